Background: an optimization exercise with open tools, aiming at small area and a short achievable clock period. Do not read the settings as production practice.
Where RTL was checked, it was by simulation tests only, not by an equivalence proof against the original.
Runs are listed by start time; runs that overlapped did not see each other's results, and the first one shown may already differ from the original design.
Some runs may be left out. An edit can pass the tests and still lose a function that they never use.
No functional check of the RTL was part of runs 3 to 7, 9, 12, 13 and 22.
No activity file was given, so power comes from the tool's default toggle rates.

**design/flow/config.mk**
```make
export PLATFORM = sky130hd
export DESIGN_NAME = cpu_bus_tracer
export DESIGN_NICKNAME = cpu_bus_tracer
export VERILOG_FILES = /design/flow/design.v
export SDC_FILE = /design/flow/constraint.sdc
export NUM_CORES = 4
export LEC_CHECK = 0
export CAP_MARGIN = 20
export CORE_MARGIN = 2
export CORE_UTILIZATION = 40
export SLEW_MARGIN = 20
```
**design/flow/constraint.sdc**
```tcl
create_clock -name core_clock -period 6.0 [get_ports {clk_i}]
set_input_delay 1.2000 -clock core_clock [delete_from_list [all_inputs] [get_ports {clk_i}]]
set_output_delay 1.2000 -clock core_clock [all_outputs]
set_load 0.01 [all_outputs]
```
**design/flow/design.v**
```verilog
module cpu_bus_tracer #(
  parameter int unsigned ADDR_W    = 16,
  parameter int unsigned DATA_W    = 8,
  parameter int unsigned DEPTH     = 64,
  parameter int unsigned POST_TRIG = 16,
  parameter int unsigned WDOG_W    = 20
) (
  input  logic                       clk_i,
  input  logic                       rst_i,
  input  logic [ADDR_W-1:0]          bus_a_i,
  input  logic [DATA_W-1:0]          bus_din_i,
  input  logic [DATA_W-1:0]          bus_dout_i,
  input  logic                       bus_rd_i,
  input  logic                       bus_wr_i,
  input  logic                       bus_done_i,
  input  logic                       bus_fault_i,
  input  logic                       tr_ready_i,
  output logic                       tr_valid_o,
  output logic [ADDR_W+DATA_W:0]     tr_data_o,
  input  logic                       arm_i,
  input  logic [ADDR_W-1:0]          trig_addr_i,
  input  logic [ADDR_W-1:0]          trig_mask_i,
  input  logic [WDOG_W-1:0]          wdog_limit_i,
  output logic [1:0]                 state_o,
  output logic [2:0]                 cause_o,
  output logic [$clog2(DEPTH+1)-1:0] count_o,
  output logic                       wrapped_o
);
  localparam int unsigned PtrW = $clog2(DEPTH);
  localparam int unsigned CntW = $clog2(DEPTH + 1);
  localparam int unsigned EntW = 1 + ADDR_W + DATA_W;
  localparam logic [2:0] CauseNone  = 3'd0;
  localparam logic [2:0] CauseAddr  = 3'd1;
  localparam logic [2:0] CauseFault = 3'd2;
  localparam logic [2:0] CauseWdog  = 3'd3;
  localparam logic [2:0] CauseDone  = 3'd4;
  typedef enum logic [1:0] {
    StIdle    = 2'd0,
    StArmed   = 2'd1,
    StPost    = 2'd2,
    StStopped = 2'd3
  } state_e;
  state_e              state_q, state_d;
  logic [2:0]          cause_q, cause_d;
  logic [PtrW-1:0]     wp_q, wp_d, rp_q, rp_d;
  logic [CntW-1:0]     count_q, count_d;
  logic                wrapped_q, wrapped_d;
  logic [PtrW-1:0]     post_q, post_d;
  logic [WDOG_W-1:0]   wdog_q, wdog_d;
  logic                rd_prev_q, wr_prev_q, fault_prev_q;
  logic                rd_pend_q, rd_pend_d;
  logic [ADDR_W-1:0]   rd_addr_q;
  logic                skid_vld_q, skid_vld_d;
  logic [EntW-1:0]     skid_q;
  logic [EntW-1:0]     mem_q [0:DEPTH-1];
  logic                wr_edge, rd_edge_raw, rd_edge, any_edge, fault_edge;
  logic                capturing, commit, addr_match, pop, wdog_hit;
  logic [EntW-1:0]     commit_entry;
  logic [ADDR_W-1:0]   commit_addr;
  assign wr_edge     = bus_wr_i & ~wr_prev_q;
  assign rd_edge_raw = bus_rd_i & ~rd_prev_q;
  assign rd_edge     = rd_edge_raw & ~wr_edge;
  assign any_edge    = wr_edge | rd_edge_raw;
  assign fault_edge  = bus_fault_i & ~fault_prev_q;
  assign capturing   = (state_q == StArmed) || (state_q == StPost);
  always_comb begin
    commit       = 1'b0;
    commit_entry = '0;
    if (capturing && !arm_i) begin
      if (rd_pend_q) begin
        commit       = 1'b1;
        commit_entry = {1'b0, rd_addr_q, bus_din_i};
      end else if (skid_vld_q) begin
        commit       = 1'b1;
        commit_entry = skid_q;
      end else if (wr_edge) begin
        commit       = 1'b1;
        commit_entry = {1'b1, bus_a_i, bus_dout_i};
      end
    end
  end
  assign rd_pend_d  = capturing && !arm_i && rd_edge;
  assign skid_vld_d = capturing && !arm_i && wr_edge && rd_pend_q;
  assign commit_addr = commit_entry[ADDR_W+DATA_W-1:DATA_W];
  assign addr_match  = (trig_mask_i != '0) &&
                       ((commit_addr & trig_mask_i) == (trig_addr_i & trig_mask_i));
  assign tr_valid_o = (state_q == StStopped) && (count_q != '0);
  assign tr_data_o  = tr_valid_o ? mem_q[rp_q] : '0;
  assign pop             = tr_valid_o && tr_ready_i;
  always_comb begin
    wp_d      = wp_q;
    rp_d      = rp_q;
    count_d   = count_q;
    wrapped_d = wrapped_q;
    if (arm_i) begin
      wp_d      = '0;
      rp_d      = '0;
      count_d   = '0;
      wrapped_d = 1'b0;
    end else if (commit) begin
      wp_d = wp_q + 1'b1;
      if (count_q == CntW'(DEPTH)) begin
        rp_d      = rp_q + 1'b1;
        wrapped_d = 1'b1;
      end else begin
        count_d = count_q + 1'b1;
      end
    end else if (pop) begin
      rp_d    = rp_q + 1'b1;
      count_d = count_q - 1'b1;
    end
  end
  always_comb begin
    state_d  = state_q;
    cause_d  = cause_q;
    post_d   = post_q;
    wdog_d   = wdog_q;
    wdog_hit = 1'b0;
    if (arm_i) begin
      state_d = StArmed;
      cause_d = CauseNone;
      post_d  = '0;
      wdog_d  = '0;
    end else if (capturing) begin
      wdog_d   = any_edge ? '0 : wdog_q + 1'b1;
      wdog_hit = !any_edge && (wdog_limit_i != '0) && (wdog_d == wdog_limit_i);
      if (bus_done_i) begin
        state_d = StStopped;
        cause_d = CauseDone;
      end else if (state_q == StArmed && (fault_edge || (commit && addr_match))) begin
        cause_d = fault_edge ? CauseFault : CauseAddr;
        post_d  = PtrW'(POST_TRIG);
        state_d = (POST_TRIG == 0) ? StStopped : StPost;
      end else if (state_q == StArmed && wdog_hit) begin
        state_d = StStopped;
        cause_d = CauseWdog;
      end else if (state_q == StPost && commit) begin
        post_d = post_q - 1'b1;
        if (post_q <= PtrW'(1)) begin
          state_d = StStopped;
        end
      end
    end
  end
  always_ff @(posedge clk_i) begin
    if (rst_i) begin
      state_q      <= StIdle;
      cause_q      <= CauseNone;
      wp_q         <= '0;
      rp_q         <= '0;
      count_q      <= '0;
      wrapped_q    <= 1'b0;
      post_q       <= '0;
      wdog_q       <= '0;
      rd_prev_q    <= 1'b0;
      wr_prev_q    <= 1'b0;
      fault_prev_q <= 1'b0;
      rd_pend_q    <= 1'b0;
      rd_addr_q    <= '0;
      skid_vld_q   <= 1'b0;
      skid_q       <= '0;
    end else begin
      state_q      <= state_d;
      cause_q      <= cause_d;
      wp_q         <= wp_d;
      rp_q         <= rp_d;
      count_q      <= count_d;
      wrapped_q    <= wrapped_d;
      post_q       <= post_d;
      wdog_q       <= wdog_d;
      rd_prev_q    <= bus_rd_i;
      wr_prev_q    <= bus_wr_i;
      fault_prev_q <= bus_fault_i;
      rd_pend_q    <= rd_pend_d;
      rd_addr_q    <= bus_a_i;
      skid_vld_q   <= skid_vld_d;
      skid_q       <= {1'b1, bus_a_i, bus_dout_i};
    end
  end
  always_ff @(posedge clk_i) begin
    if (commit) begin
      mem_q[wp_q] <= commit_entry;
    end
  end
  assign state_o   = state_q;
  assign cause_o   = cause_q;
  assign count_o   = count_q;
  assign wrapped_o = wrapped_q;
endmodule
```
**design/flow/run.sh**
```bash
#!/bin/bash
# synth_recipe.tcl (not shown) runs the flow's synth.tcl, then flattens the netlist and writes it again
# the make line also repeats each setting of config.mk as NAME=value (left out here)
make -C /OpenROAD-flow-scripts/flow DESIGN_CONFIG=/design/flow/config.mk WORK_HOME=/design/flow/orfs CLKGATE_MAP_FILE= SYNTH_SCRIPT=/design/flow/synth_recipe.tcl finish
```
==> results of run 1 <==
logic make-up after synthesis:
kind of cell / synth area share
adder cells (fa/ha/maj): 0.00277
AND/OR/NAND/NOR: 0.0290
flip-flops: 0.754
multiplexers: 0.180
AO/OA/AOI/OAI: 0.0167
XOR/XNOR: 0.00672
buffers and inverters: 0.0107
cell type report:
class	count	area share
timing repair buffer	282	0.0349
clock inverter	112	0.0158
clock buffer	210	0.0589
antenna	6	0.000194
tap	2189	0.0355
multi-input combinational	1127	0.209
inverter	18	0.000875
sequential	1687	0.645
power by group:
group          switching (uW)  total, uW  internal [uW]
clock                    4660      10900           6210
combinational             282        435            153
sequential               10.4      12800          12800
total                    4950      24100          19200
state kept, by name, summed over array words and instances, names as in the netlist, 2 cells and up, named ones only:
register / cells
cause_q: 3
count_q: 7
mem_q: 1600
post_q: 6
rd_addr_q: 16
rp_q: 6
skid_q: 9
state_q: 2
wdog_q: 20
wp_q: 6
worst max-delay path: cells and delay by family, from the launching register on:
family                 cells  cell delay, ns
and+or+nand+nor            1            0.20
muxes                      3            1.70
DFF                        1            0.49
buffers and inverters      2            1.13
routing by layer:
layer | vias to the layer above | wire [um] | global-route usage
met5 | - | 13 | 0
met4 | 2 | 3070 | 0.0460
met3 | 214 | 14100 | 0.0412
met2 | 1358 | 83500 | 0.328
met1 | 17400 | 69700 | 0.283
li1 | 13300 | - | -
worst max path at each step:
stage / startpoint / end / slack [ns]
finish: flop / tr_data_o[9] / 0.47
global route: flop / tr_data_o[12] / 0.27
CTS: flop / tr_data_o[7] / 0.37
detailed placement: arm_i / mem_q[38][9] / 1.16
global placement: arm_i / mem_q[38][24] / 1.18
floorplan: bus_wr_i / mem_q[0][24] / 1.03
through the flow:
| stage | hold slack, ns | util |
|---|---|---|
| 4_1_cts | 0.503 | 0.470 |
| 3_3_place_gp | 0.470 | 0.434 |
| 6_report | 0.495 | 0.470 |
| 3_5_place_dp | 0.467 | 0.435 |
| 5_1_grt | 0.525 | 0.470 |
| 2_1_floorplan | 0.459 | - |
layout by cell type, fill, tap and decap left out, types with 5 or more instances in the layout:
cell type and count:
edfxtp_1 1600, mux4_2 525, clkbuf_16 176, buf_4 133, clkdlybuf4s50_1 130, dfxtp_1 82, nor2_1 72, nor2_4 72
nor2b_1 58, a21oi_1 54, clkinv_1 44, xor2_1 34, clkbuf_1 32, nand2_1 29, clkinv_2 27, nand3_1 23
o21ai_0 23, inv_1 18, bufinv_16 17, buf_12 17, a22o_2 16, a22oi_1 16, nand4_1 16, nor3_1 16
or3_1 14, xnor2_1 14, ha_1 13, nor4_1 12, mux2i_1 10, a21o_1 9, or4_1 8, nand2b_1 7
clkinv_16 7, diode_2 6, a31oi_1 6, nand3b_1 5, inv_16 5
==> flow_summary.ini, run 1 <==
[clock_network]
post_cts_buffers = 0
clk_pin_slew_ns = 0.06
clock_latency_ns = 0.81
cts_tree = done
htreeDepth = 4
cts-root-buf = clkbuf_16
cts_inserted_buffers = 175
cts_resized = 0
cts.sinks = 1687
cts_hold_buf = 0
clk_path_buf_depth = 3

[synthesis]
netlist_top_cells_area = edfxtp_1 (73%), mux4_2 (18%), dfxtp_1 (2.6%)
avgSynthCellArea_um2 = 22.0
post_synth_num_cell_types = 69
yosysMostFrequentCell = edfxtp_1
synth-main-ff-cell = edfxtp_1
synth_top_area_share = 0.727
netlist_area_um2 = 66100
netlist_top_cells_count = edfxtp_1 (1600), mux4_2 (525), nor2_1 (144)
yosys_warnings = 1
synth_top_cell_by_area = edfxtp_1
ys_ff_latch = 1687
async_flop_share = 0
syn_inst = 3000
yosysSeqAreaShare = 0.754
synthesis.nets = 3106
synth_edf_count = 1600

[timing]
max_freq_ghz = 0.181
drv_slew = 0
hold_viol = 0
finalCritPeriodShare = 0.922
setup_viol = 0
relSlewSlack = 0.262
skew_ns = 0.0534
fin_crit_ns = 5.53
worst_slack_ns = 0.470
finalSetupTns_ns = 0
worst_pin_slew_ns = 1.10
rsz0062_at_grt = no

[setup_path]
cp-start-kind = flop
cpMostUsedCell = mux4_2
r2r_slack_ns = 2.17
endpoint_kind = output pin
r2r-end = mem_q[46][7]
timing_worst_setup_path_type = reg -> out
cp_slowest_cell = mux4_2
cpPeakStageDelay_ns = 0.62
ff2ff_path_depth = 10
cp.required_ns = 4.80
worstPathMaxFanout = 31
cp_cell_sequence = buf_4 -> mux4_2 -> mux4_2 -> mux4_2 -> nor2b_1 -> clkdlybuf4s50_1
arrival_ns = 4.33
r2r-start = state_q[0]

[worst_hold_path]
hold_class = reg -> reg
worst_hold_path.endpoint = wrapped_q
hold_start = wrapped_q
holdPathStages = 2

[floorplan]
die_area_um2 = 168000
core_area_um2 = 164000
die_h_um = 410
num_rows = 149
start_util = 0.402
die_w_um = 410
io_pins = 131

[final_layout]
fin_cells = 5631
nFillCells = 13500
final_cell_area_um2 = 77200
multi_input_area_um2 = 16100
fin_nets = 3397
seq_area_um2 = 49800
synthToLayoutAreaGrowth_pct = 16.9
drive_gt1_frac = 0.302

[route]
dr.pass1.iters = 5
wire_per_inst_um = 30.3
routed_wl_um = 170000
dr.first_iter.drc_count = 3952
ant_nets = 0
drc = 0
num_vias = 32300
via_per_inst = 5.73

[pwr]
p_total_uw = 24100
ir_worst_vdd_v = 0.000299
power_density_nw_per_um2 = 312
p_leak_uw = 0.0212

[placement]
gp_congestion = 0.846
placed_cell_area_um2 = 71500
dp_slack_ns = 1.16
io_buffers = 130
place_inst = 5303
hpwl_um = 98500

[grt]
grt_util_all_layers = 0.202
grt_max_degree = 101
grt_first_pass_wirelength_um = 242000
grt_overflow = 0
grt_pass1_vias = 32700
antenna_found_initial = 9

[flow_run]
drv_cap = 0

[run_status]
status = timing/DRC/antenna clean
==> inputs of run 2 (changes only) <==
--- a/design/flow/design.v
+++ b/design/flow/design.v
@@ -35,13 +35,11 @@
   localparam logic [2:0] CauseWdog  = 3'd3;
   localparam logic [2:0] CauseDone  = 3'd4;
-  typedef enum logic [1:0] {
-    StIdle    = 2'd0,
-    StArmed   = 2'd1,
-    StPost    = 2'd2,
-    StStopped = 2'd3
-  } state_e;
-  state_e              state_q, state_d;
+  localparam logic [1:0] StIdle    = 2'd0;
+  localparam logic [1:0] StArmed   = 2'd1;
+  localparam logic [1:0] StPost    = 2'd2;
+  localparam logic [1:0] StStopped = 2'd3;
+  logic [1:0]          state_q, state_d;
   logic [2:0]          cause_q, cause_d;
-  logic [PtrW-1:0]     wp_q, wp_d, rp_q, rp_d;
+  logic [PtrW-1:0]     wp_q, wp_d, nx_q, nx_d;
   logic [CntW-1:0]     count_q, count_d;
   logic                wrapped_q, wrapped_d;
@@ -49,12 +47,16 @@
   logic [WDOG_W-1:0]   wdog_q, wdog_d;
   logic                rd_prev_q, wr_prev_q, fault_prev_q;
-  logic                rd_pend_q, rd_pend_d;
-  logic [ADDR_W-1:0]   rd_addr_q;
-  logic                skid_vld_q, skid_vld_d;
-  logic [EntW-1:0]     skid_q;
+  logic                rd_pend_q, skid_vld_q;
+  logic [ADDR_W-1:0]   addr_q;
+  logic [DATA_W-1:0]   dout_q;
+  logic                pw_vld_q;
+  logic [EntW-1:0]     pw_data_q;
+  logic [EntW-1:0]     head_q, head_d;
+  logic                valid_q, valid_d;
   logic [EntW-1:0]     mem_q [0:DEPTH-1];
   logic                wr_edge, rd_edge_raw, rd_edge, any_edge, fault_edge;
-  logic                capturing, commit, addr_match, pop, wdog_hit;
-  logic [EntW-1:0]     commit_entry;
+  logic                capturing, cap_ok, commit, addr_match, pop, wdog_hit;
+  logic                full, empty;
+  logic [EntW-1:0]     commit_entry, rd_next;
   logic [ADDR_W-1:0]   commit_addr;
   assign wr_edge     = bus_wr_i & ~wr_prev_q;
@@ -63,50 +65,44 @@
   assign any_edge    = wr_edge | rd_edge_raw;
   assign fault_edge  = bus_fault_i & ~fault_prev_q;
-  assign capturing   = (state_q == StArmed) || (state_q == StPost);
+  assign capturing   = state_q[0] ^ state_q[1];
+  assign cap_ok      = capturing & ~arm_i;
+  assign full        = (count_q == CntW'(DEPTH));
+  assign empty       = (count_q == '0);
+  assign commit      = cap_ok & (rd_pend_q | skid_vld_q | wr_edge);
+  assign commit_addr = (rd_pend_q | skid_vld_q) ? addr_q : bus_a_i;
   always_comb begin
-    commit       = 1'b0;
-    commit_entry = '0;
-    if (capturing && !arm_i) begin
-      if (rd_pend_q) begin
-        commit       = 1'b1;
-        commit_entry = {1'b0, rd_addr_q, bus_din_i};
-      end else if (skid_vld_q) begin
-        commit       = 1'b1;
-        commit_entry = skid_q;
-      end else if (wr_edge) begin
-        commit       = 1'b1;
-        commit_entry = {1'b1, bus_a_i, bus_dout_i};
-      end
-    end
+    if (rd_pend_q)       commit_entry = {1'b0, addr_q, bus_din_i};
+    else if (skid_vld_q) commit_entry = {1'b1, addr_q, dout_q};
+    else                 commit_entry = {1'b1, bus_a_i, bus_dout_i};
   end
-  assign rd_pend_d  = capturing && !arm_i && rd_edge;
-  assign skid_vld_d = capturing && !arm_i && wr_edge && rd_pend_q;
-  assign commit_addr = commit_entry[ADDR_W+DATA_W-1:DATA_W];
   assign addr_match  = (trig_mask_i != '0) &&
-                       ((commit_addr & trig_mask_i) == (trig_addr_i & trig_mask_i));
-  assign tr_valid_o = (state_q == StStopped) && (count_q != '0);
-  assign tr_data_o  = tr_valid_o ? mem_q[rp_q] : '0;
-  assign pop             = tr_valid_o && tr_ready_i;
+                       (((commit_addr ^ trig_addr_i) & trig_mask_i) == '0);
+  assign pop         = valid_q & tr_ready_i;
+  assign rd_next = (pw_vld_q && count_q == CntW'(2)) ? pw_data_q : mem_q[nx_q];
   always_comb begin
     wp_d      = wp_q;
-    rp_d      = rp_q;
+    nx_d      = nx_q;
     count_d   = count_q;
     wrapped_d = wrapped_q;
+    head_d    = head_q;
     if (arm_i) begin
       wp_d      = '0;
-      rp_d      = '0;
+      nx_d      = PtrW'(1);
       count_d   = '0;
       wrapped_d = 1'b0;
     end else if (commit) begin
       wp_d = wp_q + 1'b1;
-      if (count_q == CntW'(DEPTH)) begin
-        rp_d      = rp_q + 1'b1;
+      if (full) begin
+        nx_d      = nx_q + 1'b1;
         wrapped_d = 1'b1;
+        head_d    = rd_next;
       end else begin
         count_d = count_q + 1'b1;
+        if (empty) head_d = commit_entry;
       end
     end else if (pop) begin
-      rp_d    = rp_q + 1'b1;
+      nx_d    = nx_q + 1'b1;
       count_d = count_q - 1'b1;
+      head_d  = rd_next;
     end
   end
@@ -124,5 +120,5 @@
     end else if (capturing) begin
       wdog_d   = any_edge ? '0 : wdog_q + 1'b1;
-      wdog_hit = !any_edge && (wdog_limit_i != '0) && (wdog_d == wdog_limit_i);
+      wdog_hit = !any_edge && (wdog_limit_i != '0) && (wdog_q + 1'b1 == wdog_limit_i);
       if (bus_done_i) begin
         state_d = StStopped;
@@ -143,4 +139,5 @@
     end
   end
+  assign valid_d = (state_d == StStopped) && (count_d != '0);
   always_ff @(posedge clk_i) begin
     if (rst_i) begin
@@ -148,5 +145,5 @@
       cause_q      <= CauseNone;
       wp_q         <= '0;
-      rp_q         <= '0;
+      nx_q         <= PtrW'(1);
       count_q      <= '0;
       wrapped_q    <= 1'b0;
@@ -157,12 +154,12 @@
       fault_prev_q <= 1'b0;
       rd_pend_q    <= 1'b0;
-      rd_addr_q    <= '0;
       skid_vld_q   <= 1'b0;
-      skid_q       <= '0;
+      pw_vld_q     <= 1'b0;
+      valid_q      <= 1'b0;
     end else begin
       state_q      <= state_d;
       cause_q      <= cause_d;
       wp_q         <= wp_d;
-      rp_q         <= rp_d;
+      nx_q         <= nx_d;
       count_q      <= count_d;
       wrapped_q    <= wrapped_d;
@@ -172,18 +169,26 @@
       wr_prev_q    <= bus_wr_i;
       fault_prev_q <= bus_fault_i;
-      rd_pend_q    <= rd_pend_d;
-      rd_addr_q    <= bus_a_i;
-      skid_vld_q   <= skid_vld_d;
-      skid_q       <= {1'b1, bus_a_i, bus_dout_i};
+      rd_pend_q    <= cap_ok & rd_edge;
+      skid_vld_q   <= cap_ok & wr_edge & rd_pend_q;
+      pw_vld_q     <= commit;
+      valid_q      <= valid_d;
     end
   end
   always_ff @(posedge clk_i) begin
-    if (commit) begin
-      mem_q[wp_q] <= commit_entry;
+    addr_q    <= bus_a_i;
+    dout_q    <= bus_dout_i;
+    pw_data_q <= commit_entry;
+    head_q    <= head_d;
+  end
+  always_ff @(posedge clk_i) begin
+    if (pw_vld_q) begin
+      mem_q[wp_q - 1'b1] <= pw_data_q;
     end
   end
-  assign state_o   = state_q;
-  assign cause_o   = cause_q;
-  assign count_o   = count_q;
-  assign wrapped_o = wrapped_q;
+  assign tr_valid_o = valid_q;
+  assign tr_data_o  = valid_q ? head_q : '0;
+  assign state_o    = state_q;
+  assign cause_o    = cause_q;
+  assign count_o    = count_q;
+  assign wrapped_o  = wrapped_q;
 endmodule
==> run 2 against run 1 <==
Against the previous run: sequential power increased by 5%; area after synthesis up 2.2%; worst setup slack improved by 1.5 ns; non-clock buffer count decreased by 24; clock-buffer cell count grew 14; total power is 0.69% higher; worst hold slack got worse by 0.018 ns.
==> flow_summary.ini, run 2 <==
[synthesis]
yosysSeqAreaShare = 0.756
post_synth_num_cell_types = 65
synth_edf_count = 1625
synth-main-ff-cell = edfxtp_1
yosysMostFrequentCell = edfxtp_1
yosys_warnings = 1
netlist_top_cells_count = edfxtp_1 (1625), mux4_2 (525), clkbuf_1 (121)
avgSynthCellArea_um2 = 21.7
async_flop_share = 0
synth_top_cell_by_area = edfxtp_1
synth_top_area_share = 0.722
synthesis.nets = 3221
netlist_top_cells_area = edfxtp_1 (72%), mux4_2 (18%), dfxtp_1 (3.3%)
netlist_area_um2 = 67500
ys_ff_latch = 1738
syn_inst = 3117

[clock_network]
clk_path_buf_depth = 3
cts_tree = done
cts.sinks = 1738
cts-root-buf = clkbuf_16
clock_latency_ns = 0.79
clk_pin_slew_ns = 0.06
cts_resized = 0
cts_inserted_buffers = 174
cts_hold_buf = 0
post_cts_buffers = 0
htreeDepth = 4

[setup_path]
timing_worst_setup_path_type = reg -> reg
worstPathMaxFanout = 23
ff2ff_path_depth = 7
r2r_slack_ns = 2.00
cp.required_ns = 6.49
r2r-end = mem_q[58][14]
worstSetupEndpoint = mem_q[58][14]
r2r-start = wp_q[0]
endpoint_kind = flop
arrival_ns = 4.49
cp-start-kind = flop
cp-startpoint = wp_q[0]

[timing]
setup_viol = 0
drv_slew = 0
hold_viol = 0
relSlewSlack = 0.218
skew_ns = 0.0236
fin_crit_ns = 4.00
max_freq_ghz = 0.250
worst_pin_slew_ns = 1.17
rsz0062_at_grt = no
worst_slack_ns = 2.00
finalCritPeriodShare = 0.666
finalSetupTns_ns = 0

[route]
via_per_inst = 5.79
routed_wl_um = 178000
wire_per_inst_um = 31.1
ant_nets = 0
num_vias = 33200
dr.pass1.iters = 5
dr.first_iter.drc_count = 4534
drc = 0

[grt]
use_met3 = 0.0352
grt_pass1_vias = 33000
grt_use_met1 = 0.295
grt_overflow = 0
grt_max_degree = 78
grt_util_all_layers = 0.206
met2_usage = 0.330
antenna_found_initial = 19
grt.busiest_layer = met2
grt_first_pass_wirelength_um = 252000

[final_layout]
layout_commonest_cell = edfxtp_1
drive_gt1_frac = 0.284
top_regs = mem_q x1600, head_q x25, pw_data_q x25
layout_common_cells = edfxtp_1 (1625), mux4_2 (525), clkbuf_16 (176)
largest_reg_flops = 1600
fin_nets = 3489
synthToLayoutAreaGrowth_pct = 15.9
top_register = mem_q

[run_status]
status = timing/DRC/antenna clean

[pwr]
ir_worst_vdd_v = 0.000260
power_density_nw_per_um2 = 310
p_leak_uw = 0.0240

[worst_hold_path]
hold_start = cause_q[0]
hold_class = reg -> reg

[placement]
hpwl_um = 102000
dp_slack_ns = 1.38
io_buffers = 130
gp_congestion = 0.889

[flow_run]
drv_cap = 0

[floorplan]
start_util = 0.403
core_area_um2 = 167000
die_h_um = 415
num_rows = 150
die_w_um = 415
io_pins = 131
die_area_um2 = 172000
-- run 2: area by class of cell --
| class | count | area [um2] |
|---|---|---|
| Fill cell | 13800 | 89200 |
| Sequential cell | 1738 | 51100 |
| Multi-Input combinational cell | 1179 | 16200 |
| Clock buffer | 224 | 4600 |
| Tap cell | 2204 | 2760 |
| Timing Repair Buffer | 258 | 2610 |
| Clock inverter | 91 | 791 |
| Inverter | 34 | 128 |
| Antenna cell | 8 | 20.0 |
-- run 2: layer usage --
metal	part of all wire	routed length, um	vias to the layer above
li1	-	-	13600
met1	0.42	75100	18000
met2	0.48	86400	1340
met3	0.073	13000	221
met4	0.020	3630	6
met5	0.00018	32	-
-- run 2: cell families (layout without fill, tap and decap cells) --
family                   Yosys count  count (layout)  share of synthesized area
buffers and inverters            200             607                     0.0113
flip-flops                      1738            1738                      0.756
other                              0               8                          0
AND/OR/NAND/NOR                  381             381                     0.0277
AO/OA/AOI/OAI                    171             171                     0.0156
multiplexers                     556             556                      0.180
XOR/XNOR                          59              59                    0.00765
adder cells (fa/ha/maj)           12              12                    0.00222
-- run 2: worst min path at each step --
stage	end	depth (start not counted)
after floorplan	pw_data_q[10]	2
after global placement	wrapped_q	2
after detailed placement	cause_q[0]	2
after CTS	cause_q[0]	2
after global routing	cause_q[0]	2
final	cause_q[0]	2
-- run 2: power by group --
| part | internal [uW] | switching, uW |
|---|---|---|
| logic | 150 | 371 |
| registers | 13300 | 51.2 |
| clock network | 5860 | 4560 |
| total | 19300 | 4980 |
-- run 2: worst max-delay path: stages, from the launching register on --
cell and delay (ns):
dfxtp_1 0.59, inv_1 0.13, ha_1 0.39, xor2_1 0.23, nor2_1 0.17, nand3_1 0.74
nor2_4 1.16, buf_4 0.27
-- run 2: metrics by stage --
stage	hold WS, ns	power, uW	area [um2]	util	cells
detailed placement	0.470	14100	72700	0.434	5407
global placement	0.472	14100	72600	0.434	5402
floorplan	0.463	13800	67500	-	3117
CTS	0.476	24400	78100	0.467	5722
finish	0.477	24300	78300	0.467	5736
global route	0.502	25000	78200	0.467	5729
==> inputs of run 3 (changes only) <==
--- a/design/flow/design.v
+++ b/design/flow/design.v
@@ -41,5 +41,4 @@
   logic [1:0]          state_q, state_d;
   logic [2:0]          cause_q, cause_d;
-  logic [PtrW-1:0]     wp_q, wp_d, nx_q, nx_d;
   logic [CntW-1:0]     count_q, count_d;
   logic                wrapped_q, wrapped_d;
@@ -50,14 +49,13 @@
   logic [ADDR_W-1:0]   addr_q;
   logic [DATA_W-1:0]   dout_q;
-  logic                pw_vld_q;
-  logic [EntW-1:0]     pw_data_q;
-  logic [EntW-1:0]     head_q, head_d;
   logic                valid_q, valid_d;
+  logic [EntW-1:0]     out_q, out_d;
   logic [EntW-1:0]     mem_q [0:DEPTH-1];
   logic                wr_edge, rd_edge_raw, rd_edge, any_edge, fault_edge;
-  logic                capturing, cap_ok, commit, addr_match, pop, wdog_hit;
+  logic                capturing, stopped, cap_ok, commit, addr_match, pop, wdog_hit;
   logic                full, empty;
-  logic [EntW-1:0]     commit_entry, rd_next;
+  logic [EntW-1:0]     commit_entry, rd_mem, oldest;
   logic [ADDR_W-1:0]   commit_addr;
+  logic [CntW-1:0]     rd_idx;
   assign wr_edge     = bus_wr_i & ~wr_prev_q;
   assign rd_edge_raw = bus_rd_i & ~rd_prev_q;
@@ -66,4 +64,5 @@
   assign fault_edge  = bus_fault_i & ~fault_prev_q;
   assign capturing   = state_q[0] ^ state_q[1];
+  assign stopped     = state_q[0] & state_q[1];
   assign cap_ok      = capturing & ~arm_i;
   assign full        = (count_q == CntW'(DEPTH));
@@ -79,30 +78,28 @@
                        (((commit_addr ^ trig_addr_i) & trig_mask_i) == '0);
   assign pop         = valid_q & tr_ready_i;
-  assign rd_next = (pw_vld_q && count_q == CntW'(2)) ? pw_data_q : mem_q[nx_q];
+  assign rd_idx = count_q - (stopped ? CntW'(2) : CntW'(1));
   always_comb begin
-    wp_d      = wp_q;
-    nx_d      = nx_q;
+    rd_mem = '0;
+    for (int i = 0; i < DEPTH; i++) begin
+      if (rd_idx == CntW'(i)) rd_mem = rd_mem | mem_q[i];
+    end
+  end
+  always_comb begin
+    if (stopped)                oldest = rd_mem;
+    else if (empty)             oldest = commit_entry;
+    else if (full && commit)    oldest = mem_q[DEPTH-2];
+    else                        oldest = rd_mem;
+  end
+  always_comb begin
     count_d   = count_q;
     wrapped_d = wrapped_q;
-    head_d    = head_q;
     if (arm_i) begin
-      wp_d      = '0;
-      nx_d      = PtrW'(1);
       count_d   = '0;
       wrapped_d = 1'b0;
     end else if (commit) begin
-      wp_d = wp_q + 1'b1;
-      if (full) begin
-        nx_d      = nx_q + 1'b1;
-        wrapped_d = 1'b1;
-        head_d    = rd_next;
-      end else begin
-        count_d = count_q + 1'b1;
-        if (empty) head_d = commit_entry;
-      end
+      if (full) wrapped_d = 1'b1;
+      else      count_d   = count_q + 1'b1;
     end else if (pop) begin
-      nx_d    = nx_q + 1'b1;
       count_d = count_q - 1'b1;
-      head_d  = rd_next;
     end
   end
@@ -140,10 +137,13 @@
   end
   assign valid_d = (state_d == StStopped) && (count_d != '0);
+  always_comb begin
+    if (!valid_d)               out_d = '0;
+    else if (valid_q && !pop)   out_d = out_q;
+    else                        out_d = oldest;
+  end
   always_ff @(posedge clk_i) begin
     if (rst_i) begin
       state_q      <= StIdle;
       cause_q      <= CauseNone;
-      wp_q         <= '0;
-      nx_q         <= PtrW'(1);
       count_q      <= '0;
       wrapped_q    <= 1'b0;
@@ -155,11 +155,9 @@
       rd_pend_q    <= 1'b0;
       skid_vld_q   <= 1'b0;
-      pw_vld_q     <= 1'b0;
       valid_q      <= 1'b0;
+      out_q        <= '0;
     end else begin
       state_q      <= state_d;
       cause_q      <= cause_d;
-      wp_q         <= wp_d;
-      nx_q         <= nx_d;
       count_q      <= count_d;
       wrapped_q    <= wrapped_d;
@@ -171,21 +169,20 @@
       rd_pend_q    <= cap_ok & rd_edge;
       skid_vld_q   <= cap_ok & wr_edge & rd_pend_q;
-      pw_vld_q     <= commit;
       valid_q      <= valid_d;
+      out_q        <= out_d;
     end
   end
   always_ff @(posedge clk_i) begin
-    addr_q    <= bus_a_i;
-    dout_q    <= bus_dout_i;
-    pw_data_q <= commit_entry;
-    head_q    <= head_d;
+    addr_q <= bus_a_i;
+    dout_q <= bus_dout_i;
   end
   always_ff @(posedge clk_i) begin
-    if (pw_vld_q) begin
-      mem_q[wp_q - 1'b1] <= pw_data_q;
+    if (commit) begin
+      mem_q[0] <= commit_entry;
+      for (int i = 1; i < DEPTH; i++) mem_q[i] <= mem_q[i-1];
     end
   end
   assign tr_valid_o = valid_q;
-  assign tr_data_o  = valid_q ? head_q : '0;
+  assign tr_data_o  = out_q;
   assign state_o    = state_q;
   assign cause_o    = cause_q;
--- a/design/flow/config.mk
+++ b/design/flow/config.mk
@@ -6,6 +6,8 @@
 export NUM_CORES = 4
 export LEC_CHECK = 0
+export ABC_CLOCK_PERIOD_IN_PS = 2500
 export CAP_MARGIN = 20
 export CORE_MARGIN = 2
 export CORE_UTILIZATION = 40
+export SETUP_SLACK_MARGIN = 3.2
 export SLEW_MARGIN = 20
==> run 3 against run 2 <==
Against the previous run: global-route usage up 12 points; worst hold slack worse by 0.059 ns; clock-buffer cell count down 1; highest routed layer unchanged.
==> flow_summary.ini, run 3 <==
[run_status]
status = timing/DRC/antenna clean

[route]
wire_per_inst_um = 39.0
via_per_inst = 6.74
ant_nets = 0
dr.pass1.iters = 9
num_vias = 47400
drc = 0
dr.first_iter.drc_count = 9012
routed_wl_um = 275000

[setup_path]
timing_worst_setup_path_type = reg -> reg
arrival_ns = 4.84
cp-start-kind = flop
endpoint_kind = flop
cp.required_ns = 6.75
cp_slowest_cell = fa_2
cpPeakStageDelay_ns = 0.40
worstPathMaxFanout = 13
cp_cell_sequence = ha_4 -> inv_4 -> ha_4 -> inv_2 -> fa_2 -> buf_12 -> o31a_1 -> buf_4 -> buf_4 -> nor4_4 -> o21ai_4 -> nor2_4 -> buf_8 -> a22o_1 -> nand4b_1 -> nor4_1 -> a221o_1 -> a21oi_1

[placement]
gp_congestion = 0.963
hpwl_um = 167000
place_inst = 6263
io_buffers = 130

[floorplan]
die_area_um2 = 165000
die_h_um = 406
start_util = 0.402
io_pins = 131
num_rows = 147
die_w_um = 406
core_area_um2 = 160000

[clock_network]
cts.sinks = 1694
clock_latency_ns = 0.86
clk_path_buf_depth = 3
cts_hold_buf = 0
htreeDepth = 4
cts_tree = done
cts-root-buf = clkbuf_16
clk_pin_slew_ns = 0.06
cts_inserted_buffers = 174

[timing]
max_freq_ghz = 0.245
finalSetupTns_ns = 0
fin_crit_ns = 4.09
finalCritPeriodShare = 0.681
worst_pin_slew_ns = 1.10
rsz0062_at_grt = yes
holdWs_ns = 0.417
drv_slew = 0
skew_ns = 0.0449
relSlewSlack = 0.264
hold_viol = 0
setup_viol = 0

[final_layout]
top_register = mem_q
layout_common_cells = edfxtp_1 (1600), a22oi_1 (502), buf_4 (361)
final_util = 0.516
synthToLayoutAreaGrowth_pct = 28.3
fin_nets = 4795
drive_gt1_frac = 0.257
fin_cells = 7040
top_regs = mem_q x1600, out_q x25, wdog_q x20
layout_commonest_cell = edfxtp_1
largest_reg_flops = 1600

[grt]
grt_pass1_vias = 43900
grt.busiest_layer = met2
antenna_found_initial = 26
grt_first_pass_wirelength_um = 364000
met2_usage = 0.459
grt_overflow = 0
use_met3 = 0.136
grt_util_all_layers = 0.326
grt_use_met1 = 0.421
grt_max_degree = 137

[synthesis]
syn_inst = 3976
netlist_top_cells_area = edfxtp_1 (74%), a22oi_1 (6.3%), dfxtp_1 (2.9%)
avgSynthCellArea_um2 = 16.2
synth_top_cell_by_area = edfxtp_1
netlist_top_cells_count = edfxtp_1 (1600), a22oi_1 (538), nand2_1 (182)
synth-main-ff-cell = edfxtp_1
synthesis.nets = 4080
async_flop_share = 0
netlist_area_um2 = 64500
yosys_warnings = 2
yosysMostFrequentCell = edfxtp_1
synth_top_area_share = 0.744
yosysSeqAreaShare = 0.774
synth_edf_count = 1600
post_synth_num_cell_types = 85
ys_ff_latch = 1694

[pwr]
p_total_uw = 25500
ir_worst_vdd_v = 0.000259
power_density_nw_per_um2 = 308
p_leak_uw = 0.0278

[worst_hold_path]
hold_class = reg -> reg

[flow_run]
drv_cap = 0
==> run 3: cell count changes after synthesis, sizes merged, moves of 58 or more <==
| cell | delta |
|---|---|
| nand3 | +72 |
| and3 | +120 |
| mux4 | -523 |
| nand2 | +84 |
| a22o | +65 |
| nor2 | +58 |
| nand4 | +85 |
| a22oi | +516 |
==> run 3: timing repair <==
| action | CTS | global route |
|---|---|---|
| setup endpoints to repair | 1679 | 960 |
| gates cloned | 17 | 6 |
| gates resized for setup | 576 | 102 |
| setup buffers | 348 | 41 |
| pin swaps | 189 | 45 |
==> run 3: logic make-up after synthesis <==
logic type | synth area share
simple gates | 0.0732
compound gates | 0.119
mux | 0.00993
flops | 0.774
buf+inv | 0.0152
xor+xnor | 0.00678
fa+ha+maj | 0.00244
==> run 3: area by class of cell <==
class,count,area [um2]
flip-flops and latches,1694,50000
repair buffers,749,8460
fillers,13000,77600
well taps,2160,2700
clock buffers,223,4610
inverters,23,95.1
clock inverters,102,1060
multi-input cells,2049,15700
diodes,40,100
==> run 3: critical path, delay by kind of cell, from the launching register on <==
kind | cells | cell delay (ns)
AOI/OAI and AO/OA | 5 | 1.20
adders and majority gates | 3 | 0.70
buffers and inverters | 6 | 0.88
DFF | 1 | 0.35
and+or+nand+nor | 4 | 0.86
==> run 3: stage by stage <==
stage | setup slack [ns] | instance area (um2)
detailed placement | 0.207 | 70200
global placement | 0.351 | 70200
global route | 1.88 | 82700
floorplan | -20.52 | 64600
CTS | 2.04 | 81800
finish | 1.91 | 82800
==> run 3: where the power goes <==
part	internal, uW	switching (uW)	leakage (uW)	total (uW)
Clock	6130	4840	0.00276	11000
Sequential	13200	227	0.0154	13500
Combinational	369	722	0.00966	1090
==> run 3: final timing paths <==
kind | start | to | slack, ns | cells after the start
worst max-delay path | state_q[1] | out_q[5] | 1.91 | 18
worst min-delay path | mem_q[31][15] | mem_q[32][15] | 0.42 | 0
worst max register to register | state_q[1] | out_q[5] | 1.91 | 18
worst min register to register | mem_q[31][15] | mem_q[32][15] | 0.42 | 0
==> run 3: layer usage <==
metal	wire, um	up-vias
met3	45700	1113
met5	287	-
li1	-	18000
met2	114000	4855
met1	94900	23500
met4	19700	24
==> inputs of run 4 (changes only) <==
--- a/design/flow/config.mk
+++ b/design/flow/config.mk
@@ -6,5 +6,4 @@
 export NUM_CORES = 4
 export LEC_CHECK = 0
-export ABC_CLOCK_PERIOD_IN_PS = 2500
 export CAP_MARGIN = 20
 export CORE_MARGIN = 2
==> run 4 against run 3 <==
Against the previous run: global-route usage stayed put; synthesized cell count unchanged; clock-buffer cell count stayed put; critical path depth unchanged; critical path type unchanged; core utilization is the same; clock power is essentially flat; die area did not move; sequential share of layout area did not move; total power unchanged; worst setup slack unchanged.
==> flow_summary.ini, run 4 <==
[grt]
antenna_found_initial = 26
grt_overflow = 0
grt_util_all_layers = 0.326
grt_first_pass_wirelength_um = 364000
grt_max_degree = 137
grt_pass1_vias = 43900

[synthesis]
post_synth_num_cell_types = 85
synth_top_area_share = 0.744
netlist_top_cells_count = edfxtp_1 (1600), a22oi_1 (538), nand2_1 (182)
yosysMostFrequentCell = edfxtp_1
netlist_top_cells_area = edfxtp_1 (74%), a22oi_1 (6.3%), dfxtp_1 (2.9%)
synthesis.nets = 4080
avgSynthCellArea_um2 = 16.2
synth-main-ff-cell = edfxtp_1
ys_ff_latch = 1694
synth_top_cell_by_area = edfxtp_1
synth_edf_count = 1600
netlist_area_um2 = 64500
async_flop_share = 0
yosysSeqAreaShare = 0.774
syn_inst = 3976
yosys_warnings = 2

[pwr]
p_leak_uw = 0.0278
pwr-share-comb = 0.043
seqPwrFrac = 0.528
power_density_nw_per_um2 = 308
ir_worst_vdd_v = 0.000259
p_sw_uw = 5790
p_int_uw = 19800
power_frac_clock = 0.430
swShare = 0.227

[timing]
holdWs_ns = 0.417
setup_viol = 0
relSlewSlack = 0.264
drv_slew = 0
fin_crit_ns = 4.09
worst_pin_slew_ns = 1.10
finalSetupTns_ns = 0
rsz0062_at_grt = yes
hold_viol = 0
skew_ns = 0.0449
max_freq_ghz = 0.245
finalCritPeriodShare = 0.681

[clock_network]
cts_tree = done
clk_pin_slew_ns = 0.06
cts.sinks = 1694
clk_path_buf_depth = 3
clock_latency_ns = 0.86
cts_inserted_buffers = 174
htreeDepth = 4
cts-root-buf = clkbuf_16
cts_hold_buf = 0

[final_layout]
top_register = mem_q
largest_reg_flops = 1600
fin_nets = 4795
top_regs = mem_q x1600, out_q x25, wdog_q x20
layout_common_cells = edfxtp_1 (1600), a22oi_1 (502), buf_4 (361)
fin_cells = 7040
synthToLayoutAreaGrowth_pct = 28.3
layout_commonest_cell = edfxtp_1
drive_gt1_frac = 0.257
nFillCells = 13000

[floorplan]
die_area_um2 = 165000
core_area_um2 = 160000
num_rows = 147
die_h_um = 406
start_util = 0.402
io_pins = 131
die_w_um = 406

[route]
ant_nets = 0
wire_per_inst_um = 39.0
drc = 0
routed_wl_um = 275000
num_vias = 47400
dr.first_iter.drc_count = 9012
dr.pass1.iters = 9
via_per_inst = 6.74

[setup_path]
r2r-start = state_q[1]
cp.required_ns = 6.75
cp-start-kind = flop
r2r-end = out_q[5]
cp_slowest_cell = fa_2
timing_worst_setup_path_type = reg -> reg
r2r_slack_ns = 1.91
arrival_ns = 4.84
cpPeakStageDelay_ns = 0.40
ff2ff_path_depth = 18
cp_cell_sequence = ha_4 -> inv_4 -> ha_4 -> inv_2 -> fa_2 -> buf_12 -> o31a_1 -> buf_4 -> buf_4 -> nor4_4 -> o21ai_4 -> nor2_4 -> buf_8 -> a22o_1 -> nand4b_1 -> nor4_1 -> a221o_1 -> a21oi_1
worstPathMaxFanout = 13
endpoint_kind = flop

[placement]
io_buffers = 130
hpwl_um = 167000
place_inst = 6263
gp_congestion = 0.963

[worst_hold_path]
holdPathStages = 0
hold_class = reg -> reg
hold_start = mem_q[31][15]
worst_hold_path.endpoint = mem_q[32][15]

[flow_run]
drv_cap = 0

[run_status]
status = timing/DRC/antenna clean
run 4: cell counts after synthesis:
No cell type changed its count.
run 4: worst max-delay path, delay by kind of cell, from the launching register on:
family                     cells  cell delay (ns)
AOI/OAI and AO/OA              5             1.20
and+or+nand+nor                4             0.86
adders and majority gates      3             0.70
buffers and inverters          6             0.88
DFF                            1             0.35
run 4: cell type report:
class / count / area, um2 / area share
Timing Repair Buffer: 749 / 8460 / 0.102
Antenna cell: 40 / 100 / 0.00121
Multi-Input combinational cell: 2049 / 15700 / 0.190
Sequential cell: 1694 / 50000 / 0.605
Inverter: 23 / 95.1 / 0.00115
Tap cell: 2160 / 2700 / 0.0326
Clock inverter: 102 / 1060 / 0.0128
Clock buffer: 223 / 4610 / 0.0557
run 4: cell families (layout without fill, tap and decap cells):
logic type | Yosys count | after routing | share of synthesized area
and+or+nand+nor | 897 | 899 | 0.0732
DFF | 1694 | 1694 | 0.774
xor gates and xnor gates | 50 | 50 | 0.00678
buffers and inverters | 237 | 1097 | 0.0152
other | 0 | 40 | 0
muxes | 58 | 58 | 0.00993
adders and majority gates | 12 | 12 | 0.00244
AOI/OAI and AO/OA | 1028 | 1030 | 0.119
run 4: how the worst max path moves through the flow:
stage                          start         to  slack (ns)
after global routing      state_q[1]  out_q[10]        1.88
after CTS                 state_q[1]  out_q[10]        2.04
after detailed placement  state_q[0]  out_q[23]        0.21
after global placement    state_q[0]   out_q[3]        0.35
final                     state_q[1]   out_q[5]        1.91
after floorplan             bus_wr_i  out_q[11]      -20.52
run 4: layer usage:
layer,up-vias,part of all wire,routed length (um),global-route usage
li1,18000,-,-,-
met1,23500,0.35,94900,0.421
met2,4855,0.41,114000,0.459
met3,1113,0.17,45700,0.136
met4,24,0.072,19700,0.184
met5,-,0.0010,287,0
run 4: timing repair:
action | in CTS | in global routing
resized for setup | 576 | 102
setup endpoints to repair | 1679 | 960
pin swaps | 189 | 45
setup buffers | 348 | 41
endpoints found under the hold margin | 0 | 0
cloned | 17 | 6
run 4: power by group through the flow:
stage	combinational (uW)	clock [uW]	sequential, uW
final	1090	11000	13500
after global routing	1110	11500	13500
after CTS	1010	11000	13500
after detailed placement	825	0	13700
after global placement	821	0	13700
after floorplan	423	0	14100
run 4: metrics by stage:
step           utilization  cell area, um2  total power (uW)  setup WS (ns)
2_1_floorplan            -           64600             14500         -20.52
3_3_place_gp         0.438           70200             14500          0.351
3_5_place_dp         0.438           70200             14500          0.207
4_1_cts              0.510           81800             25500           2.04
5_1_grt              0.516           82700             26100           1.88
6_report             0.516           82800             25500           1.91
==> inputs of run 5 (changes only) <==
--- a/design/flow/design.v
+++ b/design/flow/design.v
@@ -57,5 +57,5 @@
   logic [EntW-1:0]     commit_entry, rd_mem, oldest;
   logic [ADDR_W-1:0]   commit_addr;
-  logic [CntW-1:0]     rd_idx;
+  logic [PtrW-1:0]     idx_q, idx_d;
   assign wr_edge     = bus_wr_i & ~wr_prev_q;
   assign rd_edge_raw = bus_rd_i & ~rd_prev_q;
@@ -78,9 +78,8 @@
                        (((commit_addr ^ trig_addr_i) & trig_mask_i) == '0);
   assign pop         = valid_q & tr_ready_i;
-  assign rd_idx = count_q - (stopped ? CntW'(2) : CntW'(1));
   always_comb begin
     rd_mem = '0;
     for (int i = 0; i < DEPTH; i++) begin
-      if (rd_idx == CntW'(i)) rd_mem = rd_mem | mem_q[i];
+      if (idx_q == PtrW'(i)) rd_mem = rd_mem | mem_q[i];
     end
   end
@@ -137,4 +136,16 @@
   end
   assign valid_d = (state_d == StStopped) && (count_d != '0);
+  logic [PtrW-1:0] cnt_p0, cnt_m1, cnt_m2, cnt_m3;
+  logic            stop_d;
+  assign cnt_p0 = PtrW'(count_q);
+  assign cnt_m1 = PtrW'(count_q - CntW'(1));
+  assign cnt_m2 = PtrW'(count_q - CntW'(2));
+  assign cnt_m3 = PtrW'(count_q - CntW'(3));
+  assign stop_d = (state_d == StStopped);
+  always_comb begin
+    if (commit && !full) idx_d = stop_d ? cnt_m1 : cnt_p0;
+    else if (pop)        idx_d = cnt_m3;
+    else                 idx_d = stop_d ? cnt_m2 : cnt_m1;
+  end
   always_comb begin
     if (!valid_d)               out_d = '0;
@@ -172,4 +183,5 @@
       out_q        <= out_d;
     end
+    idx_q <= idx_d;
   end
   always_ff @(posedge clk_i) begin
--- a/design/flow/config.mk
+++ b/design/flow/config.mk
@@ -9,4 +9,4 @@
 export CORE_MARGIN = 2
 export CORE_UTILIZATION = 40
-export SETUP_SLACK_MARGIN = 3.2
+export SETUP_SLACK_MARGIN = 3.0
 export SLEW_MARGIN = 20
==> run 5 against run 4 <==
Against the previous run: still clean on timing, DRC and antenna; via count decreased by 13%; worst hold slack got worse by 0.0014 ns; worst setup slack better by 0.72 ns; flip-flop and latch count increased by 6; total power increased by 0.41%; clock power about the same; critical endpoint is now out_q[21].
==> flow_summary.ini, run 5 <==
[run_status]
status = timing/DRC/antenna clean

[placement]
hpwl_um = 132000
gp_congestion = 0.893
io_buffers = 130
placed_cell_area_um2 = 67400
dp_slack_ns = 1.20

[clock_network]
cts-root-buf = clkbuf_16
htreeDepth = 4
cts_tree = done
clk_path_buf_depth = 3
clock_latency_ns = 0.82
cts.sinks = 1700
clk_pin_slew_ns = 0.06
cts_hold_buf = 0
cts_inserted_buffers = 169

[pwr]
pwr-share-comb = 0.048
p_int_uw = 19900
ir_worst_vdd_v = 0.000223
p_sw_uw = 5710
power_frac_clock = 0.429
power_density_nw_per_um2 = 341
p_leak_uw = 0.0231
seqPwrFrac = 0.523
swShare = 0.223

[setup_path]
cp_top_family = simple AND/OR/NAND/NOR gates
timing_worst_setup_path_type = reg -> reg
cp-start-kind = flop
cp.required_ns = 6.75
cp_cell_sequence = nor2_1 -> nand3_2 -> nor2_4 -> buf_4 -> buf_4 -> a22o_1 -> a221oi_1 -> nand4_1 -> nor3_1 -> a21oi_1 -> o22ai_1 -> nor2_1
arrival_ns = 4.11
crit_buf_inv = 2
worstPathMaxFanout = 11
endpoint_kind = flop
cpPeakStageDelay_ns = 0.50
cp_slowest_cell = nor2_4

[synthesis]
netlist_area_um2 = 62700
netlist_top_cells_area = edfxtp_1 (77%), a22oi_1 (4.1%), a221oi_1 (3.3%)
synth-main-ff-cell = edfxtp_1
synthesis.nets = 3684
yosysMostFrequentCell = edfxtp_1
syn_inst = 3579
avgSynthCellArea_um2 = 17.5
yosys_warnings = 2
synth_edf_count = 1600
yosysSeqAreaShare = 0.799
synth_top_cell_by_area = edfxtp_1
ys_ff_latch = 1700
async_flop_share = 0
netlist_top_cells_count = edfxtp_1 (1600), a22oi_1 (346), a221oi_1 (239)
post_synth_num_cell_types = 75
synth_top_area_share = 0.767

[route]
wire_per_inst_um = 36.9
dr.pass1.iters = 6
routed_wl_um = 227000
ant_nets = 0
num_vias = 41100
via_per_inst = 6.68
dr.first_iter.drc_count = 7342
drc = 0

[floorplan]
num_rows = 145
core_area_um2 = 156000
io_pins = 131
die_w_um = 400
die_h_um = 400
start_util = 0.402
die_area_um2 = 160000

[final_layout]
synthToLayoutAreaGrowth_pct = 20.0
drive_gt1_frac = 0.175
top_regs = mem_q x1600, out_q x25, wdog_q x20
largest_reg_flops = 1600
layout_common_cells = edfxtp_1 (1600), a22oi_1 (344), a221oi_1 (239)
nFillCells = 12800
layout_commonest_cell = edfxtp_1
final_cell_area_um2 = 75200
fin_nets = 4050
top_register = mem_q

[timing]
drv_slew = 0
hold_viol = 0
worst_slack_ns = 2.63
skew_ns = 0.0586
max_freq_ghz = 0.297
worst_pin_slew_ns = 1.25
setup_viol = 0
finalSetupTns_ns = 0
fin_crit_ns = 3.37
finalCritPeriodShare = 0.561
holdWs_ns = 0.416
relSlewSlack = 0.166
rsz0062_at_grt = yes

[flow_run]
drv_cap = 0

[grt]
grt_max_degree = 197
grt_util_all_layers = 0.276
grt_pass1_vias = 38100
antenna_found_initial = 6
grt_first_pass_wirelength_um = 305000
grt_overflow = 0

[worst_hold_path]
hold_class = reg -> reg
run 5: cell type report:
cell class | count | area, um2 | share of cell area
Clock buffer | 216 | 4560 | 0.0606
Multi-Input combinational cell | 1677 | 12900 | 0.172
Timing Repair inverter | 2 | 17.5 | 0.000233
Clock inverter | 102 | 1140 | 0.0152
Sequential cell | 1700 | 50100 | 0.666
Timing Repair Buffer | 367 | 3710 | 0.0494
Antenna cell | 6 | 15.0 | 0.000200
Inverter | 28 | 125 | 0.00166
Tap cell | 2058 | 2570 | 0.0342
run 5: routing by layer:
metal  part of all wire  GRT usage  vias up
li1                   -          -    15900
met1               0.37      0.385    20900
met2               0.43      0.406     3663
met3               0.15     0.0802      678
met4              0.049      0.110        4
met5            0.00010          0        -
run 5: cell families after synthesis:
kind of cell,after synthesis,synth area share
flops,1700,0.799
compound gates,1026,0.128
simple gates,560,0.0465
buf+inv,205,0.0127
xor+xnor,43,0.00601
mux,32,0.00563
fa+ha+maj,13,0.00260
run 5: worst reg2reg max path, delay by kind of cell, from the launching register on:
kind / cells / cell delay [ns]
AOI/OAI and AO/OA: 4 / 0.61
and+or+nand+nor: 6 / 1.52
buffers and inverters: 2 / 0.80
DFF: 1 / 0.39
run 5: final timing paths:
kind	from	to	slack, ns	cells past startpoint
max	idx_q[2]	out_q[21]	2.63	12
min	mem_q[44][14]	mem_q[45][14]	0.42	0
max reg2reg	idx_q[2]	out_q[21]	2.63	12
min reg2reg	mem_q[44][14]	mem_q[45][14]	0.42	0
run 5: power groups by stage:
stage               logic (uW)  registers, uW  clock network (uW)
floorplan                  609          13600                   0
global placement          1080          13600                   0
detailed placement        1090          13600                   0
CTS                       1160          13400               11100
global route              1280          13400               11500
finish                    1240          13400               11000
run 5: metrics by stage:
step / cells / power (uW) / utilization
global placement: 5693 / 14700 / 0.432
global route: 6150 / 26200 / 0.482
finish: 6156 / 25600 / 0.483
floorplan: 3579 / 14200 / -
detailed placement: 5698 / 14700 / 0.433
CTS: 6115 / 25600 / 0.477
run 5: timing repair:
item,CTS,global route
gates cloned,6,5
setup buffers,93,30
gates resized for setup,126,111
endpoints found under the setup margin,1345,841
pin swaps,54,40
==> inputs of run 6 (changes only) <==
--- a/design/flow/config.mk
+++ b/design/flow/config.mk
@@ -9,4 +9,6 @@
 export CORE_MARGIN = 2
 export CORE_UTILIZATION = 40
+export CTS_CLUSTER_DIAMETER = 100
+export CTS_CLUSTER_SIZE = 30
 export SETUP_SLACK_MARGIN = 3.0
 export SLEW_MARGIN = 20
==> run 6 against run 5 <==
Against the previous run: clock power fell by 45%; first-iteration DRC count rose by 8.2%; critical path depth fell by 2; worst setup slack improved by 0.047 ns; largest power group unchanged.
==> flow_summary.ini, run 6 <==
[final_layout]
final_cell_area_um2 = 72000
layout_common_cells = edfxtp_1 (1600), a22oi_1 (345), a221oi_1 (239)
top_regs = mem_q x1600, out_q x25, wdog_q x20
drive_gt1_frac = 0.150
top_register = mem_q
layout_commonest_cell = edfxtp_1
final_util = 0.462
fin_nets = 3981
synthToLayoutAreaGrowth_pct = 14.9
largest_reg_flops = 1600

[run_status]
status = timing/DRC/antenna clean

[worst_hold_path]
hold_class = reg -> reg
holdPathStages = 0

[synthesis]
netlist_top_cells_area = edfxtp_1 (77%), a22oi_1 (4.1%), a221oi_1 (3.3%)
yosysMostFrequentCell = edfxtp_1
netlist_top_cells_count = edfxtp_1 (1600), a22oi_1 (346), a221oi_1 (239)
synth-main-ff-cell = edfxtp_1
synth_edf_count = 1600
avgSynthCellArea_um2 = 17.5
netlist_area_um2 = 62700
synth_top_area_share = 0.767
synthesis.nets = 3684
synth_top_cell_by_area = edfxtp_1
async_flop_share = 0
post_synth_num_cell_types = 75
ys_ff_latch = 1700
syn_inst = 3579
yosysSeqAreaShare = 0.799
yosys_warnings = 2

[route]
via_per_inst = 6.78
dr.first_iter.drc_count = 7943
ant_nets = 0
wire_per_inst_um = 37.6
routed_wl_um = 225000
num_vias = 40600
dr.pass1.iters = 6
drc = 0

[placement]
gp_congestion = 0.893
io_buffers = 130
hpwl_um = 132000
dp_slack_ns = 1.20
placed_cell_area_um2 = 67400

[clock_network]
cts_hold_buf = 0
clk_path_buf_depth = 3
clock_latency_ns = 0.72
clk_pin_slew_ns = 0.12
htreeDepth = 3
cts_inserted_buffers = 68
cts_tree = done
cts-root-buf = clkbuf_16
cts.sinks = 1700

[timing]
max_freq_ghz = 0.301
fin_crit_ns = 3.32
finalCritPeriodShare = 0.553
holdWs_ns = 0.441
setup_viol = 0
rsz0062_at_grt = yes
worst_pin_slew_ns = 1.20
hold_viol = 0
drv_slew = 0
worst_slack_ns = 2.68
relSlewSlack = 0.196
skew_ns = 0.0464
finalSetupTns_ns = 0

[grt]
grt_first_pass_wirelength_um = 301000
grt_overflow = 0
grt_pass1_vias = 37200
antenna_found_initial = 11
grt_max_degree = 197
grt_util_all_layers = 0.273

[pwr]
swShare = 0.225
pwr-share-comb = 0.061
power_density_nw_per_um2 = 287
power_frac_clock = 0.291
ir_worst_vdd_v = 0.000221
p_int_uw = 16000
p_leak_uw = 0.0212
seqPwrFrac = 0.648
p_sw_uw = 4650

[setup_path]
timing_worst_setup_path_type = in -> reg
ff2ff_path_depth = 11
worstPathMaxFanout = 6
endpoint_kind = flop
arrival_ns = 3.93
cp.required_ns = 6.61
cp-start-kind = primary input

[floorplan]
io_pins = 131
core_area_um2 = 156000
start_util = 0.402
die_area_um2 = 160000
die_h_um = 400
num_rows = 145
die_w_um = 400

[flow_run]
drv_cap = 0
[run 6: cell counts after synthesis]
Identical to the previous run, type by type.
[run 6: per-stage QoR]
step           std cells  power, uW
2_1_floorplan       3579      14200
3_3_place_gp        5693      14700
3_5_place_dp        5698      14700
4_1_cts             5953      20600
5_1_grt             5983      21100
6_report            5987      20700
[run 6: path summary, 6_finish.rpt]
kind / startpoint / end / slack, ns
worst min-delay path: mem_q[37][15] / mem_q[38][15] / 0.44
worst max register to register: idx_q[1] / out_q[10] / 2.72
worst min register to register: mem_q[37][15] / mem_q[38][15] / 0.44
worst max-delay path: bus_a_i[3] / idx_q[1] / 2.68
[run 6: layout make-up]
class | count | area (um2)
Fill cell | 13100 | 83900
Sequential cell | 1700 | 50100
Multi-Input combinational cell | 1677 | 13000
Timing Repair Buffer | 399 | 4030
Tap cell | 2058 | 2570
Clock buffer | 110 | 1920
Clock inverter | 9 | 149
Inverter | 28 | 128
Timing Repair inverter | 2 | 17.5
Antenna cell | 4 | 10.0
[run 6: kinds of logic (layout without fill, tap and decap cells)]
| family | count (synthesis) | in the layout | share of synthesized area |
|---|---|---|---|
| compound gates | 1026 | 1027 | 0.128 |
| xor+xnor | 43 | 43 | 0.00601 |
| fa+ha+maj | 13 | 13 | 0.00260 |
| buf+inv | 205 | 548 | 0.0127 |
| flops | 1700 | 1700 | 0.799 |
| mux | 32 | 32 | 0.00563 |
| other cells | 0 | 4 | 0 |
| simple gates | 560 | 562 | 0.0465 |
[run 6: repair_timing]
action                      CTS  global route
setup endpoints to repair  1336           656
cloned                        5             6
pin swaps                    82            28
setup buffers               131            24
resized for setup           148           120
[run 6: per-layer routing]
layer	vias up	wire length, um	GRT usage
met5	-	69	0
met2	3600	96300	0.400
met1	20700	82300	0.383
li1	15600	-	-
met3	654	34200	0.0748
met4	10	12000	0.114
[run 6: critical path, cell delays in order]
cell and delay [ns]:
clkdlybuf4s50_1 0.53, mux2i_4 0.10, xnor2_1 0.17, a2111oi_4 0.33, and4bb_2 0.32, a21boi_4 0.09, a22o_1 0.22, a211o_4 0.40
mux4_2 0.43, o31a_1 0.13
[run 6: power by group through the flow]
| stage | Clock [uW] | Combinational, uW | Sequential (uW) |
|---|---|---|---|
| 2_1_floorplan | 0 | 609 | 13600 |
| 3_3_place_gp | 0 | 1080 | 13600 |
| 3_5_place_dp | 0 | 1090 | 13600 |
| 4_1_cts | 6050 | 1170 | 13400 |
| 5_1_grt | 6400 | 1300 | 13400 |
| 6_report | 6010 | 1250 | 13400 |
==> inputs of run 7 (changes only) <==
--- a/design/flow/design.v
+++ b/design/flow/design.v
@@ -44,5 +44,5 @@
   logic                wrapped_q, wrapped_d;
   logic [PtrW-1:0]     post_q, post_d;
-  logic [WDOG_W-1:0]   wdog_q, wdog_d;
+  logic [WDOG_W-1:0]   wdog1_q, wdog1_d;   
   logic                rd_prev_q, wr_prev_q, fault_prev_q;
   logic                rd_pend_q, skid_vld_q;
@@ -56,5 +56,4 @@
   logic                full, empty;
   logic [EntW-1:0]     commit_entry, rd_mem, oldest;
-  logic [ADDR_W-1:0]   commit_addr;
   logic [PtrW-1:0]     idx_q, idx_d;
   assign wr_edge     = bus_wr_i & ~wr_prev_q;
@@ -69,5 +68,4 @@
   assign empty       = (count_q == '0);
   assign commit      = cap_ok & (rd_pend_q | skid_vld_q | wr_edge);
-  assign commit_addr = (rd_pend_q | skid_vld_q) ? addr_q : bus_a_i;
   always_comb begin
     if (rd_pend_q)       commit_entry = {1'b0, addr_q, bus_din_i};
@@ -75,11 +73,18 @@
     else                 commit_entry = {1'b1, bus_a_i, bus_dout_i};
   end
-  assign addr_match  = (trig_mask_i != '0) &&
-                       (((commit_addr ^ trig_addr_i) & trig_mask_i) == '0);
+  logic match_q, match_in;
+  assign match_q     = (((addr_q ^ trig_addr_i) & trig_mask_i) == '0);
+  assign match_in    = (((bus_a_i ^ trig_addr_i) & trig_mask_i) == '0);
+  assign addr_match  = (trig_mask_i != '0) && ((rd_pend_q | skid_vld_q) ? match_q : match_in);
   assign pop         = valid_q & tr_ready_i;
-  always_comb begin
+  logic [DEPTH:0]      idx_hot;
+  logic [DEPTH-1:0]    rd_sel;
+  always_comb begin
+    for (int i = 0; i < DEPTH; i++) idx_hot[i] = (idx_q == PtrW'(i));
+    idx_hot[DEPTH] = 1'b0;
+    for (int i = 0; i < DEPTH; i++) rd_sel[i] = stopped ? idx_hot[i+1] : idx_hot[i];
     rd_mem = '0;
     for (int i = 0; i < DEPTH; i++) begin
-      if (idx_q == PtrW'(i)) rd_mem = rd_mem | mem_q[i];
+      if (rd_sel[i]) rd_mem = rd_mem | mem_q[i];
     end
   end
@@ -107,5 +112,5 @@
     cause_d  = cause_q;
     post_d   = post_q;
-    wdog_d   = wdog_q;
+    wdog1_d  = wdog1_q;
     wdog_hit = 1'b0;
     if (arm_i) begin
@@ -113,8 +118,8 @@
       cause_d = CauseNone;
       post_d  = '0;
-      wdog_d  = '0;
+      wdog1_d = WDOG_W'(1);
     end else if (capturing) begin
-      wdog_d   = any_edge ? '0 : wdog_q + 1'b1;
-      wdog_hit = !any_edge && (wdog_limit_i != '0) && (wdog_q + 1'b1 == wdog_limit_i);
+      wdog1_d  = any_edge ? WDOG_W'(1) : wdog1_q + 1'b1;
+      wdog_hit = !any_edge && (wdog_limit_i != '0) && (wdog1_q == wdog_limit_i);
       if (bus_done_i) begin
         state_d = StStopped;
@@ -136,15 +141,8 @@
   end
   assign valid_d = (state_d == StStopped) && (count_d != '0);
-  logic [PtrW-1:0] cnt_p0, cnt_m1, cnt_m2, cnt_m3;
-  logic            stop_d;
-  assign cnt_p0 = PtrW'(count_q);
-  assign cnt_m1 = PtrW'(count_q - CntW'(1));
-  assign cnt_m2 = PtrW'(count_q - CntW'(2));
-  assign cnt_m3 = PtrW'(count_q - CntW'(3));
-  assign stop_d = (state_d == StStopped);
-  always_comb begin
-    if (commit && !full) idx_d = stop_d ? cnt_m1 : cnt_p0;
-    else if (pop)        idx_d = cnt_m3;
-    else                 idx_d = stop_d ? cnt_m2 : cnt_m1;
+  always_comb begin
+    if (commit && !full) idx_d = PtrW'(count_q);
+    else if (pop)        idx_d = PtrW'(count_q - CntW'(2));
+    else                 idx_d = PtrW'(count_q - CntW'(1));
   end
   always_comb begin
@@ -160,5 +158,5 @@
       wrapped_q    <= 1'b0;
       post_q       <= '0;
-      wdog_q       <= '0;
+      wdog1_q      <= WDOG_W'(1);
       rd_prev_q    <= 1'b0;
       wr_prev_q    <= 1'b0;
@@ -174,5 +172,5 @@
       wrapped_q    <= wrapped_d;
       post_q       <= post_d;
-      wdog_q       <= wdog_d;
+      wdog1_q      <= wdog1_d;
       rd_prev_q    <= bus_rd_i;
       wr_prev_q    <= bus_wr_i;
==> design/flow/flow/run.sh (new file) <==
#!/bin/bash
# The standard layout flow (standard.sh, unchanged synthesis), except that the port
# buffers are plain buf_4 cells instead of the default delay-buffer cell.
set -euo pipefail
export BUFFER_PORTS_ARGS="-buffer_cell sky130_fd_sc_hd__buf_4"
bash standard.sh finish > standard.log 2>&1
==> design/flow/standard.sh (new file) <==
#!/bin/bash
# synth_recipe.tcl (not shown) runs the flow's synth.tcl, then flattens the netlist and writes it again
# the make line also repeats each setting of config.mk as NAME=value (left out here)
make -C /OpenROAD-flow-scripts/flow DESIGN_CONFIG=/design/flow/config.mk WORK_HOME=/design/flow/orfs CLKGATE_MAP_FILE= SYNTH_SCRIPT=/design/flow/synth_recipe.tcl "${@:-finish}"
--- a/design/flow/config.mk
+++ b/design/flow/config.mk
@@ -8,7 +8,7 @@
 export CAP_MARGIN = 20
 export CORE_MARGIN = 2
-export CORE_UTILIZATION = 40
-export CTS_CLUSTER_DIAMETER = 100
-export CTS_CLUSTER_SIZE = 30
-export SETUP_SLACK_MARGIN = 3.0
+export CORE_UTILIZATION = 55
+export CTS_CLUSTER_DIAMETER = 70
+export CTS_CLUSTER_SIZE = 24
+export SETUP_SLACK_MARGIN = 3.3
 export SLEW_MARGIN = 20
removed: design/flow/run.sh
==> run 7 against run 6 <==
Against the previous run: combinational power up 93%; clock-buffer cell count grew 13; sequential power hardly changed; sequential share of layout area down 6.5 points; worst hold slack lost 0.0082 ns; via count rose by 14%; non-clock buffer count is 331 higher; critical path depth unchanged; critical endpoint is now out_q[0].
==> flow_summary.ini, run 7 <==
[synthesis]
synth-main-ff-cell = edfxtp_1
yosysMostFrequentCell = edfxtp_1
ys_ff_latch = 1700
avgSynthCellArea_um2 = 16.8
netlist_top_cells_count = edfxtp_1 (1600), a22oi_1 (368), nand2_1 (173)
async_flop_share = 0
netlist_area_um2 = 64800
synth_edf_count = 1600
synthesis.nets = 3957
post_synth_num_cell_types = 98
synth_top_cell_by_area = edfxtp_1
synth_top_area_share = 0.742
yosys_warnings = 2
netlist_top_cells_area = edfxtp_1 (74%), a22oi_1 (4.3%), dfxtp_1 (3.1%)
yosysSeqAreaShare = 0.773
syn_inst = 3853

[final_layout]
layout_commonest_cell = edfxtp_1
final_util = 0.681
top_regs = mem_q x1600, out_q x25, wdog1_q x20
layout_common_cells = edfxtp_1 (1600), buf_4 (451), a22oi_1 (358)
synthToLayoutAreaGrowth_pct = 22.5
fin_nets = 4583
drive_gt1_frac = 0.275
top_register = mem_q
largest_reg_flops = 1600

[run_status]
status = timing/DRC/antenna clean

[setup_path]
arrival_ns = 3.93
cpPeakStageDelay_ns = 0.54
cp-startpoint = idx_q[2]
r2r-start = idx_q[2]
ff2ff_path_depth = 10
cp_top_family = simple AND/OR/NAND/NOR gates
worstPathMaxFanout = 25
timing_worst_setup_path_type = reg -> reg
endpoint_kind = flop
cpMostUsedCell = nand3_1
critical_path_depth = 10
r2r_slack_ns = 2.76
crit_buf_inv = 2
cp_slowest_cell = dfxtp_4
r2r-end = out_q[0]
worstSetupEndpoint = out_q[0]
cp_cell_sequence = buf_12 -> nand3b_1 -> nor2_2 -> buf_4 -> nand3_1 -> nand3_1 -> a221oi_1 -> and3_1 -> a221o_1 -> a31oi_1
cp-start-kind = flop
cp.required_ns = 6.69

[timing]
relSlewSlack = 0.229
finalCritPeriodShare = 0.540
setup_viol = 0
worst_pin_slew_ns = 1.16
holdWs_ns = 0.432
rsz0062_at_grt = yes
fin_crit_ns = 3.24
drv_slew = 0
skew_ns = 0.0444
hold_viol = 0
max_freq_ghz = 0.309

[clock_network]
cts-root-buf = clkbuf_16
cts_tree = done
htreeDepth = 3
cts.sinks = 1700
clk_pin_slew_ns = 0.10
clock_latency_ns = 0.77
cts_inserted_buffers = 99
clk_path_buf_depth = 3

[floorplan]
die_w_um = 347
start_util = 0.556
io_pins = 131
core_area_um2 = 117000
num_rows = 125
die_area_um2 = 121000
die_h_um = 347

[route]
dr.first_iter.drc_count = 10700
num_vias = 46400
drc = 0
ant_nets = 0
routed_wl_um = 279000
wire_per_inst_um = 45.8
dr.pass1.iters = 8
via_per_inst = 7.60

[grt]
grt_pass1_vias = 42500
antenna_found_initial = 32
grt_first_pass_wirelength_um = 364000
grt_util_all_layers = 0.449
grt_max_degree = 194
grt_overflow = 0

[flow_run]
drv_cap = 0

[worst_hold_path]
holdPathStages = 0
hold_class = reg -> reg

[pwr]
power_density_nw_per_um2 = 300
p_leak_uw = 0.0265
ir_worst_vdd_v = 0.000255

[placement]
hpwl_um = 166000
gp_congestion = 1.02
io_buffers = 130
[run 7: cell count changes after synthesis, sizes merged, moves of 26 or more]
cell    before  now
clkbuf     143   88
xor2        10   56
a222oi       0   46
nand2       71  173
mux2i       24   74
nor4        25   55
a221oi     239  106
nor2       158  131
nand4      128   92
nand3       56   89
buf         34  120
a22o       238  100
mux2         7   37
a211oi       6   32
[run 7: worst min path at each step]
stage / startpoint / end / slack [ns]
after floorplan: mem_q[1][18] / mem_q[2][18] / 0.42
after global placement: mem_q[28][5] / mem_q[29][5] / 0.42
after detailed placement: mem_q[51][13] / mem_q[52][13] / 0.43
after CTS: mem_q[55][16] / mem_q[56][16] / 0.44
after global routing: mem_q[55][16] / mem_q[56][16] / 0.45
final: mem_q[26][12] / mem_q[27][12] / 0.43
[run 7: per-stage QoR]
| step | cell area, um2 | total power (uW) | std cells | setup TNS, ns | setup slack (ns) |
|---|---|---|---|---|---|
| 2_1_floorplan | 64900 | 14600 | 3853 | -38.23 | -1.26 |
| 3_3_place_gp | 68800 | 15400 | 5488 | 0 | 1.22 |
| 3_5_place_dp | 68900 | 15500 | 5494 | 0 | 1.15 |
| 4_1_cts | 77500 | 23400 | 5987 | 0 | 2.98 |
| 5_1_grt | 79300 | 24100 | 6087 | 0 | 2.75 |
| 6_report | 79400 | 23800 | 6102 | 0 | 2.76 |
[run 7: worst register-to-register path: cells and delay by family, from the launching register on]
| kind | cells | cell delay [ns] |
|---|---|---|
| compound gates | 3 | 0.59 |
| simple gates | 5 | 1.32 |
| buf+inv | 2 | 0.72 |
| flops | 1 | 0.54 |
[run 7: logic make-up after synthesis]
family	after synthesis	share of synthesized area
AOI/OAI and AO/OA	993	0.120
adders and majority gates	12	0.00232
and+or+nand+nor	723	0.0587
DFF	1700	0.773
muxes	112	0.0182
xor gates and xnor gates	85	0.0118
buffers and inverters	228	0.0162
[run 7: cell type report]
cell class,count,area [um2]
fillers,7582,37100
multi-input cells,1925,15600
clock buffers,123,2690
repair buffers,730,8230
inverters,20,114
well taps,1524,1910
clock inverters,61,654
repair inverters,3,26.3
flip-flops and latches,1700,50100
diodes,16,40.0
[run 7: layer usage]
| metal | global-route usage | part of all wire | up-vias |
|---|---|---|---|
| met4 | 0.262 | 0.081 | 32 |
| met5 | 0.0224 | 0.0018 | - |
| li1 | - | - | 17200 |
| met2 | 0.620 | 0.41 | 4960 |
| met1 | 0.590 | 0.33 | 23000 |
| met3 | 0.194 | 0.19 | 1192 |
[run 7: timing repair]
item                                    in CTS  in global routing
gates resized for setup                    433                174
endpoints found under the setup margin    1590                487
hold buffers                                 0                  0
pin swaps                                  123                110
hold endpoints to repair                     0                  0
setup buffers                              294                 87
gates cloned                                15                 12
[run 7: where the power goes]
group | switching, uW | internal (uW) | total, uW
Clock | 4340 | 3470 | 7810
Sequential | 256 | 13300 | 13600
Combinational | 1570 | 839 | 2410
Total | 6170 | 17600 | 23800
==> inputs of run 8 (changes only) <==
--- a/design/flow/design.v
+++ b/design/flow/design.v
@@ -78,13 +78,8 @@
   assign addr_match  = (trig_mask_i != '0) && ((rd_pend_q | skid_vld_q) ? match_q : match_in);
   assign pop         = valid_q & tr_ready_i;
-  logic [DEPTH:0]      idx_hot;
-  logic [DEPTH-1:0]    rd_sel;
-  always_comb begin
-    for (int i = 0; i < DEPTH; i++) idx_hot[i] = (idx_q == PtrW'(i));
-    idx_hot[DEPTH] = 1'b0;
-    for (int i = 0; i < DEPTH; i++) rd_sel[i] = stopped ? idx_hot[i+1] : idx_hot[i];
+  always_comb begin
     rd_mem = '0;
     for (int i = 0; i < DEPTH; i++) begin
-      if (rd_sel[i]) rd_mem = rd_mem | mem_q[i];
+      if (idx_q == PtrW'(i)) rd_mem = rd_mem | mem_q[i];
     end
   end
@@ -141,8 +136,15 @@
   end
   assign valid_d = (state_d == StStopped) && (count_d != '0);
-  always_comb begin
-    if (commit && !full) idx_d = PtrW'(count_q);
-    else if (pop)        idx_d = PtrW'(count_q - CntW'(2));
-    else                 idx_d = PtrW'(count_q - CntW'(1));
+  logic [PtrW-1:0] cnt_p0, cnt_m1, cnt_m2, cnt_m3;
+  logic            stop_d;
+  assign cnt_p0 = PtrW'(count_q);
+  assign cnt_m1 = PtrW'(count_q - CntW'(1));
+  assign cnt_m2 = PtrW'(count_q - CntW'(2));
+  assign cnt_m3 = PtrW'(count_q - CntW'(3));
+  assign stop_d = (state_d == StStopped);
+  always_comb begin
+    if (commit && !full) idx_d = stop_d ? cnt_m1 : cnt_p0;
+    else if (pop)        idx_d = cnt_m3;
+    else                 idx_d = stop_d ? cnt_m2 : cnt_m1;
   end
   always_comb begin
==> run 8 against run 7 <==
Against the previous run: critical path depth unchanged; die area decreased by 3.0%; still clean; synthesized cell count is 3.6% lower; sequential power hardly changed; register-to-register slack better by 0.19 ns; core utilization is 4.0 points lower; maximum frequency grew 6.2%; clock skew fell by 0.0078 ns; clock power fell by 3.1%; area after synthesis decreased by 3.0%.
==> flow_summary.ini, run 8 <==
[clock_network]
cts_inserted_buffers = 95
clock_latency_ns = 0.75
htreeDepth = 3
clk_pin_slew_ns = 0.10
clk_path_buf_depth = 3
cts_hold_buf = 0
cts_tree = done
cts.sinks = 1700
cts-root-buf = clkbuf_16

[synthesis]
post_synth_num_cell_types = 69
yosysMostFrequentCell = edfxtp_1
synthesis.nets = 3820
avgSynthCellArea_um2 = 16.9
synth_top_area_share = 0.765
synth-main-ff-cell = edfxtp_1
netlist_top_cells_count = edfxtp_1 (1600), a22oi_1 (805), nand2_1 (278)
syn_inst = 3715
yosysSeqAreaShare = 0.797
yosys_warnings = 2
netlist_top_cells_area = edfxtp_1 (76%), a22oi_1 (9.6%), dfxtp_1 (3.2%)
synth_top_cell_by_area = edfxtp_1
netlist_area_um2 = 62800
synth_edf_count = 1600
ys_ff_latch = 1700
async_flop_share = 0

[placement]
dp_slack_ns = 1.33
gp_congestion = 0.935
hpwl_um = 134000
placed_cell_area_um2 = 66700
io_buffers = 130

[timing]
setup_viol = 0
max_freq_ghz = 0.328
finalCritPeriodShare = 0.508
skew_ns = 0.0366
hold_viol = 0
worst_pin_slew_ns = 1.06
drv_slew = 0
relSlewSlack = 0.283
worst_slack_ns = 2.95
fin_crit_ns = 3.05
rsz0062_at_grt = yes

[route]
dr.pass1.iters = 6
via_per_inst = 7.22
num_vias = 40800
routed_wl_um = 225000
dr.first_iter.drc_count = 7712
drc = 0
wire_per_inst_um = 39.9
ant_nets = 0

[setup_path]
worstPathMaxFanout = 16
cp.required_ns = 6.68
cpPeakStageDelay_ns = 0.78
cp_cell_sequence = or4b_2 -> nor2_4 -> buf_4 -> a22oi_1 -> nand4_1 -> nor3_1 -> nand4_1 -> nor2_1 -> a211o_1 -> a21oi_2
timing_worst_setup_path_type = reg -> reg
arrival_ns = 3.73
cpMostUsedCell = nand4_1
cp_slowest_cell = or4b_2
cp-start-kind = flop
endpoint_kind = flop

[grt]
grt_max_degree = 173
grt_use_met1 = 0.524
grt.busiest_layer = met2
met2_usage = 0.560
grt_first_pass_wirelength_um = 305000
antenna_found_initial = 0
grt_pass1_vias = 38500
grt_util_all_layers = 0.379
use_met3 = 0.0909
grt_overflow = 0

[pwr]
ir_worst_vdd_v = 0.000229
p_total_uw = 22300
p_leak_uw = 0.0237
power_density_nw_per_um2 = 307

[final_layout]
synthToLayoutAreaGrowth_pct = 15.3
top_regs = mem_q x1600, out_q x25, wdog1_q x20
drive_gt1_frac = 0.185
layout_commonest_cell = edfxtp_1
fin_nets = 4169
layout_common_cells = edfxtp_1 (1600), a22oi_1 (805), buf_4 (330)
top_register = mem_q
nFillCells = 8078
final_cell_area_um2 = 72500
largest_reg_flops = 1600

[floorplan]
die_h_um = 342
io_pins = 131
start_util = 0.556
die_area_um2 = 117000
die_w_um = 342
num_rows = 123
core_area_um2 = 113000

[worst_hold_path]
hold_class = reg -> reg

[flow_run]
drv_cap = 0

[run_status]
status = timing/DRC/antenna clean
-- run 8: changes by cell type after synthesis, moves of 25 or more --
cell	previous run	this run
nand3_1	89	26
clkbuf_1	88	154
a21oi_1	70	20
buf_2	88	15
mux2i_1	74	14
nor2_1	126	151
o21ai_0	77	30
a222oi_1	46	2
a221oi_1	105	6
nand2_1	173	278
a22oi_1	368	805
a22o_1	100	7
-- run 8: layout make-up --
type / instances / area [um2] / share of cell area
diodes: 7 / 17.5 / 0.000242
clock buffers: 123 / 2510 / 0.0347
clock inverters: 52 / 751 / 0.0104
inverters: 14 / 68.8 / 0.000950
multi-input cells: 1826 / 12900 / 0.177
flip-flops and latches: 1700 / 50100 / 0.691
well taps: 1500 / 1880 / 0.0259
repair buffers: 423 / 4260 / 0.0587
repair inverters: 4 / 35.0 / 0.000484
-- run 8: logic make-up (layout without fill, tap and decap cells) --
| kind of cell | after synthesis | after routing | synth area share |
|---|---|---|---|
| AOI/OAI and AO/OA | 950 | 950 | 0.113 |
| xor gates and xnor gates | 83 | 83 | 0.0116 |
| adders and majority gates | 13 | 13 | 0.00259 |
| buffers and inverters | 189 | 616 | 0.0124 |
| DFF | 1700 | 1700 | 0.797 |
| muxes | 32 | 32 | 0.00570 |
| other | 0 | 7 | 0 |
| and+or+nand+nor | 748 | 748 | 0.0579 |
-- run 8: report_power, final --
group          switching (uW)  internal, uW
sequential                241         13300
combinational             777           362
clock                    4170          3400
-- run 8: worst paths after layout --
path / from / to / slack (ns) / depth (start not counted)
setup / recovery: idx_q[1] / out_q[16] / 2.95 / 10
hold / removal: mem_q[3][15] / mem_q[4][15] / 0.44 / 0
setup reg to reg: idx_q[1] / out_q[16] / 2.95 / 10
hold reg to reg: mem_q[3][15] / mem_q[4][15] / 0.44 / 0
-- run 8: routing by layer --
layer,vias up,part of all wire
li1,15900,-
met3,737,0.14
met1,20700,0.35
met2,3477,0.44
met5,-,0
met4,0,0.070
-- run 8: worst max-delay path: cells and delay by family, from the launching register on --
kind	cells	cell delay, ns
flops	1	0.52
buf+inv	1	0.39
compound gates	3	0.58
simple gates	6	1.48
-- run 8: through the flow --
step	instances	util	hold slack [ns]	setup TNS (ns)
after global placement	5281	0.588	0.429	0
final	5649	0.641	0.442	0
after CTS	5599	0.635	0.443	0
after floorplan	3715	-	0.426	-45.94
after detailed placement	5289	0.590	0.432	0
after global routing	5642	0.641	0.453	0
-- run 8: timing repair --
item,CTS,global route
pin swaps,62,25
setup buffers,128,39
resized for setup,80,77
gates cloned,7,4
endpoints found under the setup margin,1521,1035
==> inputs of run 9 (changes only) <==
--- a/design/flow/design.v
+++ b/design/flow/design.v
@@ -56,5 +56,5 @@
   logic                full, empty;
   logic [EntW-1:0]     commit_entry, rd_mem, oldest;
-  logic [PtrW-1:0]     idx_q, idx_d;
+  logic [DEPTH-1:0]    sel_q, sel_d;   
   assign wr_edge     = bus_wr_i & ~wr_prev_q;
   assign rd_edge_raw = bus_rd_i & ~rd_prev_q;
@@ -81,5 +81,5 @@
     rd_mem = '0;
     for (int i = 0; i < DEPTH; i++) begin
-      if (idx_q == PtrW'(i)) rd_mem = rd_mem | mem_q[i];
+      if (sel_q[i]) rd_mem = rd_mem | mem_q[i];
     end
   end
@@ -136,15 +136,15 @@
   end
   assign valid_d = (state_d == StStopped) && (count_d != '0);
-  logic [PtrW-1:0] cnt_p0, cnt_m1, cnt_m2, cnt_m3;
-  logic            stop_d;
-  assign cnt_p0 = PtrW'(count_q);
-  assign cnt_m1 = PtrW'(count_q - CntW'(1));
-  assign cnt_m2 = PtrW'(count_q - CntW'(2));
-  assign cnt_m3 = PtrW'(count_q - CntW'(3));
+  logic stop_d, up1, dn1;
   assign stop_d = (state_d == StStopped);
-  always_comb begin
-    if (commit && !full) idx_d = stop_d ? cnt_m1 : cnt_p0;
-    else if (pop)        idx_d = cnt_m3;
-    else                 idx_d = stop_d ? cnt_m2 : cnt_m1;
+  assign up1    = commit && !full && !stop_d;
+  assign dn1    = pop || (stop_d && !stopped && !(commit && !full));
+  always_comb begin
+    if (arm_i) begin
+      sel_d = '0;
+      sel_d[DEPTH-1] = 1'b1;
+    end else if (up1) sel_d = {sel_q[DEPTH-2:0], sel_q[DEPTH-1]};
+    else if (dn1)     sel_d = {sel_q[0], sel_q[DEPTH-1:1]};
+    else              sel_d = sel_q;
   end
   always_comb begin
@@ -183,5 +183,5 @@
       out_q        <= out_d;
     end
-    idx_q <= idx_d;
+    sel_q <= sel_d;
   end
   always_ff @(posedge clk_i) begin
==> run 9 against run 8 <==
Against the previous run: clock-buffer cell count up 8; clock skew is 0.0030 ns lower; flip-flop and latch count rose by 58; critical endpoint is now sel_q[7]; core utilization decreased by 1.6 points; critical path type is now in -> reg.
==> flow_summary.ini, run 9 <==
[run_status]
status = timing/DRC/antenna clean

[timing]
holdWs_ns = 0.441
relSlewSlack = 0.161
hold_viol = 0
worst_pin_slew_ns = 1.26
max_freq_ghz = 0.309
skew_ns = 0.0336
fin_crit_ns = 3.24
setup_viol = 0
finalCritPeriodShare = 0.540
finalSetupTns_ns = 0
rsz0062_at_grt = yes
drv_slew = 0

[synthesis]
synthesis.nets = 3832
synth_top_area_share = 0.744
yosysSeqAreaShare = 0.793
netlist_top_cells_count = edfxtp_1 (1600), a22o_1 (320), a221oi_1 (319)
ys_ff_latch = 1758
avgSynthCellArea_um2 = 17.3
syn_inst = 3731
async_flop_share = 0
yosys_warnings = 2
netlist_top_cells_area = edfxtp_1 (74%), dfxtp_1 (4.9%), a22o_1 (4.3%)
yosysMostFrequentCell = edfxtp_1
synth_edf_count = 1600
synth_top_cell_by_area = edfxtp_1
synth-main-ff-cell = edfxtp_1
netlist_area_um2 = 64600
post_synth_num_cell_types = 60

[placement]
hpwl_um = 130000
io_buffers = 130
gp_congestion = 0.910
placed_cell_area_um2 = 67400

[floorplan]
start_util = 0.555
core_area_um2 = 116000
num_rows = 125
io_pins = 131
die_area_um2 = 120000
die_w_um = 347
die_h_um = 347

[clock_network]
clock_latency_ns = 0.74
cts_tree = done
cts-root-buf = clkbuf_16
cts_hold_buf = 0
cts.sinks = 1758
cts_inserted_buffers = 100
clk_pin_slew_ns = 0.09
htreeDepth = 3
clk_path_buf_depth = 3

[pwr]
swShare = 0.252
p_total_uw = 23900
power_density_nw_per_um2 = 329
p_int_uw = 17900
ir_worst_vdd_v = 0.000234
p_sw_uw = 6030
p_leak_uw = 0.0232
power_frac_clock = 0.329
seqPwrFrac = 0.594
pwr-share-comb = 0.077

[grt]
grt_util_all_layers = 0.375
grt_max_degree = 174
grt_first_pass_wirelength_um = 312000
grt_pass1_vias = 39300
grt_overflow = 0
antenna_found_initial = 12

[route]
drc = 0
dr.first_iter.drc_count = 8005
ant_nets = 0
routed_wl_um = 232000
via_per_inst = 7.60
num_vias = 41800
wire_per_inst_um = 42.1
dr.pass1.iters = 7

[final_layout]
synthToLayoutAreaGrowth_pct = 12.7
final_cell_area_um2 = 72800
top_register = mem_q
final_util = 0.625
fin_nets = 3993
largest_reg_flops = 1600
top_regs = mem_q x1600, sel_q x64, out_q x25
nFillCells = 8355
layout_commonest_cell = edfxtp_1
layout_common_cells = edfxtp_1 (1600), a22o_1 (320), a221oi_1 (318)
drive_gt1_frac = 0.165

[setup_path]
timing_worst_setup_path_type = in -> reg
endpoint_kind = flop
cp.required_ns = 6.64
cp-start-kind = primary input
worstPathMaxFanout = 5
arrival_ns = 3.88

[worst_hold_path]
hold_class = reg -> reg

[flow_run]
drv_cap = 0
==> run 9: layer usage <==
metal | wire length (um) | GRT usage
met3 | 35200 | 0.0942
met4 | 15400 | 0.193
met5 | 43 | 0
met1 | 80600 | 0.524
met2 | 100000 | 0.550
==> run 9: stage by stage <==
step                      instances  setup slack (ns)
after floorplan                3731             -1.35
after detailed placement       5223              1.21
after global routing           5503              2.70
final                          5508              2.76
after global placement         5223              1.33
after CTS                      5471              2.83
==> run 9: repair_timing <==
item,CTS,global route
gates cloned,19,18
resized for setup,96,73
endpoints found under the setup margin,1605,985
hold endpoints to repair,0,0
pin swaps,26,37
setup buffers,41,13
==> run 9: cells by family (layout without fill, tap and decap cells) <==
logic type	Yosys count	count (layout)	share of synthesized area
fa+ha+maj	9	9	0.00174
compound gates	1079	1082	0.134
flops	1758	1758	0.793
simple gates	512	512	0.0400
other cells	0	6	0
mux	27	27	0.00450
buf+inv	273	517	0.0166
xor+xnor	73	73	0.00990
==> run 9: power groups by stage <==
| stage | sequential [uW] | combinational (uW) | clock (uW) |
|---|---|---|---|
| global route | 14200 | 1880 | 8320 |
| global placement | 14400 | 1570 | 0 |
| finish | 14200 | 1830 | 7880 |
| floorplan | 14100 | 965 | 0 |
| detailed placement | 14400 | 1580 | 0 |
| CTS | 14200 | 1700 | 7920 |
==> run 9: critical path, stage by stage <==
cell       delay, ns
buf_4           0.12
xor2_1          0.15
a222oi_1        0.46
and4b_4         0.38
a31oi_4         0.07
a32o_2          0.33
buf_6           0.14
buf_6           0.11
o21ai_4         0.18
buf_12          0.15
clkbuf_16       0.15
clkbuf_16       0.15
o21ai_1         0.06
a31oi_1         0.21
==> run 9: final cells by class <==
cell class,count,area (um2),share of cell area
Tap cell,1524,1910,0.0262
Inverter,16,81.3,0.00112
Timing Repair Buffer,310,3330,0.0458
Clock inverter,57,658,0.00904
Multi-Input combinational cell,1703,12700,0.174
Timing Repair inverter,3,26.3,0.000361
Clock buffer,131,2750,0.0378
Antenna cell,6,15.0,0.000206
Sequential cell,1758,51300,0.705
==> run 9: final timing paths <==
kind                         from      endpoint  slack (ns)  depth (start not counted)
setup / recovery  trig_addr_i[11]      sel_q[7]        2.76                         14
hold / removal       mem_q[38][6]  mem_q[39][6]        0.44                          0
setup reg to reg       state_q[0]      sel_q[7]        2.77                         18
hold reg to reg      mem_q[38][6]  mem_q[39][6]        0.44                          0
==> inputs of run 10 (changes only) <==
--- a/design/flow/design.v
+++ b/design/flow/design.v
@@ -56,5 +56,5 @@
   logic                full, empty;
   logic [EntW-1:0]     commit_entry, rd_mem, oldest;
-  logic [DEPTH-1:0]    sel_q, sel_d;   
+  logic [PtrW-1:0]     idx_q, idx_d;
   assign wr_edge     = bus_wr_i & ~wr_prev_q;
   assign rd_edge_raw = bus_rd_i & ~rd_prev_q;
@@ -81,5 +81,5 @@
     rd_mem = '0;
     for (int i = 0; i < DEPTH; i++) begin
-      if (sel_q[i]) rd_mem = rd_mem | mem_q[i];
+      if (idx_q == PtrW'(i)) rd_mem = rd_mem | mem_q[i];
     end
   end
@@ -136,15 +136,15 @@
   end
   assign valid_d = (state_d == StStopped) && (count_d != '0);
-  logic stop_d, up1, dn1;
+  logic [PtrW-1:0] cnt_p0, cnt_m1, cnt_m2, cnt_m3;
+  logic            stop_d;
+  assign cnt_p0 = PtrW'(count_q);
+  assign cnt_m1 = PtrW'(count_q - CntW'(1));
+  assign cnt_m2 = PtrW'(count_q - CntW'(2));
+  assign cnt_m3 = PtrW'(count_q - CntW'(3));
   assign stop_d = (state_d == StStopped);
-  assign up1    = commit && !full && !stop_d;
-  assign dn1    = pop || (stop_d && !stopped && !(commit && !full));
-  always_comb begin
-    if (arm_i) begin
-      sel_d = '0;
-      sel_d[DEPTH-1] = 1'b1;
-    end else if (up1) sel_d = {sel_q[DEPTH-2:0], sel_q[DEPTH-1]};
-    else if (dn1)     sel_d = {sel_q[0], sel_q[DEPTH-1:1]};
-    else              sel_d = sel_q;
+  always_comb begin
+    if (commit && !full) idx_d = stop_d ? cnt_m1 : cnt_p0;
+    else if (pop)        idx_d = cnt_m3;
+    else                 idx_d = stop_d ? cnt_m2 : cnt_m1;
   end
   always_comb begin
@@ -183,5 +183,5 @@
       out_q        <= out_d;
     end
-    sel_q <= sel_d;
+    idx_q <= idx_d;
   end
   always_ff @(posedge clk_i) begin
--- a/design/flow/config.mk
+++ b/design/flow/config.mk
@@ -8,7 +8,7 @@
 export CAP_MARGIN = 20
 export CORE_MARGIN = 2
-export CORE_UTILIZATION = 55
+export CORE_UTILIZATION = 65
 export CTS_CLUSTER_DIAMETER = 70
 export CTS_CLUSTER_SIZE = 24
-export SETUP_SLACK_MARGIN = 3.3
+export SETUP_SLACK_MARGIN = 3.6
 export SLEW_MARGIN = 20
==> run 10 against run 9 <==
Against the previous run: still clean; cell area shrank 1.1%; first-iteration DRC count is 7.9% higher; non-clock buffer count increased by 138; combinational power shrank 35%; die area fell by 17%; cell count down 1.5%; highest routed layer unchanged.
==> flow_summary.ini, run 10 <==
[run_status]
status = timing/DRC/antenna clean

[final_layout]
synthToLayoutAreaGrowth_pct = 14.6
fin_nets = 4184
layout_commonest_cell = edfxtp_1
largest_reg_flops = 1600
top_regs = mem_q x1600, out_q x25, wdog1_q x20
layout_common_cells = edfxtp_1 (1600), a22oi_1 (805), buf_4 (333)
drive_gt1_frac = 0.187
top_register = mem_q

[grt]
grt_pass1_vias = 39100
grt_util_all_layers = 0.441
grt_max_degree = 206
antenna_found_initial = 11
grt_overflow = 0
grt_first_pass_wirelength_um = 300000

[clock_network]
clock_latency_ns = 0.73
clk_pin_slew_ns = 0.10
cts_tree = done
cts_inserted_buffers = 85
clk_path_buf_depth = 3
cts-root-buf = clkbuf_16
htreeDepth = 3
cts.sinks = 1700

[route]
drc = 0
wire_per_inst_um = 40.8
dr.pass1.iters = 7
routed_wl_um = 222000
via_per_inst = 7.72
dr.first_iter.drc_count = 8640
num_vias = 41900
ant_nets = 0

[setup_path]
cp_slowest_cell = nor4_1
r2r_slack_ns = 2.66
cp_top_family = simple AND/OR/NAND/NOR gates
crit_buf_inv = 1
endpoint_kind = flop
r2r-end = out_q[17]
cp_cell_sequence = nand4b_1 -> nor2_4 -> buf_4 -> a22oi_1 -> nand2_1 -> nor4_1 -> nand4_1 -> nand3_1 -> a21oi_2
ff2ff_path_depth = 9
worstPathMaxFanout = 16
timing_worst_setup_path_type = reg -> reg
arrival_ns = 3.95
cpPeakStageDelay_ns = 0.64
cp.required_ns = 6.60
r2r-start = idx_q[1]
cp-start-kind = flop

[timing]
skew_ns = 0.0427
worst_pin_slew_ns = 1.15
hold_viol = 0
relSlewSlack = 0.229
fin_crit_ns = 3.34
max_freq_ghz = 0.299
finalCritPeriodShare = 0.557
setup_viol = 0
drv_slew = 0
worst_slack_ns = 2.66
rsz0062_at_grt = yes
finalSetupTns_ns = 0

[synthesis]
netlist_top_cells_count = edfxtp_1 (1600), a22oi_1 (805), nand2_1 (278)
post_synth_num_cell_types = 69
synth_edf_count = 1600
synth_comb_area_leader = compound AO/OA/AOI/OAI gates
synth_fa_ha_area_frac = 0.00259
ys_ff_latch = 1700
yosys.area_share.simple = 0.0579
synthesis.nets = 3820
yosysMostFrequentCell = edfxtp_1
synth_compound_area_frac = 0.113
synthXorXnorAreaFrac = 0.0116
synthMuxAreaShare = 0.00570
yosys_warnings = 2
synth_top_area_share = 0.765
async_flop_share = 0
netlist_top_cells_area = edfxtp_1 (76%), a22oi_1 (9.6%), dfxtp_1 (3.2%)
synth_top_cell_by_area = edfxtp_1
syn_inst = 3715
avgSynthCellArea_um2 = 16.9
synth-main-ff-cell = edfxtp_1
yosysSeqAreaShare = 0.797
netlist_area_um2 = 62800

[pwr]
power_density_nw_per_um2 = 297
ir_worst_vdd_v = 0.000249
p_leak_uw = 0.0236

[floorplan]
die_h_um = 315
io_pins = 131
core_area_um2 = 96300
die_w_um = 315
num_rows = 114
start_util = 0.653
die_area_um2 = 99200

[worst_hold_path]
hold_class = reg -> reg
hold_start = mem_q[13][12]
worst_hold_path.endpoint = mem_q[14][12]
holdPathStages = 0

[placement]
hpwl_um = 129000
dp_slack_ns = 1.37
io_buffers = 130
gp_congestion = 0.961

[flow_run]
drv_cap = 0
[run 10: cell types whose count changed in the layout (fill, tap and decap cells not counted), moves of 58 or more]
cell,delta
a31oi_1,-58
nor2_4,+71
a221oi_1,-312
buf_4,+106
a22o_1,-313
a22oi_1,+603
nand2_1,+137
[run 10: repair_timing]
action	4_1_cts	5_1_grt
hold buffers	0	0
setup endpoints to repair	1693	941
gates resized for setup	187	51
cloned	14	17
pin swaps	71	27
hold endpoints to repair	0	0
setup buffers	143	26
[run 10: how the worst max path moves through the flow]
stage                          startpoint         to  slack, ns  cells past startpoint
after floorplan                  bus_wr_i  out_q[21]      -1.41                     13
after global placement           bus_wr_i    valid_q       1.43                     12
after detailed placement         bus_wr_i  out_q[16]       1.37                     12
after CTS                 wdog_limit_i[7]  out_q[23]       2.91                     12
after global routing             idx_q[1]  out_q[17]       2.81                      9
final                            idx_q[1]  out_q[17]       2.66                      9
[run 10: routing by layer]
layer,GRT usage,up-vias,share of wire
met4,0.267,10,0.079
li1,-,15900,-
met3,0.159,1075,0.18
met1,0.598,20400,0.32
met2,0.617,4513,0.42
met5,0.0160,-,0.0012
[run 10: area by class of cell]
cell class / instances / area (um2)
Antenna cell: 12 / 30.0
Tap cell: 1276 / 1600
Sequential cell: 1700 / 50200
Clock inverter: 22 / 223
Fill cell: 5706 / 24300
Multi-Input combinational cell: 1826 / 12900
Inverter: 14 / 76.3
Timing Repair Buffer: 448 / 4610
Timing Repair inverter: 4 / 42.5
Clock buffer: 126 / 2380
[run 10: worst register-to-register path, stage by stage (launching register included)]
cell and delay [ns]:
dfxtp_4 0.49, nand4b_1 0.45, nor2_4 0.13, buf_4 0.27
a22oi_1 0.37, nand2_1 0.11, nor4_1 0.64, nand4_1 0.26
nand3_1 0.41, a21oi_2 0.10
[run 10: power by group]
group          internal, uW  switching [uW]
logic                   379             807
clock network          2870            3780
registers             13300             242
total                 16600            4830
[run 10: per-stage QoR]
| stage | hold slack [ns] | std cells | power, uW | area (um2) | utilization |
|---|---|---|---|---|---|
| floorplan | 0.426 | 3715 | 14300 | 62900 | - |
| global placement | 0.429 | 5062 | 14700 | 66200 | 0.688 |
| detailed placement | 0.433 | 5066 | 14800 | 66300 | 0.689 |
| CTS | 0.441 | 5371 | 21200 | 71200 | 0.739 |
| global route | 0.437 | 5416 | 21800 | 72000 | 0.748 |
| finish | 0.444 | 5428 | 21400 | 72000 | 0.748 |
[run 10: kinds of logic (layout without fill, tap and decap cells)]
kind of cell	count (synthesis)	in the layout
compound gates	950	950
xor+xnor	83	83
fa+ha+maj	13	13
buf+inv	189	614
flops	1700	1700
mux	32	32
other cells	0	12
simple gates	748	748
==> inputs of run 11 (changes only) <==
==> design/flow/flow/run.sh (replaced) <==
#!/bin/bash
# The standard layout flow (standard.sh, unchanged synthesis), except that the port
# buffers are plain buf_2 cells instead of the default delay-buffer cell.
set -euo pipefail
export BUFFER_PORTS_ARGS="-buffer_cell sky130_fd_sc_hd__buf_2"
bash standard.sh finish > standard.log 2>&1
--- a/design/flow/config.mk
+++ b/design/flow/config.mk
@@ -8,7 +8,8 @@
 export CAP_MARGIN = 20
 export CORE_MARGIN = 2
-export CORE_UTILIZATION = 65
-export CTS_CLUSTER_DIAMETER = 70
-export CTS_CLUSTER_SIZE = 24
-export SETUP_SLACK_MARGIN = 3.6
+export CORE_UTILIZATION = 55
+export CTS_BUF_LIST = sky130_fd_sc_hd__clkbuf_8
+export CTS_CLUSTER_DIAMETER = 50
+export CTS_CLUSTER_SIZE = 16
+export SETUP_SLACK_MARGIN = 3.3
 export SLEW_MARGIN = 20
==> run 11 against run 10 <==
Against the previous run: cell area grew 0.28%; sequential share of layout area down 0.26 points; synthesized cell count is the same; largest cell class unchanged; highest routed layer unchanged.
==> flow_summary.ini, run 11 <==
[setup_path]
cpPeakStageDelay_ns = 0.54
arrival_ns = 3.79
timing_worst_setup_path_type = reg -> reg
cp.required_ns = 6.82
cp_slowest_cell = buf_4
cp_cell_sequence = nand4bb_1 -> nor2_4 -> buf_4 -> a22oi_1 -> and4_1 -> nand4_1 -> nor4_1 -> nand4_1 -> nand3_1 -> a21oi_2
cpMostUsedCell = nand4_1
cp-start-kind = flop
endpoint_kind = flop
worstPathMaxFanout = 17

[clock_network]
htreeDepth = 4
cts.sinks = 1700
cts_tree = done
cts_inserted_buffers = 148
clk_pin_slew_ns = 0.10
clock_latency_ns = 0.90
clk_path_buf_depth = 3
cts-root-buf = clkbuf_8

[timing]
fin_crit_ns = 2.97
worst_pin_slew_ns = 1.30
setup_viol = 0
rsz0062_at_grt = yes
finalCritPeriodShare = 0.495
max_freq_ghz = 0.337
relSlewSlack = 0.128
drv_slew = 0
hold_viol = 0
skew_ns = 0.0584

[floorplan]
die_w_um = 342
core_area_um2 = 113000
die_area_um2 = 117000
io_pins = 131
start_util = 0.556
die_h_um = 342
num_rows = 123

[pwr]
p_leak_uw = 0.0238
p_total_uw = 21700
power_density_nw_per_um2 = 300
ir_worst_vdd_v = 0.000239

[synthesis]
yosysSeqAreaShare = 0.797
netlist_top_cells_count = edfxtp_1 (1600), a22oi_1 (805), nand2_1 (278)
netlist_top_cells_area = edfxtp_1 (76%), a22oi_1 (9.6%), dfxtp_1 (3.2%)
synth_top_area_share = 0.765
ys_ff_latch = 1700
avgSynthCellArea_um2 = 16.9
synth-main-ff-cell = edfxtp_1
synthesis.nets = 3820
syn_inst = 3715
yosys_warnings = 2
async_flop_share = 0
netlist_area_um2 = 62800
synth_top_cell_by_area = edfxtp_1
synth_edf_count = 1600
yosysMostFrequentCell = edfxtp_1
post_synth_num_cell_types = 69

[final_layout]
top_regs = mem_q x1600, out_q x25, wdog1_q x20
layout_commonest_cell = edfxtp_1
fin_nets = 4250
largest_reg_flops = 1600
top_register = mem_q
final_cell_area_um2 = 72200
synthToLayoutAreaGrowth_pct = 14.9
final_util = 0.639
layout_common_cells = edfxtp_1 (1600), a22oi_1 (805), nand2_1 (275)
nFillCells = 8041
drive_gt1_frac = 0.212

[grt]
antenna_found_initial = 10
grt_max_degree = 171
grt_first_pass_wirelength_um = 311000
grt_pass1_vias = 39500
grt_overflow = 0
grt_util_all_layers = 0.388

[route]
dr.first_iter.drc_count = 7721
routed_wl_um = 228000
ant_nets = 0
num_vias = 41600
drc = 0
dr.pass1.iters = 6
via_per_inst = 7.23
wire_per_inst_um = 39.7

[placement]
hpwl_um = 131000
io_buffers = 130
gp_congestion = 0.955
placed_cell_area_um2 = 66300

[run_status]
status = timing/DRC/antenna clean

[worst_hold_path]
hold_class = in -> reg

[flow_run]
drv_cap = 0
==> run 11: cell counts after synthesis <==
No cell type changed its count.
==> run 11: cells by family (layout without fill, tap and decap cells) <==
logic type	count (synthesis)	count (layout)	synth area share
other	0	6	0
and+or+nand+nor	748	748	0.0579
buffers and inverters	189	720	0.0124
muxes	32	32	0.00570
xor gates and xnor gates	83	83	0.0116
AOI/OAI and AO/OA	950	950	0.113
adders and majority gates	13	13	0.00259
DFF	1700	1700	0.797
==> run 11: worst max-delay path, delay by kind of cell (launching register included) <==
| family | cells | cell delay (ns) |
|---|---|---|
| AOI/OAI and AO/OA | 2 | 0.40 |
| buffers and inverters | 1 | 0.54 |
| DFF | 1 | 0.51 |
| and+or+nand+nor | 7 | 1.39 |
==> run 11: repair_timing <==
item | 4_1_cts | 5_1_grt
resized for setup | 169 | 50
hold buffers | 0 | 0
setup buffers | 180 | 14
endpoints found under the setup margin | 1539 | 757
pin swaps | 70 | 25
cloned | 14 | 1
==> run 11: area by class of cell <==
type	count	area, um2	area share
clock inverters	98	866	0.0120
multi-input cells	1826	12900	0.179
repair buffers	451	4180	0.0579
diodes	6	15.0	0.000208
repair inverters	4	35.0	0.000485
inverters	14	68.8	0.000953
well taps	1500	1880	0.0260
clock buffers	153	2110	0.0292
flip-flops and latches	1700	50100	0.694
==> run 11: routing by layer <==
layer  vias up  routed length (um)  track usage
li1      16000                   -            -
met1     20900               78900        0.531
met2      3825               98900        0.565
met3       780               35100        0.114
met4        10               15200        0.206
met5         -                  96            0
==> run 11: stage by stage <==
stage	setup WS (ns)	setup TNS, ns	instances	hold WS (ns)
floorplan	-1.41	-45.94	3715	0.426
global placement	1.05	0	5279	0.429
detailed placement	1.07	0	5286	0.433
CTS	3.05	0	5731	0.355
global route	2.98	0	5748	0.387
finish	3.03	0	5752	0.430
==> run 11: worst paths after layout <==
path | startpoint | to | slack [ns] | cells past startpoint
worst min register to register | mem_q[18][9] | mem_q[19][9] | 0.44 | 0
worst max register to register | idx_q[1] | out_q[13] | 3.03 | 10
worst max-delay path | idx_q[1] | out_q[13] | 3.03 | 10
worst min-delay path | bus_dout_i[4] | dout_q[4] | 0.43 | 1
==> run 11: power breakdown <==
part | switching (uW) | leakage (uW) | internal [uW]
sequential | 240 | 0.0154 | 13300
combinational | 784 | 0.00691 | 339
clock | 4160 | 0.00152 | 2840
==> inputs of run 12 (changes only) <==
--- a/design/flow/design.v
+++ b/design/flow/design.v
@@ -103,4 +103,19 @@
     end
   end
+  logic armed, in_post, pend_any, mask_nz, lim_nz, wdog_eq, post_last;
+  logic trig, wdog_stop, post_stop, stop_d;
+  assign armed     = (state_q == StArmed);
+  assign in_post   = (state_q == StPost);
+  assign pend_any  = rd_pend_q | skid_vld_q;
+  assign mask_nz   = (trig_mask_i != '0);
+  assign lim_nz    = (wdog_limit_i != '0);
+  assign wdog_eq   = (wdog1_q == wdog_limit_i);
+  assign post_last = (post_q <= PtrW'(1));
+  assign wdog_hit  = !any_edge && lim_nz && wdog_eq;
+  assign trig      = armed && (fault_edge || (commit && addr_match));
+  assign wdog_stop = armed && !any_edge && !fault_edge && lim_nz && wdog_eq &&
+                     !(pend_any && mask_nz && match_q);
+  assign post_stop = in_post && commit && post_last;
+  assign stop_d    = !arm_i && (stopped || (capturing && (bus_done_i || wdog_stop || post_stop)));
   always_comb begin
     state_d  = state_q;
@@ -108,5 +123,4 @@
     post_d   = post_q;
     wdog1_d  = wdog1_q;
-    wdog_hit = 1'b0;
     if (arm_i) begin
       state_d = StArmed;
@@ -116,18 +130,17 @@
     end else if (capturing) begin
       wdog1_d  = any_edge ? WDOG_W'(1) : wdog1_q + 1'b1;
-      wdog_hit = !any_edge && (wdog_limit_i != '0) && (wdog1_q == wdog_limit_i);
       if (bus_done_i) begin
         state_d = StStopped;
         cause_d = CauseDone;
-      end else if (state_q == StArmed && (fault_edge || (commit && addr_match))) begin
+      end else if (trig) begin
         cause_d = fault_edge ? CauseFault : CauseAddr;
         post_d  = PtrW'(POST_TRIG);
         state_d = (POST_TRIG == 0) ? StStopped : StPost;
-      end else if (state_q == StArmed && wdog_hit) begin
+      end else if (armed && wdog_hit) begin
         state_d = StStopped;
         cause_d = CauseWdog;
-      end else if (state_q == StPost && commit) begin
+      end else if (in_post && commit) begin
         post_d = post_q - 1'b1;
-        if (post_q <= PtrW'(1)) begin
+        if (post_last) begin
           state_d = StStopped;
         end
@@ -135,12 +148,12 @@
     end
   end
-  assign valid_d = (state_d == StStopped) && (count_d != '0);
+  logic nz_d;
+  assign nz_d    = commit || (pop ? (count_q != CntW'(1)) : !empty);
+  assign valid_d = stop_d && nz_d;
   logic [PtrW-1:0] cnt_p0, cnt_m1, cnt_m2, cnt_m3;
-  logic            stop_d;
   assign cnt_p0 = PtrW'(count_q);
   assign cnt_m1 = PtrW'(count_q - CntW'(1));
   assign cnt_m2 = PtrW'(count_q - CntW'(2));
   assign cnt_m3 = PtrW'(count_q - CntW'(3));
-  assign stop_d = (state_d == StStopped);
   always_comb begin
     if (commit && !full) idx_d = stop_d ? cnt_m1 : cnt_p0;
==> run 12 against run 11 <==
Against the previous run: worst hold slack worse by 0.043 ns; sequential power hardly changed; die area is 1.9% higher; largest cell class unchanged; highest routed layer unchanged; still clean; clock power is 5.0% higher; synthesized cell count is 2.1% higher; total power is 4.2% higher.
==> flow_summary.ini, run 12 <==
[synthesis]
synthXorXnorAreaFrac = 0.0115
yosysSeqAreaShare = 0.782
synth_top_cell_by_area = edfxtp_1
syn_inst = 3792
netlist_top_cells_area = edfxtp_1 (75%), a22oi_1 (8.5%), dfxtp_1 (3.1%)
post_synth_num_cell_types = 87
synth_comb_area_leader = compound AO/OA/AOI/OAI gates
yosys_warnings = 2
ys_ff_latch = 1700
async_flop_share = 0
netlist_area_um2 = 64000
netlist_top_cells_count = edfxtp_1 (1600), a22oi_1 (721), nand2_1 (171)
synthesis.nets = 3897
synth_compound_area_frac = 0.108
synth-main-ff-cell = edfxtp_1
yosys.area_share.simple = 0.0731
synth_edf_count = 1600
synth_top_area_share = 0.751
avgSynthCellArea_um2 = 16.9
yosysMostFrequentCell = edfxtp_1
synth_fa_ha_area_frac = 0.00254
synthMuxAreaShare = 0.00455

[final_layout]
fin_cells = 5913
top_register = mem_q
layout_common_cells = edfxtp_1 (1600), a22oi_1 (714), buf_4 (262)
fin_nets = 4367
synthToLayoutAreaGrowth_pct = 16.3
drive_gt1_frac = 0.243
final_cell_area_um2 = 74400
layout_commonest_cell = edfxtp_1
largest_reg_flops = 1600
top_regs = mem_q x1600, out_q x25, wdog1_q x20

[placement]
gp_congestion = 0.968
hpwl_um = 134000
dp_slack_ns = 1.50
io_buffers = 130
place_inst = 5311
placed_cell_area_um2 = 66500

[timing]
fin_crit_ns = 2.90
rsz0062_at_grt = yes
finalSetupTns_ns = 0
setup_viol = 0
finalCritPeriodShare = 0.484
worst_pin_slew_ns = 1.05
drv_slew = 0
max_freq_ghz = 0.345
worst_slack_ns = 3.10
relSlewSlack = 0.297
hold_viol = 0
skew_ns = 0.0584

[clock_network]
htreeDepth = 4
clock_latency_ns = 0.94
cts_tree = done
cts-root-buf = clkbuf_8
clk_pin_slew_ns = 0.10
clk_path_buf_depth = 3
cts_inserted_buffers = 151
cts_hold_buf = 0
cts.sinks = 1700

[grt]
grt_max_degree = 213
grt_pass1_vias = 40700
grt_first_pass_wirelength_um = 335000
grt_overflow = 0
antenna_found_initial = 15
grt_util_all_layers = 0.414

[route]
dr.pass1.iters = 6
route.met2.wl_um = 105000
num_vias = 43800
ant_nets = 0
wl_met1_um = 83900
via_per_inst = 7.41
wire_per_inst_um = 42.7
drc = 0
met3_length_um = 45000
dr.first_iter.drc_count = 8770
routed_wl_um = 253000
top_layer_used = met5

[run_status]
status = timing/DRC/antenna clean

[worst_hold_path]
hold_class = in -> reg

[pwr]
ir_worst_vdd_v = 0.000238
p_total_uw = 22600
p_leak_uw = 0.0252
power_density_nw_per_um2 = 304

[setup_path]
cp.required_ns = 6.85
worstPathMaxFanout = 30
cp-start-kind = flop
endpoint_kind = flop
timing_worst_setup_path_type = reg -> reg
arrival_ns = 3.75

[flow_run]
drv_cap = 0

[floorplan]
die_h_um = 345
core_area_um2 = 116000
num_rows = 125
die_area_um2 = 119000
die_w_um = 345
io_pins = 131
start_util = 0.553
[run 12: final cells by class]
cell class                 count  area [um2]
antenna                       17        42.5
clock buffer                 156        2150
clock inverter               107        1030
fill                        8243       41300
inverter                      14        81.3
multi-input combinational   1864       13900
sequential                  1700       50100
tap                         1524        1910
timing repair buffer         528        5150
timing repair inverter         3        26.3
[run 12: timing repair]
item,CTS,global route
setup endpoints to repair,1594,399
resized for setup,249,132
setup buffers,237,55
endpoints found under the hold margin,0,0
cloned,29,1
pin swaps,56,51
[run 12: logic make-up (layout without fill, tap and decap cells)]
kind of cell	count (synthesis)	in the layout
xor gates and xnor gates	84	84
adders and majority gates	13	13
buffers and inverters	249	808
and+or+nand+nor	810	831
muxes	27	27
AOI/OAI and AO/OA	909	909
other	0	17
DFF	1700	1700
[run 12: power by group]
| group | leakage (uW) | internal [uW] | switching [uW] |
|---|---|---|---|
| combinational | 0.00819 | 555 | 1130 |
| sequential | 0.0154 | 13300 | 249 |
| clock | 0.00164 | 3100 | 4250 |
[run 12: path summary, 6_finish.rpt]
| kind | cells past startpoint | start | slack, ns | endpoint |
|---|---|---|---|---|
| hold reg to reg | 0 | mem_q[27][0] | 0.42 | mem_q[28][0] |
| hold / removal | 1 | bus_dout_i[7] | 0.39 | dout_q[7] |
| setup reg to reg | 8 | idx_q[0] | 3.10 | out_q[20] |
| setup / recovery | 8 | idx_q[0] | 3.10 | out_q[20] |
[run 12: worst max-delay path, cell delays in order, from the launching register on]
cell,delay (ns)
dfxtp_4,0.52
nor2b_4,0.69
buf_6,0.46
and3_1,0.25
a2111oi_2,0.06
nand3_1,0.11
nor4_2,0.06
a31oi_2,0.40
o221a_2,0.26
[run 12: metal layers]
| layer | global-route usage | vias up |
|---|---|---|
| li1 | - | 16500 |
| met1 | 0.546 | 21900 |
| met2 | 0.578 | 4480 |
| met3 | 0.166 | 905 |
| met4 | 0.254 | 4 |
| met5 | 0 | - |
[run 12: stage by stage]
step	hold slack, ns	util
detailed placement	0.425	0.574
floorplan	0.417	-
finish	0.387	0.643
global route	0.376	0.643
global placement	0.420	0.574
CTS	0.345	0.632
==> inputs of run 13 (changes only) <==
--- a/design/flow/design.v
+++ b/design/flow/design.v
@@ -56,5 +56,5 @@
   logic                full, empty;
   logic [EntW-1:0]     commit_entry, rd_mem, oldest;
-  logic [PtrW-1:0]     idx_q, idx_d;
+  logic [DEPTH-1:0]    sel_q, sel_d;   
   assign wr_edge     = bus_wr_i & ~wr_prev_q;
   assign rd_edge_raw = bus_rd_i & ~rd_prev_q;
@@ -78,8 +78,10 @@
   assign addr_match  = (trig_mask_i != '0) && ((rd_pend_q | skid_vld_q) ? match_q : match_in);
   assign pop         = valid_q & tr_ready_i;
-  always_comb begin
+  logic [DEPTH-1:0]    rd_sel;
+  always_comb begin
+    rd_sel = stopped ? {1'b0, sel_q[DEPTH-1:1]} : sel_q;
     rd_mem = '0;
     for (int i = 0; i < DEPTH; i++) begin
-      if (idx_q == PtrW'(i)) rd_mem = rd_mem | mem_q[i];
+      if (rd_sel[i]) rd_mem = rd_mem | mem_q[i];
     end
   end
@@ -151,13 +153,13 @@
   assign nz_d    = commit || (pop ? (count_q != CntW'(1)) : !empty);
   assign valid_d = stop_d && nz_d;
-  logic [PtrW-1:0] cnt_p0, cnt_m1, cnt_m2, cnt_m3;
-  assign cnt_p0 = PtrW'(count_q);
-  assign cnt_m1 = PtrW'(count_q - CntW'(1));
-  assign cnt_m2 = PtrW'(count_q - CntW'(2));
-  assign cnt_m3 = PtrW'(count_q - CntW'(3));
-  always_comb begin
-    if (commit && !full) idx_d = stop_d ? cnt_m1 : cnt_p0;
-    else if (pop)        idx_d = cnt_m3;
-    else                 idx_d = stop_d ? cnt_m2 : cnt_m1;
+  logic up1;
+  assign up1 = commit && !full;
+  always_comb begin
+    if (arm_i) begin
+      sel_d = '0;
+      sel_d[DEPTH-1] = 1'b1;
+    end else if (up1) sel_d = {sel_q[DEPTH-2:0], sel_q[DEPTH-1]};
+    else if (pop)     sel_d = {sel_q[0], sel_q[DEPTH-1:1]};
+    else              sel_d = sel_q;
   end
   always_comb begin
@@ -196,5 +198,5 @@
       out_q        <= out_d;
     end
-    idx_q <= idx_d;
+    sel_q <= sel_d;
   end
   always_ff @(posedge clk_i) begin
--- a/design/flow/config.mk
+++ b/design/flow/config.mk
@@ -8,5 +8,5 @@
 export CAP_MARGIN = 20
 export CORE_MARGIN = 2
-export CORE_UTILIZATION = 55
+export CORE_UTILIZATION = 50
 export CTS_BUF_LIST = sky130_fd_sc_hd__clkbuf_8
 export CTS_CLUSTER_DIAMETER = 50
==> run 13 against run 12 <==
Against the previous run: still clean on timing, DRC and antenna; die area grew 13%; synthesized cell count is 0.69% higher; via count increased by 6.3%.
==> flow_summary.ini, run 13 <==
[grt]
antenna_found_initial = 17
grt_max_degree = 93
grt_pass1_vias = 42200
grt_util_all_layers = 0.390
grt_overflow = 0
grt_first_pass_wirelength_um = 355000

[setup_path]
r2r-end = out_q[17]
endpoint_kind = flop
timing_worst_setup_path_type = reg -> reg
cp-start-kind = flop
arrival_ns = 4.25
worstPathMaxFanout = 22
r2r_slack_ns = 2.59
r2r-start = state_q[1]
ff2ff_path_depth = 12
cp.required_ns = 6.83

[synthesis]
yosysSeqAreaShare = 0.779
netlist_top_cells_area = edfxtp_1 (73%), dfxtp_1 (4.8%), a22oi_1 (4.1%)
yosysMostFrequentCell = edfxtp_1
synth_edf_count = 1600
netlist_top_cells_count = edfxtp_1 (1600), a22oi_1 (361), a221oi_1 (233)
syn_inst = 3818
post_synth_num_cell_types = 61
avgSynthCellArea_um2 = 17.2
synthesis.nets = 3919
async_flop_share = 0
yosys_warnings = 2
synth_top_cell_by_area = edfxtp_1
synth_top_area_share = 0.731
synth-main-ff-cell = edfxtp_1
netlist_area_um2 = 65700
ys_ff_latch = 1758

[clock_network]
cts-root-buf = clkbuf_8
cts_hold_buf = 0
cts_inserted_buffers = 158
clk_pin_slew_ns = 0.10
htreeDepth = 4
clk_path_buf_depth = 3
cts.sinks = 1758
clock_latency_ns = 1.00
cts_tree = done

[worst_hold_path]
hold_class = in -> reg
holdPathStages = 1
worst_hold_path.endpoint = dout_q[1]
hold_start = bus_dout_i[1]

[timing]
worst_slack_ns = 2.59
rsz0062_at_grt = yes
relSlewSlack = 0.249
drv_slew = 0
max_freq_ghz = 0.293
skew_ns = 0.0648
worst_pin_slew_ns = 1.13
hold_viol = 0
setup_viol = 0
finalCritPeriodShare = 0.569
fin_crit_ns = 3.41

[placement]
placed_cell_area_um2 = 68400
gp_congestion = 0.894
dp_slack_ns = 1.56
io_buffers = 130
hpwl_um = 129000

[final_layout]
final_util = 0.611
fin_nets = 4447
nFillCells = 9477
drive_gt1_frac = 0.270
final_cell_area_um2 = 80000
layout_common_cells = edfxtp_1 (1600), a22oi_1 (316), a22o_1 (224)
top_register = mem_q
largest_reg_flops = 1600
synthToLayoutAreaGrowth_pct = 21.7
layout_commonest_cell = edfxtp_1
top_regs = mem_q x1600, sel_q x64, out_q x25

[route]
via_per_inst = 7.45
wire_per_inst_um = 43.9
dr.pass1.iters = 6
ant_nets = 0
routed_wl_um = 274000
dr.first_iter.drc_count = 9379
num_vias = 46500
drc = 0

[floorplan]
io_pins = 131
core_area_um2 = 131000
die_h_um = 366
die_w_um = 366
num_rows = 133
start_util = 0.502
die_area_um2 = 134000

[pwr]
p_leak_uw = 0.0261
power_density_nw_per_um2 = 309
ir_worst_vdd_v = 0.000273

[run_status]
status = timing/DRC/antenna clean

[flow_run]
drv_cap = 0
run 13: cells by family after synthesis:
| logic type | count (synthesis) | synth area share |
|---|---|---|
| fa+ha+maj | 9 | 0.00171 |
| simple gates | 592 | 0.0459 |
| flops | 1758 | 0.779 |
| mux | 112 | 0.0207 |
| buf+inv | 234 | 0.0157 |
| xor+xnor | 75 | 0.0100 |
| compound gates | 1038 | 0.127 |
run 13: per-stage QoR:
step	total power, uW	cells	setup TNS [ns]	hold slack (ns)
global route	25100	6228	0	0.327
detailed placement	16100	5566	0	0.433
floorplan	15200	3818	-42.48	0.422
CTS	24200	6134	0	0.282
finish	24700	6245	0	0.326
global placement	16000	5566	0	0.428
run 13: per-layer routing:
metal,global-route usage,part of all wire,vias up
met4,0.259,0.084,18
met5,0.0189,0.0013,-
met1,0.507,0.32,23100
met3,0.167,0.19,1241
li1,-,-,17100
met2,0.531,0.40,5048
run 13: how the worst max path moves through the flow:
stage | start | end | slack (ns) | cells past startpoint
CTS | state_q[0] | out_q[17] | 2.73 | 13
global route | state_q[1] | out_q[17] | 2.61 | 12
finish | state_q[1] | out_q[17] | 2.59 | 12
global placement | wdog_limit_i[2] | out_q[20] | 1.59 | 9
detailed placement | wdog_limit_i[9] | out_q[11] | 1.56 | 9
floorplan | bus_wr_i | post_q[0] | -1.55 | 7
run 13: repair_timing:
action	in CTS	in global routing
resized for setup	512	169
pin swaps	53	65
setup buffers	219	81
endpoints found under the setup margin	1672	733
cloned	63	12
run 13: layout make-up:
cell class                      count  area, um2  share of cell area
Multi-Input combinational cell   1853      15800               0.198
Tap cell                         1755       2200              0.0275
Clock buffer                      167       2300              0.0287
Timing Repair inverter              3       26.3            0.000329
Inverter                           13       75.1            0.000939
Sequential cell                  1758      51300               0.642
Antenna cell                       18       45.0            0.000563
Timing Repair Buffer              559       7050              0.0882
Clock inverter                    119       1140              0.0143
run 13: critical path: stages (launching register included):
cell       delay (ns)
dfxtp_4          0.36
ha_4             0.14
buf_12           0.12
buf_12           0.15
clkbuf_16        0.19
mux2_2           0.45
buf_12           0.20
a22oi_1          0.32
nand4_1          0.15
or4_4            0.42
or4_4            0.43
a21oi_2          0.13
nor3_1           0.06
run 13: power breakdown:
group	internal, uW	switching [uW]	leakage (uW)
Clock	3400	4500	0.00180
Sequential	13700	342	0.0159
Combinational	991	1750	0.00841
==> inputs of run 14 (changes only) <==
--- a/design/flow/design.v
+++ b/design/flow/design.v
@@ -78,10 +78,8 @@
   assign addr_match  = (trig_mask_i != '0) && ((rd_pend_q | skid_vld_q) ? match_q : match_in);
   assign pop         = valid_q & tr_ready_i;
-  logic [DEPTH-1:0]    rd_sel;
-  always_comb begin
-    rd_sel = stopped ? {1'b0, sel_q[DEPTH-1:1]} : sel_q;
+  always_comb begin
     rd_mem = '0;
     for (int i = 0; i < DEPTH; i++) begin
-      if (rd_sel[i]) rd_mem = rd_mem | mem_q[i];
+      if (sel_q[i]) rd_mem = rd_mem | mem_q[i];
     end
   end
@@ -153,6 +151,7 @@
   assign nz_d    = commit || (pop ? (count_q != CntW'(1)) : !empty);
   assign valid_d = stop_d && nz_d;
-  logic up1;
-  assign up1 = commit && !full;
+  logic up1, dn1;
+  assign up1 = commit && !full && !stop_d;
+  assign dn1 = pop || (stop_d && !stopped && !(commit && !full));
   always_comb begin
     if (arm_i) begin
@@ -160,5 +159,5 @@
       sel_d[DEPTH-1] = 1'b1;
     end else if (up1) sel_d = {sel_q[DEPTH-2:0], sel_q[DEPTH-1]};
-    else if (pop)     sel_d = {sel_q[0], sel_q[DEPTH-1:1]};
+    else if (dn1)     sel_d = {sel_q[0], sel_q[DEPTH-1:1]};
     else              sel_d = sel_q;
   end
--- a/design/flow/config.mk
+++ b/design/flow/config.mk
@@ -8,5 +8,5 @@
 export CAP_MARGIN = 20
 export CORE_MARGIN = 2
-export CORE_UTILIZATION = 50
+export CORE_UTILIZATION = 55
 export CTS_BUF_LIST = sky130_fd_sc_hd__clkbuf_8
 export CTS_CLUSTER_DIAMETER = 50
==> run 14 against run 13 <==
Against the previous run: maximum frequency rose by 24%; clock power fell by 9.5%; sequential share of layout area rose by 7.2 points; cell count fell by 11%; clock-buffer cell count fell by 5; synthesized cell count fell by 3.0%; critical path depth fell by 4; critical endpoint is now out_q[11]; largest power group unchanged; highest routed layer unchanged.
==> flow_summary.ini, run 14 <==
[final_layout]
top_register = mem_q
fin_nets = 3976
fin_cells = 5528
drive_gt1_frac = 0.172
synthToLayoutAreaGrowth_pct = 10.8
top_regs = mem_q x1600, sel_q x64, out_q x25
layout_common_cells = edfxtp_1 (1600), a22o_1 (400), a221oi_1 (398)
largest_reg_flops = 1600
layout_commonest_cell = edfxtp_1

[grt]
grt_max_degree = 174
antenna_found_initial = 7
grt_pass1_vias = 39800
grt_util_all_layers = 0.379
grt_overflow = 0
grt_first_pass_wirelength_um = 316000

[timing]
fin_crit_ns = 2.75
relSlewSlack = 0.228
skew_ns = 0.0525
finalSetupTns_ns = 0
max_freq_ghz = 0.364
drv_slew = 0
worst_pin_slew_ns = 1.15
rsz0062_at_grt = yes
finalCritPeriodShare = 0.458
setup_viol = 0
holdWs_ns = 0.426
hold_viol = 0

[synthesis]
ys_ff_latch = 1758
yosysMostFrequentCell = edfxtp_1
synth-main-ff-cell = edfxtp_1
synthesis.nets = 3805
netlist_area_um2 = 65000
netlist_top_cells_count = edfxtp_1 (1600), a221oi_1 (400), a22o_1 (400)
yosysSeqAreaShare = 0.788
syn_inst = 3704
avgSynthCellArea_um2 = 17.6
synth_top_area_share = 0.739
synth_edf_count = 1600
async_flop_share = 0
post_synth_num_cell_types = 59
netlist_top_cells_area = edfxtp_1 (74%), a221oi_1 (5.4%), a22o_1 (5.4%)
synth_top_cell_by_area = edfxtp_1
yosys_warnings = 2

[clock_network]
clk_path_buf_depth = 3
cts_inserted_buffers = 155
cts-root-buf = clkbuf_8
cts_hold_buf = 0
cts_tree = done
htreeDepth = 4
cts.sinks = 1758
clk_pin_slew_ns = 0.10
clock_latency_ns = 0.91

[setup_path]
r2r-start = sel_q[35]
endpoint_kind = flop
r2r_slack_ns = 3.25
arrival_ns = 3.51
worstPathMaxFanout = 17
cp-start-kind = flop
cp.required_ns = 6.77
r2r-end = out_q[11]
timing_worst_setup_path_type = reg -> reg
ff2ff_path_depth = 8

[placement]
io_buffers = 130
place_inst = 5191
hpwl_um = 131000
gp_congestion = 0.954

[route]
dr.first_iter.drc_count = 7826
wire_per_inst_um = 42.5
dr.pass1.iters = 8
drc = 0
num_vias = 42100
ant_nets = 0
routed_wl_um = 235000
via_per_inst = 7.62

[pwr]
swShare = 0.255
p_leak_uw = 0.0227
seqPwrFrac = 0.619
power_density_nw_per_um2 = 316
power_frac_clock = 0.314
p_total_uw = 22800
p_int_uw = 17000
ir_worst_vdd_v = 0.000235
p_sw_uw = 5800
pwr-share-comb = 0.067

[floorplan]
die_h_um = 348
io_pins = 131
die_w_um = 348
num_rows = 126
start_util = 0.553
die_area_um2 = 121000
core_area_um2 = 118000

[worst_hold_path]
hold_start = mem_q[14][24]
worst_hold_path.endpoint = mem_q[15][24]
hold_class = reg -> reg
holdPathStages = 0

[flow_run]
drv_cap = 0

[run_status]
status = timing/DRC/antenna clean
run 14: what timing repair did:
action / CTS / global route
cloned: 12 / 8
endpoints found under the hold margin: 0 / 0
gates resized for setup: 116 / 69
pin swaps: 11 / 15
setup buffers: 27 / 16
endpoints found under the setup margin: 1682 / 989
run 14: final cells by class:
type                       instances  area (um2)
timing repair inverter             3        26.3
clock buffer                     162        2230
fill                            8519       45600
multi-input combinational       1666       13100
antenna                            8        20.0
inverter                          10        63.8
clock inverter                   104         788
sequential                      1758       51400
tap                             1536        1920
timing repair buffer             281        2520
run 14: power groups by stage:
stage | combinational (uW) | sequential (uW) | clock (uW)
2_1_floorplan | 800 | 14100 | 0
3_3_place_gp | 1300 | 14300 | 0
3_5_place_dp | 1310 | 14400 | 0
4_1_cts | 1410 | 14100 | 7190
5_1_grt | 1550 | 14100 | 7640
6_report | 1510 | 14100 | 7150
run 14: how the worst max path moves through the flow:
| stage | startpoint | endpoint | slack, ns | cells after the start |
|---|---|---|---|---|
| after floorplan | bus_wr_i | post_q[5] | -0.72 | 9 |
| after global placement | bus_wr_i | sel_q[22] | 1.57 | 8 |
| after detailed placement | bus_wr_i | out_q[8] | 1.45 | 9 |
| after CTS | state_q[0] | sel_q[61] | 3.30 | 11 |
| after global routing | sel_q[36] | out_q[21] | 3.24 | 7 |
| final | sel_q[35] | out_q[11] | 3.25 | 8 |
run 14: worst max-delay path, stage by stage (launching register included):
cell      delay (ns)
dfxtp_2         0.53
buf_4           0.43
a22o_1          0.30
a221oi_1        0.23
nand4_1         0.20
nor4_4          0.36
o22ai_1         0.21
o211ai_1        0.27
nor2_1          0.06
run 14: logic make-up (layout without fill, tap and decap cells):
group           Yosys count  after routing  share of synthesized area
xor+xnor                 74             74                    0.00997
mux                      27             27                    0.00447
compound gates         1140           1143                      0.145
flops                  1758           1758                      0.788
other cells               0              8                          0
buf+inv                 284            560                     0.0176
simple gates            412            413                     0.0335
fa+ha+maj                 9              9                    0.00173
run 14: per-layer routing:
layer | track usage | up-vias | part of all wire
li1 | - | 16100 | -
met1 | 0.525 | 21300 | 0.35
met2 | 0.561 | 3901 | 0.43
met3 | 0.108 | 852 | 0.15
met4 | 0.175 | 6 | 0.061
met5 | 0 | - | 0.00035
run 14: metrics by stage:
stage / worst slack (ns) / util / cell area [um2]
6_report: 3.25 / 0.613 / 72000
5_1_grt: 3.24 / 0.612 / 72000
4_1_cts: 3.30 / 0.608 / 71500
3_5_place_dp: 1.45 / 0.574 / 67500
3_3_place_gp: 1.57 / 0.574 / 67500
2_1_floorplan: -0.721 / - / 65100
==> inputs of run 15 (changes only) <==
--- a/design/flow/config.mk
+++ b/design/flow/config.mk
@@ -12,4 +12,4 @@
 export CTS_CLUSTER_DIAMETER = 50
 export CTS_CLUSTER_SIZE = 16
-export SETUP_SLACK_MARGIN = 3.3
+export SETUP_SLACK_MARGIN = 3.5
 export SLEW_MARGIN = 20
==> run 15 against run 14 <==
Against the previous run: combinational power rose by 23%; synthesized cell count did not move; critical path depth up 5; via count rose by 3.5%; flip-flop and latch count unchanged; core utilization increased by 3.0 points; non-clock buffer count is 138 higher; total power rose by 1.2%; critical path type unchanged; largest cell class unchanged.
==> flow_summary.ini, run 15 <==
[setup_path]
cp_slowest_cell = dfxtp_4
critical_path_depth = 13
crit_buf_inv = 7
cp_cell_sequence = buf_6 -> ha_4 -> nor2_4 -> o31ai_4 -> bufinv_16 -> buf_6 -> a31oi_4 -> buf_12 -> o211ai_1 -> buf_4 -> buf_12 -> clkbuf_16 -> a311oi_2
r2r-end = sel_q[6]
r2r_slack_ns = 3.31
ff2ff_path_depth = 13
cp.required_ns = 6.79
timing_worst_setup_path_type = reg -> reg
cp-start-kind = flop
worstPathMaxFanout = 8
arrival_ns = 3.49
endpoint_kind = flop
r2r-start = state_q[1]
cpPeakStageDelay_ns = 0.38
cp_top_family = buffers and inverters

[route]
num_vias = 43600
ant_nets = 0
dr.first_iter.drc_count = 8332
routed_wl_um = 244000
wire_per_inst_um = 43.1
drc = 0
via_per_inst = 7.69
dr.pass1.iters = 9

[floorplan]
die_w_um = 348
io_pins = 131
start_util = 0.553
core_area_um2 = 118000
die_area_um2 = 121000
die_h_um = 348
num_rows = 126

[final_layout]
final_cell_area_um2 = 75600
largest_reg_flops = 1600
layout_commonest_cell = edfxtp_1
top_register = mem_q
synthToLayoutAreaGrowth_pct = 16.3
drive_gt1_frac = 0.237
top_regs = mem_q x1600, sel_q x64, out_q x25
layout_common_cells = edfxtp_1 (1600), a22o_1 (400), a221oi_1 (390)
fin_nets = 4115

[synthesis]
yosys_warnings = 2
syn_inst = 3704
synthesis.nets = 3805
netlist_top_cells_count = edfxtp_1 (1600), a221oi_1 (400), a22o_1 (400)
synth_edf_count = 1600
yosysSeqAreaShare = 0.788
synth_top_cell_by_area = edfxtp_1
async_flop_share = 0
netlist_area_um2 = 65000
post_synth_num_cell_types = 59
synth-main-ff-cell = edfxtp_1
avgSynthCellArea_um2 = 17.6
ys_ff_latch = 1758
yosysMostFrequentCell = edfxtp_1
synth_top_area_share = 0.739
netlist_top_cells_area = edfxtp_1 (74%), a221oi_1 (5.4%), a22o_1 (5.4%)

[clock_network]
clock_latency_ns = 0.93
clk_pin_slew_ns = 0.10
clk_path_buf_depth = 3
htreeDepth = 4
cts_tree = done
cts-root-buf = clkbuf_8
cts_hold_buf = 0
cts.sinks = 1758
cts_inserted_buffers = 155

[timing]
holdWs_ns = 0.426
relSlewSlack = 0.301
rsz0062_at_grt = yes
skew_ns = 0.0622
finalSetupTns_ns = 0
worst_pin_slew_ns = 1.05
finalCritPeriodShare = 0.449
drv_slew = 0
fin_crit_ns = 2.69
max_freq_ghz = 0.371
setup_viol = 0
hold_viol = 0

[worst_hold_path]
worst_hold_path.endpoint = dout_q[7]
hold_class = in -> reg
holdPathStages = 1
hold_start = bus_dout_i[7]

[grt]
grt_util_all_layers = 0.388
antenna_found_initial = 9
grt_overflow = 0
grt_pass1_vias = 40700
grt_first_pass_wirelength_um = 324000
grt_max_degree = 96

[pwr]
p_int_uw = 17100
ir_worst_vdd_v = 0.000230
p_leak_uw = 0.0241
power_density_nw_per_um2 = 305
seqPwrFrac = 0.608
p_sw_uw = 5940
pwr-share-comb = 0.081
p_total_uw = 23000
power_frac_clock = 0.311
swShare = 0.258

[placement]
placed_cell_area_um2 = 67500
gp_congestion = 0.954
io_buffers = 130
hpwl_um = 131000

[run_status]
status = timing/DRC/antenna clean

[flow_run]
drv_cap = 0
-- run 15: cell counts after synthesis --
No cell type changed its count.
-- run 15: area by class of cell --
cell class / count / area, um2
fill: 8100 / 42000
clock buffer: 162 / 2230
sequential: 1758 / 51500
timing repair inverter: 2 / 17.5
tap: 1536 / 1920
timing repair buffer: 419 / 5150
multi-input combinational: 1668 / 13900
antenna: 8 / 20.0
inverter: 10 / 67.6
clock inverter: 104 / 788
-- run 15: how the worst max path moves through the flow --
stage / startpoint / to / slack [ns]
final: state_q[1] / sel_q[6] / 3.31
after global routing: state_q[1] / sel_q[6] / 3.24
after CTS: state_q[0] / state_o[0] / 3.35
after detailed placement: bus_wr_i / out_q[8] / 1.45
after global placement: bus_wr_i / sel_q[22] / 1.57
after floorplan: bus_wr_i / post_q[5] / -0.72
-- run 15: power groups by stage --
stage / combinational, uW / clock (uW) / sequential, uW
after floorplan: 800 / 0 / 14100
after CTS: 1550 / 7190 / 14000
after global placement: 1300 / 0 / 14300
final: 1850 / 7160 / 14000
after global routing: 1880 / 7640 / 14000
after detailed placement: 1310 / 0 / 14400
-- run 15: per-layer routing --
metal,global-route usage,up-vias,share of wire
li1,-,16400,-
met1,0.528,21900,0.34
met2,0.574,4306,0.43
met3,0.126,980,0.17
met4,0.176,8,0.065
met5,0,-,0.00023
-- run 15: cells by family after synthesis --
logic type / synth area share
XOR/XNOR: 0.00997
multiplexers: 0.00447
buffers and inverters: 0.0176
AO/OA/AOI/OAI: 0.145
flip-flops: 0.788
adder cells (fa/ha/maj): 0.00173
AND/OR/NAND/NOR: 0.0335
-- run 15: worst reg2reg max path, cell delays in order, from the launching register on --
cell,delay (ns)
dfxtp_4,0.38
buf_6,0.12
ha_4,0.28
nor2_4,0.05
o31ai_4,0.07
bufinv_16,0.23
buf_6,0.11
a31oi_4,0.26
buf_12,0.19
o211ai_1,0.09
buf_4,0.18
buf_12,0.16
clkbuf_16,0.19
a311oi_2,0.28
-- run 15: stage by stage --
stage	utilization	cells	setup WS [ns]
after floorplan	-	3704	-0.721
after global placement	0.574	5190	1.57
after detailed placement	0.574	5191	1.45
after CTS	0.624	5571	3.35
after global routing	0.643	5661	3.24
final	0.643	5667	3.31
-- run 15: what timing repair did --
action / CTS / global route
setup endpoints to repair: 1706 / 961
setup buffers: 84 / 59
cloned: 30 / 29
gates resized for setup: 357 / 261
pin swaps: 38 / 82
==> inputs of run 16 (changes only) <==
--- a/design/flow/config.mk
+++ b/design/flow/config.mk
@@ -12,4 +12,4 @@
 export CTS_CLUSTER_DIAMETER = 50
 export CTS_CLUSTER_SIZE = 16
-export SETUP_SLACK_MARGIN = 3.5
+export SETUP_SLACK_MARGIN = 3.1
 export SLEW_MARGIN = 20
==> run 16 against run 15 <==
Against the previous run: still clean on timing, DRC and antenna; die area is the same; global-route usage shrank 0.93 points; critical path depth shrank 5; core utilization shrank 3.5 points; register-to-register slack lost 0.26 ns; non-clock buffer count shrank 151; total power shrank 1.3%; routed wire length shrank 4.4%; cell area shrank 5.4%.
==> flow_summary.ini, run 16 <==
[synthesis]
yosysMostFrequentCell = edfxtp_1
synth_top_cell_by_area = edfxtp_1
synth_edf_count = 1600
avgSynthCellArea_um2 = 17.6
post_synth_num_cell_types = 59
yosys_warnings = 2
synth_top_area_share = 0.739
yosysSeqAreaShare = 0.788
async_flop_share = 0
netlist_area_um2 = 65000
netlist_top_cells_area = edfxtp_1 (74%), a221oi_1 (5.4%), a22o_1 (5.4%)
syn_inst = 3704
ys_ff_latch = 1758
netlist_top_cells_count = edfxtp_1 (1600), a221oi_1 (400), a22o_1 (400)
synth-main-ff-cell = edfxtp_1
synthesis.nets = 3805

[setup_path]
timing_worst_setup_path_type = reg -> reg
crit_buf_inv = 1
r2r-start = sel_q[33]
r2r_slack_ns = 3.04
cp-start-kind = flop
cp.required_ns = 6.77
r2r-end = out_q[24]
endpoint_kind = flop
cp_cell_sequence = buf_4 -> a22o_1 -> a221oi_1 -> nand4_1 -> nor4_1 -> o22ai_1 -> o211ai_1 -> nor2_1
cp_slowest_cell = dfxtp_2
ff2ff_path_depth = 8
cpPeakStageDelay_ns = 0.64
worstPathMaxFanout = 16
arrival_ns = 3.72
cp_top_family = compound AO/OA/AOI/OAI gates

[route]
num_vias = 41900
ant_nets = 0
drc = 0
wire_per_inst_um = 42.4
dr.first_iter.drc_count = 8251
dr.pass1.iters = 7
via_per_inst = 7.60
routed_wl_um = 234000

[final_layout]
seq_area_um2 = 51300
multi_input_area_um2 = 12900
layout_commonest_cell = edfxtp_1
nFillCells = 8574
drive_gt1_frac = 0.161
top_register = mem_q
fin_nets = 3961
layout_common_cells = edfxtp_1 (1600), a22o_1 (400), a221oi_1 (400)
top_regs = mem_q x1600, sel_q x64, out_q x25
largest_reg_flops = 1600
final_util = 0.608
synthToLayoutAreaGrowth_pct = 10.0

[clock_network]
cts-root-buf = clkbuf_8
clk_pin_slew_ns = 0.11
htreeDepth = 4
cts_hold_buf = 0
cts_inserted_buffers = 155
cts.sinks = 1758
clk_path_buf_depth = 3
cts_tree = done
clock_latency_ns = 0.92

[timing]
finalCritPeriodShare = 0.493
hold_viol = 0
relSlewSlack = 0.208
max_freq_ghz = 0.338
fin_crit_ns = 2.96
setup_viol = 0
drv_slew = 0
skew_ns = 0.0549
worst_pin_slew_ns = 1.18
worst_slack_ns = 3.04
rsz0062_at_grt = yes

[worst_hold_path]
hold_start = mem_q[31][21]
hold_class = reg -> reg
worst_hold_path.endpoint = mem_q[32][21]
holdPathStages = 0

[pwr]
seqPwrFrac = 0.621
swShare = 0.255
p_sw_uw = 5790
power_density_nw_per_um2 = 318
pwr-share-comb = 0.064
ir_worst_vdd_v = 0.000239
p_leak_uw = 0.0226
power_frac_clock = 0.315
p_int_uw = 16900

[run_status]
status = timing/DRC/antenna clean

[floorplan]
die_w_um = 348
die_h_um = 348
die_area_um2 = 121000
core_area_um2 = 118000
num_rows = 126
start_util = 0.553
io_pins = 131

[grt]
grt_overflow = 0
grt_util_all_layers = 0.379
grt_max_degree = 174
grt_first_pass_wirelength_um = 316000
grt_pass1_vias = 39800
antenna_found_initial = 9

[placement]
gp_congestion = 0.954
hpwl_um = 131000
dp_slack_ns = 1.45
io_buffers = 130

[flow_run]
drv_cap = 0
[run 16: cell counts after synthesis]
No cell type changed its count.
[run 16: repair_timing]
action	CTS	global route
gates cloned	12	5
endpoints found under the setup margin	1604	1008
gates resized for setup	50	22
setup buffers	19	12
pin swaps	8	8
[run 16: layout make-up]
type                       instances  share of cell area
antenna                           10            0.000350
clock buffer                     162              0.0312
clock inverter                   104              0.0110
inverter                          10            0.000892
multi-input combinational       1664               0.180
sequential                      1758               0.717
tap                             1536              0.0269
timing repair buffer             268              0.0316
timing repair inverter             3            0.000367
[run 16: cells by family after synthesis]
kind of cell	count (synthesis)	share of synthesized area
muxes	27	0.00447
and+or+nand+nor	412	0.0335
xor gates and xnor gates	74	0.00997
buffers and inverters	284	0.0176
adders and majority gates	9	0.00173
AOI/OAI and AO/OA	1140	0.145
DFF	1758	0.788
[run 16: worst max-delay path by stage]
stage | start | to | slack, ns | cells after the start
after floorplan | bus_wr_i | post_q[5] | -0.72 | 9
after global placement | bus_wr_i | sel_q[22] | 1.57 | 8
after detailed placement | bus_wr_i | out_q[8] | 1.45 | 9
after CTS | sel_q[5] | out_q[22] | 3.03 | 8
after global routing | count_q[3] | count_o[3] | 3.03 | 1
final | sel_q[33] | out_q[24] | 3.04 | 8
[run 16: layer usage]
layer,GRT usage,share of wire
met1,0.523,0.35
met2,0.558,0.43
met3,0.112,0.15
met4,0.178,0.061
met5,0,0.00012
[run 16: metrics by stage]
stage	hold WS, ns	instance area [um2]	TNS (ns)	power, uW	instances
detailed placement	0.434	67500	0	15700	5191
CTS	0.376	71200	0	22700	5488
floorplan	0.427	65100	-19.45	14900	3704
finish	0.423	71500	0	22700	5515
global route	0.380	71500	0	23300	5510
global placement	0.430	67500	0	15600	5190
[run 16: worst reg2reg max path, cell delays in order, from the launching register on]
cell	delay [ns]
dfxtp_2	0.64
buf_4	0.45
a22o_1	0.29
a221oi_1	0.28
nand4_1	0.17
nor4_1	0.54
o22ai_1	0.19
o211ai_1	0.22
nor2_1	0.05
[run 16: power by group through the flow]
stage / clock, uW / sequential (uW) / combinational, uW
2_1_floorplan: 0 / 14100 / 800
3_3_place_gp: 0 / 14300 / 1300
3_5_place_dp: 0 / 14400 / 1310
4_1_cts: 7190 / 14100 / 1390
5_1_grt: 7650 / 14100 / 1500
6_report: 7160 / 14100 / 1460
==> inputs of run 17 (changes only) <==
--- a/design/flow/config.mk
+++ b/design/flow/config.mk
@@ -8,8 +8,8 @@
 export CAP_MARGIN = 20
 export CORE_MARGIN = 2
-export CORE_UTILIZATION = 55
+export CORE_UTILIZATION = 62
 export CTS_BUF_LIST = sky130_fd_sc_hd__clkbuf_8
 export CTS_CLUSTER_DIAMETER = 50
 export CTS_CLUSTER_SIZE = 16
-export SETUP_SLACK_MARGIN = 3.1
+export SETUP_SLACK_MARGIN = 3.3
 export SLEW_MARGIN = 20
==> run 17 against run 16 <==
Against the previous run: critical endpoint is now mem_q[49][21]; clock power increased by 3.1%; critical path depth unchanged; sequential power is essentially flat; combinational power hardly changed; still clean; clock skew is 0.016 ns lower.
==> flow_summary.ini, run 17 <==
[synthesis]
yosysMostFrequentCell = edfxtp_1
netlist_top_cells_count = edfxtp_1 (1600), a221oi_1 (400), a22o_1 (400)
ys_ff_latch = 1758
netlist_area_um2 = 65000
synth_edf_count = 1600
yosysSeqAreaShare = 0.788
syn_inst = 3704
synth_top_cell_by_area = edfxtp_1
synth-main-ff-cell = edfxtp_1
yosys_warnings = 2
avgSynthCellArea_um2 = 17.6
async_flop_share = 0
netlist_top_cells_area = edfxtp_1 (74%), a221oi_1 (5.4%), a22o_1 (5.4%)
synthesis.nets = 3805
synth_top_area_share = 0.739
post_synth_num_cell_types = 59

[setup_path]
cp-startpoint = state_q[0]
worstPathMaxFanout = 191
cp-start-kind = flop
worstSetupEndpoint = mem_q[49][21]
ff2ff_path_depth = 8
arrival_ns = 3.32
cp.required_ns = 6.49
endpoint_kind = flop
r2r-end = mem_q[49][21]
timing_worst_setup_path_type = reg -> reg
r2r-start = state_q[0]
r2r_slack_ns = 3.17

[route]
wire_per_inst_um = 42.7
dr.pass1.iters = 8
drc = 0
routed_wl_um = 228000
num_vias = 42600
dr.first_iter.drc_count = 8360
ant_nets = 0
via_per_inst = 7.98

[timing]
setup_viol = 0
relSlewSlack = 0.185
fin_crit_ns = 2.83
skew_ns = 0.0391
hold_viol = 0
rsz0062_at_grt = yes
drv_slew = 0
finalCritPeriodShare = 0.472
worst_pin_slew_ns = 1.21
max_freq_ghz = 0.353

[run_status]
status = timing/DRC/antenna clean

[clock_network]
cts.sinks = 1758
clock_latency_ns = 0.89
cts_inserted_buffers = 148
htreeDepth = 4
cts_hold_buf = 0
cts_tree = done
cts-root-buf = clkbuf_8
clk_pin_slew_ns = 0.10
clk_path_buf_depth = 3

[final_layout]
final_cell_area_um2 = 71600
largest_reg_flops = 1600
layout_commonest_cell = edfxtp_1
fin_cells = 5334
fin_nets = 3943
top_register = mem_q
layout_common_cells = edfxtp_1 (1600), a22o_1 (400), a221oi_1 (399)
final_util = 0.690
synthToLayoutAreaGrowth_pct = 10.1
top_regs = mem_q x1600, sel_q x64, out_q x25
drive_gt1_frac = 0.164
nFillCells = 6712

[floorplan]
die_area_um2 = 107000
start_util = 0.626
die_h_um = 328
die_w_um = 328
num_rows = 118
io_pins = 131
core_area_um2 = 104000

[placement]
place_inst = 5029
hpwl_um = 125000
gp_congestion = 0.930
placed_cell_area_um2 = 67200
io_buffers = 130

[grt]
antenna_found_initial = 8
grt_max_degree = 192
grt_first_pass_wirelength_um = 309000
grt_overflow = 0
grt_pass1_vias = 40100
grt_util_all_layers = 0.418

[flow_run]
drv_cap = 0

[pwr]
power_density_nw_per_um2 = 320
p_leak_uw = 0.0226
ir_worst_vdd_v = 0.000295

[worst_hold_path]
hold_start = bus_dout_i[7]
hold_class = in -> reg
[run 17: cell count changes in the layout (fill, tap and decap cells not counted), moves of 10 or more]
cell       previous run  this run
dfxtp_4              10        23
dfxtp_2              60        70
dfxtp_1              88        65
bufinv_16             4        15
buf_6                 4        22
buf_4               101        75
inv_6                27        14
[run 17: repair_timing]
| action | in CTS | in global routing |
|---|---|---|
| setup buffers | 15 | 9 |
| resized for setup | 93 | 59 |
| pin swaps | 6 | 11 |
| gates cloned | 10 | 9 |
| endpoints found under the setup margin | 1674 | 663 |
[run 17: worst min-delay path by stage]
stage,depth (start not counted),slack [ns],to
floorplan,0,0.43,mem_q[10][10]
global placement,0,0.43,mem_q[2][10]
detailed placement,0,0.43,mem_q[54][7]
CTS,1,0.38,dout_q[3]
global route,1,0.41,dout_q[6]
finish,1,0.44,dout_q[7]
[run 17: cell families after synthesis]
kind of cell | count (synthesis) | share of synthesized area
AND/OR/NAND/NOR | 412 | 0.0335
XOR/XNOR | 74 | 0.00997
AO/OA/AOI/OAI | 1140 | 0.145
multiplexers | 27 | 0.00447
buffers and inverters | 284 | 0.0176
adder cells (fa/ha/maj) | 9 | 0.00173
flip-flops | 1758 | 0.788
[run 17: final cells by class]
class	instances	area [um2]	share of cell area
repair inverters	3	26.3	0.000367
well taps	1380	1730	0.0241
flip-flops and latches	1758	51400	0.718
diodes	7	17.5	0.000245
multi-input cells	1664	13000	0.181
repair buffers	257	2220	0.0310
inverters	10	63.8	0.000891
clock inverters	89	871	0.0122
clock buffers	166	2280	0.0319
[run 17: report_power, final]
| part | internal (uW) | leakage (uW) | switching, uW |
|---|---|---|---|
| Sequential | 13700 | 0.0159 | 416 |
| Clock | 3220 | 0.00167 | 4160 |
| Combinational | 458 | 0.00506 | 972 |
[run 17: worst max-delay path: stages (launching register included)]
cell and delay (ns):
dfxtp_4 0.39, inv_1 0.07, ha_4 0.23, nor2_4 0.22, o31ai_4 0.15, buf_4 0.18
inv_6 0.10, buf_4 0.20, buf_16 0.48
[run 17: routing by layer]
metal / up-vias / share of wire / track usage / wire [um]
met5: - / 0.000088 / 0 / 20
li1: 16000 / - / - / -
met2: 4231 / 0.42 / 0.591 / 95300
met4: 4 / 0.071 / 0.225 / 16200
met1: 21300 / 0.34 / 0.582 / 77400
met3: 1016 / 0.17 / 0.136 / 38800
[run 17: metrics by stage]
stage / TNS, ns / total power, uW / hold slack, ns / worst slack [ns]
detailed placement: 0 / 15600 / 0.434 / 0.997
floorplan: -19.45 / 14900 / 0.427 / -0.721
CTS: 0 / 22800 / 0.378 / 3.28
global placement: 0 / 15600 / 0.429 / 1.18
global route: 0 / 23400 / 0.406 / 3.27
finish: 0 / 22900 / 0.436 / 3.17
==> inputs of run 18 (changes only) <==
--- a/design/flow/config.mk
+++ b/design/flow/config.mk
@@ -8,8 +8,7 @@
 export CAP_MARGIN = 20
 export CORE_MARGIN = 2
-export CORE_UTILIZATION = 62
-export CTS_BUF_LIST = sky130_fd_sc_hd__clkbuf_8
-export CTS_CLUSTER_DIAMETER = 50
-export CTS_CLUSTER_SIZE = 16
+export CORE_UTILIZATION = 55
+export CTS_CLUSTER_DIAMETER = 70
+export CTS_CLUSTER_SIZE = 24
 export SETUP_SLACK_MARGIN = 3.3
 export SLEW_MARGIN = 20
==> run 18 against run 17 <==
Against the previous run: clock power up 6.8%; cell area up 2.2%; clock-buffer cell count down 45; first-iteration DRC count down 1.4%; maximum frequency up 1.9%; register-to-register slack better by 0.06 ns; core utilization down 6.8 points; total power up 2.6%; non-clock buffer count up 34.
==> flow_summary.ini, run 18 <==
[run_status]
status = timing/DRC/antenna clean

[synthesis]
async_flop_share = 0
syn_inst = 3704
netlist_area_um2 = 65000
synth-main-ff-cell = edfxtp_1
yosysSeqAreaShare = 0.788
synth_top_area_share = 0.739
netlist_top_cells_count = edfxtp_1 (1600), a221oi_1 (400), a22o_1 (400)
netlist_top_cells_area = edfxtp_1 (74%), a221oi_1 (5.4%), a22o_1 (5.4%)
synth_top_cell_by_area = edfxtp_1
ys_ff_latch = 1758
yosysMostFrequentCell = edfxtp_1
yosys_warnings = 2
post_synth_num_cell_types = 59
avgSynthCellArea_um2 = 17.6
synthesis.nets = 3805
synth_edf_count = 1600

[clock_network]
clock_latency_ns = 0.74
cts-root-buf = clkbuf_16
cts_tree = done
clk_pin_slew_ns = 0.10
htreeDepth = 3
clk_path_buf_depth = 3
cts_hold_buf = 0
cts_inserted_buffers = 102
cts.sinks = 1758

[grt]
grt_use_met1 = 0.524
grt_max_degree = 174
grt_util_all_layers = 0.379
antenna_found_initial = 7
grt_overflow = 0
use_met3 = 0.113
met2_usage = 0.556
grt_pass1_vias = 39600
grt_first_pass_wirelength_um = 316000
grt.busiest_layer = met2

[placement]
hpwl_um = 131000
io_buffers = 130
dp_slack_ns = 1.45
gp_congestion = 0.954
placed_cell_area_um2 = 67500

[route]
dr.pass1.iters = 10
dr.first_iter.drc_count = 8246
drc = 0
routed_wl_um = 235000
via_per_inst = 7.70
wire_per_inst_um = 43.1
ant_nets = 0
num_vias = 42000

[floorplan]
io_pins = 131
die_w_um = 348
core_area_um2 = 118000
die_h_um = 348
die_area_um2 = 121000
num_rows = 126
start_util = 0.553

[pwr]
p_total_uw = 23500
ir_worst_vdd_v = 0.000237
p_leak_uw = 0.0230
power_density_nw_per_um2 = 321

[final_layout]
nFillCells = 8354
top_regs = mem_q x1600, sel_q x64, out_q x25
fin_nets = 3935
largest_reg_flops = 1600
final_cell_area_um2 = 73200
layout_common_cells = edfxtp_1 (1600), a22o_1 (400), a221oi_1 (398)
synthToLayoutAreaGrowth_pct = 12.5
layout_commonest_cell = edfxtp_1
drive_gt1_frac = 0.177
top_register = mem_q

[setup_path]
cpPeakStageDelay_ns = 0.31
cpMostUsedCell = buf_6
cp_top_family = simple AND/OR/NAND/NOR gates
r2r-start = sel_q[17]
cp_cell_sequence = buf_8 -> xnor2_2 -> nand4_1 -> a2111oi_4 -> nand3_2 -> buf_6 -> nor3_4 -> buf_6 -> clkbuf_16 -> o21ai_1 -> a311oi_1
cp-startpoint = wdog_limit_i[6]
crit_buf_inv = 4
cp.required_ns = 6.63
worstPathMaxFanout = 8
cp-start-kind = primary input
arrival_ns = 3.41
cp_slowest_cell = a311oi_1
endpoint_kind = flop
timing_worst_setup_path_type = in -> reg

[flow_run]
drv_cap = 0

[timing]
fin_crit_ns = 2.78
drv_slew = 0
worst_slack_ns = 3.22
relSlewSlack = 0.242
worst_pin_slew_ns = 1.13
holdWs_ns = 0.431
finalSetupTns_ns = 0
rsz0062_at_grt = yes
max_freq_ghz = 0.360
finalCritPeriodShare = 0.463
hold_viol = 0
skew_ns = 0.0312
setup_viol = 0

[worst_hold_path]
hold_start = mem_q[30][18]
hold_class = reg -> reg
-- run 18: cell type report --
cell class	count	area, um2	share of cell area
Timing Repair Buffer	291	2830	0.0387
Antenna cell	3	7.51	0.000103
Clock inverter	63	694	0.00949
Sequential cell	1758	51400	0.702
Inverter	10	63.8	0.000872
Tap cell	1536	1920	0.0263
Multi-Input combinational cell	1669	13600	0.185
Clock buffer	121	2700	0.0369
Timing Repair inverter	2	17.5	0.000239
-- run 18: logic make-up (layout without fill, tap and decap cells) --
| family | after synthesis | after routing | synth area share |
|---|---|---|---|
| AOI/OAI and AO/OA | 1140 | 1146 | 0.145 |
| xor gates and xnor gates | 74 | 74 | 0.00997 |
| adders and majority gates | 9 | 9 | 0.00173 |
| buffers and inverters | 284 | 487 | 0.0176 |
| DFF | 1758 | 1758 | 0.788 |
| muxes | 27 | 27 | 0.00447 |
| other | 0 | 3 | 0 |
| and+or+nand+nor | 412 | 413 | 0.0335 |
-- run 18: worst register-to-register path, cell delays in order (launching register included) --
cell and delay, ns:
dfxtp_2 0.58, buf_6 0.39, a22o_1 0.27, a221oi_1 0.29
nand4_1 0.19, nor4_2 0.38, o22ai_1 0.24, o211ai_1 0.26
nor2_1 0.05
-- run 18: repair_timing --
| item | in CTS | in global routing |
|---|---|---|
| gates resized for setup | 98 | 193 |
| pin swaps | 16 | 117 |
| setup buffers | 30 | 14 |
| setup endpoints to repair | 1666 | 371 |
| gates cloned | 18 | 13 |
-- run 18: final timing paths --
kind	endpoint	slack, ns	cells after the start
worst min-delay path	mem_q[31][18]	0.43	0
worst max register to register	out_q[21]	3.23	8
worst max-delay path	sel_q[43]	3.22	11
worst min register to register	mem_q[31][18]	0.43	0
-- run 18: power by group --
part | total (uW) | internal (uW) | switching [uW]
clock network | 7880 | 3530 | 4350
registers | 14100 | 13700 | 408
logic | 1540 | 508 | 1040
-- run 18: per-layer routing --
layer | vias up | part of all wire | routed length (um)
li1 | 16000 | - | -
met1 | 21200 | 0.35 | 82000
met2 | 3999 | 0.44 | 102000
met3 | 794 | 0.16 | 37000
met4 | 8 | 0.057 | 13500
met5 | - | 0.00072 | 170
-- run 18: stage by stage --
step / instances / utilization
after floorplan: 3704 / -
after global placement: 5190 / 0.574
after detailed placement: 5191 / 0.574
after CTS: 5423 / 0.612
after global routing: 5450 / 0.622
final: 5453 / 0.622
==> inputs of run 19 (changes only) <==
--- a/design/flow/config.mk
+++ b/design/flow/config.mk
@@ -8,7 +8,8 @@
 export CAP_MARGIN = 20
 export CORE_MARGIN = 2
-export CORE_UTILIZATION = 55
-export CTS_CLUSTER_DIAMETER = 70
-export CTS_CLUSTER_SIZE = 24
-export SETUP_SLACK_MARGIN = 3.3
+export CORE_UTILIZATION = 58
+export CTS_BUF_LIST = sky130_fd_sc_hd__clkbuf_8
+export CTS_CLUSTER_DIAMETER = 50
+export CTS_CLUSTER_SIZE = 16
+export SETUP_SLACK_MARGIN = 3.4
 export SLEW_MARGIN = 20
==> run 19 against run 18 <==
Against the previous run: flip-flop and latch count did not move; sequential share of layout area up 0.45 points; clock power down 8.4%.
==> flow_summary.ini, run 19 <==
[run_status]
status = timing/DRC/antenna clean

[flow_run]
drv_cap = 0

[floorplan]
start_util = 0.586
die_w_um = 339
die_area_um2 = 115000
io_pins = 131
core_area_um2 = 111000
die_h_um = 339
num_rows = 122

[setup_path]
timing_worst_setup_path_type = reg -> reg
cp_slowest_cell = dfxtp_2
cp_top_family = flip-flops
crit_buf_inv = 1
arrival_ns = 3.51
cp-start-kind = flop
cp.required_ns = 6.82
worstPathMaxFanout = 16
cp_cell_sequence = buf_4 -> a22o_1 -> a221oi_1 -> nand4_1 -> nor4_4 -> o22ai_1 -> o211ai_1 -> nor2_1
cpPeakStageDelay_ns = 1.08
endpoint_kind = flop

[timing]
rsz0062_at_grt = yes
max_freq_ghz = 0.372
worst_slack_ns = 3.31
skew_ns = 0.0322
hold_viol = 0
relSlewSlack = 0.223
drv_slew = 0
finalSetupTns_ns = 0
fin_crit_ns = 2.69
setup_viol = 0
finalCritPeriodShare = 0.448
worst_pin_slew_ns = 1.15

[clock_network]
htreeDepth = 4
cts.sinks = 1758
cts_inserted_buffers = 150
cts-root-buf = clkbuf_8
clock_latency_ns = 0.90
cts_tree = done
clk_pin_slew_ns = 0.10
clk_path_buf_depth = 3

[route]
dr.pass1.iters = 10
dr.first_iter.drc_count = 8452
via_per_inst = 7.78
num_vias = 42800
wire_per_inst_um = 42.9
ant_nets = 0
routed_wl_um = 236000
drc = 0

[placement]
hpwl_um = 131000
dp_slack_ns = 1.48
io_buffers = 130
gp_congestion = 0.941
place_inst = 5148

[synthesis]
synth_fa_ha_area_frac = 0.00173
syn_inst = 3704
yosys_warnings = 2
async_flop_share = 0
netlist_top_cells_area = edfxtp_1 (74%), a221oi_1 (5.4%), a22o_1 (5.4%)
avgSynthCellArea_um2 = 17.6
synth_top_cell_by_area = edfxtp_1
synthMuxAreaShare = 0.00447
yosysMostFrequentCell = edfxtp_1
synth-main-ff-cell = edfxtp_1
yosys.area_share.simple = 0.0335
synthXorXnorAreaFrac = 0.00997
synth_comb_area_leader = compound AO/OA/AOI/OAI gates
netlist_area_um2 = 65000
yosysSeqAreaShare = 0.788
netlist_top_cells_count = edfxtp_1 (1600), a221oi_1 (400), a22o_1 (400)
synthesis.nets = 3805
synth_edf_count = 1600
synth_compound_area_frac = 0.145
ys_ff_latch = 1758
synth_top_area_share = 0.739
post_synth_num_cell_types = 59

[grt]
grt_pass1_vias = 40000
grt_first_pass_wirelength_um = 316000
grt_max_degree = 104
grt_overflow = 0
antenna_found_initial = 8
grt_util_all_layers = 0.397

[final_layout]
layout_commonest_cell = edfxtp_1
largest_reg_flops = 1600
synthToLayoutAreaGrowth_pct = 12.1
top_regs = mem_q x1600, sel_q x64, out_q x25
top_register = mem_q
drive_gt1_frac = 0.183
fin_cells = 5505
fin_nets = 3993
layout_common_cells = edfxtp_1 (1600), a22o_1 (400), a221oi_1 (400)
final_util = 0.657

[pwr]
ir_worst_vdd_v = 0.000197
p_leak_uw = 0.0231
p_total_uw = 22900
power_density_nw_per_um2 = 314

[worst_hold_path]
hold_class = in -> reg
[run 19: cell counts after synthesis]
Identical to the previous run, type by type.
[run 19: layer usage]
metal / GRT usage / vias to the layer above / part of all wire
met4: 0.171 / 10 / 0.055
met1: 0.555 / 21700 / 0.35
met5: 0 / - / 0.0016
li1: - / 16100 / -
met2: 0.577 / 4154 / 0.43
met3: 0.131 / 873 / 0.16
[run 19: worst paths after layout]
path,from,to,slack (ns),depth (start not counted)
worst min register to register,mem_q[61][16],mem_q[62][16],0.43,0
worst min-delay path,bus_dout_i[7],dout_q[7],0.43,1
worst max register to register,sel_q[52],out_q[5],3.31,8
worst max-delay path,sel_q[52],out_q[5],3.31,8
[run 19: cell families (layout without fill, tap and decap cells)]
logic type,count (synthesis),count (layout)
other cells,0,11
compound gates,1140,1142
flops,1758,1758
mux,27,27
xor+xnor,74,74
fa+ha+maj,9,9
buf+inv,284,577
simple gates,412,419
[run 19: what timing repair did]
item | 4_1_cts | 5_1_grt
pin swaps | 15 | 24
hold buffers | 0 | 0
gates cloned | 16 | 17
setup buffers | 31 | 16
setup endpoints to repair | 1669 | 711
gates resized for setup | 207 | 119
[run 19: power by group]
part	switching (uW)	internal, uW	leakage (uW)
Combinational	1060	518	0.00549
Sequential	406	13700	0.0159
Clock	4230	2990	0.00164
Total	5700	17200	0.0231
[run 19: layout make-up]
type	count	area, um2
Sequential cell	1758	51500
Fill cell	7694	38100
Multi-Input combinational cell	1671	13300
Timing Repair Buffer	297	3000
Clock buffer	158	2170
Tap cell	1488	1860
Clock inverter	108	915
Inverter	10	63.8
Timing Repair inverter	4	42.5
Antenna cell	11	27.5
[run 19: per-stage QoR]
stage,hold WS [ns],area [um2]
3_3_place_gp,0.429,67400
3_5_place_dp,0.434,67500
4_1_cts,0.376,71900
2_1_floorplan,0.427,65100
6_report,0.431,72900
5_1_grt,0.402,72800
==> inputs of run 20 (changes only) <==
--- a/design/flow/config.mk
+++ b/design/flow/config.mk
@@ -8,8 +8,9 @@
 export CAP_MARGIN = 20
 export CORE_MARGIN = 2
-export CORE_UTILIZATION = 58
+export CORE_UTILIZATION = 55
 export CTS_BUF_LIST = sky130_fd_sc_hd__clkbuf_8
 export CTS_CLUSTER_DIAMETER = 50
 export CTS_CLUSTER_SIZE = 16
-export SETUP_SLACK_MARGIN = 3.4
+export GPL_ROUTABILITY_DRIVEN = 0
+export SETUP_SLACK_MARGIN = 3.3
 export SLEW_MARGIN = 20
==> run 20 against run 19 <==
Against the previous run: sequential power hardly changed; maximum frequency is 3.1% lower; synthesized cell count stayed put; core utilization is 4.1 points lower; critical path depth is 1 higher; largest cell class unchanged; register-to-register slack worse by 0.09 ns; total power is 0.49% higher.
==> flow_summary.ini, run 20 <==
[floorplan]
core_area_um2 = 118000
start_util = 0.553
io_pins = 131
num_rows = 126
die_w_um = 348
die_area_um2 = 121000
die_h_um = 348

[final_layout]
fin_cells = 5532
top_register = mem_q
layout_common_cells = edfxtp_1 (1600), a22o_1 (400), a221oi_1 (400)
fin_nets = 3985
drive_gt1_frac = 0.175
largest_reg_flops = 1600
top_regs = mem_q x1600, sel_q x64, out_q x25
synthToLayoutAreaGrowth_pct = 11.4
layout_commonest_cell = edfxtp_1

[run_status]
status = timing/DRC/antenna clean

[placement]
place_inst = 5190
hpwl_um = 131000
io_buffers = 130

[flow_run]
drv_cap = 0

[clock_network]
clk_path_buf_depth = 3
cts_inserted_buffers = 151
clock_latency_ns = 0.91
cts_tree = done
cts.sinks = 1758
clk_pin_slew_ns = 0.09
htreeDepth = 4
cts_hold_buf = 0
cts-root-buf = clkbuf_8

[grt]
grt_pass1_vias = 40300
grt_max_degree = 216
grt_overflow = 0
antenna_found_initial = 9
grt_first_pass_wirelength_um = 320000
grt_util_all_layers = 0.385

[worst_hold_path]
holdPathStages = 1
hold_class = in -> reg

[synthesis]
netlist_top_cells_count = edfxtp_1 (1600), a221oi_1 (400), a22o_1 (400)
async_flop_share = 0
synthesis.nets = 3805
synth_top_area_share = 0.739
netlist_top_cells_area = edfxtp_1 (74%), a221oi_1 (5.4%), a22o_1 (5.4%)
yosys_warnings = 2
netlist_area_um2 = 65000
synth-main-ff-cell = edfxtp_1
ys_ff_latch = 1758
syn_inst = 3704
avgSynthCellArea_um2 = 17.6
post_synth_num_cell_types = 59
yosysMostFrequentCell = edfxtp_1
synth_edf_count = 1600
synth_top_cell_by_area = edfxtp_1
yosysSeqAreaShare = 0.788

[route]
routed_wl_um = 238000
via_per_inst = 7.71
wire_per_inst_um = 43.0
dr.pass1.iters = 9
num_vias = 42700
drc = 0
dr.first_iter.drc_count = 7778
ant_nets = 0

[timing]
worst_pin_slew_ns = 1.16
setup_viol = 0
finalSetupTns_ns = 0
holdWs_ns = 0.417
fin_crit_ns = 2.77
max_freq_ghz = 0.360
rsz0062_at_grt = yes
skew_ns = 0.0354
finalCritPeriodShare = 0.462
drv_slew = 0
relSlewSlack = 0.221
hold_viol = 0

[setup_path]
worstPathMaxFanout = 32
endpoint_kind = flop
timing_worst_setup_path_type = reg -> reg
cp.required_ns = 6.79
ff2ff_path_depth = 9
cp-start-kind = flop
arrival_ns = 3.57

[pwr]
pwr-share-comb = 0.066
seqPwrFrac = 0.613
power_frac_clock = 0.320
p_leak_uw = 0.0229
p_total_uw = 23000
ir_worst_vdd_v = 0.000231
p_sw_uw = 5680
power_density_nw_per_um2 = 317
p_int_uw = 17300
swShare = 0.247
==> run 20: cell count changes in the layout (fill, tap and decap cells not counted), moves of 7 or more <==
cell	previous run	this run
nor4_1	23	33
a311oi_2	13	22
dfxtp_1	50	73
buf_6	77	36
a311oi_1	50	41
nor4_2	15	8
dfxtp_4	54	37
buf_2	100	123
buf_4	74	94
==> run 20: cells by family after synthesis <==
| family | after synthesis | synth area share |
|---|---|---|
| AOI/OAI and AO/OA | 1140 | 0.145 |
| xor gates and xnor gates | 74 | 0.00997 |
| adders and majority gates | 9 | 0.00173 |
| buffers and inverters | 284 | 0.0176 |
| DFF | 1758 | 0.788 |
| muxes | 27 | 0.00447 |
| and+or+nand+nor | 412 | 0.0335 |
==> run 20: metrics by stage <==
| step | setup WS (ns) | utilization | area, um2 |
|---|---|---|---|
| 5_1_grt | 3.22 | 0.616 | 72400 |
| 6_report | 3.23 | 0.616 | 72400 |
| 2_1_floorplan | -0.721 | - | 65100 |
| 4_1_cts | 3.30 | 0.610 | 71700 |
| 3_5_place_dp | 1.53 | 0.574 | 67500 |
| 3_3_place_gp | 1.55 | 0.574 | 67500 |
==> run 20: final cells by class <==
class / count / area [um2]
clock buffers: 161 / 2220
repair buffers: 292 / 2690
well taps: 1536 / 1920
clock inverters: 99 / 918
repair inverters: 2 / 17.5
flip-flops and latches: 1758 / 51400
inverters: 10 / 63.8
multi-input cells: 1669 / 13200
fillers: 8501 / 45200
diodes: 5 / 12.5
==> run 20: worst paths after layout <==
path / from / endpoint / slack (ns)
max reg2reg: state_q[0] / sel_q[31] / 3.23
min: bus_dout_i[7] / dout_q[7] / 0.42
max: state_q[0] / sel_q[31] / 3.23
min reg2reg: mem_q[0][23] / mem_q[1][23] / 0.44
==> run 20: critical path: stages (launching register included) <==
cell	delay [ns]
dfxtp_4	0.40
buf_12	0.11
ha_4	0.51
buf_4	0.49
nor3b_2	0.12
o211ai_1	0.12
buf_4	0.20
buf_6	0.32
nor2_1	0.07
a311oi_1	0.30
==> run 20: timing repair <==
action                                  4_1_cts  5_1_grt
pin swaps                                    13       22
setup buffers                                29       21
gates resized for setup                     120       68
gates cloned                                 16       10
endpoints found under the setup margin     1679      437
==> run 20: metal layers <==
layer | routed length [um] | global-route usage | up-vias
li1 | - | - | 16100
met1 | 81200 | 0.520 | 21500
met2 | 102000 | 0.561 | 4156
met3 | 39600 | 0.132 | 949
met4 | 14800 | 0.190 | 4
met5 | 34 | 0 | -
==> run 20: power by group through the flow <==
stage          sequential (uW)  clock (uW)  combinational (uW)
6_report                 14100        7370                1520
3_5_place_dp             14400           0                1310
5_1_grt                  14100        7830                1560
2_1_floorplan            14100           0                 800
3_3_place_gp             14400           0                1300
4_1_cts                  14100        7390                1400
==> inputs of run 21 (changes only) <==
--- a/design/flow/config.mk
+++ b/design/flow/config.mk
@@ -12,5 +12,5 @@
 export CTS_CLUSTER_DIAMETER = 50
 export CTS_CLUSTER_SIZE = 16
-export GPL_ROUTABILITY_DRIVEN = 0
+export PLACE_DENSITY_LB_ADDON = 0.15
 export SETUP_SLACK_MARGIN = 3.3
 export SLEW_MARGIN = 20
==> run 21 against run 20 <==
Against the previous run: non-clock buffer count shrank 14; synthesized cell count is the same; flip-flop and latch count is the same.
==> flow_summary.ini, run 21 <==
[pwr]
power_density_nw_per_um2 = 316
ir_worst_vdd_v = 0.000231
p_leak_uw = 0.0227
p_total_uw = 22700

[timing]
drv_slew = 0
worst_pin_slew_ns = 1.10
fin_crit_ns = 2.78
setup_viol = 0
skew_ns = 0.0472
finalSetupTns_ns = 0
hold_viol = 0
finalCritPeriodShare = 0.463
rsz0062_at_grt = yes
relSlewSlack = 0.260
max_freq_ghz = 0.360

[route]
routed_wl_um = 226000
wire_per_inst_um = 41.0
dr.first_iter.drc_count = 8064
drc = 0
ant_nets = 0
dr.pass1.iters = 8
num_vias = 41800
via_per_inst = 7.59

[setup_path]
endpoint_kind = flop
cp_cell_sequence = buf_4 -> a22o_1 -> a221oi_1 -> nand4_1 -> nor4_2 -> o22ai_1 -> o211ai_1 -> nor2_1
cpPeakStageDelay_ns = 0.53
r2r_slack_ns = 3.22
cp_top_family = compound AO/OA/AOI/OAI gates
ff2ff_path_depth = 8
cp.required_ns = 6.81
r2r-end = out_q[19]
r2r-start = sel_q[0]
worstPathMaxFanout = 17
timing_worst_setup_path_type = reg -> reg
cp-start-kind = flop
arrival_ns = 3.59
cp_slowest_cell = dfxtp_4
crit_buf_inv = 1

[synthesis]
synth_comb_area_leader = compound AO/OA/AOI/OAI gates
synth_compound_area_frac = 0.145
syn_inst = 3704
synth_fa_ha_area_frac = 0.00173
synth-main-ff-cell = edfxtp_1
avgSynthCellArea_um2 = 17.6
synthesis.nets = 3805
synth_top_cell_by_area = edfxtp_1
yosys_warnings = 2
synthXorXnorAreaFrac = 0.00997
netlist_area_um2 = 65000
ys_ff_latch = 1758
synth_top_area_share = 0.739
yosysMostFrequentCell = edfxtp_1
yosys.area_share.simple = 0.0335
post_synth_num_cell_types = 59
netlist_top_cells_count = edfxtp_1 (1600), a221oi_1 (400), a22o_1 (400)
yosysSeqAreaShare = 0.788
async_flop_share = 0
synth_edf_count = 1600
netlist_top_cells_area = edfxtp_1 (74%), a221oi_1 (5.4%), a22o_1 (5.4%)
synthMuxAreaShare = 0.00447

[run_status]
status = timing/DRC/antenna clean

[clock_network]
cts_inserted_buffers = 147
clk_pin_slew_ns = 0.10
cts-root-buf = clkbuf_8
htreeDepth = 4
cts.sinks = 1758
cts_hold_buf = 0
cts_tree = done
clock_latency_ns = 0.94
clk_path_buf_depth = 3

[floorplan]
die_h_um = 348
start_util = 0.553
core_area_um2 = 118000
die_w_um = 348
die_area_um2 = 121000
num_rows = 126
io_pins = 131

[grt]
grt_overflow = 0
antenna_found_initial = 8
grt_pass1_vias = 38800
grt_first_pass_wirelength_um = 305000
grt_max_degree = 197
grt_util_all_layers = 0.367

[final_layout]
layout_commonest_cell = edfxtp_1
drive_gt1_frac = 0.170
largest_reg_flops = 1600
fin_cells = 5510
top_register = mem_q
fin_nets = 3961
top_regs = mem_q x1600, sel_q x64, out_q x25
layout_common_cells = edfxtp_1 (1600), a22o_1 (400), a221oi_1 (400)
synthToLayoutAreaGrowth_pct = 10.6
nFillCells = 8630

[placement]
place_inst = 5198
io_buffers = 130
hpwl_um = 128000
gp_congestion = 0.899

[worst_hold_path]
hold_class = in -> reg
holdPathStages = 1
hold_start = bus_dout_i[6]
worst_hold_path.endpoint = dout_q[6]

[flow_run]
drv_cap = 0
==> run 21: area by class of cell <==
cell class	instances	area, um2	area share
clock inverter	93	800	0.0111
inverter	10	63.8	0.000887
timing repair inverter	3	26.3	0.000365
sequential	1758	51400	0.715
clock buffer	161	2220	0.0308
antenna	9	22.5	0.000313
timing repair buffer	278	2460	0.0343
tap	1536	1920	0.0267
multi-input combinational	1662	13000	0.180
==> run 21: how the worst max path moves through the flow <==
stage,from,to,slack [ns],cells past startpoint
3_3_place_gp,bus_wr_i,sel_q[56],1.58,11
2_1_floorplan,bus_wr_i,post_q[5],-0.72,9
6_report,sel_q[0],out_q[19],3.22,8
5_1_grt,count_q[4],sel_q[21],3.24,11
4_1_cts,sel_q[30],out_q[24],3.30,8
3_5_place_dp,bus_wr_i,out_q[16],1.51,9
==> run 21: layer usage <==
| layer | up-vias | GRT usage | wire length [um] |
|---|---|---|---|
| li1 | 16000 | - | - |
| met1 | 21100 | 0.521 | 80300 |
| met2 | 3970 | 0.526 | 96100 |
| met3 | 758 | 0.119 | 37300 |
| met4 | 8 | 0.147 | 11700 |
| met5 | - | 0 | 294 |
==> run 21: stage by stage <==
stage / setup slack [ns] / hold slack, ns / util / cell area (um2)
after floorplan: -0.721 / 0.427 / - / 65100
after global placement: 1.58 / 0.429 / 0.574 / 67500
after detailed placement: 1.51 / 0.434 / 0.574 / 67500
after CTS: 3.30 / 0.339 / 0.606 / 71300
after global routing: 3.24 / 0.364 / 0.611 / 71900
final: 3.22 / 0.398 / 0.612 / 71900
==> run 21: worst register-to-register path, delay by kind of cell, from the launching register on <==
family	cells	cell delay, ns
flip-flops	1	0.53
AO/OA/AOI/OAI	4	1.14
buffers and inverters	1	0.33
AND/OR/NAND/NOR	3	0.65
==> run 21: cells by family (layout without fill, tap and decap cells) <==
kind of cell	count (synthesis)	after routing
AO/OA/AOI/OAI	1140	1140
other	0	9
XOR/XNOR	74	74
multiplexers	27	27
AND/OR/NAND/NOR	412	412
buffers and inverters	284	545
flip-flops	1758	1758
adder cells (fa/ha/maj)	9	9
==> run 21: power by group <==
group	internal (uW)	total [uW]	switching, uW
clock	2990	7170	4180
combinational	469	1460	987
sequential	13700	14100	399
==> run 21: timing repair <==
item                                    4_1_cts  5_1_grt
endpoints found under the setup margin     1679      164
gates resized for setup                     129       70
gates cloned                                 10        8
pin swaps                                     8       13
setup buffers                                17       14
==> inputs of run 22 (changes only) <==
--- a/design/flow/design.v
+++ b/design/flow/design.v
@@ -43,5 +43,6 @@
   logic [CntW-1:0]     count_q, count_d;
   logic                wrapped_q, wrapped_d;
-  logic [PtrW-1:0]     post_q, post_d;
+  localparam int unsigned PostW = (POST_TRIG > 1) ? $clog2(POST_TRIG) : 1;
+  logic [PostW-1:0]    post_q, post_d;   
   logic [WDOG_W-1:0]   wdog1_q, wdog1_d;   
   logic                rd_prev_q, wr_prev_q, fault_prev_q;
@@ -111,5 +112,5 @@
   assign lim_nz    = (wdog_limit_i != '0);
   assign wdog_eq   = (wdog1_q == wdog_limit_i);
-  assign post_last = (post_q <= PtrW'(1));
+  assign post_last = (post_q == '0);
   assign wdog_hit  = !any_edge && lim_nz && wdog_eq;
   assign trig      = armed && (fault_edge || (commit && addr_match));
@@ -135,5 +136,5 @@
       end else if (trig) begin
         cause_d = fault_edge ? CauseFault : CauseAddr;
-        post_d  = PtrW'(POST_TRIG);
+        post_d  = PostW'(POST_TRIG - 1);
         state_d = (POST_TRIG == 0) ? StStopped : StPost;
       end else if (armed && wdog_hit) begin
--- a/design/flow/config.mk
+++ b/design/flow/config.mk
@@ -12,5 +12,4 @@
 export CTS_CLUSTER_DIAMETER = 50
 export CTS_CLUSTER_SIZE = 16
-export PLACE_DENSITY_LB_ADDON = 0.15
 export SETUP_SLACK_MARGIN = 3.3
 export SLEW_MARGIN = 20
==> run 22 against run 21 <==
Against the previous run: still clean on timing, DRC and antenna; sequential share of layout area fell by 0.21 points; first-iteration DRC count decreased by 6.5%; routed wire length rose by 0.96%; cell count decreased by 0.78%; clock-buffer cell count is 4 higher; die area decreased by 0.96%; via count fell by 0.86%; largest cell class unchanged; highest routed layer unchanged.
==> flow_summary.ini, run 22 <==
[placement]
io_buffers = 130
gp_congestion = 0.931
placed_cell_area_um2 = 66900
hpwl_um = 125000

[flow_run]
drv_cap = 0

[pwr]
power_density_nw_per_um2 = 321
swShare = 0.244
p_leak_uw = 0.0237
power_frac_clock = 0.327
p_sw_uw = 5650
ir_worst_vdd_v = 0.000214
pwr-share-comb = 0.065
p_int_uw = 17500
seqPwrFrac = 0.608

[floorplan]
start_util = 0.554
num_rows = 125
io_pins = 131
die_area_um2 = 120000
die_h_um = 346
core_area_um2 = 116000
die_w_um = 346

[final_layout]
top_regs = mem_q x1600, sel_q x64, out_q x25
synthToLayoutAreaGrowth_pct = 12.0
drive_gt1_frac = 0.182
final_cell_area_um2 = 72100
layout_commonest_cell = edfxtp_1
fin_nets = 3919
layout_common_cells = edfxtp_1 (1600), a22o_1 (328), a221oi_1 (326)
top_register = mem_q
largest_reg_flops = 1600

[setup_path]
cp_top_family = compound AO/OA/AOI/OAI gates
worstPathMaxFanout = 8
crit_buf_inv = 3
cp.required_ns = 6.77
endpoint_kind = flop
cp-start-kind = primary input
timing_worst_setup_path_type = in -> reg
cp_slowest_cell = a311o_2
cpPeakStageDelay_ns = 0.44
cp_cell_sequence = buf_2 -> nor2b_1 -> nor4_1 -> nand4_1 -> a311o_2 -> o31ai_4 -> a32oi_4 -> buf_12 -> buf_16 -> mux2i_1 -> a211oi_1
arrival_ns = 3.71

[timing]
setup_viol = 0
hold_viol = 0
finalSetupTns_ns = 0
finalCritPeriodShare = 0.490
rsz0062_at_grt = yes
worst_pin_slew_ns = 1.32
fin_crit_ns = 2.94
skew_ns = 0.0535
relSlewSlack = 0.123
drv_slew = 0
max_freq_ghz = 0.340

[clock_network]
htreeDepth = 4
cts.sinks = 1756
clk_pin_slew_ns = 0.10
cts_hold_buf = 0
cts_inserted_buffers = 152
cts-root-buf = clkbuf_8
cts_tree = done
clk_path_buf_depth = 3
clock_latency_ns = 0.90

[synthesis]
netlist_area_um2 = 64400
yosysMostFrequentCell = edfxtp_1
yosys_warnings = 2
syn_inst = 3616
synth_top_cell_by_area = edfxtp_1
avgSynthCellArea_um2 = 17.8
synth_edf_count = 1600
post_synth_num_cell_types = 59
yosysSeqAreaShare = 0.795
async_flop_share = 0
synth_top_area_share = 0.746
synth-main-ff-cell = edfxtp_1
ys_ff_latch = 1756
synthesis.nets = 3716
netlist_top_cells_count = edfxtp_1 (1600), a221oi_1 (328), a22o_1 (328)
netlist_top_cells_area = edfxtp_1 (75%), dfxtp_1 (4.9%), a221oi_1 (4.5%)

[grt]
antenna_found_initial = 13
grt_first_pass_wirelength_um = 310000
grt_util_all_layers = 0.375
grt_max_degree = 207
grt_pass1_vias = 39500
grt_overflow = 0

[route]
drc = 0
dr.first_iter.drc_count = 7539
via_per_inst = 7.58
dr.pass1.iters = 7
wire_per_inst_um = 41.7
routed_wl_um = 228000
ant_nets = 0
num_vias = 41400

[worst_hold_path]
hold_class = reg -> reg

[run_status]
status = timing/DRC/antenna clean
==> run 22: final timing paths <==
kind	from	endpoint	slack [ns]	depth (start not counted)
hold / removal	mem_q[45][24]	mem_q[46][24]	0.42	0
setup / recovery	bus_rd_i	sel_q[38]	3.06	11
hold reg to reg	mem_q[45][24]	mem_q[46][24]	0.42	0
setup reg to reg	wdog1_q[1]	sel_q[38]	3.12	10
==> run 22: metal layers <==
metal,global-route usage,up-vias,wire [um]
met4,0.194,4,13800
met1,0.509,21000,79300
met3,0.113,834,34700
met5,0,-,27
met2,0.550,3967,100000
li1,-,15600,-
==> run 22: cell type report <==
cell class	instances	area [um2]
antenna	11	27.5
clock buffer	165	2270
clock inverter	102	1000
fill	8252	44100
inverter	13	75.1
multi-input combinational	1597	12500
sequential	1756	51400
tap	1524	1910
timing repair buffer	297	2860
timing repair inverter	2	17.5
==> run 22: power by group through the flow <==
stage                     Clock, uW  Sequential [uW]  Combinational [uW]
after floorplan                   0            14100                 787
after global placement            0            14300                1240
after detailed placement          0            14400                1260
after CTS                      7600            14000                1420
after global routing           8050            14100                1530
final                          7550            14100                1500
==> run 22: metrics by stage <==
step / setup slack, ns / std cells / utilization / power (uW) / hold slack [ns]
after floorplan: -1.00 / 3616 / - / 14900 / 0.427
after global placement: 1.87 / 5117 / 0.576 / 15600 / 0.431
after detailed placement: 1.71 / 5117 / 0.576 / 15600 / 0.434
after CTS: 3.21 / 5450 / 0.618 / 23100 / 0.380
after global routing: 3.08 / 5458 / 0.620 / 23700 / 0.399
final: 3.06 / 5467 / 0.620 / 23100 / 0.424
==> run 22: kinds of logic after synthesis <==
kind of cell    after synthesis  synth area share
fa+ha+maj                     8           0.00155
mux                          90            0.0143
flops                      1756             0.795
simple gates                418            0.0335
compound gates             1007             0.129
xor+xnor                     74            0.0101
buf+inv                     263            0.0167
==> run 22: timing repair <==
item | in CTS | in global routing
hold endpoints to repair | 0 | 0
gates cloned | 17 | 2
endpoints found under the setup margin | 1366 | 581
pin swaps | 19 | 18
resized for setup | 200 | 45
setup buffers | 49 | 4

re-timing with driven ports:
Ports are ideal in the flow. The routed layouts listed here were re-timed in OpenROAD. Step 1, drivers: a clkbuf_16 drives clk_i and a buf_2 each remaining input, both assumed. Step 2 also shifts input and output timing later by t, the mid clock arrival at the registers, as if the neighbouring blocks saw the same clock. a / b / c = no drivers / after step 1 / after step 2; a / b = the first two.
run	shift t [ns]	setup WS [ns]	pins driven straight from the clock port
run 1	0.863	0.470 / 0.386 / 1.143	1
run 2	0.866	2.004 / 2.004 / 1.363	1
run 3	0.916	1.913 / 1.913 / 1.315	1
run 4	0.916	1.913 / 1.913 / 1.315	1
run 5	0.865	2.634 / 2.634 / 1.882	1
run 6	0.786	2.681 / 2.716 / 1.946	1
run 7	0.824	2.762 / 2.762 / 2.265	1
run 8	0.813	2.951 / 2.951 / 2.211	1
run 9	0.795	2.760 / 2.771 / 2.012	1
run 10	0.782	2.656 / 2.656 / 2.167	1
run 11	0.954	3.030 / 3.030 / 2.154	1
run 12	0.984	3.098 / 3.098 / 2.443	1
run 13	1.039	2.585 / 2.585 / 2.261	1
run 14	0.962	3.254 / 3.254 / 2.422	1
run 15	0.974	3.305 / 3.303 / 2.377	1
run 16	0.971	3.044 / 3.028 / 2.306	1
run 17	0.941	3.169 / 3.169 / 2.456	1
run 18	0.805	3.221 / 3.231 / 2.455	1
run 19	0.955	3.313 / 3.247 / 2.411	1
run 20	0.978	3.226 / 3.226 / 2.379	1
run 21	0.980	3.224 / 3.224 / 2.474	1
run 22	0.948	3.058 / 3.110 / 2.162	1
After both steps every run listed still meets setup and hold. The setup slack of run 15, which loses most, moves by -0.002 ns with the drivers and by -0.928 ns with both steps.
